From an optimization exercise on the open Yosys and OpenROAD flow, aimed at small area; shortcuts taken in it are not production practice.
At most, simulation tests tie the RTL to the original design; equivalence was not proved.
Order is by start time. A run may have started before the one above it ended, and the first run may already hold edits.
Not every run is shown, and edits may drop behaviour that the tests do not exercise.
For run 1, only the layout was checked, not whether the RTL still works.
Power figures rest on the tool's default switching activity, not on a simulated workload.

File: flow/run.sh
#!/bin/bash
# synth_recipe.tcl (not shown) runs the flow's synth.tcl, then flattens the netlist and writes it again
# the make line also repeats each setting of config.mk as NAME=value (left out here)
make -C /OpenROAD-flow-scripts/flow DESIGN_CONFIG=/design/flow/config.mk WORK_HOME=/design/flow/orfs CLKGATE_MAP_FILE= SYNTH_SCRIPT=/design/flow/synth_recipe.tcl finish
File: flow/design.v
`timescale 1ns/1ps
`default_nettype none
module cmd_regs #(
	parameter int NUM_CH = 4
) (
	input  logic                  i_sysclk,
	input  logic                  i_phy_rst_n,
	input  logic                  i_cmd_valid,	 
	input  logic [31:0]           i_cmd,		 
	output logic                  o_sync_on,
	output logic [NUM_CH*80-1:0]  o_cfg,
	output logic [NUM_CH-1:0]     o_pdwn,
	output logic [2:0]            o_hv
);
	localparam logic [4:0] OP_ZND_DELAY  = 5'd1;	 
	localparam logic [4:0] OP_PULSE_W    = 5'd2;	 
	localparam logic [4:0] OP_DATA_DELAY = 5'd3;	 
	localparam logic [4:0] OP_SMAX       = 5'd4;	 
	localparam logic [4:0] OP_WORDS      = 5'd5;	 
	localparam logic [4:0] OP_OFFSET     = 5'd6;	 
	localparam logic [4:0] OP_POWER      = 5'd7;	 
	localparam logic [4:0] OP_SYNC       = 5'd16;	 
	localparam int PWR_HV_LSB = 4;
	logic [4:0]  op;		 
	logic [1:0]  ch;		 
	logic [23:0] arg;
	logic        cmd_set;	 
	assign op      = i_cmd[30:26];
	assign ch      = i_cmd[25:24];
	assign arg     = i_cmd[23:0];
	assign cmd_set = i_cmd_valid && i_cmd[31];	 
	always_ff @(posedge i_sysclk or negedge i_phy_rst_n)
	begin
		if (!i_phy_rst_n)
		begin
			o_pdwn    <= '0;	 
			o_hv      <= '0;	 
			o_sync_on <= 1'b0;
		end
		else if (cmd_set)
		begin
			case (op)
				OP_POWER:
				begin
					o_pdwn <= arg[NUM_CH-1:0];
					o_hv   <= arg[PWR_HV_LSB +: 3];
				end
				OP_SYNC:
					o_sync_on <= arg[0];
				default: ;	 
			endcase
		end
	end
	always_ff @(posedge i_sysclk or negedge i_phy_rst_n)
	begin
		if (!i_phy_rst_n)
			o_cfg <= '0;
		else if (cmd_set)
		begin
			for (int i = 0; i < NUM_CH; i++)
			begin
				if (ch == 2'(i))	 
				begin
					case (op)
						OP_ZND_DELAY:  o_cfg[i*80+56 +: 24] <= arg;
						OP_PULSE_W:    o_cfg[i*80+48 +: 8]  <= arg[7:0];
						OP_DATA_DELAY: o_cfg[i*80+24 +: 24] <= arg;
						OP_SMAX:       o_cfg[i*80+16 +: 8]  <= arg[7:0];
						OP_WORDS:      o_cfg[i*80+8 +: 8]   <= arg[7:0];
						OP_OFFSET:     o_cfg[i*80+0 +: 8]   <= arg[7:0];
						default: ;	 
					endcase
				end
			end
		end
	end
endmodule
`default_nettype wire
`timescale 1ns/1ps
`default_nettype none
module sync_gen #(
	parameter int SYNC_BIT = 20	 
) (
	input  logic i_sysclk,
	input  logic i_phy_rst_n,
	input  logic i_sync_on,
	output logic o_msync_n,		 
	output logic o_sync_stb		 
);
	logic [SYNC_BIT:0] cnt_q;		 
	logic              msync_d;		 
	assign o_msync_n = i_sync_on ? cnt_q[SYNC_BIT] : 1'b1;
	always_ff @(posedge i_sysclk or negedge i_phy_rst_n)
	begin
		if (!i_phy_rst_n)
		begin
			cnt_q      <= '0;
			msync_d    <= 1'b1;
			o_sync_stb <= 1'b0;
		end
		else
		begin
			cnt_q      <= cnt_q + 1'b1;
			msync_d    <= o_msync_n;
			o_sync_stb <= msync_d & ~o_msync_n;	 
		end
	end
endmodule
`default_nettype wire
`timescale 1ns/1ps
`default_nettype none
module znd_chan (
	input  logic        i_sysclk,
	input  logic        i_phy_rst_n,
	input  logic        i_sync_stb,
	input  logic [79:0] i_cfg,		 
	input  logic        i_pdwn,		 
	output logic        o_imp_a,
	output logic        o_imp_b_n,
	output logic        o_imp_c,
	output logic        o_imp_d_n,
	output logic        o_enz_n
);
	localparam logic [1:0] ZND_IDLE  = 2'd0;
	localparam logic [1:0] ZND_WAIT  = 2'd1;	 
	localparam logic [1:0] ZND_PULSE = 2'd2;	 
	logic [23:0] znd_delay;
	logic [7:0]  pulse_w;
	logic [1:0]  state_q;
	logic [23:0] dly_q;	 
	logic [7:0]  wid_q;	 
	assign znd_delay = i_cfg[79:56];
	assign pulse_w   = i_cfg[55:48];
	always_ff @(posedge i_sysclk or negedge i_phy_rst_n)
	begin
		if (!i_phy_rst_n)
		begin
			state_q   <= ZND_IDLE;
			dly_q     <= '0;
			wid_q     <= '0;
			o_imp_a   <= 1'b0;
			o_imp_b_n <= 1'b1;
		end
		else if (i_pdwn || (i_sync_stb && pulse_w == '0))
		begin
			state_q   <= ZND_IDLE;	 
			o_imp_a   <= 1'b0;
			o_imp_b_n <= 1'b1;
		end
		else if (i_sync_stb)	 
		begin
			wid_q     <= pulse_w - 8'd1;
			dly_q     <= znd_delay - 24'd1;
			o_imp_a   <= (znd_delay == '0);
			o_imp_b_n <= (znd_delay != '0);
			state_q   <= (znd_delay == '0) ? ZND_PULSE : ZND_WAIT;
		end
		else
		begin
			case (state_q)
				ZND_WAIT:
					if (dly_q == '0)
					begin
						state_q   <= ZND_PULSE;	 
						o_imp_a   <= 1'b1;
						o_imp_b_n <= 1'b0;
					end
					else
						dly_q <= dly_q - 24'd1;
				ZND_PULSE:
					if (wid_q == '0)
					begin
						state_q   <= ZND_IDLE;	 
						o_imp_a   <= 1'b0;
						o_imp_b_n <= 1'b1;
					end
					else
						wid_q <= wid_q - 8'd1;
				default: ;
			endcase
		end
	end
	assign o_imp_c   = o_imp_a;		 
	assign o_imp_d_n = o_imp_b_n;
	assign o_enz_n   = o_imp_b_n;	 
endmodule
`default_nettype wire
`timescale 1ns/1ps
`default_nettype none
module acq_chan (
	input  logic        i_sysclk,
	input  logic        i_phy_rst_n,
	input  logic        i_sync_stb,
	input  logic [79:0] i_cfg,		 
	input  logic        i_pdwn,
	input  logic [11:0] i_adc,		 
	output logic        o_valid,	 
	output logic [19:0] o_word,		 
	output logic        o_cmpl,		 
	output logic        o_en,
	output logic        o_doffs,
	output logic        o_soffs_n
);
	localparam logic [1:0] ACQ_IDLE  = 2'd0;
	localparam logic [1:0] ACQ_WAIT  = 2'd1;	 
	localparam logic [1:0] ACQ_GROUP = 2'd2;	 
	logic [23:0] data_delay;
	logic [7:0]  smax_num;
	logic [7:0]  words_num;
	logic [7:0]  offset;
	logic [1:0]  state_q;
	logic [23:0] dly_q;		 
	logic [7:0]  pos_q;		 
	logic [7:0]  wcnt_q;	 
	logic [11:0] max_q;		 
	logic [11:0] grp_max;	 
	logic [11:0] offs;		 
	logic        run_ok;	 
	logic        last_smp;	 
	logic        last_word;
	assign data_delay = i_cfg[47:24];
	assign smax_num   = i_cfg[23:16];
	assign words_num  = i_cfg[15:8];
	assign offset     = i_cfg[7:0];
	assign run_ok    = !i_pdwn && (smax_num != '0) && (words_num != '0);
	assign grp_max   = (pos_q == '0 || i_adc > max_q) ? i_adc : max_q;	 
	assign offs      = {4'd0, offset};
	assign last_smp  = (pos_q == smax_num - 8'd1);
	assign last_word = (wcnt_q == words_num - 8'd1);
	always_ff @(posedge i_sysclk or negedge i_phy_rst_n)
	begin
		if (!i_phy_rst_n)
		begin
			state_q <= ACQ_IDLE;
			dly_q   <= '0;
			pos_q   <= '0;
			wcnt_q  <= '0;
			o_valid <= 1'b0;
			o_cmpl  <= 1'b0;
		end
		else
		begin
			o_valid <= 1'b0;	 
			o_cmpl  <= 1'b0;
			if (!run_ok)
				state_q <= ACQ_IDLE;
			else if (i_sync_stb)
			begin
				pos_q   <= '0;
				wcnt_q  <= '0;
				dly_q   <= data_delay - 24'd1;
				state_q <= (data_delay == '0) ? ACQ_GROUP : ACQ_WAIT;
			end
			else
			begin
				case (state_q)
					ACQ_WAIT:
						if (dly_q == '0)
							state_q <= ACQ_GROUP;	 
						else
							dly_q <= dly_q - 24'd1;
					ACQ_GROUP:
						if (last_smp)
						begin
							o_valid <= 1'b1;
							pos_q   <= '0;		 
							if (last_word)
							begin
								o_cmpl  <= 1'b1;
								state_q <= ACQ_IDLE;
							end
							else
								wcnt_q <= wcnt_q + 8'd1;
						end
						else
							pos_q <= pos_q + 8'd1;
					default: ;
				endcase
			end
		end
	end
	always_ff @(posedge i_sysclk)
	begin
		if (state_q == ACQ_GROUP)
		begin
			max_q <= grp_max;
			if (last_smp)
			begin
				o_word[19:12] <= wcnt_q;
				o_word[11:0]  <= (grp_max > offs) ? grp_max - offs : '0;	 
			end
		end
	end
	assign o_en      = (state_q == ACQ_GROUP);
	assign o_doffs   = (state_q == ACQ_WAIT);	 
	assign o_soffs_n = ~o_doffs;
endmodule
`default_nettype wire
`timescale 1ns/1ps
`default_nettype none
module stick_top #(
	parameter int NUM_CH   = 4,
	parameter int SYNC_BIT = 11
) (
	input  logic                     i_sysclk,
	input  logic                     i_phy_rst_n,
	input  logic                     i_cmd_valid,
	input  logic [31:0]              i_cmd,		 
	input  logic [NUM_CH*12-1:0]     i_adc,
	output logic                     o_msync_n,
	output logic [2:0]               o_hpwon,
	output logic [NUM_CH-1:0]        o_pdwn,
	output logic [NUM_CH-1:0]        o_phase_a,
	output logic [NUM_CH-1:0]        o_phase_b_n,
	output logic [NUM_CH-1:0]        o_phase_c,
	output logic [NUM_CH-1:0]        o_phase_d_n,
	output logic [NUM_CH-1:0]        o_nenz,
	output logic [NUM_CH-1:0]        o_acq_valid,
	output logic [NUM_CH-1:0]        o_acq_cmpl,
	output logic [NUM_CH-1:0]        o_en,
	output logic [NUM_CH-1:0]        o_doffs,
	output logic [NUM_CH-1:0]        o_soffs_n,
	output logic [NUM_CH*20-1:0]     o_acq_word	 
);
	logic [NUM_CH*80-1:0] cfg;		 
	logic                 sync_on;
	logic                 sync_stb;	 
	cmd_regs #(
		.NUM_CH(NUM_CH)
	) u_cmd_regs (
		.i_sysclk    (i_sysclk),
		.i_phy_rst_n (i_phy_rst_n),
		.i_cmd_valid (i_cmd_valid),
		.i_cmd       (i_cmd),
		.o_sync_on   (sync_on),
		.o_cfg       (cfg),
		.o_pdwn      (o_pdwn),
		.o_hv        (o_hpwon)
	);
	sync_gen #(
		.SYNC_BIT(SYNC_BIT)
	) u_sync_gen (
		.i_sysclk    (i_sysclk),
		.i_phy_rst_n (i_phy_rst_n),
		.i_sync_on   (sync_on),
		.o_msync_n   (o_msync_n),
		.o_sync_stb  (sync_stb)
	);
	for (genvar g = 0; g < NUM_CH; g++)
	begin : g_ch
		znd_chan u_znd (
			.i_sysclk    (i_sysclk),
			.i_phy_rst_n (i_phy_rst_n),
			.i_sync_stb  (sync_stb),
			.i_cfg       (cfg[g*80 +: 80]),
			.i_pdwn      (o_pdwn[g]),
			.o_imp_a     (o_phase_a[g]),
			.o_imp_b_n   (o_phase_b_n[g]),
			.o_imp_c     (o_phase_c[g]),
			.o_imp_d_n   (o_phase_d_n[g]),
			.o_enz_n     (o_nenz[g])
		);
		acq_chan u_acq (
			.i_sysclk    (i_sysclk),
			.i_phy_rst_n (i_phy_rst_n),
			.i_sync_stb  (sync_stb),
			.i_cfg       (cfg[g*80 +: 80]),
			.i_pdwn      (o_pdwn[g]),
			.i_adc       (i_adc[g*12 +: 12]),
			.o_valid     (o_acq_valid[g]),
			.o_word      (o_acq_word[g*20 +: 20]),
			.o_cmpl      (o_acq_cmpl[g]),
			.o_en        (o_en[g]),
			.o_doffs     (o_doffs[g]),
			.o_soffs_n   (o_soffs_n[g])
		);
	end
endmodule
`default_nettype wire
File: flow/config.mk
export PLATFORM = sky130hd
export DESIGN_NAME = stick_top
export DESIGN_NICKNAME = stick_top
export VERILOG_FILES = /design/flow/design.v
export SDC_FILE = /design/flow/constraint.sdc
export NUM_CORES = 4
export LEC_CHECK = 0
export CAP_MARGIN = 20
export CORE_MARGIN = 2
export CORE_UTILIZATION = 40
export SLEW_MARGIN = 20
File: flow/constraint.sdc
create_clock -name core_clock -period 6.0 [get_ports {i_sysclk}]
set_input_delay 1.2000 -clock core_clock [delete_from_list [all_inputs] [get_ports {i_sysclk}]]
set_output_delay 1.2000 -clock core_clock [all_outputs]
set_load 0.01 [all_outputs]
==> key figures, run 1 <==
Timing
  – Final hold violations: 0
  – Slew HR: a little over a quarter
  – Final period util: between 80% and 90%
  – Worst Tran Pin Value: around 1100 ps
  – Setup-failing EPs final: 0
  – Unrepaired setup endpoints after global routing: false
  – Worst Skew: 25.48 ps
  – Sum of negative setup slack: 0 ps
  – Tmin final: between 5000 and 6000 ps
  – Final worst slack: between 600 and 700 ps
  – Maximum clock rate: approximately 190 MHz
  – Max-slew violations: 0

Final layout
  – Final instance area: 53540 sq um
  – Share of cells above drive strength 1: 14.34%
  – Final cell count without fillers: 6556
  – Area grow syn2layout: 14.00%
  – Final nets: a little over 5000
  – Post-layout util: a little under half

Synth
  – XOR/XNOR Fraction of Synth Area: slightly above 6%
  – Dominant synthesized flop cell: dfrtp_1
  – Largest cells by area after synthesis: dfrtp_1, mux2_2, edfxtp_1, o21ai_0, nor2_1
  – Share of the synthesized area in the top cell type: 34.79%
  – Post-synth ARST share: 83.72%
  – Count leader, synth: dfrtp_1
  – EDFF count, synth: roughly 130
  – Yosys warnings: 4
  – Mux cell area share after synthesis: about a tenth
  – Post-Synthesis Cell Area: approximately 47000 sq um
  – Avg Cell Area, Syn: a little under 10 sq um
  – Compound-Gate Fraction of Synth Area: between 10% and 20%
  – Synth cell types: 109
  – Adder-cell share of the synthesized area: 3.501%
  – Largest family of logic cells by synthesized area: simple AND/OR/NAND/NOR gates
  – Most frequent cells after synthesis: dfrtp_1, nor2_1, mux2_2
  – Yosys reg bits: 786
  – Cells after Synth: approximately 4800
  – Sequential share of the synthesized area: between 40% and 50%
  – Post-synth top area cell: dfrtp_1
  – Post-synthesis simple-gate area fraction: approximately 17%

Global routing
  – Antenna violations before repair: 9
  – First-pass GRT wire length: ~200 mm
  – Met3 usage: ~2.7%
  – Met2 usage: 32.88%
  – Grt ovf: 0
  – Largest net degree at the start of global routing: approximately 170
  – Most Crowded Layer GR: met2
  – Number of global-route vias before repair: roughly 35000
  – Tot GR Track Use: between 20% and 30%
  – Met1 GRT Util: between 20 and 30%

Job
  – Max-cap viol count: 0

Clocking
  – Post-CTS Setup Bufs: 0
  – Hold buffer count at CTS: 0
  – Clock root buffer: clkbuf_16
  – Clock sinks: ~790
  – Cts bufs inserted: 92
  – Max clock buf depth: 3
  – Post-cts sizing count: 0
  – CTS HTree Levels: 3
  – Worst-Skew Late Latency: 680 ps
  – CTS tree: built
  – Clock transition at path regs: roughly 60 ps

Min path
  – Hold path startpoint: u_sync_gen.cnt_q[8]
  – Hold WC Path Type: reg -> reg

Floorplanning
  – Core area: approximately 120000 sq um
  – Core Rows: ~130
  – Die footprint: approximately 120000 sq um
  – Die Y: 346.7 um
  – Top-Level Pins: about 210
  – Initial Util: between 40% and 50%
  – Die Span X: approximately 350 um

Setup path
  – Arrival @ worst endpoint: ~6000 ps
  – Crit-path max FO: 13
  – Crit path largest cell delay: roughly 450 ps
  – CP startpoint kind: primary input
  – Kind of critical path: in -> reg
  – Worst setup path startpoint: i_adc[37]
  – Slowest cell on crit path: clkdlybuf4s50_1
  – Critical path data required time: ~6500 ps
  – Worst Setup End Kind: register
  – Reg-to-reg critical path startpoint: g_ch[3].u_acq.max_q[1]
  – Crit-path cells: clkdlybuf4s50_1, ha_1, nor2b_1, o21a_1, o21a_1, o21ai_0, a31oi_1, nor2_1, buf_4, nor2_1, a21oi_1, ha_1, inv_1, fa_1, a21o_1, a21oi_1, nor2b_1, o21ai_0, a21boi_0, nor3_1, xnor2_1, a221oi_1

Routing
  – Initial DRC Count: ~2900
  – DR DRC count: 0
  – DRT Pass-1 Iters: 6
  – WL/cell: 19.20 um
  – Via count: 36873
  – Final wirelength: ~130 mm
  – DRT antenna net count: 0
  – Vias/cell: around 5.6

Pwr
  – Power Dens Cells: between 300 and 400 nW/um^2
  – Peak VDD IR: between 0.0002 and 0.00025 V
  – Leak: 0.02250 uW

Placed design
  – Port Buf Inserts: 210
  – Placed cell area: 50340 sq um
  – Last weighted congestion value of the routability-driven placer: between 0.8 and 0.9
  – Placed cells: 6381
  – Dpl hpwl: roughly 83 mm
  – Setup WS pre-CTS: 46.45 ps

Status
  – Outcome: no timing/DRC/antenna violations
-- registers in the layout, summed over array words and instances (netlist names) --
name / cells
g_ch.u_acq.wcnt_q: 32
g_ch.u_acq.o_word: 80
u_cmd_regs.o_pdwn: 4
g_ch.u_acq.max_q: 48
g_ch.u_acq.o_valid: 4
u_cmd_regs.o_sync_on: 1
g_ch.u_acq.dly_q: 96
g_ch.u_acq.o_cmpl: 4
u_cmd_regs.o_hv: 3
g_ch.u_znd.wid_q: 32
u_sync_gen.o_sync_stb: 1
g_ch.u_acq.pos_q: 32
u_cmd_regs.o_cfg: 320
u_sync_gen.msync_d: 1
u_sync_gen.cnt_q: 12
g_ch.u_znd.o_imp_b_n: 4
g_ch.u_znd.dly_q: 96
g_ch.u_znd.state_q: 8
g_ch.u_acq.state_q: 8
-- cells in the final DEF, fill, tap and decap left out, drive strengths merged, types with 30 or more instances in the layout --
cell	count
clkdlybuf4s50	201
mux2	379
ha	125
nand3	93
and3	36
a21oi	272
o22ai	38
xor2	161
nor4	116
nor2b	47
mux2i	73
nand4	63
a22oi	79
xnor2	171
dfrtp	653
edfxtp	128
o22a	45
a31oi	36
o21ai	377
nor3	250
clkbuf	125
nor3b	65
clkinv	30
nand2	273
nand2b	33
buf	75
o21a	36
nor2	477
inv	204
-- worst max-delay path, delay by kind of cell --
kind	cells	cell delay [ps]
xor gates and xnor gates	1	100
AOI/OAI and AO/OA	10	2150
adders and majority gates	3	950
buffers and inverters	3	730
and+or+nand+nor	5	710
-- path summary, 6_finish.rpt --
| path | slack [ps] | depth (start not counted) | endpoint |
|---|---|---|---|
| max | 650 | 22 | g_ch[3].u_acq.o_word[10] |
| min | 460 | 1 | u_sync_gen.cnt_q[8] |
| max reg2reg | 1270 | 22 | g_ch[3].u_acq.o_word[10] |
| min reg2reg | 460 | 1 | u_sync_gen.cnt_q[8] |
| max in group asynchronous | 4170 | 2 | u_cmd_regs.o_cfg[163] |
| min in group asynchronous | 530 | 1 | u_cmd_regs.o_cfg[306] |
-- kinds of logic after synthesis --
logic type | count (synthesis)
mux | 452
simple gates | 1591
compound gates | 1091
xor+xnor | 332
fa+ha+maj | 129
buf+inv | 450
flops | 786
-- report_power, final --
group	switching, uW	internal (uW)	leakage [uW]	total (uW)
clock	2360	3500	0.00157	5860
sequential	898	6210	0.00990	7110
combinational	3810	2760	0.0110	6580
-- per-layer routing --
metal / share of wire (%) / wire (um)
met1: 47 / 59450
met2: 46 / 57370
met3: 4.4 / 5515
met4: 2.8 / 3567
met5: 0 / 0
-- through the flow --
step	power (uW)	hold slack, ps
finish	19550	463.8
detailed placement	13730	450.5
CTS	19670	462.2
global placement	13560	457.1
global route	20840	486.6
floorplan	12110	423.1
-- final cells by class --
type                            instances  area (sq um)
Sequential cell                       786         20320
Inverter                              200         755.7
Clock inverter                         47         513.0
Fill cell                           11047         62820
Tap cell                             1524          1907
Antenna cell                            3         7.507
Clock buffer                          125          2661
Multi-Input combinational cell       3595         24690
Timing Repair Buffer                  276          2688
==> run 2, diff against run 1 <==
==> flow/design.v (replaced) <==
`timescale 1ns/1ps
`default_nettype none
module cmd_regs #(
	parameter int NUM_CH = 4
) (
	input  logic                  i_sysclk,
	input  logic                  i_phy_rst_n,
	input  logic                  i_cmd_valid,
	input  logic [31:0]           i_cmd,		 
	output logic                  o_sync_on,
	output logic [NUM_CH*85-1:0]  o_cfg,
	output logic [NUM_CH-1:0]     o_pdwn,
	output logic [2:0]            o_hv
);
	localparam logic [4:0] OP_ZND_DELAY  = 5'd1;
	localparam logic [4:0] OP_PULSE_W    = 5'd2;
	localparam logic [4:0] OP_DATA_DELAY = 5'd3;
	localparam logic [4:0] OP_SMAX       = 5'd4;
	localparam logic [4:0] OP_WORDS      = 5'd5;
	localparam logic [4:0] OP_OFFSET     = 5'd6;
	localparam logic [4:0] OP_POWER      = 5'd7;
	localparam logic [4:0] OP_SYNC       = 5'd16;
	logic [4:0]  op;
	logic [1:0]  ch;
	logic [23:0] arg;
	logic [23:0] arg_m1;	 
	logic        nz24;		 
	logic        nz8;		 
	logic        cmd_set;
	assign op      = i_cmd[30:26];
	assign ch      = i_cmd[25:24];
	assign arg     = i_cmd[23:0];
	assign cmd_set = i_cmd_valid && i_cmd[31];
	logic [24:0] brw;
	assign brw[0] = 1'b1;
	for (genvar k = 0; k < 24; k++)
	begin : g_brw
		assign brw[k+1]  = brw[k] & !arg[k];
		assign arg_m1[k] = arg[k] ^ brw[k];
	end
	assign nz8     = !brw[8];
	assign nz24    = !brw[24];
	always_ff @(posedge i_sysclk or negedge i_phy_rst_n)
	begin
		if (!i_phy_rst_n)
		begin
			o_pdwn    <= '0;
			o_hv      <= '0;
			o_sync_on <= 1'b0;
		end
		else if (cmd_set)
		begin
			if (op == OP_POWER)
			begin
				o_pdwn <= arg[NUM_CH-1:0];
				o_hv   <= arg[4 +: 3];
			end
			if (op == OP_SYNC)
				o_sync_on <= arg[0];
		end
	end
	for (genvar i = 0; i < NUM_CH; i++)
	begin : g_ch
		logic sel;
		assign sel = cmd_set && (ch == 2'(i));
		always_ff @(posedge i_sysclk or negedge i_phy_rst_n)
		begin
			if (!i_phy_rst_n)
			begin
				o_cfg[i*85+60] <= 1'b0;
				o_cfg[i*85+51] <= 1'b0;
				o_cfg[i*85+26] <= 1'b0;
				o_cfg[i*85+17] <= 1'b0;
				o_cfg[i*85+8]  <= 1'b0;
				o_cfg[i*85+0 +: 8] <= '0;
			end
			else if (sel)
			begin
				if (op == OP_ZND_DELAY)  o_cfg[i*85+60] <= nz24;
				if (op == OP_PULSE_W)    o_cfg[i*85+51] <= nz8;
				if (op == OP_DATA_DELAY) o_cfg[i*85+26] <= nz24;
				if (op == OP_SMAX)       o_cfg[i*85+17] <= nz8;
				if (op == OP_WORDS)      o_cfg[i*85+8]  <= nz8;
				if (op == OP_OFFSET)     o_cfg[i*85+0 +: 8] <= arg[7:0];
			end
		end
		always_ff @(posedge i_sysclk)
		begin
			if (sel)
			begin
				if (op == OP_ZND_DELAY)  o_cfg[i*85+61 +: 24] <= arg_m1;
				if (op == OP_PULSE_W)    o_cfg[i*85+52 +: 8]  <= arg_m1[7:0];
				if (op == OP_DATA_DELAY) o_cfg[i*85+27 +: 24] <= arg_m1;
				if (op == OP_SMAX)       o_cfg[i*85+18 +: 8]  <= arg_m1[7:0];
				if (op == OP_WORDS)      o_cfg[i*85+9 +: 8]   <= arg_m1[7:0];
			end
		end
	end
endmodule
`default_nettype wire
`timescale 1ns/1ps
`default_nettype none
module sync_gen #(
	parameter int SYNC_BIT = 20	 
) (
	input  logic i_sysclk,
	input  logic i_phy_rst_n,
	input  logic i_sync_on,
	output logic o_msync_n,		 
	output logic o_sync_stb		 
);
	logic [SYNC_BIT:0] cnt_q;		 
	logic              msync_d;		 
	logic [SYNC_BIT+1:0] cry;		 
	assign cry[0] = 1'b1;
	for (genvar k = 0; k <= SYNC_BIT; k++)
	begin : g_cry
		assign cry[k+1] = cry[k] & cnt_q[k];
	end
	assign o_msync_n = i_sync_on ? cnt_q[SYNC_BIT] : 1'b1;
	always_ff @(posedge i_sysclk or negedge i_phy_rst_n)
	begin
		if (!i_phy_rst_n)
		begin
			cnt_q      <= '0;
			msync_d    <= 1'b1;
			o_sync_stb <= 1'b0;
		end
		else
		begin
			cnt_q      <= cnt_q ^ cry[SYNC_BIT:0];
			msync_d    <= o_msync_n;
			o_sync_stb <= msync_d & ~o_msync_n;	 
		end
	end
endmodule
`default_nettype wire
`timescale 1ns/1ps
`default_nettype none
module znd_chan (
	input  logic        i_sysclk,
	input  logic        i_phy_rst_n,
	input  logic        i_sync_stb,
	input  logic [84:0] i_cfg,		 
	input  logic        i_pdwn,		 
	output logic        o_imp_a,
	output logic        o_imp_b_n,
	output logic        o_imp_c,
	output logic        o_imp_d_n,
	output logic        o_enz_n
);
	logic [23:0] zd_m1;		 
	logic        zd_nz;
	logic [7:0]  pw_m1;		 
	logic        pw_nz;
	logic        wait_q;	 
	logic        pulse_q;	 
	logic [23:0] dly_q;		 
	logic [7:0]  wid_q;		 
	logic [24:0] dly_b;		 
	logic [8:0]  wid_b;		 
	assign zd_m1 = i_cfg[84:61];
	assign zd_nz = i_cfg[60];
	assign pw_m1 = i_cfg[59:52];
	assign pw_nz = i_cfg[51];
	assign dly_b[0] = 1'b1;
	for (genvar k = 0; k < 24; k++)
	begin : g_dly
		assign dly_b[k+1] = dly_b[k] & !dly_q[k];
	end
	assign wid_b[0] = pulse_q;
	for (genvar k = 0; k < 8; k++)
	begin : g_wid
		assign wid_b[k+1] = wid_b[k] & !wid_q[k];
	end
	always_ff @(posedge i_sysclk or negedge i_phy_rst_n)
	begin
		if (!i_phy_rst_n)
		begin
			wait_q  <= 1'b0;
			pulse_q <= 1'b0;
		end
		else if (i_pdwn || (i_sync_stb && !pw_nz))
		begin
			wait_q  <= 1'b0;
			pulse_q <= 1'b0;
		end
		else if (i_sync_stb)
		begin
			wait_q  <= zd_nz;
			pulse_q <= !zd_nz;
		end
		else if (wait_q)
		begin
			if (dly_b[24])	 
			begin
				wait_q  <= 1'b0;
				pulse_q <= 1'b1;
			end
		end
		else if (wid_b[8])	 
			pulse_q <= 1'b0;
	end
	always_ff @(posedge i_sysclk)
	begin
		if (i_sync_stb)
		begin
			dly_q <= zd_m1;
			wid_q <= pw_m1;
		end
		else
		begin
			dly_q <= dly_q ^ dly_b[23:0];
			wid_q <= wid_q ^ wid_b[7:0];
		end
	end
	assign o_imp_a   = pulse_q;
	assign o_imp_c   = pulse_q;
	assign o_imp_b_n = !pulse_q;
	assign o_imp_d_n = !pulse_q;
	assign o_enz_n   = !pulse_q;
endmodule
`default_nettype wire
`timescale 1ns/1ps
`default_nettype none
module acq_chan (
	input  logic        i_sysclk,
	input  logic        i_phy_rst_n,
	input  logic        i_sync_stb,
	input  logic [84:0] i_cfg,		 
	input  logic        i_pdwn,
	input  logic [11:0] i_adc,		 
	output logic        o_valid,	 
	output logic [19:0] o_word,		 
	output logic        o_cmpl,		 
	output logic        o_en,
	output logic        o_doffs,
	output logic        o_soffs_n
);
	logic [23:0] dd_m1;		 
	logic        dd_nz;
	logic [7:0]  sm_m1;		 
	logic        sm_nz;
	logic [7:0]  wn_m1;		 
	logic        wn_nz;
	logic [7:0]  offset;
	logic        wait_q;	 
	logic        grp_q;		 
	logic [23:0] dly_q;		 
	logic [7:0]  pos_q;		 
	logic [7:0]  wcnt_q;	 
	logic [7:0]  wcnt_inc;	 
	logic [11:0] max_q;		 
	logic [11:0] grp_max;	 
	logic [11:0] diff;		 
	logic [24:0] dly_b;		 
	logic [8:0]  pos_c;		 
	logic [8:0]  wcnt_c;	 
	logic [12:0] gt;		 
	logic [12:0] sub_b;		 
	logic        run_ok;
	logic        pos_zero;
	logic        last_smp;
	logic        last_word;
	logic        fire;		 
	assign dd_m1  = i_cfg[50:27];
	assign dd_nz  = i_cfg[26];
	assign sm_m1  = i_cfg[25:18];
	assign sm_nz  = i_cfg[17];
	assign wn_m1  = i_cfg[16:9];
	assign wn_nz  = i_cfg[8];
	assign offset = i_cfg[7:0];
	assign dly_b[0]  = 1'b1;
	assign pos_c[0]  = 1'b1;
	assign wcnt_c[0] = 1'b1;
	assign gt[0]     = 1'b0;
	assign sub_b[0]  = 1'b0;
	for (genvar k = 0; k < 24; k++)
	begin : g_dly
		assign dly_b[k+1] = dly_b[k] & !dly_q[k];
	end
	for (genvar k = 0; k < 8; k++)
	begin : g_cnt
		assign pos_c[k+1]  = pos_c[k] & pos_q[k];
		assign wcnt_c[k+1] = wcnt_c[k] & wcnt_q[k];
		assign wcnt_inc[k] = wcnt_q[k] ^ wcnt_c[k];
	end
	for (genvar k = 0; k < 12; k++)
	begin : g_dp
		logic ob;	 
		assign ob = (k < 8) ? offset[k % 8] : 1'b0;
		assign gt[k+1] = (i_adc[k] & !max_q[k]) | (i_adc[k] & gt[k]) | (!max_q[k] & gt[k]);
		assign diff[k] = grp_max[k] ^ ob ^ sub_b[k];
		assign sub_b[k+1] = (!grp_max[k] & ob) | (!grp_max[k] & sub_b[k]) | (ob & sub_b[k]);
	end
	assign run_ok    = !i_pdwn && sm_nz && wn_nz;
	assign pos_zero  = (pos_q == '0);
	assign grp_max   = (pos_zero || gt[12]) ? i_adc : max_q;	 
	assign last_smp  = (pos_q == sm_m1);
	assign last_word = (wcnt_inc == wn_m1);
	assign fire      = run_ok && !i_sync_stb && grp_q && last_smp;
	always_ff @(posedge i_sysclk or negedge i_phy_rst_n)
	begin
		if (!i_phy_rst_n)
		begin
			wait_q  <= 1'b0;
			grp_q   <= 1'b0;
			o_valid <= 1'b0;
			o_cmpl  <= 1'b0;
		end
		else
		begin
			o_valid <= fire;
			o_cmpl  <= fire && last_word;
			if (!run_ok)
			begin
				wait_q <= 1'b0;
				grp_q  <= 1'b0;
			end
			else if (i_sync_stb)
			begin
				wait_q <= dd_nz;
				grp_q  <= !dd_nz;
			end
			else if (wait_q)
			begin
				if (dly_b[24])	 
				begin
					wait_q <= 1'b0;
					grp_q  <= 1'b1;
				end
			end
			else if (fire && last_word)
				grp_q <= 1'b0;
		end
	end
	always_ff @(posedge i_sysclk)
	begin
		dly_q <= i_sync_stb ? dd_m1 : (dly_q ^ dly_b[23:0]);
		pos_q <= (grp_q && !last_smp && !i_sync_stb) ? (pos_q ^ pos_c[7:0]) : 8'd0;
		if (i_sync_stb)
			wcnt_q <= 8'hff;
		else if (grp_q && last_smp)
			wcnt_q <= wcnt_inc;
		max_q <= last_smp ? (sub_b[12] ? 12'd0 : diff) : grp_max;	 
	end
	assign o_word    = {wcnt_q, max_q};
	assign o_en      = grp_q;
	assign o_doffs   = wait_q;
	assign o_soffs_n = !wait_q;
endmodule
`default_nettype wire
`timescale 1ns/1ps
`default_nettype none
module stick_top #(
	parameter int NUM_CH   = 4,
	parameter int SYNC_BIT = 11
) (
	input  logic                     i_sysclk,
	input  logic                     i_phy_rst_n,
	input  logic                     i_cmd_valid,
	input  logic [31:0]              i_cmd,		 
	input  logic [NUM_CH*12-1:0]     i_adc,
	output logic                     o_msync_n,
	output logic [2:0]               o_hpwon,
	output logic [NUM_CH-1:0]        o_pdwn,
	output logic [NUM_CH-1:0]        o_phase_a,
	output logic [NUM_CH-1:0]        o_phase_b_n,
	output logic [NUM_CH-1:0]        o_phase_c,
	output logic [NUM_CH-1:0]        o_phase_d_n,
	output logic [NUM_CH-1:0]        o_nenz,
	output logic [NUM_CH-1:0]        o_acq_valid,
	output logic [NUM_CH-1:0]        o_acq_cmpl,
	output logic [NUM_CH-1:0]        o_en,
	output logic [NUM_CH-1:0]        o_doffs,
	output logic [NUM_CH-1:0]        o_soffs_n,
	output logic [NUM_CH*20-1:0]     o_acq_word	 
);
	logic [NUM_CH*85-1:0] cfg;		 
	logic                 sync_on;
	logic                 sync_stb;	 
	cmd_regs #(
		.NUM_CH(NUM_CH)
	) u_cmd_regs (
		.i_sysclk    (i_sysclk),
		.i_phy_rst_n (i_phy_rst_n),
		.i_cmd_valid (i_cmd_valid),
		.i_cmd       (i_cmd),
		.o_sync_on   (sync_on),
		.o_cfg       (cfg),
		.o_pdwn      (o_pdwn),
		.o_hv        (o_hpwon)
	);
	sync_gen #(
		.SYNC_BIT(SYNC_BIT)
	) u_sync_gen (
		.i_sysclk    (i_sysclk),
		.i_phy_rst_n (i_phy_rst_n),
		.i_sync_on   (sync_on),
		.o_msync_n   (o_msync_n),
		.o_sync_stb  (sync_stb)
	);
	for (genvar g = 0; g < NUM_CH; g++)
	begin : g_ch
		znd_chan u_znd (
			.i_sysclk    (i_sysclk),
			.i_phy_rst_n (i_phy_rst_n),
			.i_sync_stb  (sync_stb),
			.i_cfg       (cfg[g*85 +: 85]),
			.i_pdwn      (o_pdwn[g]),
			.o_imp_a     (o_phase_a[g]),
			.o_imp_b_n   (o_phase_b_n[g]),
			.o_imp_c     (o_phase_c[g]),
			.o_imp_d_n   (o_phase_d_n[g]),
			.o_enz_n     (o_nenz[g])
		);
		acq_chan u_acq (
			.i_sysclk    (i_sysclk),
			.i_phy_rst_n (i_phy_rst_n),
			.i_sync_stb  (sync_stb),
			.i_cfg       (cfg[g*85 +: 85]),
			.i_pdwn      (o_pdwn[g]),
			.i_adc       (i_adc[g*12 +: 12]),
			.o_valid     (o_acq_valid[g]),
			.o_word      (o_acq_word[g*20 +: 20]),
			.o_cmpl      (o_acq_cmpl[g]),
			.o_en        (o_en[g]),
			.o_doffs     (o_doffs[g]),
			.o_soffs_n   (o_soffs_n[g])
		);
	end
endmodule
`default_nettype wire
==> run 2 against run 1 <==
  * Now fails the layout checks on negative setup slack
  * Combinational power fell by 67%
  * Area after synthesis is 32% lower
  * Sequential power fell by 13%
  * Setup slack got worse by 700 ps
  * Critical path depth unchanged
  * Register-to-register slack lost 1300 ps
  * Die area is 31% lower
  * Sequential cell count shrank 64
  * Hold slack worse by 15 ps
  * Critical endpoint is now g_ch[2].u_acq.max_q[2]
  * Largest cell class is now sequential cells
==> key figures, run 2 <==
Global routing
  – Number of global-route vias before repair: 20026
  – Tot GR Track Use: about 17%
  – First-pass GRT wire length: 109.2 mm
  – Largest net degree at the start of global routing: ~150
  – Antenna violations before repair: 1
  – Grt ovf: 0

Synth
  – Sequential share of the synthesized area: 55.67%
  – Post-Synthesis Cell Area: 32020 sq um
  – EDFF count, synth: between 200 and 300
  – Share of the synthesized area in the top cell type: between 20 and 30%
  – Post-synth ARST share: roughly 14%
  – Yosys warnings: 4
  – Avg Cell Area, Syn: between 10 and 15 sq um
  – Largest cells by area after synthesis: edfxtp_1, dfxtp_1, ha_1, dfrtp_1, mux2i_1
  – Synth cell types: 55
  – Yosys reg bits: ~720
  – Dominant synthesized flop cell: dfxtp_1
  – Most frequent cells after synthesis: inv_1, dfxtp_1, ha_1
  – Post-synth top area cell: edfxtp_1
  – Cells after Synth: approximately 2700
  – Count leader, synth: inv_1

Floorplanning
  – Die Span X: around 290 um
  – Top-Level Pins: 211
  – Die Y: ~290 um
  – Core area: slightly below 80000 sq um
  – Core Rows: 103
  – Initial Util: around two fifths
  – Die footprint: between 80000 and 90000 sq um

Routing
  – Final wirelength: roughly 70 mm
  – Via count: just under 20000
  – WL/cell: around 17 um
  – Initial DRC Count: just over 1000
  – DR DRC count: 0
  – DRT antenna net count: 0
  – DRT Pass-1 Iters: 5
  – Vias/cell: 4.787

Final layout
  – Biggest register: u_cmd_regs.o_cfg
  – Share of cells above drive strength 1: 13.55%
  – Ant diodes: 0
  – Most common cell after layout, fill and taps aside: inv_1
  – Area grow syn2layout: 21.81%
  – Final cell count without fillers: approximately 4100
  – Highest-count cells in the layout ignoring fill and taps: inv_1, dfxtp_1, edfxtp_1
  – Max FFs per register: 340
  – Top flop regs: u_cmd_regs.o_cfg: 340 flops, g_ch.u_acq.dly_q: 96 flops, g_ch.u_znd.dly_q: 96 flops
  – Final nets: approximately 3400

Clocking
  – Hold buffer count at CTS: 0
  – Clock sinks: between 700 and 800
  – Cts bufs inserted: between 70 and 80
  – CTS tree: built
  – Max clock buf depth: 3
  – Clock transition at path regs: roughly 60 ps
  – CTS HTree Levels: 3
  – Clock root buffer: clkbuf_16
  – Worst-Skew Late Latency: between 600 and 700 ps

Setup path
  – Crit-path cells: clkdlybuf4s50_1, nor2b_2, a2111o_1, o221ai_2, a221oi_4, buf_4, mux2i_2, inv_1, fa_2, fa_2, fa_2, fa_2, fa_2, fa_2, fa_2, inv_2, ha_4, ha_4, nand3_4, o21a_4, nand2_1, o21ai_1
  – Worst Setup End Kind: register
  – Crit path largest cell delay: 440 ps
  – Crit path top cell by count: fa_2
  – Crit-path max FO: 7
  – Arrival @ worst endpoint: ~6500 ps
  – Slowest cell on crit path: clkdlybuf4s50_1
  – Kind of critical path: in -> reg
  – Buffer and inverter count on the worst path: 4
  – Critical path data required time: about 6500 ps
  – CP startpoint kind: primary input
  – Top delay family on crit path: adder cells

Placed design
  – Last weighted congestion value of the routability-driven placer: 0.8499
  – Port Buf Inserts: 210
  – Setup WS pre-CTS: -849.3 ps
  – Placed cells: roughly 4000
  – Dpl hpwl: around 48 mm

Timing
  – Max-slew violations: 0
  – Sum of negative setup slack: -258.2 ps
  – Final worst slack: -53.43 ps
  – Tmin final: roughly 6100 ps
  – Slew HR: about 22%
  – Maximum clock rate: about 170 MHz
  – Unrepaired setup endpoints after global routing: true
  – Setup-failing EPs final: 8
  – Worst Tran Pin Value: 1152 ps
  – Worst Skew: approximately 25 ps
  – Final hold violations: 0
  – Final period util: 100.9%

Job
  – Max-cap viol count: 0

Pwr
  – Leak: between 0.015 and 0.02 uW
  – Peak VDD IR: between 0.0002 and 0.00025 V
  – Design Power: ~13000 uW
  – Power Dens Cells: ~330 nW/um^2

Status
  – SO Viols: negative setup slack
  – Outcome: failed layout checks

Min path
  – Hold WC Path Type: reg -> reg
-- run 2: cell count changes after synthesis, moves of 160 or more --
cell      previous run  this run
ha_1               125       313
edfxtp_1           128       288
mux2_2             379        17
nand2_1            270        95
dfxtp_1              0       336
nor2_1             477        82
inv_1              199       591
o21ai_0            359        79
nor3_1             241        18
dfrtp_1            653        97
a21oi_1            272        30
mux2i_1             71       240
-- run 2: metrics by stage --
step	instance area, sq um	hold slack, ps	utilization (%)
final	39010	449.0	49.29
after global routing	39010	475.6	49.29
after CTS	38300	453.8	48.40
after detailed placement	35720	437.5	45.14
after global placement	35720	411.3	45.14
after floorplan	32180	400.6	-
-- run 2: report_power, final --
group / internal (uW) / switching [uW] / leakage, uW
Clock: 2740 / 1920 / 0.00122
Combinational: 1040 / 1110 / 0.00997
Sequential: 5950 / 262 / 0.00670
Total: 9730 / 3290 / 0.0179
-- run 2: what timing repair did --
action                     4_1_cts  5_1_grt
gates resized for setup         14      194
setup endpoints to repair       29       81
setup buffers                    1        9
pin swaps                        5       74
-- run 2: path summary, 6_finish.rpt --
path                                   startpoint                 endpoint  slack [ps]  cells past startpoint
max in group asynchronous             i_phy_rst_n    u_sync_gen.o_sync_stb        4130                      2
min reg2reg                 u_cmd_regs.o_cfg[338]  g_ch[3].u_znd.dly_q[22]         450                      2
max                                     i_adc[30]   g_ch[2].u_acq.max_q[2]         -50                     22
min                         u_cmd_regs.o_cfg[338]  g_ch[3].u_znd.dly_q[22]         450                      2
max reg2reg                g_ch[2].u_acq.pos_q[1]   g_ch[2].u_acq.max_q[2]         -30                     23
min in group asynchronous             i_phy_rst_n      u_cmd_regs.o_cfg[2]         570                      1
-- run 2: final cells by class --
class	count	area (sq um)
clock buffer	113	2205
multi-input combinational	1308	12180
inverter	591	2218
fill	7043	40120
tap	1050	1314
clock inverter	30	297.8
timing repair buffer	314	2953
sequential	722	17830
-- run 2: worst register-to-register path, delay by kind of cell, from the launching register on --
family / cells / cell delay (ps)
DFF: 1 / 330
AOI/OAI and AO/OA: 3 / 560
adders and majority gates: 10 / 3010
muxes: 1 / 230
and+or+nand+nor: 5 / 1370
buffers and inverters: 4 / 410
-- run 2: routing by layer --
| metal | up-vias | share of wire, % | global-route usage [%] |
|---|---|---|---|
| met1 | 9667 | 44 | 21.98 |
| li1 | 9615 | - | - |
| met2 | 359 | 49 | 29.31 |
| met5 | - | 0 | 0 |
| met3 | 120 | 3.9 | 2.349 |
| met4 | 0 | 2.3 | 4.818 |
-- run 2: cell families (layout without fill, tap and decap cells) --
family                     after synthesis  after routing  synth area share, %
buffers and inverters                  702           1048                8.779
AOI/OAI and AO/OA                      250            250                5.091
xor gates and xnor gates                81             81                2.215
DFF                                    722            722                55.67
adders and majority gates              357            357                14.48
muxes                                  257            257                8.100
and+or+nand+nor                        363            363                5.662
==> run 3, diff against run 2 <==
--- a/flow/config.mk
+++ b/flow/config.mk
@@ -8,4 +8,5 @@
 export CAP_MARGIN = 20
 export CORE_MARGIN = 2
 export CORE_UTILIZATION = 40
+export CTS_BUF_LIST = sky130_fd_sc_hd__clkbuf_4
 export SLEW_MARGIN = 20
==> run 3 against run 2 <==
  * The run now finishes clean
  * Total power shrank 2.2%
  * Register-to-register slack better by 250 ps
  * Non-clock buffer count unchanged
  * Setup slack improved by 270 ps
  * Clock power down 5.2%
  * Maximum frequency up 4.7%
  * Combinational power is essentially flat
==> key figures, run 3 <==
Routing
  – DR DRC count: 0
  – DRT Pass-1 Iters: 5
  – WL/cell: roughly 16 um
  – Final wirelength: between 70 and 80 mm
  – Vias/cell: 4.688
  – Via count: approximately 20000
  – DRT antenna net count: 0
  – Initial DRC Count: 940

Clocking
  – CTS tree: built
  – Worst-Skew Late Latency: 1020 ps
  – Clock root buffer: clkbuf_4
  – Cts bufs inserted: ~190
  – Clock sinks: approximately 720
  – Max clock buf depth: 3
  – CTS HTree Levels: 4
  – Clock transition at path regs: 70 ps

Setup path
  – Crit-path cells: inv_1, ha_1, or4b_4, or4_4, and2_4, a221oi_4, buf_4, mux2i_2, inv_1, fa_2, fa_2, fa_2, fa_2, fa_2, fa_2, fa_2, inv_2, ha_4, ha_4, nand3_2, o21ai_1, o22ai_1
  – Worst Setup End Kind: register
  – Crit path largest cell delay: around 480 ps
  – Crit path top cell by count: fa_2
  – Crit-path max FO: 4
  – Buffer and inverter count on the worst path: 4
  – Arrival @ worst endpoint: between 6000 and 7000 ps
  – Slowest cell on crit path: or4_4
  – CP startpoint kind: register
  – Kind of critical path: reg -> reg
  – Critical path data required time: 6860 ps
  – Top delay family on crit path: adder cells

Final layout
  – Post-layout util: between 40% and 50%
  – Flip-flop and latch area: roughly 18000 sq um
  – Final nets: ~3500
  – Highest-count cells in the layout ignoring fill and taps: inv_1, dfxtp_1, clkbuf_4
  – Top flop regs: u_cmd_regs.o_cfg: 340 flops, g_ch.u_acq.dly_q: 96 flops, g_ch.u_znd.dly_q: 96 flops
  – Area of the multi-input gates: approximately 12000 sq um
  – Layout fillers: 7200
  – Most common cell after layout, fill and taps aside: inv_1
  – Area grow syn2layout: 20.31%
  – Max FFs per register: between 300 and 400
  – Share of cells above drive strength 1: between 15 and 20%
  – Biggest register: u_cmd_regs.o_cfg

Floorplanning
  – Core Rows: between 100 and 150
  – Die Span X: around 290 um
  – Initial Util: between 40% and 50%
  – Core area: between 70000 and 80000 sq um
  – Top-Level Pins: around 210
  – Die Y: about 290 um
  – Die footprint: 82340 sq um

Pwr
  – Sequential Power Share: 48.7%
  – Gate power share: between 10% and 20%
  – Clock share of power: 34.7%
  – Switch share: roughly a quarter
  – Power Dens Cells: between 300 and 400 nW/um^2
  – Sw power: 3340 uW
  – Peak VDD IR: approximately 0.00018 V
  – P_int: around 9400 uW
  – Leak: approximately 0.018 uW

Synth
  – Largest cells by area after synthesis: edfxtp_1, dfxtp_1, ha_1, dfrtp_1, mux2i_1
  – Count leader, synth: inv_1
  – Avg Cell Area, Syn: around 12 sq um
  – Synth cell types: between 50 and 60
  – Sequential share of the synthesized area: ~56%
  – Yosys warnings: 4
  – Cells after Synth: ~2700
  – Dominant synthesized flop cell: dfxtp_1
  – Post-Synthesis Cell Area: about 32000 sq um
  – Share of the synthesized area in the top cell type: ~27%
  – Post-synth ARST share: between 10% and 20%
  – Post-synth top area cell: edfxtp_1
  – Yosys reg bits: between 700 and 800
  – EDFF count, synth: between 200 and 300
  – Most frequent cells after synthesis: inv_1, dfxtp_1, ha_1

Global routing
  – Met2 usage: between 20 and 30%
  – Met3 usage: roughly 3.3%
  – Number of global-route vias before repair: between 20000 and 25000
  – Most Crowded Layer GR: met2
  – Largest net degree at the start of global routing: 153
  – Tot GR Track Use: roughly 17%
  – First-pass GRT wire length: 111.1 mm
  – Antenna violations before repair: 2
  – Grt ovf: 0
  – Met1 GRT Util: 21.66%

Timing
  – Unrepaired setup endpoints after global routing: true
  – Setup-failing EPs final: 0
  – Final hold violations: 0
  – Maximum clock rate: 172.9 MHz
  – Final period util: a little over nine tenths
  – Worst Skew: 52.10 ps
  – Tmin final: 5783 ps
  – Sum of negative setup slack: 0 ps
  – Slew HR: ~29%
  – Worst Tran Pin Value: 1062 ps
  – Max-slew violations: 0

Placed design
  – Port Buf Inserts: between 200 and 250
  – Dpl hpwl: about 48 mm
  – Last weighted congestion value of the routability-driven placer: around 0.85

Min path
  – Hold WC Path Type: in -> async

Status
  – Outcome: no timing/DRC/antenna violations

Job
  – Max-cap viol count: 0
==> run 3: worst reg2reg max path, cell delays in order (launching register included) <==
cell and delay (ps):
dfxtp_2 330, inv_1 50, ha_1 120, or4b_4 460, or4_4 480, and2_4 200, a221oi_4 230, buf_4 180
mux2i_2 230, inv_1 100, fa_2 380, fa_2 360, fa_2 370, fa_2 350, fa_2 350, fa_2 350
fa_2 340, inv_2 70, ha_4 130, ha_4 140, nand3_2 90, o21ai_1 240, o22ai_1 120
==> run 3: stage by stage <==
| stage | std cells | instance area, sq um | worst slack (ps) | hold slack (ps) | power (uW) |
|---|---|---|---|---|---|
| 2_1_floorplan | 2732 | 32180 | 11.65 | 400.6 | 7734 |
| 3_3_place_gp | 3977 | 35720 | -755.3 | 411.3 | 8226 |
| 3_5_place_dp | 3977 | 35720 | -849.3 | 437.5 | 8451 |
| 4_1_cts | 4332 | 38400 | 1.594 | 65.32 | 12960 |
| 5_1_grt | 4340 | 38530 | -1.257 | 98.14 | 13630 |
| 6_report | 4340 | 38530 | 217.0 | 165.6 | 12740 |
==> run 3: what timing repair did <==
action / in CTS / in global routing
pin swaps: 11 / 10
resized for setup: 13 / 29
endpoints found under the setup margin: 9 / 44
hold buffers: 0 / 0
setup buffers: 7 / 1
==> run 3: cell families (layout without fill, tap and decap cells) <==
kind of cell	count (synthesis)	count (layout)	share of synthesized area (%)
compound gates	250	250	5.091
xor+xnor	81	81	2.215
fa+ha+maj	357	357	14.48
buf+inv	702	1253	8.779
flops	722	722	55.67
mux	257	257	8.100
other cells	0	7	0
simple gates	363	363	5.662
==> run 3: power groups by stage <==
stage / clock (uW) / combinational [uW] / sequential [uW]
after floorplan: 0 / 1500 / 6240
after global placement: 0 / 1950 / 6270
after detailed placement: 0 / 2140 / 6310
after CTS: 4590 / 2170 / 6210
after global routing: 4860 / 2490 / 6270
final: 4420 / 2120 / 6200
==> run 3: cell type report <==
type                       count  share of cell area, %
timing repair buffer         314                  7.508
clock inverter                37                 0.6073
antenna                        7                0.04546
sequential                   722                  46.29
multi-input combinational   1308                  30.32
tap                         1050                  3.410
clock buffer                 311                  6.060
inverter                     591                  5.758
==> run 3: path summary, 6_finish.rpt <==
check	from	endpoint	slack [ps]	cells past startpoint
max	g_ch[2].u_acq.pos_q[1]	g_ch[2].u_acq.max_q[0]	220	22
min	i_phy_rst_n	u_cmd_regs.o_cfg[2]	170	1
max reg2reg	g_ch[2].u_acq.pos_q[1]	g_ch[2].u_acq.max_q[0]	220	22
min reg2reg	u_cmd_regs.o_cfg[291]	g_ch[3].u_acq.dly_q[9]	420	2
max in group asynchronous	i_phy_rst_n	u_sync_gen.o_sync_stb	4520	2
min in group core_clock	u_cmd_regs.o_cfg[291]	g_ch[3].u_acq.dly_q[9]	420	2
==> run 3: per-layer routing <==
layer  wire [um]  vias to the layer above
met2       34380                      429
met3        3335                      101
met4        1322                        0
met5           0                        -
li1            -                     9966
met1       30990                     9849
==> run 4, diff against run 3 <==
--- a/flow/design.v
+++ b/flow/design.v
@@ -24,6 +24,7 @@
 	logic [1:0]  ch;
 	logic [23:0] arg;
 	logic [23:0] arg_m1;	 
+	logic [23:0] arg_neg;	 
 	logic        nz24;		 
 	logic        nz8;		 
 	logic        cmd_set;
@@ -38,6 +39,7 @@
 		assign brw[k+1]  = brw[k] & !arg[k];
 		assign arg_m1[k] = arg[k] ^ brw[k];
 	end
+	assign arg_neg = ~arg_m1;
 	assign nz8     = !brw[8];
 	assign nz24    = !brw[24];
 	always_ff @(posedge i_sysclk or negedge i_phy_rst_n)
@@ -73,6 +75,7 @@
 				o_cfg[i*85+17] <= 1'b0;
 				o_cfg[i*85+8]  <= 1'b0;
 				o_cfg[i*85+0 +: 8] <= '0;
+				o_cfg[i*85+27 +: 16] <= '0;
 			end
 			else if (sel)
 			begin
@@ -82,15 +85,16 @@
 				if (op == OP_SMAX)       o_cfg[i*85+17] <= nz8;
 				if (op == OP_WORDS)      o_cfg[i*85+8]  <= nz8;
 				if (op == OP_OFFSET)     o_cfg[i*85+0 +: 8] <= arg[7:0];
+				if (op == OP_DATA_DELAY) o_cfg[i*85+27 +: 16] <= arg_neg[15:0];
 			end
 		end
 		always_ff @(posedge i_sysclk)
 		begin
 			if (sel)
 			begin
-				if (op == OP_ZND_DELAY)  o_cfg[i*85+61 +: 24] <= arg_m1;
-				if (op == OP_PULSE_W)    o_cfg[i*85+52 +: 8]  <= arg_m1[7:0];
-				if (op == OP_DATA_DELAY) o_cfg[i*85+27 +: 24] <= arg_m1;
+				if (op == OP_ZND_DELAY)  o_cfg[i*85+61 +: 24] <= arg_neg;
+				if (op == OP_PULSE_W)    o_cfg[i*85+52 +: 8]  <= arg_neg[7:0];
+				if (op == OP_DATA_DELAY) o_cfg[i*85+43 +: 8]  <= arg_neg[23:16];
 				if (op == OP_SMAX)       o_cfg[i*85+18 +: 8]  <= arg_m1[7:0];
 				if (op == OP_WORDS)      o_cfg[i*85+9 +: 8]   <= arg_m1[7:0];
 			end
@@ -149,9 +153,9 @@
 	output logic        o_imp_d_n,
 	output logic        o_enz_n
 );
-	logic [23:0] zd_m1;		 
+	logic [23:0] zd_n;		 
 	logic        zd_nz;
-	logic [7:0]  pw_m1;		 
+	logic [7:0]  pw_n;		 
 	logic        pw_nz;
 	logic        wait_q;	 
 	logic        pulse_q;	 
@@ -159,19 +163,19 @@
 	logic [7:0]  wid_q;		 
 	logic [24:0] dly_b;		 
 	logic [8:0]  wid_b;		 
-	assign zd_m1 = i_cfg[84:61];
+	assign zd_n  = i_cfg[84:61];
 	assign zd_nz = i_cfg[60];
-	assign pw_m1 = i_cfg[59:52];
+	assign pw_n  = i_cfg[59:52];
 	assign pw_nz = i_cfg[51];
 	assign dly_b[0] = 1'b1;
 	for (genvar k = 0; k < 24; k++)
 	begin : g_dly
-		assign dly_b[k+1] = dly_b[k] & !dly_q[k];
+		assign dly_b[k+1] = dly_b[k] & dly_q[k];
 	end
 	assign wid_b[0] = pulse_q;
 	for (genvar k = 0; k < 8; k++)
 	begin : g_wid
-		assign wid_b[k+1] = wid_b[k] & !wid_q[k];
+		assign wid_b[k+1] = wid_b[k] & wid_q[k];
 	end
 	always_ff @(posedge i_sysclk or negedge i_phy_rst_n)
 	begin
@@ -205,8 +209,8 @@
 	begin
 		if (i_sync_stb)
 		begin
-			dly_q <= zd_m1;
-			wid_q <= pw_m1;
+			dly_q <= zd_n;
+			wid_q <= pw_n;
 		end
 		else
 		begin
@@ -237,7 +241,7 @@
 	output logic        o_doffs,
 	output logic        o_soffs_n
 );
-	logic [23:0] dd_m1;		 
+	logic [23:0] dd_n;		 
 	logic        dd_nz;
 	logic [7:0]  sm_m1;		 
 	logic        sm_nz;
@@ -246,58 +250,63 @@
 	logic [7:0]  offset;
 	logic        wait_q;	 
 	logic        grp_q;		 
-	logic [23:0] dly_q;		 
-	logic [7:0]  pos_q;		 
-	logic [7:0]  wcnt_q;	 
-	logic [7:0]  wcnt_inc;	 
+	logic [23:0] cnt_q;
+	logic [24:0] cry;		 
+	logic [23:0] cry_in;	 
+	logic [7:0]  pos;		 
+	logic [7:0]  wnum;		 
+	logic [7:0]  wnum_inc;	 
 	logic [11:0] max_q;		 
 	logic [11:0] grp_max;	 
 	logic [11:0] diff;		 
-	logic [24:0] dly_b;		 
-	logic [8:0]  pos_c;		 
-	logic [8:0]  wcnt_c;	 
+	logic        neg;		 
 	logic [12:0] gt;		 
-	logic [12:0] sub_b;		 
+	logic        lo_b;		 
+	logic [4:0]  hi_b;		 
 	logic        run_ok;
-	logic        pos_zero;
 	logic        last_smp;
 	logic        last_word;
 	logic        fire;		 
-	assign dd_m1  = i_cfg[50:27];
+	assign dd_n   = i_cfg[50:27];
 	assign dd_nz  = i_cfg[26];
 	assign sm_m1  = i_cfg[25:18];
 	assign sm_nz  = i_cfg[17];
 	assign wn_m1  = i_cfg[16:9];
 	assign wn_nz  = i_cfg[8];
 	assign offset = i_cfg[7:0];
-	assign dly_b[0]  = 1'b1;
-	assign pos_c[0]  = 1'b1;
-	assign wcnt_c[0] = 1'b1;
-	assign gt[0]     = 1'b0;
-	assign sub_b[0]  = 1'b0;
+	assign pos  = cnt_q[7:0];
+	assign wnum = cnt_q[15:8];
+	assign cry[0] = 1'b1;
 	for (genvar k = 0; k < 24; k++)
-	begin : g_dly
-		assign dly_b[k+1] = dly_b[k] & !dly_q[k];
-	end
-	for (genvar k = 0; k < 8; k++)
-	begin : g_cnt
-		assign pos_c[k+1]  = pos_c[k] & pos_q[k];
-		assign wcnt_c[k+1] = wcnt_c[k] & wcnt_q[k];
-		assign wcnt_inc[k] = wcnt_q[k] ^ wcnt_c[k];
+	begin : g_cry
+		if (k == 8)
+		begin : g_mid
+			assign cry_in[k] = (cry[k] && !grp_q) || o_valid;
+		end
+		else
+		begin : g_std
+			assign cry_in[k] = cry[k];
+		end
+		assign cry[k+1] = cry_in[k] && cnt_q[k];
 	end
+	assign wnum_inc = wnum ^ cry_in[15:8];
+	assign gt[0] = 1'b0;
 	for (genvar k = 0; k < 12; k++)
-	begin : g_dp
-		logic ob;	 
-		assign ob = (k < 8) ? offset[k % 8] : 1'b0;
+	begin : g_gt
 		assign gt[k+1] = (i_adc[k] & !max_q[k]) | (i_adc[k] & gt[k]) | (!max_q[k] & gt[k]);
-		assign diff[k] = grp_max[k] ^ ob ^ sub_b[k];
-		assign sub_b[k+1] = (!grp_max[k] & ob) | (!grp_max[k] & sub_b[k]) | (ob & sub_b[k]);
 	end
+	assign {lo_b, diff[7:0]} = {1'b0, grp_max[7:0]} - {1'b0, offset};
+	assign hi_b[0] = lo_b;
+	for (genvar k = 0; k < 4; k++)
+	begin : g_hi
+		assign diff[8+k]  = grp_max[8+k] ^ hi_b[k];
+		assign hi_b[k+1] = hi_b[k] & !grp_max[8+k];
+	end
+	assign neg = hi_b[4];
 	assign run_ok    = !i_pdwn && sm_nz && wn_nz;
-	assign pos_zero  = (pos_q == '0);
-	assign grp_max   = (pos_zero || gt[12]) ? i_adc : max_q;	 
-	assign last_smp  = (pos_q == sm_m1);
-	assign last_word = (wcnt_inc == wn_m1);
+	assign grp_max   = (pos == '0 || gt[12]) ? i_adc : max_q;	 
+	assign last_smp  = (pos == sm_m1);
+	assign last_word = (wnum_inc == wn_m1);
 	assign fire      = run_ok && !i_sync_stb && grp_q && last_smp;
 	always_ff @(posedge i_sysclk or negedge i_phy_rst_n)
 	begin
@@ -324,7 +333,7 @@
 			end
 			else if (wait_q)
 			begin
-				if (dly_b[24])	 
+				if (cry[24])	 
 				begin
 					wait_q <= 1'b0;
 					grp_q  <= 1'b1;
@@ -336,15 +345,16 @@
 	end
 	always_ff @(posedge i_sysclk)
 	begin
-		dly_q <= i_sync_stb ? dd_m1 : (dly_q ^ dly_b[23:0]);
-		pos_q <= (grp_q && !last_smp && !i_sync_stb) ? (pos_q ^ pos_c[7:0]) : 8'd0;
 		if (i_sync_stb)
-			wcnt_q <= 8'hff;
-		else if (grp_q && last_smp)
-			wcnt_q <= wcnt_inc;
-		max_q <= last_smp ? (sub_b[12] ? 12'd0 : diff) : grp_max;	 
+			cnt_q <= dd_n;
+		else
+		begin
+			cnt_q[23:8] <= cnt_q[23:8] ^ cry_in[23:8];
+			cnt_q[7:0]  <= (grp_q && last_smp) ? 8'd0 : (cnt_q[7:0] ^ cry_in[7:0]);
+		end
+		max_q <= last_smp ? (neg ? 12'd0 : diff) : grp_max;	 
 	end
-	assign o_word    = {wcnt_q, max_q};
+	assign o_word    = {wnum, max_q};
 	assign o_en      = grp_q;
 	assign o_doffs   = wait_q;
 	assign o_soffs_n = !wait_q;
--- a/flow/config.mk
+++ b/flow/config.mk
@@ -8,5 +8,6 @@
 export CAP_MARGIN = 20
 export CORE_MARGIN = 2
 export CORE_UTILIZATION = 40
-export CTS_BUF_LIST = sky130_fd_sc_hd__clkbuf_4
+export CTS_CLUSTER_DIAMETER = 40
+export CTS_CLUSTER_SIZE = 32
 export SLEW_MARGIN = 20
==> run 4 against run 3 <==
  * Routed wire length rose by 0.43%
  * Register-to-register slack better by 100 ps
  * Maximum frequency increased by 1.7%
  * Non-clock buffer count down 18
  * Sequential cell count down 64
  * Area after synthesis fell by 7.5%
  * Core utilization increased by 1.1 points
  * Hold slack gained 260 ps
  * Clock power increased by 33%
==> key figures, run 4 <==
Setup path
  – Buffer and inverter count on the worst path: 3
  – Critical path data required time: between 6000 and 7000 ps
  – Crit path largest cell delay: approximately 520 ps
  – Worst Setup End Kind: register
  – Top delay family on crit path: adder cells
  – Arrival @ worst endpoint: 6240 ps
  – Crit path top cell by count: ha_1
  – Crit-path max FO: 7
  – CP startpoint kind: primary input
  – Slowest cell on crit path: clkdlybuf4s50_1
  – Kind of critical path: in -> reg

Pwr
  – P_int: 11570 uW
  – Sequential Power Share: a little under two fifths
  – Switch share: slightly below 30%
  – Power Dens Cells: 450.5 nW/um^2
  – Peak VDD IR: around 0.00024 V
  – Clock share of power: 36.0%
  – Gate power share: between 20 and 30%
  – Leak: between 0.015 and 0.02 uW
  – Sw power: approximately 4800 uW

Routing
  – Final wirelength: approximately 70 mm
  – Vias/cell: around 5.1
  – Top layer in use: met4
  – Wl on met1: 30.87 mm
  – WL/cell: ~19 um
  – Initial DRC Count: between 800 and 900
  – DRT Pass-1 Iters: 7
  – Via count: roughly 19000
  – DR DRC count: 0
  – Met3 WL: ~3.9 mm
  – Met2 Routed Length: ~34 mm
  – DRT antenna net count: 0

Min path
  – Hold WC Path Type: reg -> reg

Clocking
  – Clock transition at path regs: roughly 50 ps
  – Max clock buf depth: 3
  – Post-CTS Setup Bufs: 0
  – Clock root buffer: clkbuf_16
  – Worst-Skew Late Latency: ~640 ps
  – Clock sinks: ~660
  – CTS tree: built
  – CTS HTree Levels: 3
  – Cts bufs inserted: slightly below 100

Global routing
  – Tot GR Track Use: between 15 and 20%
  – Largest net degree at the start of global routing: between 150 and 200
  – Number of global-route vias before repair: about 19000
  – Grt ovf: 0
  – Antenna violations before repair: 0
  – First-pass GRT wire length: approximately 110 mm

Placed design
  – Setup WS pre-CTS: -920.4 ps
  – Last weighted congestion value of the routability-driven placer: ~0.84
  – Port Buf Inserts: 210
  – Dpl hpwl: 50.68 mm

Timing
  – Tmin final: 5685 ps
  – Setup-failing EPs final: 0
  – Unrepaired setup endpoints after global routing: false
  – Maximum clock rate: ~180 MHz
  – Worst Tran Pin Value: around 1100 ps
  – Final hold violations: 0
  – Worst Skew: approximately 35 ps
  – Final worst slack: between 300 and 400 ps
  – Slew HR: 22.45%
  – Max-slew violations: 0
  – Final period util: 94.75%

Floorplanning
  – Top-Level Pins: 211
  – Core area: between 70000 and 80000 sq um
  – Die Span X: between 200 and 300 um
  – Core Rows: slightly below 100
  – Die Y: about 280 um
  – Die footprint: between 70000 and 80000 sq um
  – Initial Util: 40.53%

Status
  – Outcome: no timing/DRC/antenna violations

Synth
  – Yosys warnings: 4
  – EDFF count, synth: approximately 220
  – Post-synth top area cell: edfxtp_1
  – Cells after Synth: around 2300
  – Most frequent cells after synthesis: ha_1, mux2_2, dfxtp_1
  – Avg Cell Area, Syn: 12.73 sq um
  – Largest cells by area after synthesis: edfxtp_1, dfxtp_1, dfrtp_1, ha_1, mux2_2
  – Count leader, synth: ha_1
  – Dominant synthesized flop cell: dfxtp_1
  – Share of the synthesized area in the top cell type: about 23%
  – Yosys reg bits: roughly 660
  – Post-Synthesis Cell Area: 29620 sq um
  – Post-synth ARST share: 24.62%
  – Synth cell types: 71
  – Sequential share of the synthesized area: 54.78%

Final layout
  – Final nets: a little under 3000
  – Area grow syn2layout: 22.87%
  – Biggest register: u_cmd_regs.o_cfg
  – Highest-count cells in the layout ignoring fill and taps: ha_1, mux2_2, dfxtp_1
  – Top flop regs: u_cmd_regs.o_cfg: 340 flops, g_ch.u_acq.cnt_q: 96 flops, g_ch.u_znd.dly_q: 96 flops
  – Post-layout util: 49.80%
  – Share of cells above drive strength 1: between 20 and 25%
  – Ant diodes: 0
  – Max FFs per register: between 300 and 400
  – Most common cell after layout, fill and taps aside: ha_1

Job
  – Max-cap viol count: 0
run 4: cell count changes after synthesis, sizes merged, moves of 21 or more:
| cell | before | now |
|---|---|---|
| dfxtp | 336 | 272 |
| a21oi | 30 | 51 |
| dfrtp | 97 | 161 |
| a22o | 4 | 32 |
| mux2i | 240 | 35 |
| edfxtp | 288 | 224 |
| inv | 591 | 135 |
| a21o | 0 | 21 |
| mux2 | 17 | 278 |
| fa | 28 | 4 |
| and3 | 31 | 9 |
run 4: per-layer routing:
layer | GRT usage (%) | up-vias
met5 | 0 | -
li1 | - | 8905
met4 | 5.114 | 0
met2 | 31.42 | 409
met3 | 3.803 | 82
met1 | 23.33 | 9284
run 4: worst reg2reg max path, stage by stage (launching register included):
cell	delay (ps)
dfxtp_1	340
ha_1	210
ha_1	190
ha_1	200
ha_1	200
ha_1	210
ha_1	200
ha_1	210
a21o_1	220
ha_1	200
ha_1	200
ha_1	190
ha_1	180
ha_1	180
ha_1	180
ha_1	180
ha_2	200
ha_1	210
ha_1	200
ha_1	210
ha_1	200
ha_1	210
ha_1	200
ha_1	220
ha_1	230
a21oi_1	150
a211o_1	110
a21oi_1	120
run 4: logic make-up after synthesis:
kind of cell / count (synthesis) / synth area share (%)
buf+inv: 267 / 4.376
mux: 313 / 11.76
xor+xnor: 81 / 2.395
compound gates: 315 / 7.172
fa+ha+maj: 306 / 12.97
simple gates: 387 / 6.543
flops: 658 / 54.78
run 4: metrics by stage:
stage	instance area, sq um	hold slack, ps	cells	power, uW	setup TNS (ps)
global placement	32820	411.2	3449	10360	-25210
detailed placement	32820	420.0	3449	10590	-31340
global route	36400	431.0	3635	17370	0
finish	36400	423.4	3635	16400	0
floorplan	29620	400.6	2327	9084	0
CTS	36320	428.6	3634	16550	0
run 4: final timing paths:
kind	start	endpoint	slack, ps	depth (start not counted)
setup / recovery	i_cmd[1]	u_cmd_regs.o_cfg[281]	310	27
hold / removal	u_sync_gen.cnt_q[0]	u_sync_gen.cnt_q[0]	420	1
setup reg to reg	g_ch[1].u_acq.cnt_q[0]	g_ch[1].u_acq.grp_q	320	27
hold reg to reg	u_sync_gen.cnt_q[0]	u_sync_gen.cnt_q[0]	420	1
max in group asynchronous	i_phy_rst_n	g_ch[0].u_znd.wait_q	4400	3
min in group asynchronous	i_phy_rst_n	u_cmd_regs.o_cfg[287]	430	1
run 4: timing repair:
action	4_1_cts	5_1_grt
pin swaps	0	1
cloned	0	0
endpoints found under the hold margin	0	0
resized for setup	4	12
endpoints found under the setup margin	16	29
hold buffers	0	0
run 4: area by class of cell:
class	count	area [sq um]
Fill cell	6336	36690
Tap cell	959	1200
Clock inverter	73	820.8
Clock buffer	112	2660
Multi-Input combinational cell	1402	12190
Timing Repair Buffer	296	2788
Sequential cell	658	16230
Inverter	135	506.7
run 4: power by group through the flow:
stage	Clock [uW]	Combinational, uW	Sequential, uW
finish	5900	4420	6080
global route	6210	4990	6180
CTS	6010	4460	6090
detailed placement	0	4420	6170
global placement	0	4220	6130
floorplan	0	3030	6060
==> run 5, diff against run 4 <==
--- a/flow/config.mk
+++ b/flow/config.mk
@@ -8,6 +8,6 @@
 export CAP_MARGIN = 20
 export CORE_MARGIN = 2
 export CORE_UTILIZATION = 40
-export CTS_CLUSTER_DIAMETER = 40
-export CTS_CLUSTER_SIZE = 32
+export CTS_CLUSTER_DIAMETER = 60
+export CTS_CLUSTER_SIZE = 25
 export SLEW_MARGIN = 20
==> run 5 against run 4 <==
  * Still clean on timing, DRC and antenna
  * Clock skew shrank 9.4 ps
  * Area after synthesis is the same
  * Clock power down 39%
  * Hold slack gained 3.8 ps
  * Sequential share of layout area increased by 2.2 points
  * Setup slack got worse by 33 ps
  * First-iteration DRC count is 7.8% lower
  * Largest cell class unchanged
==> key figures, run 5 <==
Final layout
  – Final nets: roughly 2900
  – Area grow syn2layout: 17.04%
  – Biggest register: u_cmd_regs.o_cfg
  – Highest-count cells in the layout ignoring fill and taps: ha_1, mux2_2, dfxtp_1
  – Most common cell after layout, fill and taps aside: ha_1
  – Final cell count without fillers: 3538
  – Share of cells above drive strength 1: approximately a fifth
  – Layout fillers: ~6500
  – Top flop regs: u_cmd_regs.o_cfg: 340 flops, g_ch.u_acq.cnt_q: 96 flops, g_ch.u_znd.dly_q: 96 flops
  – Max FFs per register: between 300 and 400
  – Final instance area: 34670 sq um
  – Ant diodes: 0

Global routing
  – Antenna violations before repair: 0
  – Largest net degree at the start of global routing: ~160
  – Tot GR Track Use: 17.93%
  – Met1 GRT Util: 22.91%
  – Grt ovf: 0
  – Most Crowded Layer GR: met2
  – First-pass GRT wire length: about 110 mm
  – Number of global-route vias before repair: approximately 19000
  – Met3 usage: under 10%
  – Met2 usage: 30.90%

Synth
  – Dominant synthesized flop cell: dfxtp_1
  – Post-Synthesis Cell Area: approximately 30000 sq um
  – Cells after Synth: about 2300
  – Count leader, synth: ha_1
  – Sequential share of the synthesized area: between 50% and 60%
  – Share of the synthesized area in the top cell type: between 20% and 30%
  – Synth cell types: 71
  – Post-synth ARST share: between 20% and 30%
  – EDFF count, synth: 224
  – Avg Cell Area, Syn: roughly 13 sq um
  – Yosys warnings: 4
  – Post-synth top area cell: edfxtp_1
  – Largest cells by area after synthesis: edfxtp_1, dfxtp_1, dfrtp_1, ha_1, mux2_2
  – Most frequent cells after synthesis: ha_1, mux2_2, dfxtp_1
  – Yosys reg bits: between 600 and 700

Floorplanning
  – Die Y: roughly 280 um
  – Die Span X: roughly 280 um
  – Core Rows: 99
  – Die footprint: roughly 76000 sq um
  – Initial Util: between 40% and 50%
  – Core area: 73080 sq um
  – Top-Level Pins: roughly 210

Placed design
  – Dpl hpwl: 50.68 mm
  – Placed cells: around 3400
  – Port Buf Inserts: 210
  – Last weighted congestion value of the routability-driven placer: approximately 0.84
  – Placed cell area: about 33000 sq um

Timing
  – Setup-failing EPs final: 0
  – Worst Tran Pin Value: between 1000 and 1500 ps
  – Max-slew violations: 0
  – Final hold violations: 0
  – Tmin final: between 5000 and 6000 ps
  – Slew HR: 27.44%
  – Unrepaired setup endpoints after global routing: false
  – Final period util: between 90% and 100%
  – Maximum clock rate: 174.9 MHz
  – Worst Skew: around 26 ps

Status
  – Outcome: no timing/DRC/antenna violations

Routing
  – Final wirelength: 69.32 mm
  – DRT Pass-1 Iters: 7
  – WL/cell: roughly 20 um
  – Vias/cell: between 5 and 6
  – DR DRC count: 0
  – Via count: 18240
  – DRT antenna net count: 0
  – Initial DRC Count: approximately 800

Setup path
  – Crit-path max FO: 6
  – Kind of critical path: in -> reg
  – CP startpoint kind: primary input
  – Critical path data required time: ~6500 ps
  – Worst Setup End Kind: register
  – R2R depth: 27
  – Arrival @ worst endpoint: slightly above 6000 ps

Min path
  – Hold WC Path Type: reg -> reg
  – Worst Hold Path Cells: 1

Clocking
  – Max clock buf depth: 3
  – Clock sinks: about 660
  – Post-CTS Setup Bufs: 0
  – Cts bufs inserted: 47
  – Clock root buffer: clkbuf_16
  – CTS HTree Levels: 2
  – Clock transition at path regs: approximately 90 ps
  – Worst-Skew Late Latency: approximately 620 ps
  – CTS tree: built

Pwr
  – Power Dens Cells: about 410 nW/um^2
  – Peak VDD IR: 0.0002249 V
  – Leak: roughly 0.015 uW

Job
  – Max-cap viol count: 0
## run 5: cell counts after synthesis
Identical to the previous run, type by type.
## run 5: layout make-up
type                            instances  area [sq um]  area share [%]
Clock inverter                         35         476.7           1.375
Tap cell                              959          1200           3.461
Multi-Input combinational cell       1402         12200           35.18
Timing Repair Buffer                  296          2788           8.041
Sequential cell                       658         16230           46.82
Inverter                              135         506.7           1.462
Clock buffer                           53          1272           3.670
## run 5: routing by layer
| metal | wire (um) | share of wire, % |
|---|---|---|
| met1 | 30350 | 44 |
| met2 | 33630 | 49 |
| met3 | 3945 | 5.7 |
| met4 | 1397 | 2.0 |
| met5 | 0 | 0 |
## run 5: power by group
group	switching, uW	internal [uW]
Sequential	548	5520
Combinational	2000	2410
Clock	1860	1730
Total	4400	9660
## run 5: metrics by stage
stage / power, uW / hold WS (ps) / TNS (ps) / util [%] / worst slack (ps)
after floorplan: 9084 / 400.6 / 0 / - / 196.9
after global placement: 10360 / 411.2 / -25210 / 44.91 / -836.4
after detailed placement: 10590 / 420.0 / -31340 / 44.91 / -920.4
after CTS: 14230 / 432.3 / 0 / 47.33 / 10.55
after global routing: 15000 / 439.5 / 0 / 47.44 / 4.144
final: 14070 / 427.2 / 0 / 47.44 / 282.1
## run 5: worst max-delay path: stages
cell             delay, ps
clkdlybuf4s50_1        430
nor2b_1                150
maj3_2                 310
maj3_2                 310
maj3_2                 340
a21oi_2                190
o311ai_1               170
a31oi_4                290
buf_4                  200
mux2_2                 340
ha_1                   290
o21ai_1                 90
nand2b_1                80
a21o_1                 190
a21o_1                 190
a21o_1                 170
a21oi_1                150
ha_1                   170
ha_1                   180
nand4_1                150
and2_0                 210
nand2_1                 70
o211ai_1                80
a221o_1                270
## run 5: cell families (layout without fill, tap and decap cells)
group,count (synthesis),count (layout),share of synthesized area [%]
AOI/OAI and AO/OA,315,315,7.172
xor gates and xnor gates,81,81,2.395
buffers and inverters,267,519,4.376
and+or+nand+nor,387,387,6.543
DFF,658,658,54.78
muxes,313,313,11.76
adders and majority gates,306,306,12.97
## run 5: final timing paths
kind	slack, ps	endpoint	from
setup / recovery	280	g_ch[3].u_acq.max_q[7]	i_adc[36]
hold / removal	430	u_sync_gen.cnt_q[0]	u_sync_gen.cnt_q[0]
setup reg to reg	320	g_ch[1].u_acq.grp_q	g_ch[1].u_acq.cnt_q[0]
hold reg to reg	430	u_sync_gen.cnt_q[0]	u_sync_gen.cnt_q[0]
max in group asynchronous	4370	g_ch[1].u_znd.pulse_q	i_phy_rst_n
min in group asynchronous	460	u_cmd_regs.o_cfg[205]	i_phy_rst_n
## run 5: what timing repair did
item / CTS / global route
gates resized for setup: 4 / 13
pin swaps: 0 / 1
hold buffers: 0 / 0
setup endpoints to repair: 16 / 32
==> run 6, diff against run 5 <==
--- a/flow/config.mk
+++ b/flow/config.mk
@@ -9,5 +9,5 @@
 export CORE_MARGIN = 2
 export CORE_UTILIZATION = 40
 export CTS_CLUSTER_DIAMETER = 60
-export CTS_CLUSTER_SIZE = 25
+export CTS_CLUSTER_SIZE = 30
 export SLEW_MARGIN = 20
==> run 6 against run 5 <==
  * Clock power increased by 1%
  * Area after synthesis unchanged
  * Sequential cell count unchanged
  * Critical path type unchanged
==> key figures, run 6 <==
Status
  – Outcome: no timing/DRC/antenna violations

Job
  – Max-cap viol count: 0

Setup path
  – Worst Setup End Kind: register
  – Internal reg-to-reg setup slack: around 320 ps
  – Kind of critical path: in -> reg
  – R2R depth: 27
  – Reg-to-reg critical path startpoint: g_ch[1].u_acq.cnt_q[0]
  – Worst setup path end: u_cmd_regs.o_cfg[60]
  – Worst setup path startpoint: i_cmd[1]
  – Crit-path max FO: 7
  – CP startpoint kind: primary input
  – Arrival @ worst endpoint: between 6000 and 7000 ps
  – FF-to-FF End: g_ch[1].u_acq.grp_q
  – Critical path data required time: ~6500 ps

Clocking
  – Cts bufs inserted: 46
  – Hold buffer count at CTS: 0
  – CTS HTree Levels: 2
  – CTS tree: built
  – Post-CTS Setup Bufs: 0
  – Clock root buffer: clkbuf_16
  – Max clock buf depth: 3
  – Worst-Skew Late Latency: between 600 and 700 ps
  – Clock transition at path regs: 90 ps
  – Clock sinks: about 660

Routing
  – DRT antenna net count: 0
  – Final wirelength: just under 70 mm
  – WL/cell: around 20 um
  – Vias/cell: around 5.2
  – Initial DRC Count: about 770
  – Via count: roughly 18000
  – DRT Pass-1 Iters: 5
  – DR DRC count: 0

Synth
  – Cells after Synth: approximately 2300
  – Compound-Gate Fraction of Synth Area: 7.172%
  – Largest family of logic cells by synthesized area: adder cells
  – Most frequent cells after synthesis: ha_1, mux2_2, dfxtp_1
  – EDFF count, synth: approximately 220
  – Avg Cell Area, Syn: 12.73 sq um
  – Yosys reg bits: about 660
  – Largest cells by area after synthesis: edfxtp_1, dfxtp_1, dfrtp_1, ha_1, mux2_2
  – Mux cell area share after synthesis: between 10% and 20%
  – Post-synth top area cell: edfxtp_1
  – Post-Synthesis Cell Area: 29620 sq um
  – Post-synth ARST share: 24.62%
  – Post-synthesis simple-gate area fraction: around 6.5%
  – Count leader, synth: ha_1
  – Sequential share of the synthesized area: 54.78%
  – Yosys warnings: 4
  – XOR/XNOR Fraction of Synth Area: 2.395%
  – Dominant synthesized flop cell: dfxtp_1
  – Synth cell types: 71
  – Share of the synthesized area in the top cell type: between 20% and 30%
  – Adder-cell share of the synthesized area: around an eighth

Global routing
  – Largest net degree at the start of global routing: approximately 160
  – Grt ovf: 0
  – Tot GR Track Use: 17.96%
  – First-pass GRT wire length: between 100 and 150 mm
  – Number of global-route vias before repair: approximately 19000
  – Antenna violations before repair: 0

Floorplanning
  – Die Span X: between 200 and 300 um
  – Die Y: around 280 um
  – Core Rows: 99
  – Top-Level Pins: approximately 210
  – Initial Util: roughly two fifths
  – Die footprint: between 70000 and 80000 sq um
  – Core area: 73080 sq um

Timing
  – Slew HR: 28.87%
  – Final period util: between 90 and 100%
  – Final hold violations: 0
  – Unrepaired setup endpoints after global routing: false
  – Maximum clock rate: ~180 MHz
  – Worst Tran Pin Value: ~1100 ps
  – Setup-failing EPs final: 0
  – Tmin final: roughly 5700 ps
  – Max-slew violations: 0
  – Hold WS: approximately 430 ps
  – Worst Skew: 37.28 ps

Final layout
  – Area grow syn2layout: 17.15%
  – Most common cell after layout, fill and taps aside: ha_1
  – Share of cells above drive strength 1: a little under a fifth
  – Layout fillers: about 6500
  – Flip-flop and latch area: ~16000 sq um
  – Top flop regs: u_cmd_regs.o_cfg: 340 flops, g_ch.u_acq.cnt_q: 96 flops, g_ch.u_znd.dly_q: 96 flops
  – Final nets: about 2900
  – Biggest register: u_cmd_regs.o_cfg
  – Highest-count cells in the layout ignoring fill and taps: ha_1, mux2_2, dfxtp_1
  – Ant diodes: 0
  – Area of the multi-input gates: roughly 12000 sq um
  – Max FFs per register: 340

Min path
  – Hold WC Path Type: reg -> reg

Pwr
  – Leak: ~0.015 uW
  – Peak VDD IR: between 0.0002 and 0.00025 V
  – Design Power: between 10000 and 15000 uW
  – Power Dens Cells: about 410 nW/um^2

Placed design
  – Last weighted congestion value of the routability-driven placer: approximately 0.84
  – Dpl hpwl: 50.68 mm
  – Port Buf Inserts: 210
-- run 6: cell counts after synthesis --
Identical to the previous run, type by type.
-- run 6: through the flow --
stage | cells | worst slack (ps) | TNS (ps) | instance area [sq um] | util [%]
final | 3536 | 290.5 | 0 | 34700 | 47.48
after global routing | 3536 | 3.237 | 0 | 34700 | 47.48
after CTS | 3535 | 1.151 | 0 | 34620 | 47.37
after detailed placement | 3449 | -920.4 | -31340 | 32820 | 44.91
after global placement | 3449 | -836.4 | -25210 | 32820 | 44.91
after floorplan | 2327 | 196.9 | 0 | 29620 | -
-- run 6: power by group --
| part | switching (uW) | internal, uW |
|---|---|---|
| Clock | 1950 | 1690 |
| Combinational | 2000 | 2410 |
| Sequential | 547 | 5520 |
| Total | 4490 | 9630 |
-- run 6: worst min path at each step --
stage | startpoint | end | slack [ps] | cells past startpoint
floorplan | u_sync_gen.cnt_q[0] | u_sync_gen.cnt_q[0] | 400 | 1
global placement | u_sync_gen.cnt_q[0] | u_sync_gen.cnt_q[0] | 410 | 1
detailed placement | u_sync_gen.cnt_q[0] | u_sync_gen.cnt_q[0] | 420 | 1
CTS | u_sync_gen.cnt_q[0] | u_sync_gen.cnt_q[0] | 430 | 1
global route | i_phy_rst_n | u_cmd_regs.o_cfg[290] | 420 | 1
finish | u_sync_gen.cnt_q[0] | u_sync_gen.cnt_q[0] | 430 | 1
-- run 6: kinds of logic after synthesis --
group | after synthesis
xor gates and xnor gates | 81
adders and majority gates | 306
buffers and inverters | 267
DFF | 658
muxes | 313
and+or+nand+nor | 387
AOI/OAI and AO/OA | 315
-- run 6: area by class of cell --
| type | count | area share (%) |
|---|---|---|
| flip-flops and latches | 658 | 46.77 |
| multi-input cells | 1402 | 35.15 |
| repair buffers | 296 | 8.034 |
| well taps | 959 | 3.458 |
| clock buffers | 49 | 3.440 |
| clock inverters | 37 | 1.688 |
| inverters | 135 | 1.460 |
-- run 6: what timing repair did --
item | in CTS | in global routing
endpoints found under the setup margin | 16 | 32
cloned | 0 | 0
resized for setup | 4 | 13
pin swaps | 0 | 1
-- run 6: critical path, cell delays in order --
cell	delay (ps)
clkdlybuf4s50_1	520
inv_1	80
ha_1	190
ha_1	180
ha_1	180
ha_1	180
ha_1	180
ha_2	190
ha_4	190
ha_1	190
ha_1	180
ha_1	180
ha_1	180
ha_1	190
ha_1	180
ha_1	180
ha_1	170
ha_1	180
ha_1	180
ha_1	180
ha_2	180
ha_2	170
ha_2	170
ha_2	190
ha_4	200
o31ai_1	240
-- run 6: per-layer routing --
layer / GRT usage, % / wire [um]
met1: 22.95 / 30300
met5: 0 / 0
met2: 30.81 / 33560
met3: 3.912 / 3981
met4: 4.610 / 1472
==> run 7, diff against run 6 <==
--- a/flow/design.v
+++ b/flow/design.v
@@ -75,7 +75,6 @@
 				o_cfg[i*85+17] <= 1'b0;
 				o_cfg[i*85+8]  <= 1'b0;
 				o_cfg[i*85+0 +: 8] <= '0;
-				o_cfg[i*85+27 +: 16] <= '0;
 			end
 			else if (sel)
 			begin
@@ -85,7 +84,6 @@
 				if (op == OP_SMAX)       o_cfg[i*85+17] <= nz8;
 				if (op == OP_WORDS)      o_cfg[i*85+8]  <= nz8;
 				if (op == OP_OFFSET)     o_cfg[i*85+0 +: 8] <= arg[7:0];
-				if (op == OP_DATA_DELAY) o_cfg[i*85+27 +: 16] <= arg_neg[15:0];
 			end
 		end
 		always_ff @(posedge i_sysclk)
@@ -94,7 +92,7 @@
 			begin
 				if (op == OP_ZND_DELAY)  o_cfg[i*85+61 +: 24] <= arg_neg;
 				if (op == OP_PULSE_W)    o_cfg[i*85+52 +: 8]  <= arg_neg[7:0];
-				if (op == OP_DATA_DELAY) o_cfg[i*85+43 +: 8]  <= arg_neg[23:16];
+				if (op == OP_DATA_DELAY) o_cfg[i*85+27 +: 24] <= arg_neg;
 				if (op == OP_SMAX)       o_cfg[i*85+18 +: 8]  <= arg_m1[7:0];
 				if (op == OP_WORDS)      o_cfg[i*85+9 +: 8]   <= arg_m1[7:0];
 			end
@@ -258,6 +256,7 @@
 	logic [7:0]  wnum_inc;	 
 	logic [11:0] max_q;		 
 	logic [11:0] grp_max;	 
+	logic [7:0]  offs;		 
 	logic [11:0] diff;		 
 	logic        neg;		 
 	logic [12:0] gt;		 
@@ -295,7 +294,8 @@
 	begin : g_gt
 		assign gt[k+1] = (i_adc[k] & !max_q[k]) | (i_adc[k] & gt[k]) | (!max_q[k] & gt[k]);
 	end
-	assign {lo_b, diff[7:0]} = {1'b0, grp_max[7:0]} - {1'b0, offset};
+	assign offs = last_smp ? offset : 8'd0;
+	assign {lo_b, diff[7:0]} = {1'b0, grp_max[7:0]} - {1'b0, offs};
 	assign hi_b[0] = lo_b;
 	for (genvar k = 0; k < 4; k++)
 	begin : g_hi
@@ -345,14 +345,14 @@
 	end
 	always_ff @(posedge i_sysclk)
 	begin
-		if (i_sync_stb)
-			cnt_q <= dd_n;
+		if (i_sync_stb)	 
+			cnt_q <= {dd_n[23:16], dd_nz ? dd_n[15:0] : 16'd0};
 		else
 		begin
 			cnt_q[23:8] <= cnt_q[23:8] ^ cry_in[23:8];
 			cnt_q[7:0]  <= (grp_q && last_smp) ? 8'd0 : (cnt_q[7:0] ^ cry_in[7:0]);
 		end
-		max_q <= last_smp ? (neg ? 12'd0 : diff) : grp_max;	 
+		max_q <= neg ? 12'd0 : diff;	 
 	end
 	assign o_word    = {wnum, max_q};
 	assign o_en      = grp_q;
==> flow/flow/run.sh (new file) <==
#!/bin/bash
# The standard layout, with each port buffered by the smallest buffer
# (sky130_fd_sc_hd__buf_1) in place of the delay buffer buffer_ports picks
# on its own. make's full output goes to finish.log in this folder; the tools'
# own logs are under orfs/logs/.
set -euo pipefail
bash standard.sh finish "BUFFER_PORTS_ARGS=-buffer_cell sky130_fd_sc_hd__buf_1" > finish.log 2>&1
==> flow/standard.sh (new file) <==
#!/bin/bash
# synth_recipe.tcl (not shown) runs the flow's synth.tcl, then flattens the netlist and writes it again
# the make line also repeats each setting of config.mk as NAME=value (left out here)
make -C /OpenROAD-flow-scripts/flow DESIGN_CONFIG=/design/flow/config.mk WORK_HOME=/design/flow/orfs CLKGATE_MAP_FILE= SYNTH_SCRIPT=/design/flow/synth_recipe.tcl "${@:-finish}"
--- a/flow/config.mk
+++ b/flow/config.mk
@@ -9,5 +9,5 @@
 export CORE_MARGIN = 2
 export CORE_UTILIZATION = 40
 export CTS_CLUSTER_DIAMETER = 60
-export CTS_CLUSTER_SIZE = 30
+export CTS_CLUSTER_SIZE = 25
 export SLEW_MARGIN = 20
removed: flow/run.sh
==> run 7 against run 6 <==
  * Area after synthesis shrank 4.4%
  * Routed wire length is 7.3% lower
  * Non-clock buffer count down 43
  * Setup slack worse by 31 ps
  * Total power is 7.0% lower
  * Final cell count decreased by 7.3%
  * Still clean on timing, DRC and antenna
  * Critical endpoint is now u_cmd_regs.o_cfg[220]
  * Highest routed layer unchanged
  * Clock-buffer cell count is 8 higher
  * Sequential share of layout area rose by 5.7 points
  * Combinational power fell by 17%
  * Design area is 9.1% lower
==> key figures, run 7 <==
Setup path
  – Slowest cell on crit path: ha_1
  – Critical path data required time: around 6300 ps
  – CP startpoint kind: primary input
  – Crit path top cell by count: ha_1
  – Buffer and inverter count on the worst path: 3
  – Levels on crit path: 26
  – Kind of critical path: in -> reg
  – Worst Setup End Kind: register
  – Arrival @ worst endpoint: roughly 6000 ps
  – Crit path largest cell delay: roughly 390 ps
  – R2R depth: 26
  – Crit-path max FO: 8
  – Top delay family on crit path: adder cells

Routing
  – DRT Pass-1 Iters: 5
  – DRT antenna net count: 0
  – WL/cell: 19.60 um
  – DR DRC count: 0
  – Initial DRC Count: 885
  – Final wirelength: 64.26 mm
  – Via count: 16475
  – Vias/cell: approximately 5.0

Clocking
  – Clock transition at path regs: about 90 ps
  – CTS tree: built
  – Hold buffer count at CTS: 0
  – Worst-Skew Late Latency: 610 ps
  – Clock root buffer: clkbuf_16
  – Max clock buf depth: 3
  – Post-CTS Setup Bufs: 0
  – CTS HTree Levels: 2
  – Cts bufs inserted: 46
  – Clock sinks: between 600 and 700

Timing
  – Worst Skew: 27.59 ps
  – Max-slew violations: 0
  – Tmin final: about 5700 ps
  – Unrepaired setup endpoints after global routing: false
  – Final worst slack: approximately 260 ps
  – Maximum clock rate: between 150 and 200 MHz
  – Final hold violations: 0
  – Final period util: between 90% and 100%
  – Setup-failing EPs final: 0
  – Worst Tran Pin Value: slightly above 1000 ps
  – Slew HR: between 30% and 40%

Final layout
  – Flip-flop and latch area: 16550 sq um
  – Share of cells above drive strength 1: about 15%
  – Layout fillers: 6270
  – Final nets: between 2000 and 3000
  – Biggest register: u_cmd_regs.o_cfg
  – Most common cell after layout, fill and taps aside: ha_1
  – Post-layout util: between 40% and 50%
  – Highest-count cells in the layout ignoring fill and taps: ha_1, edfxtp_1, dfxtp_1
  – Area grow syn2layout: 11.45%
  – Max FFs per register: 340
  – Final instance area: around 32000 sq um
  – Area of the multi-input gates: 10550 sq um
  – Top flop regs: u_cmd_regs.o_cfg: 340 flops, g_ch.u_acq.cnt_q: 96 flops, g_ch.u_znd.dly_q: 96 flops

Global routing
  – Largest net degree at the start of global routing: 84
  – First-pass GRT wire length: slightly below 100 mm
  – Tot GR Track Use: 17.54%
  – Antenna violations before repair: 2
  – Number of global-route vias before repair: roughly 17000
  – Grt ovf: 0

Status
  – Outcome: no timing/DRC/antenna violations

Synth
  – Yosys warnings: 4
  – Synth cell types: 65
  – Largest cells by area after synthesis: edfxtp_1, dfxtp_1, ha_1, dfrtp_1, mux2_2
  – Yosys reg bits: 658
  – EDFF count, synth: between 200 and 300
  – Count leader, synth: ha_1
  – Dominant synthesized flop cell: edfxtp_1
  – Share of the synthesized area in the top cell type: 30.54%
  – Cells after Synth: approximately 2100
  – Post-Synthesis Cell Area: between 20000 and 30000 sq um
  – Most frequent cells after synthesis: ha_1, edfxtp_1, dfxtp_1
  – Post-synth top area cell: edfxtp_1
  – Post-synth ARST share: around 15%
  – Sequential share of the synthesized area: between 50 and 60%
  – Avg Cell Area, Syn: 13.36 sq um

Pwr
  – Peak VDD IR: around 0.00018 V
  – Leak: approximately 0.013 uW
  – Power Dens Cells: 416.1 nW/um^2

Placed design
  – Setup WS pre-CTS: -357.5 ps
  – Dpl hpwl: between 40 and 50 mm
  – Port Buf Inserts: 210
  – Last weighted congestion value of the routability-driven placer: around 0.85
  – Placed cell area: between 20000 and 30000 sq um

Floorplanning
  – Die Span X: roughly 270 um
  – Top-Level Pins: 211
  – Initial Util: between 40 and 50%
  – Core area: ~70000 sq um
  – Core Rows: 97
  – Die footprint: around 73000 sq um
  – Die Y: around 270 um

Min path
  – Worst Hold Path Cells: 1
  – Hold WC Path Type: reg -> reg

Job
  – Max-cap viol count: 0
-- run 7: what timing repair did --
action,CTS,global route
hold endpoints to repair,0,0
endpoints found under the setup margin,0,12
resized for setup,0,1
-- run 7: per-layer routing --
| layer | part of all wire [%] | vias up | global-route usage, % |
|---|---|---|---|
| met1 | 46 | 8262 | 23.69 |
| met4 | 1.6 | 0 | 3.553 |
| li1 | - | 7853 | - |
| met2 | 48 | 292 | 29.84 |
| met3 | 4.1 | 68 | 2.765 |
| met5 | 0 | - | 0 |
-- run 7: kinds of logic after synthesis --
group	share of synthesized area [%]
muxes	9.152
and+or+nand+nor	5.771
DFF	58.44
adders and majority gates	14.03
buffers and inverters	4.397
xor gates and xnor gates	2.629
AOI/OAI and AO/OA	5.577
-- run 7: path summary, 6_finish.rpt --
path                                         from                     to  slack [ps]
setup / recovery                         i_cmd[0]  u_cmd_regs.o_cfg[220]         260
hold / removal                u_sync_gen.cnt_q[0]    u_sync_gen.cnt_q[0]         430
setup reg to reg           g_ch[0].u_znd.dly_q[0]  g_ch[0].u_znd.pulse_q         380
hold reg to reg               u_sync_gen.cnt_q[0]    u_sync_gen.cnt_q[0]         430
max in group asynchronous             i_phy_rst_n   u_cmd_regs.o_sync_on        4120
min in group asynchronous             i_phy_rst_n  g_ch[1].u_acq.o_valid         680
-- run 7: metrics by stage --
stage / cells / power [uW] / TNS [ps] / hold slack, ps
final: 3279 / 13130 / 0 / 426.6
after global routing: 3277 / 14010 / 0 / 447.4
after CTS: 3277 / 13290 / 0 / 428.9
after detailed placement: 3191 / 9881 / -10260 / 418.1
after global placement: 3191 / 9633 / -5998 / 412.8
after floorplan: 2120 / 8873 / 0 / 400.6
-- run 7: layout make-up --
type	instances	area share, %
Multi-Input combinational cell	1210	33.44
Inverter	130	1.546
Sequential cell	658	52.45
Clock buffer	57	4.076
Tap cell	940	3.727
Antenna cell	2	0.01586
Clock inverter	29	1.134
Timing Repair Buffer	253	3.612
-- run 7: power by group --
group	total [uW]	leakage, uW	internal, uW	switching [uW]
registers	6060	0.00620	5560	493
logic	3680	0.00618	1920	1750
clock network	3400	0.000791	1670	1730
total	13100	0.0132	9150	3980
==> run 8, diff against run 7 <==
==> flow/run.sh (new file) <==
#!/bin/bash
# synth_recipe.tcl (not shown) runs the flow's synth.tcl, then flattens the netlist and writes it again
# the make line also repeats each setting of config.mk as NAME=value (left out here)
make -C /OpenROAD-flow-scripts/flow DESIGN_CONFIG=/design/flow/config.mk WORK_HOME=/design/flow/orfs CLKGATE_MAP_FILE= SYNTH_SCRIPT=/design/flow/synth_recipe.tcl finish
--- a/flow/config.mk
+++ b/flow/config.mk
@@ -7,7 +7,8 @@
 export LEC_CHECK = 0
 export CAP_MARGIN = 20
 export CORE_MARGIN = 2
-export CORE_UTILIZATION = 40
+export CORE_UTILIZATION = 65
 export CTS_CLUSTER_DIAMETER = 60
 export CTS_CLUSTER_SIZE = 25
+export PLACE_DENSITY = 0.75
 export SLEW_MARGIN = 20
removed: flow/flow/run.sh
removed: flow/standard.sh
==> run 8 against run 7 <==
  * Critical path depth down 1
  * First-iteration DRC count up 61%
  * Setup slack worse by 2.6 ps
  * Sequential cell count unchanged
  * Final cell count down 10%
  * Register-to-register slack worse by 100 ps
  * Clock-buffer cell count down 9
  * Via count up 2.5%
  * Largest cell class unchanged
  * Largest power group unchanged
==> key figures, run 8 <==
Status
  – Outcome: no timing/DRC/antenna violations

Setup path
  – CP startpoint kind: primary input
  – Worst Setup End Kind: register
  – Kind of critical path: in -> reg
  – Critical path data required time: about 6500 ps
  – Crit-path max FO: 8
  – Slowest cell on crit path: clkdlybuf4s50_1
  – R2R depth: 26
  – Reg-to-reg critical path startpoint: g_ch[0].u_znd.dly_q[0]
  – Crit path top cell by count: ha_1
  – Worst setup path startpoint: i_adc[40]
  – Crit path largest cell delay: ~430 ps
  – Arrival @ worst endpoint: ~6200 ps

Clocking
  – Clock root buffer: clkbuf_16
  – Max clock buf depth: 3
  – Cts bufs inserted: 40
  – Worst-Skew Late Latency: ~590 ps
  – Clock sinks: roughly 660
  – Hold buffer count at CTS: 0
  – CTS HTree Levels: 2
  – CTS tree: built
  – Clock transition at path regs: 90 ps

Synth
  – Yosys warnings: 4
  – Yosys reg bits: between 600 and 700
  – Cells after Synth: roughly 2100
  – Post-synth ARST share: 14.89%
  – Synth cell types: 65
  – Sequential share of the synthesized area: just under 60%
  – Dominant synthesized flop cell: edfxtp_1
  – Largest cells by area after synthesis: edfxtp_1, dfxtp_1, ha_1, dfrtp_1, mux2_2
  – Most frequent cells after synthesis: ha_1, edfxtp_1, dfxtp_1
  – Avg Cell Area, Syn: around 13 sq um
  – Post-Synthesis Cell Area: roughly 28000 sq um
  – Post-synth top area cell: edfxtp_1
  – Count leader, synth: ha_1
  – EDFF count, synth: approximately 290
  – Share of the synthesized area in the top cell type: 30.54%

Final layout
  – Share of cells above drive strength 1: 16.78%
  – Max FFs per register: 340
  – Biggest register: u_cmd_regs.o_cfg
  – Most common cell after layout, fill and taps aside: ha_1
  – Ant diodes: 0
  – Top flop regs: u_cmd_regs.o_cfg: 340 flops, g_ch.u_acq.cnt_q: 96 flops, g_ch.u_znd.dly_q: 96 flops
  – Highest-count cells in the layout ignoring fill and taps: ha_1, edfxtp_1, dfxtp_1
  – Final cell count without fillers: a little under 3000
  – Final nets: around 2700
  – Area grow syn2layout: 14.64%

Routing
  – Initial DRC Count: roughly 1400
  – Vias/cell: roughly 5.7
  – DR DRC count: 0
  – WL/cell: ~21 um
  – Final wirelength: 61.72 mm
  – DRT antenna net count: 0
  – Via count: approximately 17000
  – DRT Pass-1 Iters: 5

Global routing
  – Grt ovf: 0
  – Antenna violations before repair: 0
  – Largest net degree at the start of global routing: 126
  – Tot GR Track Use: 27.90%
  – First-pass GRT wire length: 94.30 mm
  – Number of global-route vias before repair: 16931

Floorplanning
  – Core area: approximately 43000 sq um
  – Die footprint: between 40000 and 50000 sq um
  – Die Span X: around 210 um
  – Die Y: 212.7 um
  – Core Rows: 76
  – Initial Util: approximately 66%
  – Top-Level Pins: ~210

Placed design
  – Dpl hpwl: roughly 43 mm
  – Placed cells: 2865
  – Last weighted congestion value of the routability-driven placer: between 0.8 and 0.9
  – Port Buf Inserts: 210

Pwr
  – Power Dens Cells: 408.7 nW/um^2
  – Leak: about 0.014 uW
  – Peak VDD IR: approximately 0.00035 V
  – Sequential Power Share: 45.7%
  – Switch share: 29.76%
  – Gate power share: a little under a third
  – Sw power: a little under 4000 uW
  – Clock share of power: approximately 23%
  – P_int: about 9300 uW

Timing
  – Worst Tran Pin Value: just over 900 ps
  – Maximum clock rate: roughly 170 MHz
  – Worst Skew: around 31 ps
  – Slew HR: between 30% and 40%
  – Max-slew violations: 0
  – Final hold violations: 0
  – Hold WS: between 400 and 500 ps
  – Setup-failing EPs final: 0
  – Tmin final: roughly 5700 ps
  – Final period util: ~96%

Min path
  – Hold path startpoint: u_cmd_regs.o_cfg[41]
  – Worst Hold Path Cells: 2
  – Hold WC Path Type: reg -> reg

Job
  – Max-cap viol count: 0
run 8: cell count changes in the layout (fill, tap and decap cells not counted), sizes merged:
cell	before	now
clkdlybuf4s50	0	207
clkbuf	58	48
dlygate4sd2	0	1
buf	252	75
bufinv	1	0
inv	143	144
clkinv	12	7
diode	2	0
dlymetal6s2s	0	1
run 8: path summary, 6_finish.rpt:
| path | end | slack [ps] |
|---|---|---|
| min reg2reg | g_ch[0].u_acq.cnt_q[14] | 440 |
| max | g_ch[3].u_acq.max_q[7] | 260 |
| min in group asynchronous | u_cmd_regs.o_hv[1] | 530 |
| max reg2reg | g_ch[0].u_znd.pulse_q | 280 |
| min | g_ch[0].u_acq.cnt_q[14] | 440 |
| max in group asynchronous | g_ch[3].u_acq.o_cmpl | 4200 |
run 8: final cells by class:
cell class / count / area, sq um
Multi-Input combinational cell: 1210 / 10640
Fill cell: 2814 / 10620
Clock buffer: 48 / 1105
Tap cell: 585 / 732.0
Sequential cell: 658 / 16550
Inverter: 130 / 488.0
Timing Repair Buffer: 284 / 2694
Clock inverter: 24 / 252.7
run 8: cells by family (layout without fill, tap and decap cells):
kind of cell	count (synthesis)	count (layout)	synth area share [%]
adder cells (fa/ha/maj)	317	317	14.03
AO/OA/AOI/OAI	234	234	5.577
buffers and inverters	252	486	4.397
XOR/XNOR	85	85	2.629
AND/OR/NAND/NOR	344	344	5.771
flip-flops	658	658	58.44
multiplexers	230	230	9.152
run 8: through the flow:
step	TNS, ps	instance area [sq um]	util (%)	total power [uW]	setup slack, ps
4_1_cts	0	32370	75.14	13310	26.92
3_3_place_gp	-29750	31000	71.96	10020	-805.8
2_1_floorplan	0	28310	-	8873	209.0
5_1_grt	-24.71	32460	75.35	14090	-9.512
3_5_place_dp	-36990	31000	71.98	10320	-831.6
6_report	0	32460	75.35	13260	256.9
run 8: per-layer routing:
layer,track usage (%),vias to the layer above,wire (um)
li1,-,7887,-
met1,39.31,8362,26670
met2,45.45,547,29320
met3,4.251,90,4214
met4,7.837,0,1516
met5,0,-,0
run 8: what timing repair did:
item,4_1_cts,5_1_grt
gates resized for setup,4,17
pin swaps,0,5
endpoints found under the setup margin,34,49
setup buffers,0,2
run 8: power groups by stage:
stage	clock (uW)	combinational, uW	sequential, uW
after floorplan	0	2790	6080
after global placement	0	3910	6110
after detailed placement	0	4160	6160
after CTS	3040	4210	6060
after global routing	3190	4740	6150
final	2990	4210	6060
run 8: critical path: cells and delay by family:
kind / cells / cell delay, ps
simple gates: 5 / 610
fa+ha+maj: 7 / 1680
mux: 1 / 330
compound gates: 9 / 1630
buf+inv: 3 / 750
==> run 9, diff against run 8 <==
==> flow/flow/run.sh (new file) <==
#!/bin/bash
# The standard layout, with each port buffered by the smallest buffer
# (sky130_fd_sc_hd__buf_1) in place of the delay buffer buffer_ports picks
# on its own. make's full output goes to finish.log in this folder; the tools'
# own logs are under orfs/logs/.
set -euo pipefail
bash standard.sh finish "BUFFER_PORTS_ARGS=-buffer_cell sky130_fd_sc_hd__buf_1" > finish.log 2>&1
==> flow/standard.sh (new file) <==
#!/bin/bash
# synth_recipe.tcl (not shown) runs the flow's synth.tcl, then flattens the netlist and writes it again
# the make line also repeats each setting of config.mk as NAME=value (left out here)
make -C /OpenROAD-flow-scripts/flow DESIGN_CONFIG=/design/flow/config.mk WORK_HOME=/design/flow/orfs CLKGATE_MAP_FILE= SYNTH_SCRIPT=/design/flow/synth_recipe.tcl "${@:-finish}"
--- a/flow/config.mk
+++ b/flow/config.mk
@@ -8,7 +8,7 @@
 export CAP_MARGIN = 20
 export CORE_MARGIN = 2
 export CORE_UTILIZATION = 65
-export CTS_CLUSTER_DIAMETER = 60
-export CTS_CLUSTER_SIZE = 25
+export CTS_CLUSTER_DIAMETER = 45
+export CTS_CLUSTER_SIZE = 35
 export PLACE_DENSITY = 0.75
 export SLEW_MARGIN = 20
removed: flow/run.sh
==> run 9 against run 8 <==
  * Hold slack got worse by 4.7 ps
  * Area after synthesis did not move
  * Critical path depth is the same
  * Largest cell class unchanged
  * Sequential share of layout area increased by 1.4 points
  * Still clean
  * Largest power group unchanged
==> key figures, run 9 <==
Status
  – Outcome: no timing/DRC/antenna violations

Synth
  – Post-synth top area cell: edfxtp_1
  – Yosys reg bits: roughly 660
  – EDFF count, synth: approximately 290
  – Sequential share of the synthesized area: about three fifths
  – Largest family of logic cells by synthesized area: adder cells
  – Post-synthesis simple-gate area fraction: between 5 and 6%
  – Mux cell area share after synthesis: 9.152%
  – Post-synth ARST share: approximately 15%
  – Compound-Gate Fraction of Synth Area: between 5 and 6%
  – XOR/XNOR Fraction of Synth Area: 2.629%
  – Share of the synthesized area in the top cell type: a little under a third
  – Yosys warnings: 4
  – Avg Cell Area, Syn: between 10 and 15 sq um
  – Adder-cell share of the synthesized area: 14.03%
  – Post-Synthesis Cell Area: approximately 28000 sq um
  – Synth cell types: 65
  – Count leader, synth: ha_1
  – Dominant synthesized flop cell: edfxtp_1
  – Largest cells by area after synthesis: edfxtp_1, dfxtp_1, ha_1, dfrtp_1, mux2_2
  – Cells after Synth: around 2100
  – Most frequent cells after synthesis: ha_1, edfxtp_1, dfxtp_1

Setup path
  – FF-to-FF End: g_ch[0].u_znd.pulse_q
  – Crit path largest cell delay: around 320 ps
  – Top delay family on crit path: adder cells
  – Buffer and inverter count on the worst path: 2
  – CP startpoint kind: primary input
  – R2R depth: 26
  – Crit-path max FO: 8
  – Crit path top cell by count: ha_1
  – Internal reg-to-reg setup slack: 380 ps
  – Arrival @ worst endpoint: ~6000 ps
  – Kind of critical path: in -> reg
  – Critical path data required time: approximately 6400 ps
  – Worst Setup End Kind: register
  – Reg-to-reg critical path startpoint: g_ch[0].u_znd.dly_q[0]
  – Slowest cell on crit path: ha_2

Timing
  – Worst Tran Pin Value: 986.7 ps
  – Slew HR: between 30% and 40%
  – Final period util: approximately 95%
  – Final worst slack: roughly 320 ps
  – Worst Skew: between 30 and 40 ps
  – Maximum clock rate: 176.1 MHz
  – Setup-failing EPs final: 0
  – Final hold violations: 0
  – Unrepaired setup endpoints after global routing: false
  – Max-slew violations: 0
  – Tmin final: 5678 ps

Final layout
  – Most common cell after layout, fill and taps aside: ha_1
  – Final nets: about 2700
  – Biggest register: u_cmd_regs.o_cfg
  – Max FFs per register: 340
  – Layout fillers: between 2000 and 3000
  – Highest-count cells in the layout ignoring fill and taps: ha_1, edfxtp_1, dfxtp_1
  – Top flop regs: u_cmd_regs.o_cfg: 340 flops, g_ch.u_acq.cnt_q: 96 flops, g_ch.u_znd.dly_q: 96 flops
  – Area grow syn2layout: 11.64%
  – Final instance area: 31610 sq um
  – Share of cells above drive strength 1: 16.69%

Clocking
  – Post-CTS Setup Bufs: 0
  – Post-cts sizing count: 0
  – Clock transition at path regs: 80 ps
  – Worst-Skew Late Latency: 640 ps
  – CTS tree: built
  – Clock root buffer: clkbuf_16
  – Max clock buf depth: 3
  – Clock sinks: 658
  – Hold buffer count at CTS: 0
  – Cts bufs inserted: 60
  – CTS HTree Levels: 2

Job
  – Max-cap viol count: 0

Global routing
  – First-pass GRT wire length: 92.01 mm
  – Tot GR Track Use: between 20% and 30%
  – Grt ovf: 0
  – Largest net degree at the start of global routing: between 80 and 90
  – Antenna violations before repair: 0
  – Number of global-route vias before repair: 16932

Min path
  – Hold WC Path Type: reg -> reg
  – Hold path startpoint: u_sync_gen.cnt_q[0]
  – Worst Hold Path Cells: 1
  – Worst Hold End: u_sync_gen.cnt_q[0]

Pwr
  – Leak: about 0.013 uW
  – Peak VDD IR: about 0.00048 V
  – Design Power: 13870 uW
  – Power Dens Cells: 438.8 nW/um^2

Placed design
  – Placed cell area: between 20000 and 30000 sq um
  – Setup WS pre-CTS: -441.7 ps
  – Dpl hpwl: about 40 mm
  – Port Buf Inserts: 210
  – Last weighted congestion value of the routability-driven placer: about 0.87

Routing
  – Initial DRC Count: 1452
  – Vias/cell: 5.725
  – Via count: between 15000 and 20000
  – DR DRC count: 0
  – DRT Pass-1 Iters: 5
  – DRT antenna net count: 0
  – Final wirelength: ~60 mm
  – WL/cell: between 20 and 25 um

Floorplanning
  – Top-Level Pins: between 200 and 250
  – Die Span X: 212.7 um
  – Core Rows: 76
  – Initial Util: around two thirds
  – Die footprint: ~45000 sq um
  – Core area: 43080 sq um
  – Die Y: ~210 um
-- run 9: per-stage QoR --
stage	util, %	std cells	setup TNS, ps	hold WS, ps
2_1_floorplan	-	2120	0	400.6
3_3_place_gp	68.27	2832	-9860	413.8
3_5_place_dp	68.28	2832	-12260	427.3
4_1_cts	73.34	2946	0	442.7
5_1_grt	73.38	2946	0	460.6
6_report	73.38	2947	0	437.9
-- run 9: worst max-delay path by stage --
stage | from | to | slack [ps] | cells after the start
final | i_cmd[0] | u_cmd_regs.o_cfg[84] | 320 | 25
after global routing | i_cmd[0] | u_cmd_regs.o_cfg[26] | 50 | 27
after CTS | i_cmd[0] | u_cmd_regs.o_cfg[254] | 120 | 25
after detailed placement | i_cmd[0] | u_cmd_regs.o_cfg[254] | -440 | 25
after global placement | i_cmd[0] | u_cmd_regs.o_cfg[254] | -450 | 25
after floorplan | i_adc[0] | g_ch[0].u_acq.max_q[2] | 210 | 26
-- run 9: cell type report --
type	instances	area (sq um)	area share, %
clock buffers	63	1544	4.884
multi-input cells	1210	10570	33.42
flip-flops and latches	658	16550	52.36
clock inverters	51	638.1	2.019
inverters	130	488.0	1.544
diodes	1	2.502	0.007916
well taps	585	732.0	2.316
repair buffers	249	1090	3.448
-- run 9: logic make-up (layout without fill, tap and decap cells) --
group / after synthesis / after routing
fa+ha+maj: 317 / 317
compound gates: 234 / 234
flops: 658 / 658
xor+xnor: 85 / 85
mux: 230 / 230
buf+inv: 252 / 493
simple gates: 344 / 344
other cells: 0 / 1
-- run 9: metal layers --
layer / track usage, % / part of all wire (%)
met4: 9.236 / 2.8
met3: 4.780 / 7.4
met5: 0 / 0
met2: 43.81 / 47
met1: 37.48 / 43
-- run 9: report_power, final --
| part | switching (uW) | total [uW] | internal (uW) |
|---|---|---|---|
| Combinational | 1800 | 3730 | 1930 |
| Sequential | 485 | 6050 | 5570 |
| Clock | 1940 | 4090 | 2150 |
| Total | 4220 | 13900 | 9650 |
==> run 10, diff against run 9 <==
--- a/flow/config.mk
+++ b/flow/config.mk
@@ -8,7 +8,8 @@
 export CAP_MARGIN = 20
 export CORE_MARGIN = 2
 export CORE_UTILIZATION = 65
+export CTS_BUF_LIST = sky130_fd_sc_hd__clkbuf_8
 export CTS_CLUSTER_DIAMETER = 45
-export CTS_CLUSTER_SIZE = 35
+export CTS_CLUSTER_SIZE = 16
 export PLACE_DENSITY = 0.75
 export SLEW_MARGIN = 20
==> run 10 against run 9 <==
  * Still clean
  * Die area unchanged
  * Routed wire length decreased by 2.6%
  * Design area decreased by 2.5%
  * Sequential cell count unchanged
  * Sequential share of layout area increased by 1.3 points
  * Register-to-register slack about the same
  * First-iteration DRC count decreased by 22%
  * Clock-buffer cell count increased by 2
  * Clock skew decreased by 2.9 ps
  * Area after synthesis unchanged
  * Maximum frequency decreased by 0.25%
  * Largest cell class unchanged
  * Largest power group unchanged
  * Highest routed layer unchanged
==> key figures, run 10 <==
Status
  – Outcome: no timing/DRC/antenna violations

Placed design
  – Port Buf Inserts: between 200 and 250
  – Dpl hpwl: slightly above 40 mm
  – Placed cell area: ~30000 sq um
  – Last weighted congestion value of the routability-driven placer: ~0.87

Global routing
  – Tot GR Track Use: about a quarter
  – Met2 usage: a little over two fifths
  – First-pass GRT wire length: approximately 90 mm
  – Number of global-route vias before repair: 16555
  – Met1 GRT Util: ~37%
  – Most Crowded Layer GR: met2
  – Met3 usage: 5.265%
  – Grt ovf: 0
  – Largest net degree at the start of global routing: 81
  – Antenna violations before repair: 0

Timing
  – Worst Skew: 27.45 ps
  – Setup-failing EPs final: 0
  – Maximum clock rate: 175.7 MHz
  – Unrepaired setup endpoints after global routing: false
  – Sum of negative setup slack: 0 ps
  – Tmin final: 5693 ps
  – Hold WS: roughly 420 ps
  – Final period util: 94.88%
  – Max-slew violations: 0
  – Slew HR: between 30% and 40%
  – Final hold violations: 0
  – Worst Tran Pin Value: 1022 ps

Synth
  – Mux cell area share after synthesis: 9.152%
  – Count leader, synth: ha_1
  – Share of the synthesized area in the top cell type: around 31%
  – Avg Cell Area, Syn: 13.36 sq um
  – Post-synth ARST share: between 10 and 15%
  – Dominant synthesized flop cell: edfxtp_1
  – Largest cells by area after synthesis: edfxtp_1, dfxtp_1, ha_1, dfrtp_1, mux2_2
  – Compound-Gate Fraction of Synth Area: between 5 and 6%
  – Largest family of logic cells by synthesized area: adder cells
  – EDFF count, synth: roughly 290
  – XOR/XNOR Fraction of Synth Area: approximately 2.6%
  – Adder-cell share of the synthesized area: ~14%
  – Post-synth top area cell: edfxtp_1
  – Most frequent cells after synthesis: ha_1, edfxtp_1, dfxtp_1
  – Yosys reg bits: between 600 and 700
  – Sequential share of the synthesized area: ~58%
  – Post-Synthesis Cell Area: 28310 sq um
  – Yosys warnings: 4
  – Cells after Synth: between 2000 and 2500
  – Post-synthesis simple-gate area fraction: 5.771%
  – Synth cell types: 65

Setup path
  – Buffer and inverter count on the worst path: 2
  – Top delay family on crit path: adder cells
  – Slowest cell on crit path: ha_1
  – Crit path largest cell delay: 390 ps
  – R2R depth: 26
  – Crit-path max FO: 8
  – Kind of critical path: in -> reg
  – Worst Setup End Kind: register
  – Critical path data required time: 6400 ps
  – CP startpoint kind: primary input
  – Arrival @ worst endpoint: roughly 6000 ps
  – Crit path top cell by count: ha_1
  – Levels on crit path: 25

Final layout
  – Layout fillers: between 2000 and 3000
  – Area grow syn2layout: 8.900%
  – Final nets: between 2000 and 3000
  – Biggest register: u_cmd_regs.o_cfg
  – Highest-count cells in the layout ignoring fill and taps: ha_1, edfxtp_1, dfxtp_1
  – Most common cell after layout, fill and taps aside: ha_1
  – Max FFs per register: 340
  – Share of cells above drive strength 1: between 10% and 20%
  – Top flop regs: u_cmd_regs.o_cfg: 340 flops, g_ch.u_acq.cnt_q: 96 flops, g_ch.u_znd.dly_q: 96 flops
  – Final instance area: a little over 30000 sq um

Floorplanning
  – Top-Level Pins: about 210
  – Core Rows: 76
  – Core area: approximately 43000 sq um
  – Initial Util: around 66%
  – Die footprint: 45250 sq um
  – Die Span X: about 210 um
  – Die Y: roughly 210 um

Clocking
  – Post-CTS Setup Bufs: 0
  – Clock transition at path regs: about 90 ps
  – CTS HTree Levels: 2
  – Max clock buf depth: 3
  – Clock root buffer: clkbuf_8
  – CTS tree: built
  – Cts bufs inserted: between 60 and 70
  – Worst-Skew Late Latency: 690 ps
  – Post-cts sizing count: 0
  – Clock sinks: roughly 660
  – Hold buffer count at CTS: 0

Routing
  – WL/cell: approximately 20 um
  – Initial DRC Count: 1129
  – DR DRC count: 0
  – DRT Pass-1 Iters: 5
  – Via count: ~17000
  – Final wirelength: between 50 and 60 mm
  – DRT antenna net count: 0
  – Vias/cell: ~5.7

Pwr
  – Power Dens Cells: 412.3 nW/um^2
  – P_int: a little under 9000 uW
  – Gate power share: approximately 29%
  – Leak: ~0.013 uW
  – Switch share: a little under a third
  – Sw power: about 3900 uW
  – Clock share of power: 23.5%
  – Peak VDD IR: 0.0003192 V
  – Sequential Power Share: between 40% and 50%

Min path
  – Hold WC Path Type: in -> async

Job
  – Max-cap viol count: 0
[run 10: cell families after synthesis]
family,after synthesis
AOI/OAI and AO/OA,234
muxes,230
adders and majority gates,317
xor gates and xnor gates,85
and+or+nand+nor,344
buffers and inverters,252
DFF,658
[run 10: worst paths after layout]
check / slack, ps / end / startpoint
max: 310 / u_cmd_regs.o_cfg[84] / i_cmd[0]
min: 420 / u_sync_gen.cnt_q[1] / i_phy_rst_n
max reg2reg: 370 / g_ch[0].u_znd.pulse_q / g_ch[0].u_znd.dly_q[0]
min reg2reg: 440 / u_sync_gen.cnt_q[0] / u_sync_gen.cnt_q[0]
max in group asynchronous: 4520 / u_cmd_regs.o_cfg[257] / i_phy_rst_n
min in group core_clock: 440 / u_sync_gen.cnt_q[0] / u_sync_gen.cnt_q[0]
[run 10: stage by stage]
step / total power, uW / cells / utilization [%] / setup WS (ps)
after floorplan: 8873 / 2120 / - / 209.0
after global placement: 9573 / 2832 / 68.27 / -447.6
after detailed placement: 9841 / 2832 / 68.28 / -441.7
after CTS: 12800 / 2948 / 71.56 / 222.0
after global routing: 13580 / 2948 / 71.57 / 50.72
final: 12710 / 2949 / 71.58 / 307.2
[run 10: power groups by stage]
stage / sequential, uW / combinational [uW] / clock, uW
finish: 6040 / 3690 / 2990
global route: 6130 / 4240 / 3210
CTS: 6040 / 3720 / 3030
detailed placement: 6140 / 3700 / 0
global placement: 6090 / 3480 / 0
floorplan: 6080 / 2790 / 0
[run 10: cell type report]
cell class                      count  area [sq um]  area share (%)
Sequential cell                   658         16550           53.68
Clock buffer                       65         894.6           2.901
Timing Repair Buffer              249          1090           3.534
Tap cell                          585         732.0           2.374
Clock inverter                     51         518.0           1.680
Multi-Input combinational cell   1210         10560           34.24
Inverter                          130         488.0           1.583
Antenna cell                        1         2.502        0.008116
[run 10: layer usage]
layer	vias to the layer above	part of all wire (%)
li1	7874	-
met3	87	7.3
met1	8175	44
met5	-	0
met4	0	2.2
met2	536	46
==> run 11, diff against run 10 <==
==> flow/config.mk (replaced) <==
export PLATFORM = sky130hd
export DESIGN_NAME = stick_top
export DESIGN_NICKNAME = stick_top
export VERILOG_FILES = /design/flow/design.v
export SDC_FILE = /design/flow/constraint.sdc
export NUM_CORES = 4
export LEC_CHECK = 0
export CAP_MARGIN = 20
export CORE_MARGIN = 2
export CORE_UTILIZATION = 40
export CTS_CLUSTER_DIAMETER = 70
export CTS_CLUSTER_SIZE = 30
export SLEW_MARGIN = 20
==> run 11 against run 10 <==
  * Still clean on timing, DRC and antenna
  * Area after synthesis stayed put
  * Clock power is 4% higher
  * Global-route usage is 8.9 points lower
  * Maximum frequency is 0.78% lower
  * Synthesized cell count stayed put
  * Critical endpoint unchanged
==> key figures, run 11 <==
Placed design
  – Setup WS pre-CTS: -357.5 ps
  – Dpl hpwl: ~46 mm
  – Placed cell area: 29910 sq um
  – Last weighted congestion value of the routability-driven placer: 0.8476
  – Port Buf Inserts: between 200 and 250

Floorplanning
  – Die Y: 270.1 um
  – Die footprint: around 73000 sq um
  – Core Rows: a little under 100
  – Top-Level Pins: 211
  – Core area: around 70000 sq um
  – Initial Util: roughly 40%
  – Die Span X: about 270 um

Global routing
  – Number of global-route vias before repair: 16481
  – Largest net degree at the start of global routing: 84
  – Tot GR Track Use: between 10% and 20%
  – Grt ovf: 0
  – First-pass GRT wire length: between 90 and 100 mm
  – Antenna violations before repair: 3

Timing
  – Final worst slack: roughly 260 ps
  – Maximum clock rate: between 150 and 200 MHz
  – Tmin final: about 5700 ps
  – Worst Skew: between 30 and 40 ps
  – Max-slew violations: 0
  – Slew HR: 32.26%
  – Worst Tran Pin Value: just over 1000 ps
  – Setup-failing EPs final: 0
  – Final period util: between 90% and 100%
  – Final hold violations: 0
  – Unrepaired setup endpoints after global routing: false

Clocking
  – CTS HTree Levels: 2
  – Clock transition at path regs: 110 ps
  – Cts bufs inserted: 39
  – CTS tree: built
  – Max clock buf depth: 3
  – Clock root buffer: clkbuf_16
  – Hold buffer count at CTS: 0
  – Worst-Skew Late Latency: approximately 600 ps
  – Clock sinks: 658

Final layout
  – Share of cells above drive strength 1: about 15%
  – Biggest register: u_cmd_regs.o_cfg
  – Max FFs per register: 340
  – Final nets: 2680
  – Area grow syn2layout: 10.73%
  – Flip-flop and latch area: about 17000 sq um
  – Top flop regs: u_cmd_regs.o_cfg: 340 flops, g_ch.u_acq.cnt_q: 96 flops, g_ch.u_znd.dly_q: 96 flops
  – Layout fillers: ~6300
  – Highest-count cells in the layout ignoring fill and taps: ha_1, edfxtp_1, dfxtp_1
  – Most common cell after layout, fill and taps aside: ha_1
  – Area of the multi-input gates: 10550 sq um
  – Final instance area: approximately 31000 sq um

Setup path
  – Crit-path max FO: 8
  – Kind of critical path: in -> reg
  – CP startpoint kind: primary input
  – Worst Setup End Kind: register
  – Critical path data required time: around 6300 ps
  – Crit path top cell by count: ha_1
  – Crit path largest cell delay: 390 ps
  – Arrival @ worst endpoint: approximately 6000 ps
  – Slowest cell on crit path: ha_1

Synth
  – Largest cells by area after synthesis: edfxtp_1, dfxtp_1, ha_1, dfrtp_1, mux2_2
  – Synth cell types: 65
  – Count leader, synth: ha_1
  – EDFF count, synth: about 290
  – Cells after Synth: 2120
  – Avg Cell Area, Syn: between 10 and 15 sq um
  – Sequential share of the synthesized area: slightly below 60%
  – Share of the synthesized area in the top cell type: between 30% and 40%
  – Most frequent cells after synthesis: ha_1, edfxtp_1, dfxtp_1
  – Yosys reg bits: about 660
  – Dominant synthesized flop cell: edfxtp_1
  – Yosys warnings: 4
  – Post-synth ARST share: 14.89%
  – Post-Synthesis Cell Area: around 28000 sq um
  – Post-synth top area cell: edfxtp_1

Pwr
  – Power Dens Cells: ~410 nW/um^2
  – Leak: roughly 0.013 uW
  – Peak VDD IR: around 0.00021 V

Routing
  – DRT antenna net count: 0
  – Final wirelength: 63.85 mm
  – DRT Pass-1 Iters: 7
  – Vias/cell: slightly above 5
  – Via count: 16472
  – DR DRC count: 0
  – WL/cell: slightly below 20 um
  – Initial DRC Count: around 820

Status
  – Outcome: no timing/DRC/antenna violations

Job
  – Max-cap viol count: 0

Min path
  – Hold WC Path Type: reg -> reg
run 11: cell counts after synthesis:
No cell type changed its count.
run 11: final timing paths:
| kind | slack [ps] | end | from | cells past startpoint |
|---|---|---|---|---|
| max | 260 | u_cmd_regs.o_cfg[84] | i_cmd[0] | 26 |
| min | 430 | u_sync_gen.cnt_q[0] | u_sync_gen.cnt_q[0] | 1 |
| max reg2reg | 400 | g_ch[0].u_znd.pulse_q | g_ch[0].u_znd.dly_q[0] | 26 |
| min reg2reg | 430 | u_sync_gen.cnt_q[0] | u_sync_gen.cnt_q[0] | 1 |
| max in group asynchronous | 4070 | g_ch[3].u_acq.o_cmpl | i_phy_rst_n | 2 |
| min in group asynchronous | 690 | u_sync_gen.cnt_q[4] | i_phy_rst_n | 1 |
run 11: metal layers:
layer	wire length (um)	track usage (%)	vias to the layer above
met5	0	0	-
met4	1132	4.196	0
met3	2575	2.240	66
met2	30930	29.48	298
met1	29220	23.74	8272
li1	-	-	7836
run 11: stage by stage:
stage	std cells	util (%)	hold slack, ps	setup TNS, ps	power (uW)
2_1_floorplan	2120	-	400.6	0	8873
3_5_place_dp	3191	42.71	418.1	-10260	9881
3_3_place_gp	3191	42.71	412.8	-5998	9633
6_report	3262	44.77	426.9	0	12840
4_1_cts	3261	44.76	431.0	0	13010
5_1_grt	3262	44.77	442.9	0	13720
run 11: cell families (layout without fill, tap and decap cells):
family                   after synthesis  count (layout)  synth area share, %
adder cells (fa/ha/maj)              317             317                14.03
buffers and inverters                252             453                4.397
AO/OA/AOI/OAI                        234             234                5.577
XOR/XNOR                              85              85                2.629
multiplexers                         230             230                9.152
other                                  0               1                    0
flip-flops                           658             658                58.44
AND/OR/NAND/NOR                      344             344                5.771
run 11: worst max-delay path, delay by kind of cell:
kind	cells	cell delay (ps)
adders and majority gates	23	4560
buffers and inverters	3	280
run 11: layout make-up:
class,count,area share (%)
clock buffers,45,3.420
diodes,1,0.007982
inverters,130,1.557
multi-input cells,1210,33.66
flip-flops and latches,658,52.79
clock inverters,25,1.173
repair buffers,253,3.636
well taps,940,3.752
run 11: power breakdown:
part,internal [uW],switching (uW)
Combinational,1920,1750
Sequential,5560,490
Clock,1440,1670
Total,8930,3910
run 11: what timing repair did:
action | in CTS | in global routing
setup buffers | 0 | 0
gates resized for setup | 0 | 1
endpoints found under the setup margin | 0 | 12
==> run 12, diff against run 11 <==
--- a/flow/config.mk
+++ b/flow/config.mk
@@ -8,6 +8,8 @@
 export CAP_MARGIN = 20
 export CORE_MARGIN = 2
 export CORE_UTILIZATION = 40
-export CTS_CLUSTER_DIAMETER = 70
-export CTS_CLUSTER_SIZE = 30
+export CTS_CLUSTER_DIAMETER = 60
+export CTS_CLUSTER_SIZE = 25
+export GPL_ROUTABILITY_DRIVEN = 0
+export GPL_TIMING_DRIVEN = 0
 export SLEW_MARGIN = 20
==> run 12 against run 11 <==
  * Sequential power about the same
  * Clock skew decreased by 4.5 ps
  * Routed wire length increased by 4.1%
  * Final cell count increased by 3.1%
  * Design area increased by 2.8%
  * Total power increased by 1.8%
  * First-iteration DRC count increased by 14%
  * Setup slack improved by 21 ps
  * Maximum frequency increased by 0.37%
  * Area after synthesis unchanged
  * Critical path type unchanged
  * Critical endpoint is now u_cmd_regs.o_cfg[315]
  * Largest power group unchanged
==> key figures, run 12 <==
Floorplanning
  – Die Span X: around 270 um
  – Initial Util: 40.43%
  – Core area: between 70000 and 80000 sq um
  – Top-Level Pins: about 210
  – Core Rows: 97
  – Die Y: 270.1 um
  – Die footprint: 72930 sq um

Placed design
  – Dpl hpwl: between 40 and 50 mm
  – Placed cells: between 3000 and 4000
  – Placed cell area: slightly above 30000 sq um
  – Port Buf Inserts: 210

Setup path
  – Kind of critical path: in -> reg
  – Reg-to-reg critical path startpoint: g_ch[0].u_znd.dly_q[0]
  – FF-to-FF End: g_ch[0].u_znd.pulse_q
  – Crit-path max FO: 19
  – Internal reg-to-reg setup slack: 420 ps
  – Top delay family on crit path: adder cells
  – Buffer and inverter count on the worst path: 2
  – Slowest cell on crit path: ha_1
  – Arrival @ worst endpoint: 6210 ps
  – CP startpoint kind: primary input
  – R2R depth: 26
  – Critical path data required time: about 6500 ps
  – Crit path top cell by count: ha_1
  – Crit path largest cell delay: about 260 ps
  – Worst Setup End Kind: register

Synth
  – Post-synth ARST share: between 10% and 20%
  – Synth cell types: 65
  – Largest cells by area after synthesis: edfxtp_1, dfxtp_1, ha_1, dfrtp_1, mux2_2
  – EDFF count, synth: approximately 290
  – Sequential share of the synthesized area: around 58%
  – Count leader, synth: ha_1
  – Dominant synthesized flop cell: edfxtp_1
  – Yosys warnings: 4
  – Yosys reg bits: 658
  – Avg Cell Area, Syn: 13.36 sq um
  – Post-Synthesis Cell Area: about 28000 sq um
  – Cells after Synth: between 2000 and 2500
  – Most frequent cells after synthesis: ha_1, edfxtp_1, dfxtp_1
  – Post-synth top area cell: edfxtp_1
  – Share of the synthesized area in the top cell type: 30.54%

Min path
  – Hold path startpoint: u_sync_gen.cnt_q[0]
  – Hold WC Path Type: reg -> reg
  – Worst Hold End: u_sync_gen.cnt_q[0]
  – Worst Hold Path Cells: 1

Timing
  – Hold WS: 426.2 ps
  – Sum of negative setup slack: 0 ps
  – Maximum clock rate: roughly 170 MHz
  – Setup-failing EPs final: 0
  – Final hold violations: 0
  – Worst Skew: ~26 ps
  – Tmin final: approximately 5700 ps
  – Worst Tran Pin Value: around 1100 ps
  – Slew HR: between 20 and 30%
  – Final period util: between 90% and 100%
  – Max-slew violations: 0

Routing
  – WL/cell: ~20 um
  – DR DRC count: 0
  – Initial DRC Count: 933
  – Vias/cell: roughly 5
  – Wl on met1: between 30 and 40 mm
  – DRT antenna net count: 0
  – Top layer in use: met4
  – Met2 Routed Length: 31.59 mm
  – DRT Pass-1 Iters: 5
  – Met3 WL: around 3.0 mm
  – Final wirelength: ~66 mm
  – Via count: 17025

Final layout
  – Highest-count cells in the layout ignoring fill and taps: ha_1, edfxtp_1, dfxtp_1
  – Biggest register: u_cmd_regs.o_cfg
  – Final cell count without fillers: approximately 3400
  – Area grow syn2layout: 13.85%
  – Share of cells above drive strength 1: about 17%
  – Max FFs per register: 340
  – Most common cell after layout, fill and taps aside: ha_1
  – Final nets: roughly 2800
  – Top flop regs: u_cmd_regs.o_cfg: 340 flops, g_ch.u_acq.cnt_q: 96 flops, g_ch.u_znd.dly_q: 96 flops
  – Final instance area: between 30000 and 40000 sq um

Clocking
  – Max clock buf depth: 3
  – Clock sinks: 658
  – CTS tree: built
  – Cts bufs inserted: 42
  – Clock transition at path regs: around 90 ps
  – Worst-Skew Late Latency: roughly 600 ps
  – CTS HTree Levels: 2
  – Clock root buffer: clkbuf_16

Pwr
  – Power Dens Cells: between 400 and 500 nW/um^2
  – Leak: between 0.01 and 0.015 uW
  – Peak VDD IR: around 0.00022 V

Global routing
  – Tot GR Track Use: between 10% and 20%
  – Antenna violations before repair: 4
  – Largest net degree at the start of global routing: 31
  – Grt ovf: 0
  – Number of global-route vias before repair: roughly 17000
  – First-pass GRT wire length: roughly 100 mm

Status
  – Outcome: no timing/DRC/antenna violations

Job
  – Max-cap viol count: 0
## run 12: how the worst max path moves through the flow
stage | start | cells past startpoint | slack (ps) | end
final | i_cmd[0] | 26 | 280 | u_cmd_regs.o_cfg[315]
after CTS | i_cmd[0] | 24 | 10 | u_cmd_regs.o_cfg[83]
after global routing | i_adc[24] | 27 | -30 | g_ch[2].u_acq.max_q[9]
after floorplan | i_adc[0] | 26 | 210 | g_ch[0].u_acq.max_q[2]
after global placement | i_cmd[0] | 27 | -2290 | u_cmd_regs.o_cfg[315]
after detailed placement | i_cmd[0] | 27 | -1530 | u_cmd_regs.o_cfg[315]
## run 12: area by class of cell
| cell class | count | area (sq um) |
|---|---|---|
| Tap cell | 940 | 1176 |
| Sequential cell | 658 | 16550 |
| Buffer | 121 | 765.7 |
| Clock buffer | 53 | 1177 |
| Fill cell | 6194 | 37800 |
| Inverter | 130 | 491.7 |
| Multi-Input combinational cell | 1210 | 10700 |
| Clock inverter | 25 | 330.3 |
| Antenna cell | 3 | 7.507 |
| Timing Repair Buffer | 222 | 1042 |
## run 12: power by group
| group | internal, uW | total (uW) | switching (uW) | leakage, uW |
|---|---|---|---|---|
| clock network | 1510 | 3220 | 1710 | 0.000718 |
| registers | 5560 | 6050 | 483 | 0.00620 |
| logic | 1960 | 3810 | 1850 | 0.00655 |
## run 12: worst register-to-register path, stage by stage (launching register included)
cell,delay (ps)
dfxtp_1,340
ha_1,200
ha_1,200
ha_1,210
ha_1,200
ha_1,190
ha_1,200
ha_1,200
ha_1,200
ha_1,210
ha_1,210
ha_1,200
ha_1,200
ha_1,210
ha_1,200
ha_1,210
ha_1,200
ha_1,200
ha_1,200
ha_1,200
ha_1,230
ha_1,210
ha_1,200
ha_1,250
o22ai_1,190
o22a_1,170
nor2_1,40
## run 12: metrics by stage
stage | total power, uW | utilization (%) | worst slack [ps]
floorplan | 8873 | - | 209.0
global placement | 9660 | 43.24 | -2289
detailed placement | 9918 | 43.65 | -1531
CTS | 13150 | 45.86 | 11.11
global route | 13960 | 46.02 | -34.36
finish | 13080 | 46.03 | 283.5
## run 12: routing by layer
metal  GRT usage, %  vias up
met2          30.31      355
li1               -     8041
met1          24.65     8533
met3          2.534       96
met4          4.868        0
met5              0        -
## run 12: cells by family after synthesis
| group | count (synthesis) | share of synthesized area (%) |
|---|---|---|
| AO/OA/AOI/OAI | 234 | 5.577 |
| XOR/XNOR | 85 | 2.629 |
| adder cells (fa/ha/maj) | 317 | 14.03 |
| buffers and inverters | 252 | 4.397 |
| flip-flops | 658 | 58.44 |
| multiplexers | 230 | 9.152 |
| AND/OR/NAND/NOR | 344 | 5.771 |
## run 12: timing repair
item                                    CTS  global route
pin swaps                                 1             4
endpoints found under the setup margin   60            64
hold buffers                              0             0
gates resized for setup                   9            29
setup buffers                             1             1
==> run 13, diff against run 12 <==
==> flow/config.mk (replaced) <==
export PLATFORM = sky130hd
export DESIGN_NAME = stick_top
export DESIGN_NICKNAME = stick_top
export VERILOG_FILES = /design/flow/design.v
export SDC_FILE = /design/flow/constraint.sdc
export NUM_CORES = 4
export LEC_CHECK = 0
export CAP_MARGIN = 20
export CORE_MARGIN = 2
export CORE_UTILIZATION = 65
export CTS_BUF_LIST = sky130_fd_sc_hd__clkbuf_8
export CTS_CLUSTER_DIAMETER = 50
export CTS_CLUSTER_SIZE = 20
export PLACE_DENSITY = 0.75
export SLEW_MARGIN = 20
==> run 13 against run 12 <==
  * Routed wire length fell by 12%
  * Design area decreased by 5.1%
  * Critical path depth shrank 1
  * Sequential cell count unchanged
  * Critical path type unchanged
  * Largest cell class unchanged
  * Largest power group unchanged
==> key figures, run 13 <==
Final layout
  – Final cell count without fillers: ~2900
  – Biggest register: u_cmd_regs.o_cfg
  – Most common cell after layout, fill and taps aside: ha_1
  – Final nets: 2687
  – Highest-count cells in the layout ignoring fill and taps: ha_1, edfxtp_1, dfxtp_1
  – Area grow syn2layout: 8.016%
  – Max FFs per register: 340
  – Share of cells above drive strength 1: between 10% and 20%
  – Final instance area: 30580 sq um
  – Top flop regs: u_cmd_regs.o_cfg: 340 flops, g_ch.u_acq.cnt_q: 96 flops, g_ch.u_znd.dly_q: 96 flops

Setup path
  – Kind of critical path: in -> reg
  – Worst Setup End Kind: register
  – CP startpoint kind: primary input
  – Crit-path max FO: 8
  – Critical path data required time: about 6400 ps
  – Reg-to-reg critical path startpoint: g_ch[0].u_znd.dly_q[0]
  – Arrival @ worst endpoint: about 6000 ps
  – Worst setup path startpoint: i_cmd[0]

Pwr
  – Power Dens Cells: slightly above 400 nW/um^2
  – Peak VDD IR: a little under 0.0004 V
  – Leak: about 0.013 uW

Synth
  – Share of the synthesized area in the top cell type: between 30% and 40%
  – Sequential share of the synthesized area: 58.44%
  – Count leader, synth: ha_1
  – Cells after Synth: ~2100
  – Most frequent cells after synthesis: ha_1, edfxtp_1, dfxtp_1
  – Yosys reg bits: around 660
  – Largest cells by area after synthesis: edfxtp_1, dfxtp_1, ha_1, dfrtp_1, mux2_2
  – Synth cell types: between 60 and 70
  – Dominant synthesized flop cell: edfxtp_1
  – Post-Synthesis Cell Area: 28310 sq um
  – EDFF count, synth: 288
  – Post-synth ARST share: between 10 and 15%
  – Post-synth top area cell: edfxtp_1
  – Avg Cell Area, Syn: roughly 13 sq um
  – Yosys warnings: 4

Clocking
  – Max clock buf depth: 3
  – Clock root buffer: clkbuf_8
  – Cts bufs inserted: 50
  – Worst-Skew Late Latency: roughly 670 ps
  – Post-CTS Setup Bufs: 0
  – Clock transition at path regs: 120 ps
  – CTS HTree Levels: 2
  – Clock sinks: around 660
  – CTS tree: built

Floorplanning
  – Die footprint: 45250 sq um
  – Core area: about 43000 sq um
  – Core Rows: 76
  – Die Span X: around 210 um
  – Top-Level Pins: roughly 210
  – Die Y: roughly 210 um
  – Initial Util: 65.73%

Timing
  – Worst Skew: 35.07 ps
  – Slew HR: approximately a third
  – Final worst slack: ~340 ps
  – Max-slew violations: 0
  – Unrepaired setup endpoints after global routing: false
  – Worst Tran Pin Value: between 1000 and 1500 ps
  – Hold WS: between 400 and 500 ps
  – Setup-failing EPs final: 0
  – Final hold violations: 0
  – Tmin final: roughly 5700 ps
  – Maximum clock rate: around 180 MHz
  – Final period util: about 94%

Global routing
  – Largest net degree at the start of global routing: slightly above 80
  – First-pass GRT wire length: 89.36 mm
  – Grt ovf: 0
  – Antenna violations before repair: 0
  – Tot GR Track Use: a little over a quarter
  – Number of global-route vias before repair: about 17000

Routing
  – DRT Pass-1 Iters: 5
  – DR DRC count: 0
  – Via count: 16611
  – DRT antenna net count: 0
  – Initial DRC Count: roughly 1200
  – Vias/cell: approximately 5.7
  – Final wirelength: 58.30 mm
  – WL/cell: ~20 um

Placed design
  – Port Buf Inserts: 210
  – Last weighted congestion value of the routability-driven placer: slightly below 0.9
  – Dpl hpwl: 41.03 mm
  – Placed cell area: between 20000 and 30000 sq um
  – Setup WS pre-CTS: -441.7 ps
  – Placed cells: between 2000 and 3000

Status
  – Outcome: no timing/DRC/antenna violations

Min path
  – Hold WC Path Type: in -> async

Job
  – Max-cap viol count: 0
[run 13: changes by cell type in the layout (fill, tap and decap cells not counted), moves of 5 or more]
cell       delta
clkbuf_1     -39
clkbuf_16    -46
nor2_4        -6
buf_4        -42
nor2_2        +5
buf_16        -5
inv_1         +7
clkbuf_8     +52
[run 13: power by group]
part	total, uW	switching [uW]	internal [uW]
combinational	3690	1770	1920
sequential	6040	474	5560
clock	2650	1580	1070
total	12400	3820	8550
[run 13: critical path: stages]
cell,delay (ps)
clkbuf_2,170
inv_1,80
ha_1,200
ha_1,180
ha_1,180
ha_1,180
ha_1,180
ha_1,190
ha_1,250
ha_1,210
ha_1,180
ha_1,230
ha_1,210
ha_1,180
ha_1,180
ha_1,180
ha_1,180
ha_1,180
ha_1,200
ha_1,190
ha_1,180
ha_1,180
ha_1,190
ha_1,210
ha_1,380
[run 13: through the flow]
stage / util [%] / total power (uW) / TNS (ps)
4_1_cts: 70.98 / 12470 / 0
6_report: 71.00 / 12380 / 0
5_1_grt: 70.99 / 13240 / 0
3_5_place_dp: 68.28 / 9841 / -12260
3_3_place_gp: 68.27 / 9573 / -9860
2_1_floorplan: - / 8873 / 0
[run 13: path summary, 6_finish.rpt]
check | end | slack, ps | depth (start not counted)
max in group asynchronous | g_ch[2].u_acq.grp_q | 4500 | 2
hold reg to reg | u_sync_gen.cnt_q[0] | 440 | 1
hold / removal | u_sync_gen.cnt_q[5] | 430 | 1
min in group core_clock | u_sync_gen.cnt_q[0] | 440 | 1
setup reg to reg | g_ch[0].u_znd.pulse_q | 350 | 26
setup / recovery | u_cmd_regs.o_cfg[254] | 340 | 25
[run 13: layout make-up]
class / count / area (sq um)
tap: 585 / 732.0
clock inverter: 40 / 446.7
multi-input combinational: 1210 / 10560
clock buffer: 52 / 715.7
fill: 3017 / 12490
sequential: 658 / 16550
inverter: 130 / 488.0
antenna: 1 / 2.502
timing repair buffer: 249 / 1090
[run 13: per-layer routing]
metal / vias to the layer above / part of all wire [%] / track usage (%)
li1: 7846 / - / -
met3: 86 / 7.6 / 5.236
met2: 499 / 46 / 42.06
met1: 8180 / 44 / 36.92
met5: - / 0 / 0
met4: 0 / 2.4 / 7.234
[run 13: what timing repair did]
action                     in CTS  in global routing
hold endpoints to repair        0                  0
gates resized for setup         0                  2
hold buffers                    0                  0
setup endpoints to repair       0                 23
[run 13: cell families after synthesis]
logic type	synth area share, %
DFF	58.44
and+or+nand+nor	5.771
adders and majority gates	14.03
buffers and inverters	4.397
AOI/OAI and AO/OA	5.577
muxes	9.152
xor gates and xnor gates	2.629
==> run 14, diff against run 13 <==
--- a/flow/config.mk
+++ b/flow/config.mk
@@ -7,9 +7,8 @@
 export LEC_CHECK = 0
 export CAP_MARGIN = 20
 export CORE_MARGIN = 2
-export CORE_UTILIZATION = 65
+export CORE_UTILIZATION = 40
 export CTS_BUF_LIST = sky130_fd_sc_hd__clkbuf_8
-export CTS_CLUSTER_DIAMETER = 50
-export CTS_CLUSTER_SIZE = 20
-export PLACE_DENSITY = 0.75
+export CTS_CLUSTER_DIAMETER = 60
+export CTS_CLUSTER_SIZE = 16
 export SLEW_MARGIN = 20
==> run 14 against run 13 <==
  * Highest routed layer unchanged
  * Total power is 1.0% lower
  * Critical path type unchanged
  * Clock-buffer cell count is 7 higher
  * Area after synthesis stayed put
  * Register-to-register slack better by 40 ps
  * Sequential share of layout area is 0.70 points lower
  * Non-clock buffer count is 4 higher
  * Via count is 0.76% lower
==> key figures, run 14 <==
Status
  – Outcome: no timing/DRC/antenna violations

Pwr
  – Gate power share: between 30% and 40%
  – Switch share: a little under a third
  – Leak: roughly 0.013 uW
  – Sw power: ~3700 uW
  – P_int: 8535 uW
  – Clock share of power: approximately a fifth
  – Peak VDD IR: around 0.00017 V
  – Power Dens Cells: between 300 and 400 nW/um^2
  – Sequential Power Share: approximately half
  – Design Power: 12250 uW

Placed design
  – Last weighted congestion value of the routability-driven placer: between 0.8 and 0.9
  – Placed cells: roughly 3200
  – Port Buf Inserts: 210
  – Dpl hpwl: 45.97 mm

Synth
  – Adder-cell share of the synthesized area: between 10% and 20%
  – Largest cells by area after synthesis: edfxtp_1, dfxtp_1, ha_1, dfrtp_1, mux2_2
  – XOR/XNOR Fraction of Synth Area: around 2.6%
  – Dominant synthesized flop cell: edfxtp_1
  – Count leader, synth: ha_1
  – Yosys reg bits: ~660
  – Post-Synthesis Cell Area: between 20000 and 30000 sq um
  – Compound-Gate Fraction of Synth Area: 5.577%
  – Synth cell types: 65
  – Post-synthesis simple-gate area fraction: just under 6%
  – Share of the synthesized area in the top cell type: between 30% and 40%
  – Largest family of logic cells by synthesized area: adder cells
  – Avg Cell Area, Syn: approximately 13 sq um
  – Yosys warnings: 4
  – Most frequent cells after synthesis: ha_1, edfxtp_1, dfxtp_1
  – Mux cell area share after synthesis: 9.152%
  – Post-synth ARST share: approximately 15%
  – Post-synth top area cell: edfxtp_1
  – Sequential share of the synthesized area: approximately 58%
  – Cells after Synth: roughly 2100
  – EDFF count, synth: ~290

Floorplanning
  – Die Span X: ~270 um
  – Core Rows: 97
  – Core area: between 70000 and 80000 sq um
  – Die Y: 270.1 um
  – Top-Level Pins: approximately 210
  – Die footprint: ~73000 sq um
  – Initial Util: between 40% and 50%

Min path
  – Hold path startpoint: u_sync_gen.cnt_q[0]
  – Hold WC Path Type: reg -> reg

Setup path
  – Reg-to-reg critical path startpoint: g_ch[0].u_znd.dly_q[0]
  – FF-to-FF End: g_ch[0].u_znd.pulse_q
  – Worst setup path end: u_cmd_regs.o_cfg[339]
  – Crit-path max FO: 8
  – Worst setup path startpoint: i_cmd[0]
  – Arrival @ worst endpoint: roughly 6000 ps
  – CP startpoint kind: primary input
  – Worst Setup End Kind: register
  – Critical path data required time: around 6400 ps
  – Internal reg-to-reg setup slack: roughly 390 ps
  – Kind of critical path: in -> reg
  – R2R depth: 26

Clocking
  – Cts bufs inserted: between 50 and 60
  – Clock sinks: between 600 and 700
  – Clock transition at path regs: roughly 100 ps
  – Max clock buf depth: 3
  – CTS tree: built
  – Clock root buffer: clkbuf_8
  – CTS HTree Levels: 2
  – Hold buffer count at CTS: 0
  – Worst-Skew Late Latency: ~670 ps

Final layout
  – Final nets: approximately 2700
  – Biggest register: u_cmd_regs.o_cfg
  – Most common cell after layout, fill and taps aside: ha_1
  – Max FFs per register: 340
  – Share of cells above drive strength 1: 14.92%
  – Top flop regs: u_cmd_regs.o_cfg: 340 flops, g_ch.u_acq.cnt_q: 96 flops, g_ch.u_znd.dly_q: 96 flops
  – Final cell count without fillers: about 3300
  – Area grow syn2layout: 9.422%
  – Highest-count cells in the layout ignoring fill and taps: ha_1, edfxtp_1, dfxtp_1

Timing
  – Hold WS: ~430 ps
  – Maximum clock rate: 176.4 MHz
  – Sum of negative setup slack: 0 ps
  – Unrepaired setup endpoints after global routing: false
  – Tmin final: 5670 ps
  – Worst Tran Pin Value: just over 1000 ps
  – Worst Skew: approximately 43 ps
  – Final period util: between 90% and 100%
  – Final hold violations: 0
  – Max-slew violations: 0
  – Slew HR: between 30% and 40%
  – Setup-failing EPs final: 0

Routing
  – DRT antenna net count: 0
  – Via count: around 16000
  – Initial DRC Count: 829
  – Final wirelength: 64.06 mm
  – DRT Pass-1 Iters: 5
  – DR DRC count: 0
  – WL/cell: around 20 um
  – Vias/cell: around 5

Global routing
  – First-pass GRT wire length: between 90 and 100 mm
  – Tot GR Track Use: approximately 17%
  – Grt ovf: 0
  – Number of global-route vias before repair: 16661
  – Largest net degree at the start of global routing: 84
  – Antenna violations before repair: 4

Job
  – Max-cap viol count: 0
run 14: changes by cell type in the layout (fill, tap and decap cells not counted), moves of 2 or more:
cell        delta
buf_12         +2
buf_4          +3
clkbuf_8       +7
clkinv_2       -2
clkinv_8       -6
clkinvlp_4     -3
diode_2        +2
inv_1         +19
inv_6          -6
inv_8          -2
run 14: metal layers:
layer  vias to the layer above  global-route usage, %  part of all wire (%)
met3                        74                  3.218                   4.8
met5                         -                      0                     0
met1                      8234                  23.44                    45
li1                       7857                      -                     -
met2                       320                  29.34                    48
met4                         0                  4.108                   1.9
run 14: critical path, cell delays in order:
cell and delay, ps:
buf_1 70, buf_4 140, inv_1 70, ha_1 190
ha_1 170, ha_1 180, ha_1 180, ha_1 180
ha_1 180, ha_1 230, ha_1 250, ha_1 200
ha_1 180, ha_1 180, ha_1 180, ha_1 180
ha_1 180, ha_1 180, ha_1 180, ha_1 180
ha_1 180, ha_1 190, ha_1 180, ha_1 200
ha_1 190, ha_1 380
run 14: kinds of logic after synthesis:
family,Yosys count
AO/OA/AOI/OAI,234
flip-flops,658
multiplexers,230
adder cells (fa/ha/maj),317
AND/OR/NAND/NOR,344
XOR/XNOR,85
buffers and inverters,252
run 14: repair_timing:
action / 4_1_cts / 5_1_grt
setup buffers: 0 / 0
resized for setup: 0 / 1
setup endpoints to repair: 0 / 1
run 14: final cells by class:
cell class	instances	area, sq um
fill	6311	39050
sequential	658	16550
multi-input combinational	1210	10550
tap	940	1176
timing repair buffer	253	1140
clock buffer	59	812.0
inverter	130	488.0
clock inverter	36	254.0
antenna	3	7.507
run 14: worst min path at each step:
stage          depth (start not counted)  slack [ps]                  end
3_3_place_gp                           1         410  u_sync_gen.cnt_q[0]
6_report                               1         430  u_sync_gen.cnt_q[0]
2_1_floorplan                          1         400  u_sync_gen.cnt_q[0]
4_1_cts                                1         430  u_sync_gen.cnt_q[0]
5_1_grt                                1         450  u_sync_gen.cnt_q[0]
3_5_place_dp                           1         420  u_sync_gen.cnt_q[0]
run 14: through the flow:
stage	worst slack (ps)	area, sq um	util [%]
2_1_floorplan	209.0	28310	-
3_3_place_gp	-334.1	29910	42.71
3_5_place_dp	-357.5	29910	42.71
4_1_cts	339.9	30970	44.23
5_1_grt	40.38	30980	44.24
6_report	329.8	30980	44.24
run 14: power groups by stage:
stage	logic (uW)	clock network, uW	registers, uW
3_5_place_dp	3710	0	6170
5_1_grt	4210	2770	6150
2_1_floorplan	2790	0	6080
6_report	3670	2520	6060
4_1_cts	3740	2610	6070
3_3_place_gp	3510	0	6120
==> run 15, diff against run 14 <==
--- a/flow/config.mk
+++ b/flow/config.mk
@@ -5,10 +5,10 @@
 export SDC_FILE = /design/flow/constraint.sdc
 export NUM_CORES = 4
 export LEC_CHECK = 0
-export CAP_MARGIN = 20
+export CAP_MARGIN = 5
 export CORE_MARGIN = 2
 export CORE_UTILIZATION = 40
 export CTS_BUF_LIST = sky130_fd_sc_hd__clkbuf_8
 export CTS_CLUSTER_DIAMETER = 60
 export CTS_CLUSTER_SIZE = 16
-export SLEW_MARGIN = 20
+export SLEW_MARGIN = 5
==> run 15 against run 14 <==
  * Register-to-register slack barely moved
  * Clock power is essentially flat
  * Die area did not move
  * Maximum frequency did not move
  * Synthesized cell count unchanged
  * Design area is the same
  * Critical path depth stayed put
  * Total power is the same
  * Setup slack unchanged
  * Sequential power about the same
  * Clock-buffer cell count stayed put
  * Routed wire length stayed put
  * Critical path type unchanged
  * Highest routed layer unchanged
==> key figures, run 15 <==
Status
  – Outcome: no timing/DRC/antenna violations

Synth
  – Largest cells by area after synthesis: edfxtp_1, dfxtp_1, ha_1, dfrtp_1, mux2_2
  – Post-synth ARST share: 14.89%
  – Cells after Synth: roughly 2100
  – EDFF count, synth: ~290
  – Post-synth top area cell: edfxtp_1
  – Avg Cell Area, Syn: between 10 and 15 sq um
  – Adder-cell share of the synthesized area: 14.03%
  – Count leader, synth: ha_1
  – Post-Synthesis Cell Area: around 28000 sq um
  – Largest family of logic cells by synthesized area: adder cells
  – Post-synthesis simple-gate area fraction: 5.771%
  – Synth cell types: 65
  – Yosys reg bits: about 660
  – Most frequent cells after synthesis: ha_1, edfxtp_1, dfxtp_1
  – Yosys warnings: 4
  – Sequential share of the synthesized area: between 50% and 60%
  – Share of the synthesized area in the top cell type: 30.54%
  – Dominant synthesized flop cell: edfxtp_1
  – Compound-Gate Fraction of Synth Area: 5.577%
  – XOR/XNOR Fraction of Synth Area: around 2.6%
  – Mux cell area share after synthesis: a little under a tenth

Pwr
  – Power Dens Cells: between 300 and 400 nW/um^2
  – Peak VDD IR: between 0.00015 and 0.0002 V
  – Leak: 0.01301 uW

Setup path
  – Crit-path max FO: 8
  – Worst Setup End Kind: register
  – Slowest cell on crit path: ha_1
  – FF-to-FF End: g_ch[0].u_znd.pulse_q
  – Arrival @ worst endpoint: slightly above 6000 ps
  – CP startpoint kind: primary input
  – Reg-to-reg critical path startpoint: g_ch[0].u_znd.dly_q[0]
  – Crit path top cell by count: ha_1
  – Kind of critical path: in -> reg
  – Internal reg-to-reg setup slack: 390 ps
  – R2R depth: 26
  – Crit path largest cell delay: approximately 380 ps
  – Critical path data required time: between 6000 and 7000 ps

Final layout
  – Area grow syn2layout: 9.422%
  – Biggest register: u_cmd_regs.o_cfg
  – Highest-count cells in the layout ignoring fill and taps: ha_1, edfxtp_1, dfxtp_1
  – Top flop regs: u_cmd_regs.o_cfg: 340 flops, g_ch.u_acq.cnt_q: 96 flops, g_ch.u_znd.dly_q: 96 flops
  – Max FFs per register: 340
  – Final nets: 2692
  – Most common cell after layout, fill and taps aside: ha_1
  – Post-layout util: 44.24%
  – Share of cells above drive strength 1: 14.92%

Timing
  – Worst Tran Pin Value: 1024 ps
  – Final hold violations: 0
  – Slew HR: 31.61%
  – Tmin final: ~5700 ps
  – Maximum clock rate: roughly 180 MHz
  – Worst Skew: roughly 43 ps
  – Setup-failing EPs final: 0
  – Max-slew violations: 0
  – Final period util: roughly 95%
  – Hold WS: between 400 and 500 ps
  – Unrepaired setup endpoints after global routing: false

Floorplanning
  – Top-Level Pins: 211
  – Core area: roughly 70000 sq um
  – Initial Util: between 40% and 50%
  – Core Rows: 97
  – Die Span X: about 270 um
  – Die footprint: 72930 sq um
  – Die Y: 270.1 um

Min path
  – Worst Hold End: u_sync_gen.cnt_q[0]
  – Worst Hold Path Cells: 1
  – Hold path startpoint: u_sync_gen.cnt_q[0]
  – Hold WC Path Type: reg -> reg

Placed design
  – Dpl hpwl: 45.97 mm
  – Last weighted congestion value of the routability-driven placer: approximately 0.85
  – Port Buf Inserts: 210

Global routing
  – Met1 GRT Util: between 20% and 30%
  – First-pass GRT wire length: 97.88 mm
  – Most Crowded Layer GR: met2
  – Tot GR Track Use: approximately 17%
  – Largest net degree at the start of global routing: between 80 and 90
  – Grt ovf: 0
  – Antenna violations before repair: 4
  – Met3 usage: 3.218%
  – Number of global-route vias before repair: ~17000
  – Met2 usage: roughly 29%

Clocking
  – Max clock buf depth: 3
  – CTS tree: built
  – Post-CTS Setup Bufs: 0
  – Worst-Skew Late Latency: about 670 ps
  – CTS HTree Levels: 2
  – Clock sinks: roughly 660
  – Cts bufs inserted: 51
  – Clock transition at path regs: 100 ps
  – Clock root buffer: clkbuf_8

Routing
  – DR DRC count: 0
  – Final wirelength: 64.06 mm
  – DRT Pass-1 Iters: 5
  – Vias/cell: approximately 5.0
  – DRT antenna net count: 0
  – Via count: between 15000 and 20000
  – WL/cell: 19.48 um
  – Initial DRC Count: 829

Job
  – Max-cap viol count: 0
==> run 15: worst max-delay path by stage <==
stage | cells past startpoint | end | startpoint | slack [ps]
5_1_grt | 26 | g_ch[0].u_znd.pulse_q | g_ch[0].u_znd.dly_q[0] | 40
3_5_place_dp | 26 | u_cmd_regs.o_cfg[169] | i_cmd[0] | -360
2_1_floorplan | 26 | g_ch[0].u_acq.max_q[2] | i_adc[0] | 210
4_1_cts | 26 | g_ch[0].u_znd.pulse_q | g_ch[0].u_znd.dly_q[0] | 340
3_3_place_gp | 26 | u_cmd_regs.o_cfg[169] | i_cmd[0] | -330
6_report | 26 | u_cmd_regs.o_cfg[339] | i_cmd[0] | 330
==> run 15: critical path: cells and delay by family <==
kind,cells,cell delay (ps)
adder cells (fa/ha/maj),23,4520
buffers and inverters,3,280
==> run 15: per-layer routing <==
| layer | vias to the layer above | part of all wire [%] |
|---|---|---|
| met5 | - | 0 |
| met4 | 0 | 1.9 |
| met3 | 74 | 4.8 |
| met2 | 320 | 48 |
| met1 | 8234 | 45 |
| li1 | 7857 | - |
==> run 15: layout make-up <==
cell class,instances,area [sq um]
Fill cell,6311,39050
Sequential cell,658,16550
Multi-Input combinational cell,1210,10550
Tap cell,940,1176
Timing Repair Buffer,253,1140
Clock buffer,59,812.0
Inverter,130,488.0
Clock inverter,36,254.0
Antenna cell,3,7.507
==> run 15: power by group <==
part / internal [uW] / total (uW) / switching [uW]
clock network: 1050 / 2520 / 1470
logic: 1920 / 3670 / 1750
registers: 5560 / 6060 / 491
total: 8540 / 12200 / 3710
==> run 15: per-stage QoR <==
step / std cells / instance area, sq um / total power (uW) / worst slack [ps] / TNS (ps)
floorplan: 2120 / 28310 / 8873 / 209.0 / 0
global placement: 3191 / 29910 / 9633 / -334.1 / -5998
detailed placement: 3191 / 29910 / 9881 / -357.5 / -10260
CTS: 3286 / 30970 / 12410 / 339.9 / 0
global route: 3288 / 30980 / 13140 / 40.38 / 0
finish: 3289 / 30980 / 12250 / 329.8 / 0
==> run 15: logic make-up (layout without fill, tap and decap cells) <==
logic type	after synthesis	after routing
adders and majority gates	317	317
buffers and inverters	252	478
muxes	230	230
xor gates and xnor gates	85	85
and+or+nand+nor	344	344
other	0	3
AOI/OAI and AO/OA	234	234
DFF	658	658
==> run 15: timing repair <==
action	in CTS	in global routing
gates resized for setup	0	1
endpoints found under the setup margin	0	1
hold buffers	0	0
==> run 16, diff against run 15 <==
==> flow/config.mk (replaced) <==
export PLATFORM = sky130hd
export DESIGN_NAME = stick_top
export DESIGN_NICKNAME = stick_top
export VERILOG_FILES = /design/flow/design.v
export SDC_FILE = /design/flow/constraint.sdc
export NUM_CORES = 4
export LEC_CHECK = 0
export CAP_MARGIN = 20
export CORE_MARGIN = 2
export CORE_UTILIZATION = 40
export CTS_BUF_LIST = sky130_fd_sc_hd__clkbuf_8
export CTS_CLUSTER_DIAMETER = 60
export CTS_CLUSTER_SIZE = 18
export SLEW_MARGIN = 20
==> run 16 against run 15 <==
  * Global-route usage about the same
  * Synthesized cell count unchanged
  * Sequential cell count unchanged
  * Via count increased by 0.21%
  * Non-clock buffer count unchanged
  * Design area about the same
  * Area after synthesis unchanged
  * Hold slack about the same
  * Combinational power about the same
  * Clock-buffer cell count decreased by 8
  * Clock power increased by 2%
  * Largest cell class unchanged
  * Critical path depth unchanged
==> key figures, run 16 <==
Setup path
  – Critical path data required time: about 6400 ps
  – Worst setup path startpoint: i_cmd[0]
  – Worst Setup End Kind: register
  – Worst setup path end: u_cmd_regs.o_cfg[254]
  – Reg-to-reg critical path startpoint: g_ch[0].u_znd.dly_q[0]
  – R2R depth: 26
  – CP startpoint kind: primary input
  – Internal reg-to-reg setup slack: around 420 ps
  – Crit-path max FO: 8
  – FF-to-FF End: g_ch[0].u_znd.pulse_q
  – Arrival @ worst endpoint: 6050 ps
  – Kind of critical path: in -> reg

Clocking
  – Clock root buffer: clkbuf_8
  – Clock sinks: roughly 660
  – Cts bufs inserted: around 50
  – Post-cts sizing count: 0
  – CTS HTree Levels: 2
  – Worst-Skew Late Latency: a little under 700 ps
  – Hold buffer count at CTS: 0
  – CTS tree: built
  – Clock transition at path regs: 110 ps
  – Post-CTS Setup Bufs: 0
  – Max clock buf depth: 3

Final layout
  – Top flop regs: u_cmd_regs.o_cfg: 340 flops, g_ch.u_acq.cnt_q: 96 flops, g_ch.u_znd.dly_q: 96 flops
  – Layout fillers: 6337
  – Max FFs per register: between 300 and 400
  – Share of cells above drive strength 1: between 15 and 20%
  – Most common cell after layout, fill and taps aside: ha_1
  – Area grow syn2layout: 9.475%
  – Final nets: between 2000 and 3000
  – Area of the multi-input gates: around 11000 sq um
  – Post-layout util: around 44%
  – Flip-flop and latch area: roughly 17000 sq um
  – Biggest register: u_cmd_regs.o_cfg
  – Highest-count cells in the layout ignoring fill and taps: ha_1, edfxtp_1, dfxtp_1

Pwr
  – Clock share of power: roughly a fifth
  – Switch share: between 30% and 40%
  – Gate power share: between 20 and 30%
  – Power Dens Cells: just under 400 nW/um^2
  – Sw power: about 3800 uW
  – Leak: 0.01298 uW
  – P_int: ~8500 uW
  – Peak VDD IR: roughly 0.00017 V
  – Design Power: 12300 uW
  – Sequential Power Share: ~50%

Synth
  – Yosys reg bits: 658
  – Cells after Synth: 2120
  – Dominant synthesized flop cell: edfxtp_1
  – Yosys warnings: 4
  – Post-Synthesis Cell Area: about 28000 sq um
  – Largest cells by area after synthesis: edfxtp_1, dfxtp_1, ha_1, dfrtp_1, mux2_2
  – Post-synth ARST share: between 10 and 15%
  – Sequential share of the synthesized area: between 50% and 60%
  – Post-synth top area cell: edfxtp_1
  – Count leader, synth: ha_1
  – Synth cell types: 65
  – EDFF count, synth: between 200 and 300
  – Avg Cell Area, Syn: 13.36 sq um
  – Share of the synthesized area in the top cell type: around 30%
  – Most frequent cells after synthesis: ha_1, edfxtp_1, dfxtp_1

Min path
  – Hold path startpoint: u_sync_gen.cnt_q[0]
  – Hold WC Path Type: reg -> reg

Timing
  – Tmin final: between 5000 and 6000 ps
  – Final hold violations: 0
  – Sum of negative setup slack: 0 ps
  – Setup-failing EPs final: 0
  – Slew HR: ~33%
  – Maximum clock rate: 176.4 MHz
  – Final worst slack: approximately 330 ps
  – Worst Skew: around 58 ps
  – Worst Tran Pin Value: around 1000 ps
  – Final period util: a little over nine tenths
  – Max-slew violations: 0
  – Unrepaired setup endpoints after global routing: false

Status
  – Outcome: no timing/DRC/antenna violations

Routing
  – DR DRC count: 0
  – WL/cell: 19.53 um
  – DRT Pass-1 Iters: 5
  – Final wirelength: about 64 mm
  – Vias/cell: 5.027
  – DRT antenna net count: 0
  – Initial DRC Count: about 800
  – Via count: ~17000

Floorplanning
  – Core Rows: 97
  – Die footprint: 72930 sq um
  – Top-Level Pins: around 210
  – Core area: between 70000 and 80000 sq um
  – Initial Util: approximately 40%
  – Die Span X: 270.1 um
  – Die Y: between 200 and 300 um

Placed design
  – Setup WS pre-CTS: -357.5 ps
  – Last weighted congestion value of the routability-driven placer: 0.8476
  – Dpl hpwl: roughly 46 mm
  – Port Buf Inserts: 210

Global routing
  – Antenna violations before repair: 3
  – Number of global-route vias before repair: around 17000
  – Tot GR Track Use: between 10% and 20%
  – Largest net degree at the start of global routing: 84
  – First-pass GRT wire length: 98.17 mm
  – Grt ovf: 0

Job
  – Max-cap viol count: 0
## run 16: cells by family after synthesis
group	after synthesis	synth area share, %
xor+xnor	85	2.629
flops	658	58.44
fa+ha+maj	317	14.03
simple gates	344	5.771
buf+inv	252	4.397
compound gates	234	5.577
mux	230	9.152
## run 16: area by class of cell
class                           instances  share of cell area [%]
Clock inverter                         41                   1.223
Antenna cell                            3                 0.02422
Clock buffer                           51                   2.265
Timing Repair Buffer                  253                   3.677
Multi-Input combinational cell       1210                   34.05
Tap cell                              940                   3.794
Sequential cell                       658                   53.40
Inverter                              130                   1.574
## run 16: worst min-delay path by stage
stage / to / slack (ps) / cells past startpoint
floorplan: u_sync_gen.cnt_q[0] / 400 / 1
global placement: u_sync_gen.cnt_q[0] / 410 / 1
detailed placement: u_sync_gen.cnt_q[0] / 420 / 1
CTS: u_sync_gen.cnt_q[0] / 430 / 1
global route: u_sync_gen.cnt_q[0] / 450 / 1
finish: u_sync_gen.cnt_q[0] / 430 / 1
## run 16: metrics by stage
stage                     instances  hold slack, ps  instance area, sq um
after global routing           3285           451.1                 30990
final                          3286           428.9                 31000
after global placement         3191           412.8                 29910
after floorplan                2120           400.6                 28310
after detailed placement       3191           418.1                 29910
after CTS                      3283           432.5                 30990
## run 16: power by group through the flow
stage / registers (uW) / clock network (uW) / logic (uW)
after floorplan: 6080 / 0 / 2790
after global placement: 6120 / 0 / 3510
after detailed placement: 6170 / 0 / 3710
after CTS: 6060 / 2680 / 3730
after global routing: 6150 / 2820 / 4210
final: 6050 / 2580 / 3670
## run 16: routing by layer
metal / vias up / wire length [um] / GRT usage (%)
met5: - / 0 / 0
met4: 0 / 1466 / 5.088
met3: 78 / 2925 / 2.774
met2: 332 / 30730 / 29.31
met1: 8262 / 29050 / 23.45
li1: 7848 / - / -
## run 16: critical path, cell delays in order
cell and delay, ps:
buf_1 70, buf_4 140, inv_1 70, ha_1 190
ha_1 170, ha_1 180, ha_1 180, ha_1 180
ha_1 180, ha_1 230, ha_1 260, ha_1 200
ha_1 180, ha_1 180, ha_1 180, ha_1 180
ha_1 180, ha_1 180, ha_1 180, ha_1 180
ha_1 180, ha_1 190, ha_1 180, ha_1 200
ha_1 190, ha_1 380
==> run 17, diff against run 16 <==
--- a/flow/config.mk
+++ b/flow/config.mk
@@ -7,8 +7,8 @@
 export LEC_CHECK = 0
 export CAP_MARGIN = 20
 export CORE_MARGIN = 2
-export CORE_UTILIZATION = 40
+export CORE_UTILIZATION = 50
 export CTS_BUF_LIST = sky130_fd_sc_hd__clkbuf_8
 export CTS_CLUSTER_DIAMETER = 60
-export CTS_CLUSTER_SIZE = 18
+export CTS_CLUSTER_SIZE = 16
 export SLEW_MARGIN = 20
==> run 17 against run 16 <==
  * Sequential cell count is the same
  * Synthesized cell count stayed put
  * Clock skew is 34 ps lower
  * Clock power decreased by 5%
  * Global-route usage up 3.5 points
  * Highest routed layer unchanged
  * Still clean on timing, DRC and antenna
==> key figures, run 17 <==
Clocking
  – Clock transition at path regs: about 90 ps
  – Worst-Skew Late Latency: 670 ps
  – CTS HTree Levels: 2
  – Post-CTS Setup Bufs: 0
  – Cts bufs inserted: 50
  – CTS tree: built
  – Clock sinks: roughly 660
  – Max clock buf depth: 3
  – Clock root buffer: clkbuf_8

Placed design
  – Dpl hpwl: about 44 mm
  – Last weighted congestion value of the routability-driven placer: approximately 0.84
  – Port Buf Inserts: between 200 and 250
  – Placed cell area: approximately 30000 sq um
  – Placed cells: approximately 3000

Floorplanning
  – Top-Level Pins: ~210
  – Die Span X: roughly 240 um
  – Core area: between 50000 and 60000 sq um
  – Die Y: around 240 um
  – Core Rows: 87
  – Initial Util: about 50%
  – Die footprint: 58550 sq um

Pwr
  – Power Dens Cells: 395.6 nW/um^2
  – Design Power: about 12000 uW
  – Peak VDD IR: between 0.0002 and 0.0003 V
  – Leak: around 0.013 uW

Synth
  – Yosys reg bits: roughly 660
  – Most frequent cells after synthesis: ha_1, edfxtp_1, dfxtp_1
  – Sequential share of the synthesized area: 58.44%
  – Mux cell area share after synthesis: under 10%
  – Largest cells by area after synthesis: edfxtp_1, dfxtp_1, ha_1, dfrtp_1, mux2_2
  – Post-Synthesis Cell Area: ~28000 sq um
  – Share of the synthesized area in the top cell type: 30.54%
  – Adder-cell share of the synthesized area: 14.03%
  – Largest family of logic cells by synthesized area: adder cells
  – XOR/XNOR Fraction of Synth Area: 2.629%
  – Post-synthesis simple-gate area fraction: between 5 and 6%
  – Compound-Gate Fraction of Synth Area: about 5.6%
  – Post-synth top area cell: edfxtp_1
  – Synth cell types: 65
  – Post-synth ARST share: 14.89%
  – EDFF count, synth: approximately 290
  – Dominant synthesized flop cell: edfxtp_1
  – Yosys warnings: 4
  – Avg Cell Area, Syn: 13.36 sq um
  – Cells after Synth: approximately 2100
  – Count leader, synth: ha_1

Final layout
  – Area grow syn2layout: 8.361%
  – Highest-count cells in the layout ignoring fill and taps: ha_1, edfxtp_1, dfxtp_1
  – Final cell count without fillers: between 3000 and 4000
  – Biggest register: u_cmd_regs.o_cfg
  – Max FFs per register: 340
  – Most common cell after layout, fill and taps aside: ha_1
  – Final nets: between 2000 and 3000
  – Layout fillers: 4808
  – Share of cells above drive strength 1: 14.91%
  – Final instance area: roughly 31000 sq um
  – Top flop regs: u_cmd_regs.o_cfg: 340 flops, g_ch.u_acq.cnt_q: 96 flops, g_ch.u_znd.dly_q: 96 flops

Status
  – Outcome: no timing/DRC/antenna violations

Timing
  – Final hold violations: 0
  – Tmin final: roughly 5700 ps
  – Setup-failing EPs final: 0
  – Maximum clock rate: around 170 MHz
  – Max-slew violations: 0
  – Slew HR: around 33%
  – Worst Tran Pin Value: ~1000 ps
  – Worst Skew: between 20 and 25 ps
  – Unrepaired setup endpoints after global routing: false
  – Final period util: around 96%

Routing
  – Final wirelength: 61.29 mm
  – DRT Pass-1 Iters: 5
  – Vias/cell: approximately 5.3
  – DR DRC count: 0
  – WL/cell: 19.78 um
  – Initial DRC Count: between 1000 and 1500
  – DRT antenna net count: 0
  – Via count: between 15000 and 20000

Setup path
  – Kind of critical path: in -> reg
  – Crit-path max FO: 8
  – Worst Setup End Kind: register
  – Critical path data required time: ~6400 ps
  – Arrival @ worst endpoint: a little over 6000 ps
  – Crit path top cell by count: ha_1
  – Crit path largest cell delay: between 300 and 400 ps
  – Slowest cell on crit path: ha_1
  – CP startpoint kind: primary input

Global routing
  – Antenna violations before repair: 7
  – Grt ovf: 0
  – Tot GR Track Use: a little over a fifth
  – Largest net degree at the start of global routing: 63
  – Number of global-route vias before repair: approximately 16000
  – First-pass GRT wire length: around 94 mm

Job
  – Max-cap viol count: 0

Min path
  – Hold WC Path Type: reg -> reg
-- run 17: final cells by class --
class                      instances  area [sq um]  area share (%)
antenna                            1         2.502        0.008156
clock buffer                      57         784.5           2.557
clock inverter                    34         235.2          0.7667
inverter                         130         488.0           1.590
multi-input combinational       1210         10550           34.40
sequential                       658         16550           53.95
tap                              756         945.9           3.083
timing repair buffer             252          1120           3.650
-- run 17: cells by family (layout without fill, tap and decap cells) --
family,count (synthesis),after routing
other,0,1
multiplexers,230,230
adder cells (fa/ha/maj),317,317
flip-flops,658,658
buffers and inverters,252,473
XOR/XNOR,85,85
AND/OR/NAND/NOR,344,344
AO/OA/AOI/OAI,234,234
-- run 17: worst max-delay path: cells and delay by family --
| family | cells | cell delay, ps |
|---|---|---|
| buffers and inverters | 3 | 320 |
| adders and majority gates | 23 | 4580 |
-- run 17: per-layer routing --
layer | GRT usage, % | up-vias | share of wire (%)
li1 | - | 7850 | -
met1 | 30.01 | 8078 | 47
met4 | 6.155 | 0 | 2.5
met2 | 33.57 | 384 | 46
met3 | 3.002 | 82 | 5.0
met5 | 0 | - | 0
-- run 17: metrics by stage --
| step | setup TNS (ps) | hold slack (ps) | setup WS (ps) | util (%) |
|---|---|---|---|---|
| 2_1_floorplan | 0 | 400.6 | 209.0 | - |
| 3_3_place_gp | -6635 | 413.1 | -353.1 | 52.79 |
| 3_5_place_dp | -10800 | 426.0 | -416.0 | 52.79 |
| 4_1_cts | 0 | 441.0 | 235.8 | 54.60 |
| 5_1_grt | 0 | 450.1 | 30.23 | 54.62 |
| 6_report | 0 | 429.6 | 269.8 | 54.62 |
-- run 17: power breakdown --
| group | internal [uW] | switching [uW] | leakage [uW] |
|---|---|---|---|
| clock | 1010 | 1450 | 0.000606 |
| combinational | 1910 | 1730 | 0.00618 |
| sequential | 5560 | 474 | 0.00620 |
| total | 8490 | 3650 | 0.0130 |
-- run 17: timing repair --
item	4_1_cts	5_1_grt
setup endpoints to repair	0	1
hold buffers	0	0
resized for setup	0	1
-- run 17: path summary, 6_finish.rpt --
kind | start | end | slack (ps) | cells after the start
min | u_sync_gen.cnt_q[0] | u_sync_gen.cnt_q[0] | 430 | 1
min in group asynchronous | i_phy_rst_n | u_sync_gen.cnt_q[1] | 600 | 1
max in group asynchronous | i_phy_rst_n | u_cmd_regs.o_cfg[86] | 4200 | 2
min reg2reg | u_sync_gen.cnt_q[0] | u_sync_gen.cnt_q[0] | 430 | 1
max reg2reg | g_ch[0].u_znd.dly_q[0] | g_ch[0].u_znd.pulse_q | 380 | 26
max | i_cmd[0] | u_cmd_regs.o_cfg[50] | 270 | 26
==> run 18, diff against run 17 <==
--- a/flow/design.v
+++ b/flow/design.v
@@ -123,17 +123,14 @@
 	always_ff @(posedge i_sysclk or negedge i_phy_rst_n)
 	begin
 		if (!i_phy_rst_n)
-		begin
-			cnt_q      <= '0;
-			msync_d    <= 1'b1;
-			o_sync_stb <= 1'b0;
-		end
+			cnt_q <= '0;
 		else
-		begin
-			cnt_q      <= cnt_q ^ cry[SYNC_BIT:0];
-			msync_d    <= o_msync_n;
-			o_sync_stb <= msync_d & ~o_msync_n;	 
-		end
+			cnt_q <= cnt_q ^ cry[SYNC_BIT:0];
+	end
+	always_ff @(posedge i_sysclk)
+	begin
+		msync_d    <= o_msync_n;
+		o_sync_stb <= msync_d & ~o_msync_n;	 
 	end
 endmodule
 `default_nettype wire
@@ -315,12 +312,10 @@
 			wait_q  <= 1'b0;
 			grp_q   <= 1'b0;
 			o_valid <= 1'b0;
-			o_cmpl  <= 1'b0;
 		end
 		else
 		begin
 			o_valid <= fire;
-			o_cmpl  <= fire && last_word;
 			if (!run_ok)
 			begin
 				wait_q <= 1'b0;
@@ -354,6 +349,7 @@
 		end
 		max_q <= neg ? 12'd0 : diff;	 
 	end
+	assign o_cmpl    = o_valid && !grp_q;
 	assign o_word    = {wnum, max_q};
 	assign o_en      = grp_q;
 	assign o_doffs   = wait_q;
==> run 18 against run 17 <==
  * Synthesized cell count is 4.9% higher
  * Largest power group unchanged
  * Total power is 0.97% higher
  * Clock power is 3% lower
  * Critical path depth unchanged
  * Register-to-register slack worse by 40 ps
  * Sequential share of layout area shrank 0.35 points
  * Combinational power up 6.0%
  * Core utilization fell by 0.11 points
  * First-iteration DRC count up 7.1%
  * Sequential cell count shrank 4
  * Global-route usage up 0.58 points
  * Maximum frequency shrank 0.79%
  * Still clean on timing, DRC and antenna
==> key figures, run 18 <==
Synth
  – Share of the synthesized area in the top cell type: a little under a third
  – Post-synth top area cell: edfxtp_1
  – Largest cells by area after synthesis: edfxtp_1, dfxtp_1, ha_1, dfrtp_1, mux2_2
  – Yosys reg bits: around 650
  – EDFF count, synth: approximately 290
  – Post-Synthesis Cell Area: between 20000 and 30000 sq um
  – Avg Cell Area, Syn: around 13 sq um
  – Count leader, synth: ha_1
  – Post-synth ARST share: between 10 and 15%
  – Synth cell types: 64
  – Dominant synthesized flop cell: edfxtp_1
  – Most frequent cells after synthesis: ha_1, edfxtp_1, dfxtp_1
  – Yosys warnings: 4
  – Cells after Synth: between 2000 and 2500
  – Sequential share of the synthesized area: 57.75%

Routing
  – DRT Pass-1 Iters: 5
  – Initial DRC Count: between 1000 and 1500
  – Vias/cell: 5.263
  – WL/cell: 19.87 um
  – DR DRC count: 0
  – Via count: around 17000
  – DRT antenna net count: 0
  – Final wirelength: approximately 63 mm

Placed design
  – Last weighted congestion value of the routability-driven placer: between 0.8 and 0.9
  – Port Buf Inserts: 210
  – Dpl hpwl: around 44 mm
  – Placed cell area: 29700 sq um
  – Setup WS pre-CTS: -493.3 ps

Final layout
  – Highest-count cells in the layout ignoring fill and taps: ha_1, edfxtp_1, dfxtp_1
  – Area grow syn2layout: 7.791%
  – Final instance area: roughly 31000 sq um
  – Most common cell after layout, fill and taps aside: ha_1
  – Max FFs per register: between 300 and 400
  – Final nets: between 2000 and 3000
  – Biggest register: u_cmd_regs.o_cfg
  – Share of cells above drive strength 1: between 10% and 20%
  – Top flop regs: u_cmd_regs.o_cfg: 340 flops, g_ch.u_acq.cnt_q: 96 flops, g_ch.u_znd.dly_q: 96 flops

Pwr
  – Power Dens Cells: ~400 nW/um^2
  – Leak: 0.01267 uW
  – Peak VDD IR: between 0.0002 and 0.00025 V

Global routing
  – Largest net degree at the start of global routing: 162
  – Number of global-route vias before repair: 16879
  – Tot GR Track Use: between 20% and 30%
  – First-pass GRT wire length: between 90 and 100 mm
  – Grt ovf: 0
  – Antenna violations before repair: 1

Clocking
  – Post-CTS Setup Bufs: 0
  – CTS HTree Levels: 2
  – Max clock buf depth: 3
  – Post-cts sizing count: 0
  – Clock transition at path regs: roughly 100 ps
  – Clock sinks: between 600 and 700
  – CTS tree: built
  – Clock root buffer: clkbuf_8
  – Worst-Skew Late Latency: 690 ps
  – Hold buffer count at CTS: 0
  – Cts bufs inserted: 51

Setup path
  – Critical path data required time: 6400 ps
  – FF-to-FF End: g_ch[0].u_acq.grp_q
  – Crit path top cell by count: ha_1
  – CP startpoint kind: primary input
  – Worst Setup End Kind: register
  – Slowest cell on crit path: ha_1
  – Crit-path max FO: 8
  – Reg-to-reg critical path startpoint: g_ch[0].u_acq.cnt_q[0]
  – Arrival @ worst endpoint: approximately 6200 ps
  – Internal reg-to-reg setup slack: around 340 ps
  – Kind of critical path: in -> reg
  – Crit path largest cell delay: 380 ps
  – R2R depth: 28

Min path
  – Worst Hold End: u_sync_gen.cnt_q[0]
  – Worst Hold Path Cells: 1
  – Hold WC Path Type: reg -> reg
  – Hold path startpoint: u_sync_gen.cnt_q[0]

Timing
  – Setup-failing EPs final: 0
  – Final period util: a little over nine tenths
  – Slew HR: roughly 29%
  – Max-slew violations: 0
  – Tmin final: approximately 5800 ps
  – Worst Skew: between 15 and 20 ps
  – Maximum clock rate: 173.1 MHz
  – Unrepaired setup endpoints after global routing: false
  – Hold WS: around 440 ps
  – Final hold violations: 0
  – Final worst slack: ~220 ps
  – Worst Tran Pin Value: 1058 ps

Status
  – Outcome: no timing/DRC/antenna violations

Floorplanning
  – Top-Level Pins: approximately 210
  – Die Y: between 200 and 250 um
  – Initial Util: between 50% and 60%
  – Core Rows: 87
  – Die footprint: between 50000 and 60000 sq um
  – Die Span X: between 200 and 250 um
  – Core area: around 56000 sq um

Job
  – Max-cap viol count: 0
==> run 18: worst max path at each step <==
stage	start	slack, ps	depth (start not counted)	end
after floorplan	i_cmd[0]	200	26	u_cmd_regs.o_cfg[315]
after global placement	i_cmd[0]	-450	26	u_cmd_regs.o_cfg[254]
after detailed placement	i_cmd[0]	-490	26	u_cmd_regs.o_cfg[254]
after CTS	i_cmd[0]	250	26	u_cmd_regs.o_cfg[254]
after global routing	i_cmd[0]	10	26	u_cmd_regs.o_cfg[339]
final	i_cmd[0]	220	26	u_cmd_regs.o_cfg[169]
==> run 18: worst max-delay path, delay by kind of cell <==
family / cells / cell delay (ps)
buffers and inverters: 3 / 350
adder cells (fa/ha/maj): 23 / 4610
==> run 18: final cells by class <==
cell class	instances	area, sq um
diodes	1	2.502
clock buffers	53	729.5
clock inverters	41	240.2
fillers	4837	25600
inverters	146	548.0
multi-input cells	1287	10680
flip-flops and latches	654	16440
well taps	756	945.9
repair buffers	248	1090
==> run 18: layer usage <==
metal / global-route usage, % / up-vias / part of all wire, %
li1: - / 8129 / -
met1: 28.66 / 8252 / 44
met2: 37.26 / 301 / 49
met3: 2.665 / 87 / 3.9
met4: 6.442 / 0 / 2.6
met5: 0 / - / 0
==> run 18: cells by family (layout without fill, tap and decap cells) <==
logic type	count (synthesis)	count (layout)	share of synthesized area [%]
flops	654	654	57.75
simple gates	431	431	7.158
fa+ha+maj	323	323	14.16
buf+inv	282	488	4.823
compound gates	250	250	5.654
mux	204	204	8.019
xor+xnor	79	79	2.431
other cells	0	1	0
==> run 18: report_power, final <==
part	internal, uW	switching [uW]	leakage [uW]	total [uW]
clock network	893	1490	0.000568	2380
registers	5540	475	0.00614	6010
logic	1950	1920	0.00597	3860
==> run 18: through the flow <==
step | utilization [%] | cells | setup TNS, ps | total power [uW]
floorplan | - | 2223 | 0 | 9031
global placement | 52.78 | 3091 | -9251 | 9801
detailed placement | 52.78 | 3091 | -10210 | 10030
CTS | 54.50 | 3185 | 0 | 12410
global route | 54.51 | 3186 | 0 | 13220
finish | 54.51 | 3186 | 0 | 12260
==> run 19, diff against run 18 <==
==> flow/flow/run.sh (replaced) <==
#!/bin/bash
# The standard layout, with each port buffered by the smallest buffer
# (sky130_fd_sc_hd__buf_1) in place of the delay buffer buffer_ports picks
# on its own. make's full output goes to finish.log in this folder; the tools'
# own logs are under orfs/logs/. The buffers Yosys/ABC put in are removed at
# floorplan, leaving the resizer to buffer what needs it.
set -euo pipefail
bash standard.sh finish "BUFFER_PORTS_ARGS=-buffer_cell sky130_fd_sc_hd__buf_1" REMOVE_ABC_BUFFERS=1 > finish.log 2>&1
--- a/flow/config.mk
+++ b/flow/config.mk
@@ -7,7 +7,7 @@
 export LEC_CHECK = 0
 export CAP_MARGIN = 20
 export CORE_MARGIN = 2
-export CORE_UTILIZATION = 50
+export CORE_UTILIZATION = 58
 export CTS_BUF_LIST = sky130_fd_sc_hd__clkbuf_8
 export CTS_CLUSTER_DIAMETER = 60
 export CTS_CLUSTER_SIZE = 16
==> run 19 against run 18 <==
  * Still clean on timing, DRC and antenna
  * Via count grew 0.14%
  * Routed wire length shrank 1.2%
  * Sequential power hardly changed
  * Synthesized cell count did not move
  * First-iteration DRC count decreased by 18%
  * Sequential share of layout area rose by 0.30 points
  * Non-clock buffer count is 1 lower
  * Critical path depth stayed put
  * Critical path type is now reg -> reg
  * Largest cell class unchanged
==> key figures, run 19 <==
Status
  – Outcome: no timing/DRC/antenna violations

Clocking
  – CTS tree: built
  – Clock transition at path regs: 100 ps
  – Max clock buf depth: 3
  – Cts bufs inserted: 50
  – Clock root buffer: clkbuf_8
  – Worst-Skew Late Latency: 680 ps
  – Hold buffer count at CTS: 0
  – Clock sinks: approximately 650
  – Post-cts sizing count: 0
  – CTS HTree Levels: 2
  – Post-CTS Setup Bufs: 0

Synth
  – Post-synth top area cell: edfxtp_1
  – Yosys reg bits: 654
  – Avg Cell Area, Syn: approximately 13 sq um
  – Count leader, synth: ha_1
  – Yosys warnings: 4
  – Cells after Synth: around 2200
  – Share of the synthesized area in the top cell type: between 30 and 40%
  – Dominant synthesized flop cell: edfxtp_1
  – Sequential share of the synthesized area: a little under 60%
  – Post-Synthesis Cell Area: between 20000 and 30000 sq um
  – EDFF count, synth: 288
  – Synth cell types: 64
  – Most frequent cells after synthesis: ha_1, edfxtp_1, dfxtp_1
  – Post-synth ARST share: between 10% and 20%
  – Largest cells by area after synthesis: edfxtp_1, dfxtp_1, ha_1, dfrtp_1, mux2_2

Final layout
  – Top flop regs: u_cmd_regs.o_cfg: 340 flops, g_ch.u_acq.cnt_q: 96 flops, g_ch.u_znd.dly_q: 96 flops
  – Share of cells above drive strength 1: 12.81%
  – Highest-count cells in the layout ignoring fill and taps: ha_1, edfxtp_1, dfxtp_1
  – Max FFs per register: 340
  – Most common cell after layout, fill and taps aside: ha_1
  – Final nets: 2774
  – Area grow syn2layout: 7.184%
  – Post-layout util: between 60% and 70%
  – Biggest register: u_cmd_regs.o_cfg

Min path
  – Hold WC Path Type: reg -> reg

Routing
  – DRT Pass-1 Iters: 5
  – DRT antenna net count: 0
  – Via count: about 17000
  – Vias/cell: ~5.5
  – WL/cell: 20.51 um
  – Final wirelength: approximately 63 mm
  – DR DRC count: 0
  – Initial DRC Count: just over 900

Timing
  – Sum of negative setup slack: 0 ps
  – Final hold violations: 0
  – Max-slew violations: 0
  – Worst Tran Pin Value: approximately 1100 ps
  – Final period util: between 90% and 100%
  – Unrepaired setup endpoints after global routing: false
  – Setup-failing EPs final: 0
  – Tmin final: ~5600 ps
  – Slew HR: approximately 29%
  – Maximum clock rate: about 180 MHz
  – Worst Skew: approximately 50 ps

Floorplanning
  – Initial Util: between 50 and 60%
  – Die Y: around 230 um
  – Core area: about 49000 sq um
  – Die Span X: between 200 and 250 um
  – Core Rows: slightly above 80
  – Top-Level Pins: between 200 and 250
  – Die footprint: about 51000 sq um

Global routing
  – Met1 GRT Util: a little under a third
  – Largest net degree at the start of global routing: a little over 60
  – Met2 usage: between 40% and 50%
  – Met3 usage: under 10%
  – Most Crowded Layer GR: met2
  – First-pass GRT wire length: between 90 and 100 mm
  – Tot GR Track Use: roughly a quarter
  – Number of global-route vias before repair: roughly 17000
  – Grt ovf: 0
  – Antenna violations before repair: 4

Placed design
  – Last weighted congestion value of the routability-driven placer: approximately 0.83
  – Dpl hpwl: about 44 mm
  – Port Buf Inserts: 210

Setup path
  – CP startpoint kind: register
  – Critical path data required time: 6550 ps
  – Worst Setup End Kind: register
  – Crit-path max FO: 2
  – Buffer and inverter count on the worst path: 0
  – Crit path largest cell delay: 320 ps
  – Kind of critical path: reg -> reg
  – Arrival @ worst endpoint: roughly 6000 ps
  – Top delay family on crit path: adder cells
  – Slowest cell on crit path: dfxtp_1
  – Crit path top cell by count: ha_1

Pwr
  – Leak: ~0.013 uW
  – Peak VDD IR: 0.0002582 V
  – Design Power: 12250 uW
  – Power Dens Cells: about 400 nW/um^2

Job
  – Max-cap viol count: 0
==> run 19: cell counts after synthesis <==
No cell type changed its count.
==> run 19: worst paths after layout <==
path / start / end / slack (ps) / depth (start not counted)
worst max-delay path: g_ch[0].u_znd.dly_q[0] / g_ch[0].u_znd.pulse_q / 400 / 26
worst min-delay path: u_sync_gen.msync_d / u_sync_gen.o_sync_stb / 420 / 2
worst max register to register: g_ch[0].u_znd.dly_q[0] / g_ch[0].u_znd.pulse_q / 400 / 26
worst min register to register: u_sync_gen.msync_d / u_sync_gen.o_sync_stb / 420 / 2
max in group asynchronous: i_phy_rst_n / u_cmd_regs.o_cfg[255] / 4260 / 2
min in group asynchronous: i_phy_rst_n / g_ch[3].u_znd.wait_q / 560 / 1
==> run 19: worst register-to-register path, cell delays in order, from the launching register on <==
cell	delay, ps
dfxtp_1	320
ha_1	190
ha_1	220
ha_1	210
ha_1	210
ha_1	210
ha_1	200
ha_1	200
ha_1	200
ha_1	210
ha_1	220
ha_1	200
ha_1	200
ha_1	210
ha_1	210
ha_1	200
ha_1	210
ha_1	200
ha_1	200
ha_1	200
ha_1	190
ha_1	220
ha_1	210
ha_1	230
o22ai_1	190
o22a_1	160
nor2_1	40
==> run 19: cells by family (layout without fill, tap and decap cells) <==
| group | count (synthesis) | count (layout) | share of synthesized area, % |
|---|---|---|---|
| AOI/OAI and AO/OA | 250 | 250 | 5.654 |
| xor gates and xnor gates | 79 | 79 | 2.431 |
| adders and majority gates | 323 | 323 | 14.16 |
| buffers and inverters | 282 | 486 | 4.823 |
| DFF | 654 | 654 | 57.75 |
| muxes | 204 | 204 | 8.019 |
| other | 0 | 1 | 0 |
| and+or+nand+nor | 431 | 431 | 7.158 |
==> run 19: where the power goes <==
part	leakage, uW	total (uW)	switching [uW]	internal (uW)
clock	0.000590	2380	1470	907
combinational	0.00596	3860	1910	1940
sequential	0.00614	6020	481	5540
==> run 19: per-stage QoR <==
| step | cells | setup slack, ps | hold WS, ps | area [sq um] |
|---|---|---|---|---|
| 2_1_floorplan | 2087 | -99.13 | 393.6 | 27630 |
| 3_5_place_dp | 2956 | -270.3 | 392.3 | 29530 |
| 5_1_grt | 3049 | 145.9 | 430.0 | 30500 |
| 4_1_cts | 3049 | 355.4 | 416.2 | 30500 |
| 3_3_place_gp | 2956 | -173.1 | 391.0 | 29530 |
| 6_report | 3050 | 404.3 | 416.4 | 30500 |
==> run 19: layer usage <==
layer	up-vias	wire (um)
met1	8228	26540
met5	-	0
met2	337	31180
met4	0	1728
li1	8145	-
met3	83	3112
==> run 19: cell type report <==
cell class	count	area, sq um
diodes	1	2.502
clock buffers	51	701.9
clock inverters	42	262.8
fillers	3896	18140
inverters	146	548.0
multi-input cells	1287	10700
flip-flops and latches	654	16440
well taps	622	778.2
repair buffers	247	1070
==> run 20, diff against run 19 <==
==> flow/flow/run.sh (replaced) <==
#!/bin/bash
# The standard layout, with each port buffered by the smallest buffer
# (sky130_fd_sc_hd__buf_1) in place of the delay buffer buffer_ports picks
# on its own. make's full output goes to finish.log in this folder; the tools'
# own logs are under orfs/logs/.
set -euo pipefail
bash standard.sh finish "BUFFER_PORTS_ARGS=-buffer_cell sky130_fd_sc_hd__buf_1" > finish.log 2>&1
==> run 20 against run 19 <==
  * Sequential cell count is the same
  * Clock skew decreased by 18 ps
  * Total power shrank 1.3%
  * Core utilization down 0.18 points
  * Critical endpoint is now u_cmd_regs.o_cfg[196]
  * Highest routed layer unchanged
  * Routed wire length fell by 1.6%
  * Combinational power is essentially flat
  * Final cell count shrank 0.13%
  * Largest power group unchanged
==> key figures, run 20 <==
Routing
  – Via count: roughly 17000
  – Final wirelength: slightly above 60 mm
  – DRT antenna net count: 0
  – WL/cell: approximately 20 um
  – DR DRC count: 0
  – Vias/cell: around 5.5
  – DRT Pass-1 Iters: 8
  – Initial DRC Count: about 940

Pwr
  – Leak: between 0.01 and 0.015 uW
  – Clock share of power: roughly a fifth
  – Gate power share: a little under a third
  – Switch share: between 30% and 40%
  – Sequential Power Share: 49.8%
  – P_int: approximately 8300 uW
  – Sw power: ~3800 uW
  – Design Power: 12090 uW
  – Peak VDD IR: roughly 0.00026 V
  – Power Dens Cells: between 300 and 400 nW/um^2

Synth
  – Dominant synthesized flop cell: edfxtp_1
  – Adder-cell share of the synthesized area: between 10% and 20%
  – Post-synth ARST share: 14.07%
  – XOR/XNOR Fraction of Synth Area: 2.431%
  – Avg Cell Area, Syn: roughly 13 sq um
  – Most frequent cells after synthesis: ha_1, edfxtp_1, dfxtp_1
  – Compound-Gate Fraction of Synth Area: between 5 and 6%
  – Mux cell area share after synthesis: under 10%
  – Post-Synthesis Cell Area: between 20000 and 30000 sq um
  – Synth cell types: 64
  – Count leader, synth: ha_1
  – Yosys warnings: 4
  – Yosys reg bits: 654
  – Sequential share of the synthesized area: between 50% and 60%
  – Largest cells by area after synthesis: edfxtp_1, dfxtp_1, ha_1, dfrtp_1, mux2_2
  – Cells after Synth: between 2000 and 2500
  – EDFF count, synth: about 290
  – Share of the synthesized area in the top cell type: around 30%
  – Post-synth top area cell: edfxtp_1
  – Post-synthesis simple-gate area fraction: 7.158%
  – Largest family of logic cells by synthesized area: adder cells

Setup path
  – CP startpoint kind: primary input
  – Internal reg-to-reg setup slack: a little over 400 ps
  – Crit-path max FO: 5
  – Kind of critical path: in -> reg
  – Worst Setup End Kind: register
  – Critical path data required time: 6600 ps
  – Arrival @ worst endpoint: 6350 ps

Clocking
  – Max clock buf depth: 3
  – Cts bufs inserted: 49
  – Hold buffer count at CTS: 0
  – Worst-Skew Late Latency: around 680 ps
  – Clock sinks: between 600 and 700
  – Clock root buffer: clkbuf_8
  – CTS tree: built
  – CTS HTree Levels: 2
  – Clock transition at path regs: 100 ps
  – Post-CTS Setup Bufs: 0
  – Post-cts sizing count: 0

Global routing
  – First-pass GRT wire length: 93.72 mm
  – Largest net degree at the start of global routing: ~140
  – Antenna violations before repair: 2
  – Tot GR Track Use: roughly 25%
  – Number of global-route vias before repair: around 17000
  – Grt ovf: 0

Final layout
  – Area grow syn2layout: 6.881%
  – Max FFs per register: 340
  – Final cell count without fillers: slightly above 3000
  – Most common cell after layout, fill and taps aside: ha_1
  – Layout fillers: slightly below 4000
  – Ant diodes: 0
  – Share of cells above drive strength 1: approximately an eighth
  – Highest-count cells in the layout ignoring fill and taps: ha_1, edfxtp_1, dfxtp_1
  – Final nets: approximately 2800
  – Biggest register: u_cmd_regs.o_cfg
  – Top flop regs: u_cmd_regs.o_cfg: 340 flops, g_ch.u_acq.cnt_q: 96 flops, g_ch.u_znd.dly_q: 96 flops

Timing
  – Final hold violations: 0
  – Setup-failing EPs final: 0
  – Slew HR: about a third
  – Sum of negative setup slack: 0 ps
  – Maximum clock rate: 174.0 MHz
  – Unrepaired setup endpoints after global routing: false
  – Final period util: 95.81%
  – Max-slew violations: 0
  – Worst Skew: roughly 33 ps
  – Worst Tran Pin Value: around 980 ps
  – Tmin final: roughly 5700 ps

Floorplanning
  – Die footprint: 50850 sq um
  – Core area: slightly below 50000 sq um
  – Die Span X: roughly 230 um
  – Initial Util: 58.50%
  – Die Y: 225.5 um
  – Top-Level Pins: between 200 and 250
  – Core Rows: 81

Job
  – Max-cap viol count: 0

Status
  – Outcome: no timing/DRC/antenna violations

Placed design
  – Placed cells: around 3000
  – Last weighted congestion value of the routability-driven placer: 0.8133
  – Dpl hpwl: 42.91 mm
  – Port Buf Inserts: 210

Min path
  – Hold WC Path Type: reg -> reg
-- run 20: worst max-delay path, stage by stage --
cell and delay [ps]:
buf_1 80, buf_4 150, inv_1 130, ha_1 230
ha_1 180, ha_1 170, ha_1 180, ha_1 180
ha_1 180, ha_1 310, ha_1 240, ha_1 180
ha_1 180, ha_1 180, ha_1 180, ha_1 180
ha_1 180, ha_1 180, ha_1 170, ha_1 180
ha_1 170, ha_1 180, ha_1 190, ha_1 180
ha_1 200, ha_1 270, buf_4 180, a21oi_1 140
-- run 20: cells by family after synthesis --
| logic type | count (synthesis) |
|---|---|
| AOI/OAI and AO/OA | 250 |
| DFF | 654 |
| muxes | 204 |
| and+or+nand+nor | 431 |
| adders and majority gates | 323 |
| buffers and inverters | 282 |
| xor gates and xnor gates | 79 |
-- run 20: power groups by stage --
stage	logic [uW]	registers, uW	clock network [uW]
finish	3830	6020	2250
CTS	3870	6020	2330
global route	4410	6120	2480
global placement	3690	6080	0
detailed placement	3860	6130	0
floorplan	2960	6070	0
-- run 20: stage by stage --
stage / utilization, % / setup WS, ps / instance area, sq um / hold WS, ps
after floorplan: - / 201.9 / 28460 / 393.6
after global placement: 60.68 / -431.8 / 29520 / 390.5
after detailed placement: 60.68 / -479.8 / 29520 / 394.4
after CTS: 62.53 / 265.2 / 30420 / 403.8
after global routing: 62.53 / 79.45 / 30420 / 448.9
final: 62.53 / 251.5 / 30420 / 402.6
-- run 20: path summary, 6_finish.rpt --
| check | from | to | cells after the start |
|---|---|---|---|
| setup / recovery | i_cmd[0] | u_cmd_regs.o_cfg[196] | 28 |
| hold / removal | u_sync_gen.msync_d | u_sync_gen.o_sync_stb | 2 |
| setup reg to reg | g_ch[0].u_acq.cnt_q[1] | g_ch[0].u_acq.grp_q | 28 |
| hold reg to reg | u_sync_gen.msync_d | u_sync_gen.o_sync_stb | 2 |
| max in group asynchronous | i_phy_rst_n | u_cmd_regs.o_cfg[0] | 2 |
| min in group asynchronous | i_phy_rst_n | u_sync_gen.cnt_q[2] | 1 |
-- run 20: final cells by class --
cell class              count  area [sq um]  area share, %
well taps                 622         778.2          2.559
flip-flops and latches    654         16440          54.05
clock inverters            40         193.9         0.6376
repair buffers            246          1075          3.534
clock buffers              51         701.9          2.308
multi-input cells        1287         10680          35.11
inverters                 146         548.0          1.802
-- run 20: metal layers --
metal  part of all wire (%)  GRT usage [%]  vias to the layer above
li1                       -              -                     8135
met1                     44          32.37                     8115
met2                     49          42.02                      330
met3                    4.0          3.012                      100
met4                    3.5          8.951                        0
met5                      0              0                        -

[separate check: timing with driven ports]
The flow's constraints put no driver on any port. The routed layouts listed below were extracted and timed again, unchanged, in two steps. Step 1 sets driving cells, clkbuf_16 on the clock port and buf_2 on the other inputs (assumed; they add their load-dependent delay and slew). Step 2 adds t to the input delays and takes it off the output delays; t is the mean of the earliest and latest rising clock arrival at the registers after step 1. Input paths then give back, and output paths get back, about the clock's delay inside the block. Slacks: ideal ports / drivers / drivers and shift; pairs: ideal ports / drivers.
run	shift t [ns]	setup slack, ns	worst hold slack (ns)	worst setup path after step 2	clock arrival spread, ns
run 1	0.732	0.650 / 0.690 / -0.042	0.464 / 0.464 / 0.464	input to register	0.026 / 0.026
run 2	0.667	-0.053 / -0.033 / -0.685	0.449 / 0.449 / 0.449	input to register	0.026 / 0.027
run 3	1.067	0.217 / 0.217 / -0.802	0.166 / 0.153 / 0.424	input to register	0.065 / 0.065
run 4	0.697	0.315 / 0.323 / -0.336	0.423 / 0.396 / 0.423	input to register	0.041 / 0.041
run 5	0.671	0.282 / 0.322 / -0.343	0.427 / 0.427 / 0.427	input to register	0.028 / 0.029
run 6	0.676	0.290 / 0.322 / -0.344	0.429 / 0.414 / 0.429	input to register	0.039 / 0.040
run 7	0.652	0.260 / 0.287 / -0.365	0.427 / 0.427 / 0.427	input to register	0.031 / 0.032
run 8	0.633	0.257 / 0.277 / -0.341	0.443 / 0.443 / 0.443	input to register	0.033 / 0.034
run 9	0.684	0.322 / 0.353 / -0.332	0.438 / 0.438 / 0.438	input to register	0.032 / 0.031
run 10	0.726	0.307 / 0.334 / -0.392	0.423 / 0.398 / 0.439	input to register	0.032 / 0.032
run 11	0.641	0.262 / 0.295 / -0.346	0.427 / 0.427 / 0.427	input to register	0.036 / 0.037
run 12	0.649	0.283 / 0.296 / -0.353	0.426 / 0.426 / 0.426	input to register	0.036 / 0.036
run 13	0.708	0.337 / 0.352 / -0.343	0.435 / 0.408 / 0.439	input to register	0.036 / 0.036
run 14	0.712	0.330 / 0.357 / -0.355	0.429 / 0.429 / 0.429	input to register	0.053 / 0.052
run 15	0.712	0.330 / 0.357 / -0.355	0.429 / 0.429 / 0.429	input to register	0.053 / 0.052
run 16	0.711	0.331 / 0.360 / -0.351	0.429 / 0.429 / 0.429	input to register	0.062 / 0.062
run 17	0.720	0.270 / 0.309 / -0.411	0.430 / 0.430 / 0.430	input to register	0.024 / 0.025
run 18	0.738	0.224 / 0.228 / -0.510	0.435 / 0.435 / 0.435	input to register	0.030 / 0.029
run 19	0.712	0.404 / 0.404 / -0.273	0.416 / 0.416 / 0.416	input to register	0.052 / 0.052
run 20	0.712	0.251 / 0.268 / -0.443	0.403 / 0.403 / 0.403	input to register	0.039 / 0.039
Met with ideal ports but missed after step 2: setup timing in 19 of these runs. The setup slack of run 3, which loses most, moves by 0.000 ns with the drivers and by -1.019 ns with both steps.
